What follows belongs to an exercise in optimizing a design on an open flow for a short achievable clock period and few clock cycles; a production flow would make more cautious choices. Where RTL was checked, it was by simulation tests only, not by an equivalence proof against the original. Runs are listed by start time; runs that overlapped did not see each other's results, and the first one shown may already differ from the original design. Some runs may be left out. An edit can pass the tests and still lose a function that they never use. For runs 1, 3, 4 and 6, only the layout was checked, not whether the RTL still works. Power is estimated from default activity; no workload was simulated.

==> run.sh <==
#!/bin/bash
# synth_recipe.tcl (not shown) runs the flow's synth.tcl, then flattens the netlist and writes it again
# the make line also repeats each setting of config.mk as NAME=value (left out here)
make -C /OpenROAD-flow-scripts/flow DESIGN_CONFIG=/design/flow/config.mk WORK_HOME=/design/flow/orfs CLKGATE_MAP_FILE= SYNTH_SCRIPT=/design/flow/synth_recipe.tcl finish
==> config.mk <==
export PLATFORM = sky130hd
export DESIGN_NAME = seq_store_top
export DESIGN_NICKNAME = seq_store_top
export VERILOG_FILES = /design/flow/design.v
export SDC_FILE = /design/flow/constraint.sdc
export NUM_CORES = 4
export LEC_CHECK = 0
export CAP_MARGIN = 20
export CORE_MARGIN = 2
export CORE_UTILIZATION = 40
export SLEW_MARGIN = 20
==> constraint.sdc <==
create_clock -name core_clock -period 6.3 [get_ports {clk_i}]
set_input_delay 1.2600 -clock core_clock [delete_from_list [all_inputs] [get_ports {clk_i}]]
set_output_delay 1.2600 -clock core_clock [all_outputs]
set_load 0.01 [all_outputs]
==> design.v <==
`default_nettype none
package store_pkg;
  localparam int unsigned BUS_NIBBLES = 16;
  localparam int unsigned BUS_BYTES   = 8;
  localparam int unsigned BUS_NB_W    = 4;
  localparam int unsigned SEQ_NIBBLES = 32;
  localparam int unsigned SEQ_NB_W    = 5;
  typedef struct packed {
    logic [SEQ_NIBBLES-1:0][3:0] nb;
    logic [SEQ_NIBBLES-1:0]      en;
  } seq_entry_t;
  typedef struct packed {
    logic [BUS_NB_W-1:0] addr_off;
    logic                is_head;
    logic [BUS_NB_W:0]   lbn;
    logic                is_last;
    logic                is_final;
  } txn_beat_t;
  typedef struct packed {
    logic [7:0] vstart;
    logic [1:0] eew;
  } meta_t;
  typedef struct packed {
    logic [4*BUS_NIBBLES-1:0] data;
    logic [BUS_BYTES-1:0]     strb;
    logic                     last;
  } w_beat_t;
  typedef struct packed {
    logic [BUS_NB_W:0]       size;     
    logic [BUS_NB_W-1:0]     lower;
    logic [BUS_NIBBLES-1:0]  win;      
    logic                    last;
    logic                    final_;
  } txn_dec_t;
  typedef struct packed {
    logic [SEQ_NB_W-1:0]     rot;      
    logic [BUS_NIBBLES-1:0]  lo_new;   
    logic [1:0]              pops;     
    logic                    need2;    
    logic [BUS_NIBBLES-1:0]  win;
    logic                    last;
  } plan_t;
  localparam int unsigned OUT_CAP = 5;   
  localparam int unsigned ENTRY_W   = 5 * SEQ_NIBBLES;
  localparam int unsigned TXN_W     = 12;
  localparam int unsigned META_W    = 10;
  localparam int unsigned TXN_DEC_W = 2 * BUS_NB_W + 1 + BUS_NIBBLES + 2;
  localparam int unsigned BEAT_W    = 4 * BUS_NIBBLES + BUS_BYTES + 1;
endpackage
`default_nettype wire
`timescale 1ns/1ps
`default_nettype none
module word_queue #(
  parameter int unsigned IW    = 8,    
  parameter int unsigned SW    = 8,    
  parameter int unsigned DEPTH = 4,
  parameter int unsigned PW    = 2     
) (
  input  wire logic          clk_i,
  input  wire logic          rst_ni,
  input  wire logic          valid_i,
  output logic               ready_o,
  input  wire logic [IW-1:0] data_i,
  output logic [IW-1:0]      raw_o,
  input  wire logic [SW-1:0] store_i,
  input  wire logic          pop_i,
  output logic               head_v_o,
  output logic [SW-1:0]      head_o
);
  logic [DEPTH-1:0][SW-1:0] st_q;
  logic [IW-1:0]            in_q;
  logic                     in_v_q;
  logic                     ready_q;
  logic                     ne_q;
  logic [PW-1:0]            wr_q;
  logic [PW-1:0]            rd_q;
  logic [PW:0]              cnt_q;
  logic [PW:0]              cnt_d;
  logic                     take;
  assign take  = valid_i && ready_q;
  assign cnt_d = cnt_q + {{PW{1'b0}}, in_v_q} - {{PW{1'b0}}, pop_i};
  always_ff @(posedge clk_i or negedge rst_ni) begin
    if (!rst_ni) begin
      in_v_q  <= 1'b0;
      ready_q <= 1'b1;
      ne_q    <= 1'b0;
      wr_q    <= '0;
      rd_q    <= '0;
      cnt_q   <= '0;
    end else begin
      in_v_q  <= take;
      ready_q <= (cnt_q + {{PW{1'b0}}, in_v_q} + {{PW{1'b0}}, take}) < (PW + 1)'(DEPTH);
      ne_q    <= cnt_d != '0;
      cnt_q   <= cnt_d;
      if (in_v_q) wr_q <= wr_q + 1'b1;
      if (pop_i)  rd_q <= rd_q + 1'b1;
    end
  end
  always_ff @(posedge clk_i) begin
    in_q <= data_i;
    if (in_v_q) st_q[wr_q] <= store_i;
  end
  assign ready_o  = ready_q;
  assign raw_o    = in_q;
  assign head_v_o = ne_q;
  assign head_o   = st_q[rd_q];
endmodule
module seq_buffer #(
  parameter int unsigned DEPTH = 4,
  parameter int unsigned PW    = 2     
) (
  input  wire logic                  clk_i,
  input  wire logic                  rst_ni,
  input  wire logic                  rx_valid_i,
  output logic                       rx_ready_o,
  input  wire store_pkg::seq_entry_t rx_entry_i,
  input  wire logic [1:0]            pop_i,
  output logic                       ge1_o,
  output logic                       ge2_o,
  output store_pkg::seq_entry_t      head0_o,
  output store_pkg::seq_entry_t      head1_o
);
  logic [DEPTH-1:0][store_pkg::ENTRY_W-1:0] st_q;
  store_pkg::seq_entry_t in_q;
  logic                  in_v_q;
  logic                  ready_q;
  logic                  ge1_q;
  logic                  ge2_q;
  logic [PW-1:0]         wr_q;
  logic [PW-1:0]         rd_q;
  logic [PW-1:0]         rd1;
  logic [PW:0]           cnt_q;
  logic [PW:0]           cnt_d;
  logic                  take;
  assign take  = rx_valid_i && ready_q;
  assign cnt_d = cnt_q + {{PW{1'b0}}, in_v_q} - {{(PW-1){1'b0}}, pop_i};
  assign rd1   = rd_q + 1'b1;
  always_ff @(posedge clk_i or negedge rst_ni) begin
    if (!rst_ni) begin
      in_v_q  <= 1'b0;
      ready_q <= 1'b1;
      ge1_q   <= 1'b0;
      ge2_q   <= 1'b0;
      wr_q    <= '0;
      rd_q    <= '0;
      cnt_q   <= '0;
    end else begin
      in_v_q  <= take;
      ready_q <= (cnt_q + {{PW{1'b0}}, in_v_q} + {{PW{1'b0}}, take}) < (PW + 1)'(DEPTH);
      ge1_q   <= cnt_d >= (PW + 1)'(1);
      ge2_q   <= cnt_d >= (PW + 1)'(2);
      cnt_q   <= cnt_d;
      if (in_v_q) wr_q <= wr_q + 1'b1;
      rd_q <= rd_q + {{(PW-1){1'b0}}, pop_i};
    end
  end
  always_ff @(posedge clk_i) begin
    in_q <= rx_entry_i;
    if (in_v_q) st_q[wr_q] <= in_q;
  end
  assign rx_ready_o = ready_q;
  assign ge1_o      = ge1_q;
  assign ge2_o      = ge2_q;
  assign head0_o    = st_q[rd_q];
  assign head1_o    = st_q[rd1];
endmodule
`default_nettype wire
`timescale 1ns/1ps
`default_nettype none
module nibble_cursor (
  input  wire logic                       clk_i,
  input  wire logic                       rst_ni,
  input  wire logic                       txn_v_i,
  input  wire store_pkg::txn_dec_t        txn_i,
  output logic                            txn_pop_o,
  input  wire logic                       meta_v_i,
  input  wire logic [store_pkg::SEQ_NB_W-1:0] meta_off_i,
  output logic                            meta_pop_o,
  input  wire logic                       plan_take_i,
  output logic                            plan_v_o,
  output store_pkg::plan_t                plan_o
);
  logic                           first_q;    
  logic [store_pkg::SEQ_NB_W-1:0] ptr_q;      
  logic                           plan_v_q;
  store_pkg::plan_t               plan_q;
  store_pkg::plan_t               plan_d;
  logic                           adv;
  logic [store_pkg::SEQ_NB_W-1:0] p;
  logic [store_pkg::SEQ_NB_W:0]   ends;
  logic                           ge32;
  logic                           gt32;
  assign adv = txn_v_i && (!first_q || meta_v_i) && (!plan_v_q || plan_take_i);
  assign p    = first_q ? meta_off_i : ptr_q;
  assign ends = {1'b0, p} + {1'b0, txn_i.size};
  assign ge32 = ends[store_pkg::SEQ_NB_W];
  assign gt32 = ge32 && (ends[store_pkg::SEQ_NB_W-1:0] != '0);
  always_comb begin
    plan_d.rot    = p - {1'b0, txn_i.lower};
    for (int c = 0; c < store_pkg::BUS_NIBBLES; c++) begin
      plan_d.lo_new[c] = store_pkg::SEQ_NB_W'(c) < p;
    end
    plan_d.pops   = txn_i.final_ ? (gt32 ? 2'd2 : 2'd1) : {1'b0, ge32};
    plan_d.need2  = gt32;
    plan_d.win    = txn_i.win;
    plan_d.last   = txn_i.last;
  end
  always_ff @(posedge clk_i or negedge rst_ni) begin
    if (!rst_ni) begin
      first_q  <= 1'b1;
      ptr_q    <= '0;
      plan_v_q <= 1'b0;
    end else begin
      if (adv) begin
        first_q  <= txn_i.final_;
        ptr_q    <= ends[store_pkg::SEQ_NB_W-1:0];
        plan_v_q <= 1'b1;
      end else if (plan_take_i) begin
        plan_v_q <= 1'b0;
      end
    end
  end
  always_ff @(posedge clk_i) begin
    if (adv) plan_q <= plan_d;
  end
  assign txn_pop_o  = adv;
  assign meta_pop_o = adv && first_q;
  assign plan_v_o   = plan_v_q;
  assign plan_o     = plan_q;
endmodule
`default_nettype wire
`timescale 1ns/1ps
`default_nettype none
module store_commit_fsm (
  input  wire logic              clk_i,
  input  wire logic              rst_ni,
  input  wire logic              plan_v_i,
  input  wire logic              need2_i,
  input  wire logic [1:0]        pops_i,
  output logic                   plan_take_o,
  input  wire logic              ent_ge1_i,
  input  wire logic              ent_ge2_i,
  output logic [1:0]             ent_pop_o,
  input  wire logic              w_pop_i,
  output logic                   issue_o
);
  logic [2:0] infl_q;
  logic       room_q;
  logic       go;
  logic [2:0] infl_d;
  assign go     = plan_v_i && (need2_i ? ent_ge2_i : ent_ge1_i) && room_q;
  assign infl_d = infl_q + {2'b0, go} - {2'b0, w_pop_i};
  always_ff @(posedge clk_i or negedge rst_ni) begin
    if (!rst_ni) begin
      infl_q <= '0;
      room_q <= 1'b1;
    end else begin
      infl_q <= infl_d;
      room_q <= infl_d < 3'(store_pkg::OUT_CAP);
    end
  end
  assign plan_take_o = go;
  assign ent_pop_o   = go ? pops_i : 2'd0;
  assign issue_o     = go;
endmodule
`default_nettype wire
`timescale 1ns/1ps
`default_nettype none
module beat_packer (
  input  wire logic                  clk_i,
  input  wire logic                  rst_ni,
  input  wire logic                  issue_i,
  input  wire store_pkg::plan_t      plan_i,
  input  wire store_pkg::seq_entry_t head0_i,
  input  wire store_pkg::seq_entry_t head1_i,
  output logic                       beat_v_o,
  output store_pkg::w_beat_t         beat_o
);
  localparam int unsigned N  = store_pkg::SEQ_NIBBLES;
  localparam int unsigned B  = store_pkg::BUS_NIBBLES;
  localparam int unsigned R1 = B + 3;
  logic [N-1:0][4:0]  join_d;
  logic [N-1:0][4:0]  join_q;
  logic [4:0]         j_rot_q;
  logic [B-1:0]       j_win_q;
  logic               j_last_q;
  logic [R1-1:0][4:0] rot_d;
  logic [R1-1:0][4:0] rot_q;
  logic [1:0]         r_rot_q;
  logic [B-1:0]       r_win_q;
  logic               r_last_q;
  logic [B-1:0][4:0]  bus;
  logic [B-1:0][3:0]  nb;
  logic [B-1:0]       en;
  logic [store_pkg::BUS_BYTES-1:0] strb;
  store_pkg::w_beat_t beat_q;
  logic v1_q, v2_q, v3_q;
  always_comb begin
    for (int c = 0; c < N; c++) begin
      join_d[c] = {head0_i.en[c], head0_i.nb[c]};
    end
    for (int c = 0; c < B; c++) begin
      if (plan_i.lo_new[c]) join_d[c] = {head1_i.en[c], head1_i.nb[c]};
    end
  end
  always_comb begin
    for (int j = 0; j < R1; j++) begin
      rot_d[j] = join_q[(j + 4 * j_rot_q[4:2]) % N];
    end
  end
  always_comb begin
    for (int i = 0; i < B; i++) begin
      bus[i] = rot_q[i + r_rot_q];
      nb[i]  = r_win_q[i] ? bus[i][3:0] : 4'd0;
      en[i]  = r_win_q[i] && bus[i][4];
    end
    for (int k = 0; k < store_pkg::BUS_BYTES; k++) begin
      strb[k] = en[2*k] | en[2*k+1];
    end
  end
  always_ff @(posedge clk_i or negedge rst_ni) begin
    if (!rst_ni) begin
      v1_q <= 1'b0;
      v2_q <= 1'b0;
      v3_q <= 1'b0;
    end else begin
      v1_q <= issue_i;
      v2_q <= v1_q;
      v3_q <= v2_q;
    end
  end
  always_ff @(posedge clk_i) begin
    join_q   <= join_d;
    j_rot_q  <= plan_i.rot;
    j_win_q  <= plan_i.win;
    j_last_q <= plan_i.last;
    rot_q    <= rot_d;
    r_rot_q  <= j_rot_q[1:0];
    r_win_q  <= j_win_q;
    r_last_q <= j_last_q;
    beat_q   <= {nb, strb, r_last_q};
  end
  assign beat_v_o = v3_q;
  assign beat_o   = beat_q;
endmodule
`default_nettype wire
`timescale 1ns/1ps
`default_nettype none
module w_beat_fifo (
  input  wire logic               clk_i,
  input  wire logic               rst_ni,
  input  wire logic               push_i,
  input  wire store_pkg::w_beat_t beat_i,
  output logic                    w_valid_o,
  input  wire logic               w_ready_i,
  output store_pkg::w_beat_t      w_o,
  output logic                    w_pop_o
);
  localparam int unsigned BW = store_pkg::BEAT_W;
  logic [3:0][BW-1:0] ring_q;
  logic [BW-1:0]      out_q;
  logic               out_v_q;
  logic [1:0]         wr_q;
  logic [1:0]         rd_q;
  logic [2:0]         cnt_q;
  logic               ne_q;
  logic               load;
  logic               enq;
  logic               deq;
  logic [2:0]         cnt_d;
  assign load  = !out_v_q || w_ready_i;
  assign deq   = load && ne_q;
  assign enq   = push_i && !(load && !ne_q);
  assign cnt_d = cnt_q + {2'b0, enq} - {2'b0, deq};
  always_ff @(posedge clk_i or negedge rst_ni) begin
    if (!rst_ni) begin
      out_v_q <= 1'b0;
      wr_q    <= '0;
      rd_q    <= '0;
      cnt_q   <= '0;
      ne_q    <= 1'b0;
    end else begin
      if (load) out_v_q <= ne_q || push_i;
      if (enq)  wr_q    <= wr_q + 2'd1;
      if (deq)  rd_q    <= rd_q + 2'd1;
      cnt_q <= cnt_d;
      ne_q  <= cnt_d != 3'd0;
    end
  end
  always_ff @(posedge clk_i) begin
    if (push_i) ring_q[wr_q] <= beat_i;
    if (load)   out_q        <= ne_q ? ring_q[rd_q] : beat_i;
  end
  assign w_valid_o = out_v_q;
  assign w_o       = out_q;
  assign w_pop_o   = out_v_q && w_ready_i;
endmodule
`default_nettype wire
`timescale 1ns/1ps
`default_nettype none
module seq_store_top (
  input  wire logic                  clk_i,
  input  wire logic                  rst_ni,
  input  wire logic                  rx_deshfu_valid_i,
  output logic                       rx_deshfu_ready_o,
  input  wire store_pkg::seq_entry_t rx_deshfu_i,
  input  wire logic                  txn_valid_i,
  output logic                       txn_ready_o,
  input  wire store_pkg::txn_beat_t  txn_i,
  input  wire logic                  meta_valid_i,
  output logic                       meta_ready_o,
  input  wire store_pkg::meta_t      meta_i,
  output logic                       axi_w_valid_o,
  input  wire logic                  axi_w_ready_i,
  output store_pkg::w_beat_t         axi_w_o
);
  localparam int unsigned NW = store_pkg::SEQ_NB_W;
  localparam int unsigned TW = store_pkg::TXN_W;
  localparam int unsigned DW = store_pkg::TXN_DEC_W;
  localparam int unsigned MW = store_pkg::META_W;
  store_pkg::txn_beat_t txn_raw;
  store_pkg::txn_dec_t  txn_dec;
  store_pkg::txn_dec_t  txn_head;
  logic                 txn_head_v;
  logic                 txn_pop;
  logic [4:0]           upper;
  always_comb begin
    txn_dec.lower  = txn_raw.is_head ? txn_raw.addr_off : 4'd0;
    upper          = txn_raw.is_last ? txn_raw.lbn : 5'd16;
    txn_dec.size   = upper - {1'b0, txn_dec.lower};
    for (int i = 0; i < store_pkg::BUS_NIBBLES; i++) begin
      txn_dec.win[i] = (5'(i) >= {1'b0, txn_dec.lower}) && (5'(i) < upper);
    end
    txn_dec.last   = txn_raw.is_last;
    txn_dec.final_ = txn_raw.is_final;
  end
  word_queue #(.IW(TW), .SW(DW), .DEPTH(4)) u_txn_q (
    .clk_i    (clk_i),
    .rst_ni   (rst_ni),
    .valid_i  (txn_valid_i),
    .ready_o  (txn_ready_o),
    .data_i   (txn_i),
    .raw_o    (txn_raw),
    .store_i  (txn_dec),
    .pop_i    (txn_pop),
    .head_v_o (txn_head_v),
    .head_o   (txn_head)
  );
  store_pkg::meta_t meta_raw;
  logic [NW-1:0]    meta_off;
  logic [NW-1:0]    meta_head;
  logic             meta_head_v;
  logic             meta_pop;
  always_comb begin
    case (meta_raw.eew)
      2'd0:    meta_off = {meta_raw.vstart[3:0], 1'b0};
      2'd1:    meta_off = {meta_raw.vstart[2:0], 2'b0};
      2'd2:    meta_off = {meta_raw.vstart[1:0], 3'b0};
      default: meta_off = {meta_raw.vstart[0],   4'b0};
    endcase
  end
  word_queue #(.IW(MW), .SW(NW), .DEPTH(4)) u_meta_q (
    .clk_i    (clk_i),
    .rst_ni   (rst_ni),
    .valid_i  (meta_valid_i),
    .ready_o  (meta_ready_o),
    .data_i   (meta_i),
    .raw_o    (meta_raw),
    .store_i  (meta_off),
    .pop_i    (meta_pop),
    .head_v_o (meta_head_v),
    .head_o   (meta_head)
  );
  store_pkg::seq_entry_t head0;
  store_pkg::seq_entry_t head1;
  logic                  ent_ge1;
  logic                  ent_ge2;
  logic [1:0]            ent_pop;
  seq_buffer #(.DEPTH(4)) u_seq_buffer (
    .clk_i      (clk_i),
    .rst_ni     (rst_ni),
    .rx_valid_i (rx_deshfu_valid_i),
    .rx_ready_o (rx_deshfu_ready_o),
    .rx_entry_i (rx_deshfu_i),
    .pop_i      (ent_pop),
    .ge1_o      (ent_ge1),
    .ge2_o      (ent_ge2),
    .head0_o    (head0),
    .head1_o    (head1)
  );
  store_pkg::plan_t   plan;
  logic               plan_v;
  logic               plan_take;
  logic               issue;
  logic               w_pop;
  logic               beat_v;
  store_pkg::w_beat_t beat;
  nibble_cursor u_nibble_cursor (
    .clk_i       (clk_i),
    .rst_ni      (rst_ni),
    .txn_v_i     (txn_head_v),
    .txn_i       (txn_head),
    .txn_pop_o   (txn_pop),
    .meta_v_i    (meta_head_v),
    .meta_off_i  (meta_head),
    .meta_pop_o  (meta_pop),
    .plan_take_i (plan_take),
    .plan_v_o    (plan_v),
    .plan_o      (plan)
  );
  store_commit_fsm u_store_commit_fsm (
    .clk_i       (clk_i),
    .rst_ni      (rst_ni),
    .plan_v_i    (plan_v),
    .need2_i     (plan.need2),
    .pops_i      (plan.pops),
    .plan_take_o (plan_take),
    .ent_ge1_i   (ent_ge1),
    .ent_ge2_i   (ent_ge2),
    .ent_pop_o   (ent_pop),
    .w_pop_i     (w_pop),
    .issue_o     (issue)
  );
  beat_packer u_beat_packer (
    .clk_i    (clk_i),
    .rst_ni   (rst_ni),
    .issue_i  (issue),
    .plan_i   (plan),
    .head0_i  (head0),
    .head1_i  (head1),
    .beat_v_o (beat_v),
    .beat_o   (beat)
  );
  w_beat_fifo u_w_beat_fifo (
    .clk_i     (clk_i),
    .rst_ni    (rst_ni),
    .push_i    (beat_v),
    .beat_i    (beat),
    .w_valid_o (axi_w_valid_o),
    .w_ready_i (axi_w_ready_i),
    .w_o       (axi_w_o),
    .w_pop_o   (w_pop)
  );
endmodule
`default_nettype wire
==> flow_metrics.tcl, run 1 <==
set metrics [dict create \
    dpl.cell_count 11565 \
    rsz0062_at_grt "no" \
    worst-path-max-fanout 74 \
    initial_core_util_pct 40.2 \
    yosys-top-cells-count "sky130_fd_sc_hd__edfxtp_1 (1174), sky130_fd_sc_hd__inv_1 (923), sky130_fd_sc_hd__nand2_1 (721)" \
    drtAntennaViolNets 0 \
    clk_transition_reported_paths_ns 0.06 \
    async_flop_share_pct 3.04 \
    timing.fmax_ghz 0.236 \
    drt-total-wl_um 350000 \
    ys_seq_elements 1775 \
    synth_flop_cell "sky130_fd_sc_hd__edfxtp_1" \
    layout-drive-gt1-share_pct 17.6 \
    report.final.slew_viol_count 0 \
    synth_largest_area_cell "sky130_fd_sc_hd__edfxtp_1" \
    setup.worst_path.class "reg -> reg" \
    number_of_standard_cell_rows_in_the_floorplan 180 \
    cts_htree_levels 4 \
    global_route_wire_length_before_repair_um 505000 \
    final_core_util_pct 45.3 \
    floorplan.core_area_sq_um 241000 \
    critPathArrivalTime_ns 4.91 \
    synth.top_cells.by_area "sky130_fd_sc_hd__edfxtp_1 (36%), sky130_fd_sc_hd__mux4_2 (14%), sky130_fd_sc_hd__dfxtp_1 (11%), sky130_fd_sc_hd__o22ai_1 (4.2%), sky130_fd_sc_hd__mux2_2 (3.9%)" \
    synth-seq-area-share_pct 49.1 \
    setup.worst_path.start_class "register" \
    cts.root.buffer_cell "sky130_fd_sc_hd__clkbuf_16" \
    routedLengthMet1_um 134000 \
    distinct_cells_synth 83 \
    slew-limit-headroom_pct 10.1 \
    synthDominantCellAreaShare_pct 36.4 \
    fin_hold_ws_ns 0.203 \
    synthesis.yosys.warnings 8 \
    cts_buffers 195 \
    mappedNetlistNets 8975 \
    worstSetupEndpointType "register" \
    layoutNonFillerInstCount 11959 \
    post-cts-setup-buffer-count 0 \
    met2_wirelength_um 153000 \
    mappedNetlistArea_sq_um 96900 \
    cp.required_ns 6.98 \
    grt_pass1_vias 72591 \
    dieWidth_um 496 \
    gpl.final_weighted_congestion 0.975 \
    period_needed_ns 4.23 \
    worst-slew-pin-transition_ns 1.34 \
    groute.usage.overall_pct 27.6 \
    place.port_buffers 260 \
    status "complete, no violations" \
    cts-root-to-sink-buffers 3 \
    highest_layer "met5" \
    grt_max_degree 178 \
    min-delay-path-class "in -> async" \
    post_detail_place_hpwl_um 227000 \
    nets 8829 \
    synth_most_common_cell "sky130_fd_sc_hd__edfxtp_1" \
    io_pins 265 \
    flow.area_growth_from_synthesis_pct 12.5 \
    hold_viol_final 0 \
    synthCells 8724 \
    initial_antenna_violation_count 42 \
    syn_avg_cell_area_sq_um 11.1 \
    synth_enable_flop_cells 1174 \
    dr.first_iter.drc_count 11522 \
    worstSkewPairLatency_ns 0.88 \
    cts_sinks 1775 \
    grt_overflow_total 0 \
    via_count 76029 \
    final_min_period_over_clock_period_pct 67.1 \
    met3_wl_um 41500 \
    wl_per_cell_um 29.3 \
    first_pass_iteration_count_of_the_detailed_router 8 \
    tritoncts "built" \
    drc 0 \
    finClkSkew_ns 0.0955 \
    maxCapViolCount 0 \
    finalSetupViolCount 0 \
    drt-vias-per-instance 6.36 \
    cts_repair_resize_count 0 \
    die_h_um 496 \
    cts.hold.buffers_added 0 \
    die_area_sq_um 246000 \
]
==> worst max-delay path, cell delays in order (launching register included) <==
cell                        delay [ns]
sky130_fd_sc_hd__dfrtp_4          0.51
sky130_fd_sc_hd__inv_1            0.33
sky130_fd_sc_hd__ha_4             0.79
sky130_fd_sc_hd__nor2b_4          1.04
sky130_fd_sc_hd__buf_4            0.52
sky130_fd_sc_hd__a21oi_1          0.15
sky130_fd_sc_hd__or2_2            0.34
sky130_fd_sc_hd__a2bb2oi_1        0.18
sky130_fd_sc_hd__o22ai_1          0.15
==> area by class of cell <==
cell class	count	area, sq um
Timing Repair Buffer	423	4130
Sequential cell	1775	47600
Fill cell	21891	132000
Inverter	929	3490
Clock inverter	77	982
Clock buffer	291	5880
Tap cell	3185	3990
Antenna cell	25	62.6
Multi-Input combinational cell	5254	42900
==> state kept, by name (all words and copies together) (netlist names), 5 cells and up <==
name / cells
u_nibble_cursor.plan_q: 41
u_seq_buffer.in_q: 160
u_beat_packer.j_win_q: 16
u_beat_packer.j_rot_q: 5
u_txn_q.st_q: 108
u_beat_packer.beat_q: 73
u_meta_q.in_q: 6
u_beat_packer.r_win_q: 16
u_seq_buffer.st_q: 640
u_txn_q.in_q: 12
u_beat_packer.join_q: 160
u_beat_packer.rot_q: 95
u_w_beat_fifo.out_q: 73
u_meta_q.st_q: 20
u_w_beat_fifo.ring_q: 292
u_nibble_cursor.ptr_q: 5
==> cell families (layout without fill, tap and decap cells) <==
logic type                 after synthesis  in the layout  synth area share, %
muxes                                 1179           1179                 20.2
DFF                                   1775           1775                 49.1
and+or+nand+nor                       1617           1617                 7.23
other                                    0             25                    0
AOI/OAI and AO/OA                     2356           2356                 15.3
buffers and inverters                 1695           1720                 7.03
adders and majority gates               63             63                0.860
xor gates and xnor gates                39             39                0.353
==> layout by cell type, fill, tap and decap left out, types with 57 or more instances in the layout <==
cell type and n:
sky130_fd_sc_hd__edfxtp_1 1174, sky130_fd_sc_hd__inv_1 921, sky130_fd_sc_hd__nand2_1 721, sky130_fd_sc_hd__o22ai_1 658
sky130_fd_sc_hd__o21ai_0 653, sky130_fd_sc_hd__mux4_2 581, sky130_fd_sc_hd__dfxtp_1 542, sky130_fd_sc_hd__nor2_1 491
sky130_fd_sc_hd__a21oi_1 362, sky130_fd_sc_hd__mux2_2 338, sky130_fd_sc_hd__clkdlybuf4s50_1 259, sky130_fd_sc_hd__mux2i_1 252
sky130_fd_sc_hd__clkbuf_16 210, sky130_fd_sc_hd__nor2b_1 144, sky130_fd_sc_hd__buf_4 139, sky130_fd_sc_hd__a22oi_1 100
sky130_fd_sc_hd__o31ai_1 91, sky130_fd_sc_hd__o221ai_1 89, sky130_fd_sc_hd__a21boi_0 83, sky130_fd_sc_hd__a221o_1 69
sky130_fd_sc_hd__or2_2 57
==> final timing paths <==
| path | slack (ns) | cells after the start | endpoint | from |
|---|---|---|---|---|
| min in group core_clock | 0.31 | 0 | u_beat_packer.r_win_q[5] | u_beat_packer.j_win_q[5] |
| worst min register to register | 0.31 | 0 | u_beat_packer.r_win_q[5] | u_beat_packer.j_win_q[5] |
| worst max register to register | 2.07 | 8 | u_seq_buffer.st_q[468] | u_seq_buffer.wr_q[0] |
| worst max-delay path | 2.07 | 8 | u_seq_buffer.st_q[468] | u_seq_buffer.wr_q[0] |
| max in group asynchronous | 4.85 | 2 | u_txn_q.in_v_q | rst_ni |
| worst min-delay path | 0.20 | 1 | u_w_beat_fifo.ne_q | rst_ni |
==> metal layers <==
| metal | up-vias | GRT usage, % |
|---|---|---|
| li1 | 32155 | - |
| met1 | 37574 | 37.1 |
| met2 | 5234 | 40.8 |
| met3 | 1046 | 7.00 |
| met4 | 20 | 15.2 |
| met5 | - | 0 |
==> stage by stage <==
stage	worst slack [ns]	cell area, sq um	TNS (ns)
global placement	1.86	102000	0
global route	1.97	109000	0
detailed placement	1.90	102000	0
finish	2.07	109000	0
floorplan	-0.115	96900	-0.197
CTS	2.10	109000	0
Power of run 1 is not shown: the default activity estimate is doubtful for this run.
==> inputs of run 2 (changes only) <==
--- a/design.v
+++ b/design.v
@@ -34,13 +34,13 @@
   } txn_dec_t;
   typedef struct packed {
     logic [SEQ_NB_W-1:0]     rot;      
-    logic [BUS_NIBBLES-1:0]  lo_new;   
+    logic [SEQ_NB_W-1:0]     ptr;      
     logic [1:0]              pops;     
     logic                    need2;    
     logic [BUS_NIBBLES-1:0]  win;
     logic                    last;
   } plan_t;
-  localparam int unsigned OUT_CAP = 5;   
+  localparam int unsigned OUT_CAP = 3;   
   localparam int unsigned ENTRY_W   = 5 * SEQ_NIBBLES;
   localparam int unsigned TXN_W     = 12;
   localparam int unsigned META_W    = 10;
@@ -51,59 +51,58 @@
 `timescale 1ns/1ps
 `default_nettype none
 module word_queue #(
-  parameter int unsigned IW    = 8,    
-  parameter int unsigned SW    = 8,    
-  parameter int unsigned DEPTH = 4,
-  parameter int unsigned PW    = 2     
+  parameter int unsigned SW    = 8,
+  parameter int unsigned DEPTH = 4
 ) (
   input  wire logic          clk_i,
   input  wire logic          rst_ni,
   input  wire logic          valid_i,
   output logic               ready_o,
-  input  wire logic [IW-1:0] data_i,
-  output logic [IW-1:0]      raw_o,
-  input  wire logic [SW-1:0] store_i,
+  input  wire logic [SW-1:0] data_i,
   input  wire logic          pop_i,
   output logic               head_v_o,
   output logic [SW-1:0]      head_o
 );
-  logic [DEPTH-1:0][SW-1:0] st_q;
-  logic [IW-1:0]            in_q;
-  logic                     in_v_q;
+  logic [DEPTH-1:0][SW-1:0] sl_q;
+  logic [DEPTH-1:0]         occ_q;    
+  logic [DEPTH-1:0]         occ_d;
+  logic [DEPTH-1:0]         wr_here;
   logic                     ready_q;
-  logic                     ne_q;
-  logic [PW-1:0]            wr_q;
-  logic [PW-1:0]            rd_q;
-  logic [PW:0]              cnt_q;
-  logic [PW:0]              cnt_d;
   logic                     take;
-  assign take  = valid_i && ready_q;
-  assign cnt_d = cnt_q + {{PW{1'b0}}, in_v_q} - {{PW{1'b0}}, pop_i};
+  assign take = valid_i && ready_q;
+  always_comb begin
+    for (int k = 0; k < DEPTH; k++) begin
+      if (pop_i) begin
+        wr_here[k] = take && occ_q[k] && (k == DEPTH - 1 || !occ_q[(k + 1) % DEPTH]);
+      end else begin
+        wr_here[k] = take && !occ_q[k] && (k == 0 || occ_q[(k + DEPTH - 1) % DEPTH]);
+      end
+    end
+    occ_d = occ_q;
+    if (pop_i && !take) occ_d = occ_q >> 1;
+    if (!pop_i && take) occ_d = {occ_q[DEPTH-2:0], 1'b1};
+  end
   always_ff @(posedge clk_i or negedge rst_ni) begin
     if (!rst_ni) begin
-      in_v_q  <= 1'b0;
-      ready_q <= 1'b1;
-      ne_q    <= 1'b0;
-      wr_q    <= '0;
-      rd_q    <= '0;
-      cnt_q   <= '0;
+      occ_q   <= '0;
+      ready_q <= 1'b0;
     end else begin
-      in_v_q  <= take;
-      ready_q <= (cnt_q + {{PW{1'b0}}, in_v_q} + {{PW{1'b0}}, take}) < (PW + 1)'(DEPTH);
-      ne_q    <= cnt_d != '0;
-      cnt_q   <= cnt_d;
-      if (in_v_q) wr_q <= wr_q + 1'b1;
-      if (pop_i)  rd_q <= rd_q + 1'b1;
+      occ_q   <= occ_d;
+      ready_q <= !occ_q[DEPTH-1] && !(take && occ_q[DEPTH-2]);
     end
   end
   always_ff @(posedge clk_i) begin
-    in_q <= data_i;
-    if (in_v_q) st_q[wr_q] <= store_i;
+    for (int k = 0; k < DEPTH; k++) begin
+      if (wr_here[k]) begin
+        sl_q[k] <= data_i;
+      end else if (pop_i) begin
+        sl_q[k] <= (k == DEPTH - 1) ? sl_q[k] : sl_q[(k + 1) % DEPTH];
+      end
+    end
   end
   assign ready_o  = ready_q;
-  assign raw_o    = in_q;
-  assign head_v_o = ne_q;
-  assign head_o   = st_q[rd_q];
+  assign head_v_o = occ_q[0];
+  assign head_o   = sl_q[0];
 endmodule
 module seq_buffer #(
   parameter int unsigned DEPTH = 4,
@@ -121,48 +120,46 @@
   output store_pkg::seq_entry_t      head1_o
 );
   logic [DEPTH-1:0][store_pkg::ENTRY_W-1:0] st_q;
-  store_pkg::seq_entry_t in_q;
-  logic                  in_v_q;
   logic                  ready_q;
   logic                  ge1_q;
   logic                  ge2_q;
-  logic [PW-1:0]         wr_q;
+  logic [DEPTH-1:0]      wr_oh_q;   
   logic [PW-1:0]         rd_q;
-  logic [PW-1:0]         rd1;
+  logic [PW-1:0]         rd1_q;     
   logic [PW:0]           cnt_q;
   logic [PW:0]           cnt_d;
   logic                  take;
   assign take  = rx_valid_i && ready_q;
-  assign cnt_d = cnt_q + {{PW{1'b0}}, in_v_q} - {{(PW-1){1'b0}}, pop_i};
-  assign rd1   = rd_q + 1'b1;
+  assign cnt_d = cnt_q + {{PW{1'b0}}, take} - {{(PW-1){1'b0}}, pop_i};
   always_ff @(posedge clk_i or negedge rst_ni) begin
     if (!rst_ni) begin
-      in_v_q  <= 1'b0;
-      ready_q <= 1'b1;
+      ready_q <= 1'b0;
       ge1_q   <= 1'b0;
       ge2_q   <= 1'b0;
-      wr_q    <= '0;
+      wr_oh_q <= (DEPTH)'(1);
       rd_q    <= '0;
+      rd1_q   <= (PW)'(1);
       cnt_q   <= '0;
     end else begin
-      in_v_q  <= take;
-      ready_q <= (cnt_q + {{PW{1'b0}}, in_v_q} + {{PW{1'b0}}, take}) < (PW + 1)'(DEPTH);
+      ready_q <= (cnt_q + {{PW{1'b0}}, take}) < (PW + 1)'(DEPTH);
       ge1_q   <= cnt_d >= (PW + 1)'(1);
       ge2_q   <= cnt_d >= (PW + 1)'(2);
       cnt_q   <= cnt_d;
-      if (in_v_q) wr_q <= wr_q + 1'b1;
-      rd_q <= rd_q + {{(PW-1){1'b0}}, pop_i};
+      if (take) wr_oh_q <= {wr_oh_q[DEPTH-2:0], wr_oh_q[DEPTH-1]};
+      rd_q  <= rd_q  + {{(PW-1){1'b0}}, pop_i};
+      rd1_q <= rd1_q + {{(PW-1){1'b0}}, pop_i};
     end
   end
   always_ff @(posedge clk_i) begin
-    in_q <= rx_entry_i;
-    if (in_v_q) st_q[wr_q] <= in_q;
+    for (int k = 0; k < DEPTH; k++) begin
+      if (take && wr_oh_q[k]) st_q[k] <= rx_entry_i;
+    end
   end
   assign rx_ready_o = ready_q;
   assign ge1_o      = ge1_q;
   assign ge2_o      = ge2_q;
   assign head0_o    = st_q[rd_q];
-  assign head1_o    = st_q[rd1];
+  assign head1_o    = st_q[rd1_q];
 endmodule
 `default_nettype wire
 `timescale 1ns/1ps
@@ -180,30 +177,39 @@
   output logic                            plan_v_o,
   output store_pkg::plan_t                plan_o
 );
-  logic                           first_q;    
-  logic [store_pkg::SEQ_NB_W-1:0] ptr_q;      
-  logic                           plan_v_q;
-  store_pkg::plan_t               plan_q;
-  store_pkg::plan_t               plan_d;
-  logic                           adv;
-  logic [store_pkg::SEQ_NB_W-1:0] p;
-  logic [store_pkg::SEQ_NB_W:0]   ends;
-  logic                           ge32;
-  logic                           gt32;
+  localparam int unsigned NW = store_pkg::SEQ_NB_W;
+  logic             first_q;    
+  logic [NW-1:0]    ptr_q;      
+  logic             plan_v_q;
+  store_pkg::plan_t plan_q;
+  store_pkg::plan_t plan_d;
+  logic             adv;
+  logic [NW:0]   ends_f, ends_c;
+  logic [NW-1:0] rot_f, rot_c;
+  logic [1:0]    pops_f, pops_c;
+  logic          gt32_f, gt32_c;
+  function automatic logic [1:0] pops_of(input logic [NW:0] ends, input logic final_);
+    logic ge32, gt32;
+    ge32 = ends[NW];
+    gt32 = ge32 && (ends[NW-1:0] != '0);
+    pops_of = final_ ? (gt32 ? 2'd2 : 2'd1) : {1'b0, ge32};
+  endfunction
+  assign ends_f = {1'b0, meta_off_i} + {1'b0, txn_i.size};
+  assign ends_c = {1'b0, ptr_q}      + {1'b0, txn_i.size};
+  assign gt32_f = ends_f[NW] && (ends_f[NW-1:0] != '0);
+  assign gt32_c = ends_c[NW] && (ends_c[NW-1:0] != '0);
+  assign pops_f = pops_of(ends_f, txn_i.final_);
+  assign pops_c = pops_of(ends_c, txn_i.final_);
+  assign rot_f  = meta_off_i - {1'b0, txn_i.lower};
+  assign rot_c  = ptr_q      - {1'b0, txn_i.lower};
   assign adv = txn_v_i && (!first_q || meta_v_i) && (!plan_v_q || plan_take_i);
-  assign p    = first_q ? meta_off_i : ptr_q;
-  assign ends = {1'b0, p} + {1'b0, txn_i.size};
-  assign ge32 = ends[store_pkg::SEQ_NB_W];
-  assign gt32 = ge32 && (ends[store_pkg::SEQ_NB_W-1:0] != '0);
   always_comb begin
-    plan_d.rot    = p - {1'b0, txn_i.lower};
-    for (int c = 0; c < store_pkg::BUS_NIBBLES; c++) begin
-      plan_d.lo_new[c] = store_pkg::SEQ_NB_W'(c) < p;
-    end
-    plan_d.pops   = txn_i.final_ ? (gt32 ? 2'd2 : 2'd1) : {1'b0, ge32};
-    plan_d.need2  = gt32;
-    plan_d.win    = txn_i.win;
-    plan_d.last   = txn_i.last;
+    plan_d.rot   = first_q ? rot_f  : rot_c;
+    plan_d.ptr   = first_q ? meta_off_i : ptr_q;
+    plan_d.pops  = first_q ? pops_f : pops_c;
+    plan_d.need2 = first_q ? gt32_f : gt32_c;
+    plan_d.win   = txn_i.win;
+    plan_d.last  = txn_i.last;
   end
   always_ff @(posedge clk_i or negedge rst_ni) begin
     if (!rst_ni) begin
@@ -213,7 +219,7 @@
     end else begin
       if (adv) begin
         first_q  <= txn_i.final_;
-        ptr_q    <= ends[store_pkg::SEQ_NB_W-1:0];
+        ptr_q    <= first_q ? ends_f[NW-1:0] : ends_c[NW-1:0];
         plan_v_q <= 1'b1;
       end else if (plan_take_i) begin
         plan_v_q <= 1'b0;
@@ -277,42 +283,48 @@
   output store_pkg::w_beat_t         beat_o
 );
   localparam int unsigned N  = store_pkg::SEQ_NIBBLES;
+  localparam int unsigned NW = store_pkg::SEQ_NB_W;
   localparam int unsigned B  = store_pkg::BUS_NIBBLES;
-  localparam int unsigned R1 = B + 3;
+  localparam int unsigned CW = B + 7;   
   logic [N-1:0][4:0]  join_d;
-  logic [N-1:0][4:0]  join_q;
-  logic [4:0]         j_rot_q;
-  logic [B-1:0]       j_win_q;
-  logic               j_last_q;
-  logic [R1-1:0][4:0] rot_d;
-  logic [R1-1:0][4:0] rot_q;
-  logic [1:0]         r_rot_q;
-  logic [B-1:0]       r_win_q;
-  logic               r_last_q;
+  logic [CW-1:0][4:0] crs_d;
+  logic [CW-1:0][4:0] crs_q;
+  logic [2:0]         c_rot_q;
+  logic [B-1:0]       c_win_q;
+  logic               c_last_q;
+  logic               c_v_q;
   logic [B-1:0][4:0]  bus;
   logic [B-1:0][3:0]  nb;
   logic [B-1:0]       en;
   logic [store_pkg::BUS_BYTES-1:0] strb;
-  store_pkg::w_beat_t beat_q;
-  logic v1_q, v2_q, v3_q;
+  logic [N-1:0][4:0]  r16;
   always_comb begin
     for (int c = 0; c < N; c++) begin
       join_d[c] = {head0_i.en[c], head0_i.nb[c]};
     end
     for (int c = 0; c < B; c++) begin
-      if (plan_i.lo_new[c]) join_d[c] = {head1_i.en[c], head1_i.nb[c]};
+      if (NW'(c) < plan_i.ptr) join_d[c] = {head1_i.en[c], head1_i.nb[c]};
     end
-  end
-  always_comb begin
-    for (int j = 0; j < R1; j++) begin
-      rot_d[j] = join_q[(j + 4 * j_rot_q[4:2]) % N];
+    for (int j = 0; j < N; j++) begin
+      r16[j] = plan_i.rot[4] ? join_d[(j + 16) % N] : join_d[j];
+    end
+    for (int j = 0; j < CW; j++) begin
+      crs_d[j] = plan_i.rot[3] ? r16[j + 8] : r16[j];
     end
   end
+  logic [B+2:0][4:0]  r4;
+  logic [B:0][4:0]    r2;
   always_comb begin
+    for (int j = 0; j < B + 3; j++) begin
+      r4[j] = c_rot_q[2] ? crs_q[j + 4] : crs_q[j];
+    end
+    for (int j = 0; j < B + 1; j++) begin
+      r2[j] = c_rot_q[1] ? r4[j + 2] : r4[j];
+    end
     for (int i = 0; i < B; i++) begin
-      bus[i] = rot_q[i + r_rot_q];
-      nb[i]  = r_win_q[i] ? bus[i][3:0] : 4'd0;
-      en[i]  = r_win_q[i] && bus[i][4];
+      bus[i] = c_rot_q[0] ? r2[i + 1] : r2[i];
+      nb[i]  = c_win_q[i] ? bus[i][3:0] : 4'd0;
+      en[i]  = c_win_q[i] && bus[i][4];
     end
     for (int k = 0; k < store_pkg::BUS_BYTES; k++) begin
       strb[k] = en[2*k] | en[2*k+1];
@@ -320,28 +332,19 @@
   end
   always_ff @(posedge clk_i or negedge rst_ni) begin
     if (!rst_ni) begin
-      v1_q <= 1'b0;
-      v2_q <= 1'b0;
-      v3_q <= 1'b0;
+      c_v_q <= 1'b0;
     end else begin
-      v1_q <= issue_i;
-      v2_q <= v1_q;
-      v3_q <= v2_q;
+      c_v_q <= issue_i;
     end
   end
   always_ff @(posedge clk_i) begin
-    join_q   <= join_d;
-    j_rot_q  <= plan_i.rot;
-    j_win_q  <= plan_i.win;
-    j_last_q <= plan_i.last;
-    rot_q    <= rot_d;
-    r_rot_q  <= j_rot_q[1:0];
-    r_win_q  <= j_win_q;
-    r_last_q <= j_last_q;
-    beat_q   <= {nb, strb, r_last_q};
+    crs_q    <= crs_d;
+    c_rot_q  <= plan_i.rot[2:0];
+    c_win_q  <= plan_i.win;
+    c_last_q <= plan_i.last;
   end
-  assign beat_v_o = v3_q;
-  assign beat_o   = beat_q;
+  assign beat_v_o = c_v_q;
+  assign beat_o   = {nb, strb, c_last_q};
 endmodule
 `default_nettype wire
 `timescale 1ns/1ps
@@ -357,21 +360,21 @@
   output logic                    w_pop_o
 );
   localparam int unsigned BW = store_pkg::BEAT_W;
-  logic [3:0][BW-1:0] ring_q;
+  logic [1:0][BW-1:0] ring_q;
   logic [BW-1:0]      out_q;
   logic               out_v_q;
-  logic [1:0]         wr_q;
-  logic [1:0]         rd_q;
-  logic [2:0]         cnt_q;
+  logic               wr_q;
+  logic               rd_q;
+  logic [1:0]         cnt_q;
   logic               ne_q;
   logic               load;
   logic               enq;
   logic               deq;
-  logic [2:0]         cnt_d;
+  logic [1:0]         cnt_d;
   assign load  = !out_v_q || w_ready_i;
   assign deq   = load && ne_q;
   assign enq   = push_i && !(load && !ne_q);
-  assign cnt_d = cnt_q + {2'b0, enq} - {2'b0, deq};
+  assign cnt_d = cnt_q + {1'b0, enq} - {1'b0, deq};
   always_ff @(posedge clk_i or negedge rst_ni) begin
     if (!rst_ni) begin
       out_v_q <= 1'b0;
@@ -381,14 +384,15 @@
       ne_q    <= 1'b0;
     end else begin
       if (load) out_v_q <= ne_q || push_i;
-      if (enq)  wr_q    <= wr_q + 2'd1;
-      if (deq)  rd_q    <= rd_q + 2'd1;
+      if (enq)  wr_q    <= !wr_q;
+      if (deq)  rd_q    <= !rd_q;
       cnt_q <= cnt_d;
-      ne_q  <= cnt_d != 3'd0;
+      ne_q  <= cnt_d != 2'd0;
     end
   end
   always_ff @(posedge clk_i) begin
-    if (push_i) ring_q[wr_q] <= beat_i;
+    if (push_i && !wr_q) ring_q[0] <= beat_i;
+    if (push_i &&  wr_q) ring_q[1] <= beat_i;
     if (load)   out_q        <= ne_q ? ring_q[rd_q] : beat_i;
   end
   assign w_valid_o = out_v_q;
@@ -415,58 +419,50 @@
   output store_pkg::w_beat_t         axi_w_o
 );
   localparam int unsigned NW = store_pkg::SEQ_NB_W;
-  localparam int unsigned TW = store_pkg::TXN_W;
   localparam int unsigned DW = store_pkg::TXN_DEC_W;
-  localparam int unsigned MW = store_pkg::META_W;
-  store_pkg::txn_beat_t txn_raw;
   store_pkg::txn_dec_t  txn_dec;
   store_pkg::txn_dec_t  txn_head;
   logic                 txn_head_v;
   logic                 txn_pop;
   logic [4:0]           upper;
   always_comb begin
-    txn_dec.lower  = txn_raw.is_head ? txn_raw.addr_off : 4'd0;
-    upper          = txn_raw.is_last ? txn_raw.lbn : 5'd16;
+    txn_dec.lower  = txn_i.is_head ? txn_i.addr_off : 4'd0;
+    upper          = txn_i.is_last ? txn_i.lbn : 5'd16;
     txn_dec.size   = upper - {1'b0, txn_dec.lower};
     for (int i = 0; i < store_pkg::BUS_NIBBLES; i++) begin
       txn_dec.win[i] = (5'(i) >= {1'b0, txn_dec.lower}) && (5'(i) < upper);
     end
-    txn_dec.last   = txn_raw.is_last;
-    txn_dec.final_ = txn_raw.is_final;
+    txn_dec.last   = txn_i.is_last;
+    txn_dec.final_ = txn_i.is_final;
   end
-  word_queue #(.IW(TW), .SW(DW), .DEPTH(4)) u_txn_q (
+  word_queue #(.SW(DW), .DEPTH(4)) u_txn_q (
     .clk_i    (clk_i),
     .rst_ni   (rst_ni),
     .valid_i  (txn_valid_i),
     .ready_o  (txn_ready_o),
-    .data_i   (txn_i),
-    .raw_o    (txn_raw),
-    .store_i  (txn_dec),
+    .data_i   (txn_dec),
     .pop_i    (txn_pop),
     .head_v_o (txn_head_v),
     .head_o   (txn_head)
   );
-  store_pkg::meta_t meta_raw;
   logic [NW-1:0]    meta_off;
   logic [NW-1:0]    meta_head;
   logic             meta_head_v;
   logic             meta_pop;
   always_comb begin
-    case (meta_raw.eew)
-      2'd0:    meta_off = {meta_raw.vstart[3:0], 1'b0};
-      2'd1:    meta_off = {meta_raw.vstart[2:0], 2'b0};
-      2'd2:    meta_off = {meta_raw.vstart[1:0], 3'b0};
-      default: meta_off = {meta_raw.vstart[0],   4'b0};
+    case (meta_i.eew)
+      2'd0:    meta_off = {meta_i.vstart[3:0], 1'b0};
+      2'd1:    meta_off = {meta_i.vstart[2:0], 2'b0};
+      2'd2:    meta_off = {meta_i.vstart[1:0], 3'b0};
+      default: meta_off = {meta_i.vstart[0],   4'b0};
     endcase
   end
-  word_queue #(.IW(MW), .SW(NW), .DEPTH(4)) u_meta_q (
+  word_queue #(.SW(NW), .DEPTH(4)) u_meta_q (
     .clk_i    (clk_i),
     .rst_ni   (rst_ni),
     .valid_i  (meta_valid_i),
     .ready_o  (meta_ready_o),
-    .data_i   (meta_i),
-    .raw_o    (meta_raw),
-    .store_i  (meta_off),
+    .data_i   (meta_off),
     .pop_i    (meta_pop),
     .head_v_o (meta_head_v),
     .head_o   (meta_head)
@@ -476,7 +472,7 @@
   logic                  ent_ge1;
   logic                  ent_ge2;
   logic [1:0]            ent_pop;
-  seq_buffer #(.DEPTH(4)) u_seq_buffer (
+  seq_buffer #(.DEPTH(4), .PW(2)) u_seq_buffer (
     .clk_i      (clk_i),
     .rst_ni     (rst_ni),
     .rx_valid_i (rx_deshfu_valid_i),
--- a/config.mk
+++ b/config.mk
@@ -7,5 +7,8 @@
 export LEC_CHECK = 0
 export CAP_MARGIN = 20
 export CORE_MARGIN = 2
-export CORE_UTILIZATION = 40
+export CORE_UTILIZATION = 55
+export CTS_CLUSTER_DIAMETER = 120
+export CTS_CLUSTER_SIZE = 30
+export SETUP_SLACK_MARGIN = 3.8
 export SLEW_MARGIN = 20
==> flow_metrics.tcl, run 2 <==
set metrics [dict create \
    status "complete, no violations" \
    largest_reg_flops 640 \
    synth_enable_flop_cells 1013 \
    synth_flop_cell "sky130_fd_sc_hd__edfxtp_1" \
    total_power_mw 29.9 \
    grt_overflow_total 0 \
    dr.first_iter.drc_count 3274 \
    initial_core_util_pct 55.5 \
    p_clk_share_pct 12.5 \
    worst-path-max-fanout 1 \
    internal-power_mw 18.5 \
    mappedNetlistNets 3241 \
    critPathArrivalTime_ns 1.31 \
    number_of_standard_cell_rows_in_the_floorplan 112 \
    worstSkewPairLatency_ns 0.69 \
    post_detail_place_hpwl_um 85900 \
    die_area_sq_um 96600 \
    mappedNetlistArea_sq_um 51800 \
    cts-root-to-sink-buffers 3 \
    final_min_period_over_clock_period_pct 40.8 \
    worst-slew-pin-transition_ns 1.06 \
    timing.critical_path.max_delay_family "flip-flops" \
    drt-vias-per-instance 6.28 \
    setup.worst_path.class "reg -> out" \
    combPwrFrac_pct 47.5 \
    ys_seq_elements 1190 \
    syn_avg_cell_area_sq_um 17.2 \
    nets 3499 \
    drt-total-wl_um 134000 \
    worstSetupEndpointType "output port" \
    cts_sinks 1190 \
    synthesis.yosys.warnings 8 \
    power_density_nw_per_um2 509 \
    cts.hold.buffers_added 0 \
    async_flop_share_pct 3.53 \
    dieWidth_um 311 \
    seq_power_share_pct 39.9 \
    drc 0 \
    rsz0062_at_grt "yes" \
    hold_viol_final 0 \
    setup.worst_path.start_class "register" \
    setup_tns_ns 0 \
    cts_htree_levels 2 \
    cp.required_ns 5.04 \
    maxCapViolCount 0 \
    yosys-top-cells-count "sky130_fd_sc_hd__edfxtp_1 (1013), sky130_fd_sc_hd__mux4_2 (330), sky130_fd_sc_hd__mux2i_1 (215)" \
    distinct_cells_synth 69 \
    report.final.slew_viol_count 0 \
    worst_path_largest_cell_delay_ns 0.45 \
    initial_antenna_violation_count 19 \
    drtAntennaViolNets 0 \
    buffers_and_inverters_on_the_worst_path 1 \
    largest_registers "u_seq_buffer.st_q (640), u_w_beat_fifo.ring_q (146), u_beat_packer.crs_q (115)" \
    groute.usage.overall_pct 27.6 \
    floorplan.core_area_sq_um 93300 \
    synth_largest_area_cell "sky130_fd_sc_hd__edfxtp_1" \
    io_pins 265 \
    min-delay-path-class "reg -> reg" \
    switching_share_of_power_pct 38.1 \
    layout.filler_cells 6692 \
    finalSetupViolCount 0 \
    layout-drive-gt1-share_pct 27.0 \
    synth.top_cells.by_area "sky130_fd_sc_hd__edfxtp_1 (59%), sky130_fd_sc_hd__mux4_2 (14%), sky130_fd_sc_hd__dfxtp_1 (5.2%), sky130_fd_sc_hd__mux2i_1 (4.2%), sky130_fd_sc_hd__mux2_2 (2.7%)" \
    critical_path.cell_chain "buf_2" \
    slew-limit-headroom_pct 29.7 \
    cts.root.buffer_cell "sky130_fd_sc_hd__clkbuf_16" \
    wl_per_cell_um 29.4 \
    grt_max_degree 106 \
    cp_slowest_cell "sky130_fd_sc_hd__edfxtp_1" \
    static-leakage-power_nw 20.0 \
    tritoncts "built" \
    die_h_um 311 \
    synth-seq-area-share_pct 66.0 \
    global_route_wire_length_before_repair_um 194000 \
    largest-register "u_seq_buffer.st_q" \
    cts_buffers 45 \
    grt_pass1_vias 28607 \
    synth_most_common_cell "sky130_fd_sc_hd__edfxtp_1" \
    timing.fmax_ghz 0.389 \
    final_common_cell "sky130_fd_sc_hd__edfxtp_1" \
    synthCells 3019 \
    period_needed_ns 2.57 \
    gpl.final_weighted_congestion 0.840 \
    ir_drop_v 0.000268 \
    via_count 28678 \
    clk_transition_reported_paths_ns 0.12 \
    finClkSkew_ns 0.0260 \
    net_switching_mw 11.4 \
    synthDominantCellAreaShare_pct 58.7 \
    place.port_buffers 260 \
    first_pass_iteration_count_of_the_detailed_router 5 \
    most_frequent_cells_in_the_layout "sky130_fd_sc_hd__edfxtp_1 (1013), sky130_fd_sc_hd__mux4_2 (330), sky130_fd_sc_hd__mux2i_1 (183), sky130_fd_sc_hd__clkdlybuf4s50_1 (169), sky130_fd_sc_hd__nand2_1 (159)" \
    flow.area_growth_from_synthesis_pct 13.6 \
]
run 2: cell count changes in the layout (fill, tap and decap cells not counted), moves of 158 or more:
cell and change:
sky130_fd_sc_hd__a21oi_1 -246, sky130_fd_sc_hd__clkbuf_16 -158, sky130_fd_sc_hd__dfxtp_1 -410, sky130_fd_sc_hd__edfxtp_1 -161, sky130_fd_sc_hd__inv_1 -889, sky130_fd_sc_hd__mux2_2 -271, sky130_fd_sc_hd__mux4_2 -251, sky130_fd_sc_hd__nand2_1 -562
sky130_fd_sc_hd__nor2_1 -354, sky130_fd_sc_hd__o21ai_0 -542, sky130_fd_sc_hd__o22ai_1 -632
run 2: routing by layer:
metal / up-vias / routed length, um / track usage (%)
met5: - / 160 / 0
met4: 22 / 4060 / 8.30
met3: 158 / 8400 / 3.59
met2: 1038 / 66000 / 45.3
met1: 14963 / 55500 / 39.2
li1: 12497 / - / -
run 2: cell families (layout without fill, tap and decap cells):
group                    count (synthesis)  after routing  share of synthesized area, %
AND/OR/NAND/NOR                        428            434                          3.75
multiplexers                           695            695                          21.9
buffers and inverters                  228            508                          2.04
other                                    0              3                             0
adder cells (fa/ha/maj)                 34             34                         0.908
AO/OA/AOI/OAI                          421            422                          5.02
flip-flops                            1190           1190                          66.0
XOR/XNOR                                23             23                         0.389
run 2: repair_timing:
action | in CTS | in global routing
pin swaps | 10 | 3
cloned | 14 | 4
setup endpoints to repair | 1109 | 202
resized for setup | 428 | 90
setup buffers | 48 | 29
run 2: final timing paths:
path	to	cells after the start	slack, ns	start
max in group asynchronous	u_seq_buffer.rd1_q[1]	1	5.23	rst_ni
worst min-delay path	u_beat_packer.c_win_q[2]	0	0.34	u_nibble_cursor.plan_q[3]
worst max register to register	u_beat_packer.crs_q[47]	6	3.73	u_seq_buffer.rd1_q[0]
worst min register to register	u_beat_packer.c_win_q[2]	0	0.34	u_nibble_cursor.plan_q[3]
min in group asynchronous	u_store_commit_fsm.infl_q[0]	1	0.59	rst_ni
worst max-delay path	axi_w_o[51]	1	3.73	u_w_beat_fifo.out_q[51]
run 2: metrics by stage:
| step | hold slack (ns) | setup WS [ns] | util, % | cells | instance area (sq um) |
|---|---|---|---|---|---|
| after floorplan | 0.323 | 2.50 | - | 3019 | 52300 |
| after global placement | 0.327 | 2.38 | 60.0 | 4389 | 56000 |
| after detailed placement | 0.332 | 2.40 | 60.0 | 4389 | 56000 |
| after CTS | 0.348 | 3.67 | 62.3 | 4527 | 58200 |
| after global routing | 0.368 | 3.69 | 63.0 | 4561 | 58800 |
| final | 0.341 | 3.73 | 63.0 | 4563 | 58800 |
run 2: power groups by stage:
stage               Clock (mW)  Sequential [mW]  Combinational (mW)
floorplan                    0             11.5                8.90
global placement             0             12.4                12.3
detailed placement           0             12.5                12.4
CTS                       3.83             12.0                13.7
global route              4.06             12.1                15.1
finish                    3.75             11.9                14.2
run 2: final cells by class:
class                           instances  area [sq um]  share of cell area [%]
Multi-Input combinational cell       1608         17600                    29.9
Clock inverter                          2          20.0                  0.0340
Clock buffer                           74          1280                    2.17
Antenna cell                            3          7.51                  0.0128
Sequential cell                      1190         34200                    58.2
Tap cell                             1254          1570                    2.67
Timing Repair Buffer                  386          3920                    6.67
Inverter                               46           225                   0.383
Testbench counts for the RTL of run 2, summed over its fixed seeds: cycles 8,520.
==> inputs of run 3 (changes only) <==
--- a/design.v
+++ b/design.v
@@ -105,8 +105,7 @@
   assign head_o   = sl_q[0];
 endmodule
 module seq_buffer #(
-  parameter int unsigned DEPTH = 4,
-  parameter int unsigned PW    = 2     
+  parameter int unsigned DEPTH = 4
 ) (
   input  wire logic                  clk_i,
   input  wire logic                  rst_ni,
@@ -119,47 +118,45 @@
   output store_pkg::seq_entry_t      head0_o,
   output store_pkg::seq_entry_t      head1_o
 );
-  logic [DEPTH-1:0][store_pkg::ENTRY_W-1:0] st_q;
-  logic                  ready_q;
-  logic                  ge1_q;
-  logic                  ge2_q;
-  logic [DEPTH-1:0]      wr_oh_q;   
-  logic [PW-1:0]         rd_q;
-  logic [PW-1:0]         rd1_q;     
-  logic [PW:0]           cnt_q;
-  logic [PW:0]           cnt_d;
-  logic                  take;
-  assign take  = rx_valid_i && ready_q;
-  assign cnt_d = cnt_q + {{PW{1'b0}}, take} - {{(PW-1){1'b0}}, pop_i};
+  localparam int unsigned EW = store_pkg::ENTRY_W;
+  logic [DEPTH-1:0][EW-1:0] sl_q;
+  logic [DEPTH-1:0]         occ_q;    
+  logic [DEPTH-1:0]         occ_p;    
+  logic [DEPTH-1:0]         wr_here;
+  logic [DEPTH-1:0][EW-1:0] moved;
+  logic                     ready_q;
+  logic                     take;
+  assign take = rx_valid_i && ready_q;
+  always_comb begin
+    occ_p = occ_q >> pop_i;
+    for (int k = 0; k < DEPTH; k++) begin
+      wr_here[k] = take && !occ_p[k] && (k == 0 || occ_p[(k + DEPTH - 1) % DEPTH]);
+      case (pop_i)
+        2'd1:    moved[k] = (k + 1 < DEPTH) ? sl_q[(k + 1) % DEPTH] : rx_entry_i;
+        2'd2:    moved[k] = (k + 2 < DEPTH) ? sl_q[(k + 2) % DEPTH] : rx_entry_i;
+        default: moved[k] = sl_q[k];
+      endcase
+    end
+  end
   always_ff @(posedge clk_i or negedge rst_ni) begin
     if (!rst_ni) begin
+      occ_q   <= '0;
       ready_q <= 1'b0;
-      ge1_q   <= 1'b0;
-      ge2_q   <= 1'b0;
-      wr_oh_q <= (DEPTH)'(1);
-      rd_q    <= '0;
-      rd1_q   <= (PW)'(1);
-      cnt_q   <= '0;
     end else begin
-      ready_q <= (cnt_q + {{PW{1'b0}}, take}) < (PW + 1)'(DEPTH);
-      ge1_q   <= cnt_d >= (PW + 1)'(1);
-      ge2_q   <= cnt_d >= (PW + 1)'(2);
-      cnt_q   <= cnt_d;
-      if (take) wr_oh_q <= {wr_oh_q[DEPTH-2:0], wr_oh_q[DEPTH-1]};
-      rd_q  <= rd_q  + {{(PW-1){1'b0}}, pop_i};
-      rd1_q <= rd1_q + {{(PW-1){1'b0}}, pop_i};
+      occ_q   <= take ? {occ_p[DEPTH-2:0], 1'b1} : occ_p;
+      ready_q <= !occ_q[DEPTH-1] && !(take && occ_q[DEPTH-2]);
     end
   end
   always_ff @(posedge clk_i) begin
     for (int k = 0; k < DEPTH; k++) begin
-      if (take && wr_oh_q[k]) st_q[k] <= rx_entry_i;
+      sl_q[k] <= wr_here[k] ? rx_entry_i : moved[k];
     end
   end
   assign rx_ready_o = ready_q;
-  assign ge1_o      = ge1_q;
-  assign ge2_o      = ge2_q;
-  assign head0_o    = st_q[rd_q];
-  assign head1_o    = st_q[rd1_q];
+  assign ge1_o      = occ_q[0];
+  assign ge2_o      = occ_q[1];
+  assign head0_o    = sl_q[0];
+  assign head1_o    = sl_q[1];
 endmodule
 `default_nettype wire
 `timescale 1ns/1ps
@@ -178,7 +175,7 @@
   output store_pkg::plan_t                plan_o
 );
   localparam int unsigned NW = store_pkg::SEQ_NB_W;
-  logic             first_q;    
+  logic             cont_q;     
   logic [NW-1:0]    ptr_q;      
   logic             plan_v_q;
   store_pkg::plan_t plan_q;
@@ -202,24 +199,24 @@
   assign pops_c = pops_of(ends_c, txn_i.final_);
   assign rot_f  = meta_off_i - {1'b0, txn_i.lower};
   assign rot_c  = ptr_q      - {1'b0, txn_i.lower};
-  assign adv = txn_v_i && (!first_q || meta_v_i) && (!plan_v_q || plan_take_i);
+  assign adv = txn_v_i && (cont_q || meta_v_i) && (!plan_v_q || plan_take_i);
   always_comb begin
-    plan_d.rot   = first_q ? rot_f  : rot_c;
-    plan_d.ptr   = first_q ? meta_off_i : ptr_q;
-    plan_d.pops  = first_q ? pops_f : pops_c;
-    plan_d.need2 = first_q ? gt32_f : gt32_c;
+    plan_d.rot   = !cont_q ? rot_f  : rot_c;
+    plan_d.ptr   = !cont_q ? meta_off_i : ptr_q;
+    plan_d.pops  = !cont_q ? pops_f : pops_c;
+    plan_d.need2 = !cont_q ? gt32_f : gt32_c;
     plan_d.win   = txn_i.win;
     plan_d.last  = txn_i.last;
   end
   always_ff @(posedge clk_i or negedge rst_ni) begin
     if (!rst_ni) begin
-      first_q  <= 1'b1;
+      cont_q   <= 1'b0;
       ptr_q    <= '0;
       plan_v_q <= 1'b0;
     end else begin
       if (adv) begin
-        first_q  <= txn_i.final_;
-        ptr_q    <= first_q ? ends_f[NW-1:0] : ends_c[NW-1:0];
+        cont_q   <= !txn_i.final_;
+        ptr_q    <= !cont_q ? ends_f[NW-1:0] : ends_c[NW-1:0];
         plan_v_q <= 1'b1;
       end else if (plan_take_i) begin
         plan_v_q <= 1'b0;
@@ -230,7 +227,7 @@
     if (adv) plan_q <= plan_d;
   end
   assign txn_pop_o  = adv;
-  assign meta_pop_o = adv && first_q;
+  assign meta_pop_o = adv && !cont_q;
   assign plan_v_o   = plan_v_q;
   assign plan_o     = plan_q;
 endmodule
@@ -251,18 +248,18 @@
   output logic                   issue_o
 );
   logic [2:0] infl_q;
-  logic       room_q;
+  logic       full_q;
   logic       go;
   logic [2:0] infl_d;
-  assign go     = plan_v_i && (need2_i ? ent_ge2_i : ent_ge1_i) && room_q;
+  assign go     = plan_v_i && (need2_i ? ent_ge2_i : ent_ge1_i) && !full_q;
   assign infl_d = infl_q + {2'b0, go} - {2'b0, w_pop_i};
   always_ff @(posedge clk_i or negedge rst_ni) begin
     if (!rst_ni) begin
       infl_q <= '0;
-      room_q <= 1'b1;
+      full_q <= 1'b0;
     end else begin
       infl_q <= infl_d;
-      room_q <= infl_d < 3'(store_pkg::OUT_CAP);
+      full_q <= infl_d >= 3'(store_pkg::OUT_CAP);
     end
   end
   assign plan_take_o = go;
@@ -360,44 +357,51 @@
   output logic                    w_pop_o
 );
   localparam int unsigned BW = store_pkg::BEAT_W;
-  logic [1:0][BW-1:0] ring_q;
+  logic [2:0][BW-1:0] ring_q;
   logic [BW-1:0]      out_q;
   logic               out_v_q;
-  logic               wr_q;
-  logic               rd_q;
+  logic [1:0]         wr_q;
+  logic [1:0]         rd_q;
+  logic [1:0]         rd1;
   logic [1:0]         cnt_q;
-  logic               ne_q;
-  logic               load;
-  logic               enq;
-  logic               deq;
   logic [1:0]         cnt_d;
-  assign load  = !out_v_q || w_ready_i;
-  assign deq   = load && ne_q;
-  assign enq   = push_i && !(load && !ne_q);
-  assign cnt_d = cnt_q + {1'b0, enq} - {1'b0, deq};
+  logic               pop;
+  logic [BW-1:0]      head_d;
+  function automatic logic [1:0] next3(input logic [1:0] p);
+    next3 = (p == 2'd2) ? 2'd0 : p + 2'd1;
+  endfunction
+  assign pop   = out_v_q && w_ready_i;
+  assign rd1   = next3(rd_q);
+  assign cnt_d = cnt_q + {1'b0, push_i} - {1'b0, pop};
+  always_comb begin
+    if (pop) begin
+      head_d = (cnt_q >= 2'd2) ? ring_q[rd1] : beat_i;
+    end else begin
+      head_d = (cnt_q >= 2'd1) ? ring_q[rd_q] : beat_i;
+    end
+  end
   always_ff @(posedge clk_i or negedge rst_ni) begin
     if (!rst_ni) begin
       out_v_q <= 1'b0;
       wr_q    <= '0;
       rd_q    <= '0;
       cnt_q   <= '0;
-      ne_q    <= 1'b0;
     end else begin
-      if (load) out_v_q <= ne_q || push_i;
-      if (enq)  wr_q    <= !wr_q;
-      if (deq)  rd_q    <= !rd_q;
-      cnt_q <= cnt_d;
-      ne_q  <= cnt_d != 2'd0;
+      out_v_q <= cnt_d != 2'd0;
+      cnt_q   <= cnt_d;
+      if (push_i) wr_q <= next3(wr_q);
+      if (pop)    rd_q <= rd1;
     end
   end
   always_ff @(posedge clk_i) begin
-    if (push_i && !wr_q) ring_q[0] <= beat_i;
-    if (push_i &&  wr_q) ring_q[1] <= beat_i;
-    if (load)   out_q        <= ne_q ? ring_q[rd_q] : beat_i;
+    for (int k = 0; k < 3; k++) begin
+      if (push_i && wr_q == 2'(k)) ring_q[k] <= beat_i;
+    end
+    out_q <= head_d;
   end
   assign w_valid_o = out_v_q;
   assign w_o       = out_q;
-  assign w_pop_o   = out_v_q && w_ready_i;
+  assign w_pop_o   = pop;
 endmodule
 `default_nettype wire
 `timescale 1ns/1ps
@@ -424,14 +428,23 @@
   store_pkg::txn_dec_t  txn_head;
   logic                 txn_head_v;
   logic                 txn_pop;
-  logic [4:0]           upper;
+  logic [4:0]  size_hl, size_h;
+  logic [15:0] win_lo, win_up;
   always_comb begin
-    txn_dec.lower  = txn_i.is_head ? txn_i.addr_off : 4'd0;
-    upper          = txn_i.is_last ? txn_i.lbn : 5'd16;
-    txn_dec.size   = upper - {1'b0, txn_dec.lower};
+    size_hl = txn_i.lbn - {1'b0, txn_i.addr_off};
+    size_h  = 5'd16 - {1'b0, txn_i.addr_off};
     for (int i = 0; i < store_pkg::BUS_NIBBLES; i++) begin
-      txn_dec.win[i] = (5'(i) >= {1'b0, txn_dec.lower}) && (5'(i) < upper);
+      win_lo[i] = 4'(i) >= txn_i.addr_off;
+      win_up[i] = 5'(i) < txn_i.lbn;
     end
+    case ({txn_i.is_head, txn_i.is_last})
+      2'b11:   txn_dec.size = size_hl;
+      2'b10:   txn_dec.size = size_h;
+      2'b01:   txn_dec.size = txn_i.lbn;
+      default: txn_dec.size = 5'd16;
+    endcase
+    txn_dec.lower  = txn_i.is_head ? txn_i.addr_off : 4'd0;
+    txn_dec.win    = (txn_i.is_head ? win_lo : 16'hffff) & (txn_i.is_last ? win_up : 16'hffff);
     txn_dec.last   = txn_i.is_last;
     txn_dec.final_ = txn_i.is_final;
   end
@@ -472,7 +485,7 @@
   logic                  ent_ge1;
   logic                  ent_ge2;
   logic [1:0]            ent_pop;
-  seq_buffer #(.DEPTH(4), .PW(2)) u_seq_buffer (
+  seq_buffer #(.DEPTH(4)) u_seq_buffer (
     .clk_i      (clk_i),
     .rst_ni     (rst_ni),
     .rx_valid_i (rx_deshfu_valid_i),
--- a/config.mk
+++ b/config.mk
@@ -8,7 +8,7 @@
 export CAP_MARGIN = 20
 export CORE_MARGIN = 2
 export CORE_UTILIZATION = 55
-export CTS_CLUSTER_DIAMETER = 120
+export CTS_CLUSTER_DIAMETER = 80
 export CTS_CLUSTER_SIZE = 30
-export SETUP_SLACK_MARGIN = 3.8
+export SETUP_SLACK_MARGIN = 4.0
 export SLEW_MARGIN = 20
==> flow_metrics.tcl, run 3 <==
set metrics [dict create \
    synth_enable_flop_cells 1013 \
    distinct_cells_synth 68 \
    cts_htree_levels 2 \
    clk_transition_reported_paths_ns 0.11 \
    status "complete, no violations" \
    synthesis.yosys.warnings 8 \
    synth_largest_area_cell "sky130_fd_sc_hd__edfxtp_1" \
    ys_seq_elements 1255 \
    worst-slew-pin-transition_ns 0.987 \
    critical_path.cell_chain "mux2_4, and4_4, nor3_4, and3_4, buf_12, clkbuf_16, mux2_2" \
    r2r_end "u_seq_buffer.sl_q[205]" \
    global_route_wire_length_before_repair_um 255000 \
    timing.critical_path.max_delay_family "simple AND/OR/NAND/NOR gates" \
    drtAntennaViolNets 0 \
    synthDominantCellAreaShare_pct 51.4 \
    cts.hold.buffers_added 0 \
    number_of_standard_cell_rows_in_the_floorplan 120 \
    finalSetupViolCount 0 \
    worstSkewPairLatency_ns 0.74 \
    initial_antenna_violation_count 9 \
    largest_reg_flops 640 \
    dr.first_iter.drc_count 4834 \
    setup.worst_path.start_class "register" \
    drt-total-wl_um 199000 \
    die_area_sq_um 110000 \
    final_min_period_over_clock_period_pct 44.1 \
    setup.worst_path.class "reg -> reg" \
    period_needed_ns 2.78 \
    synth_flop_cell "sky130_fd_sc_hd__edfxtp_1" \
    synthCells 4059 \
    regToRegStartpoint "u_nibble_cursor.plan_q[17]" \
    grt_overflow_total 0 \
    final_common_cell "sky130_fd_sc_hd__edfxtp_1" \
    flow.area_growth_from_synthesis_pct 27.5 \
    grt_max_degree 156 \
    nets 4809 \
    maxCapViolCount 0 \
    worstSetupStartpoint "u_nibble_cursor.plan_q[17]" \
    worstSetupEndpointType "register" \
    mappedNetlistNets 4276 \
    syn_avg_cell_area_sq_um 14.6 \
    cts-root-to-sink-buffers 3 \
    cts_sinks 1255 \
    grt_pass1_vias 36222 \
    slew-limit-headroom_pct 33.9 \
    buffers_and_inverters_on_the_worst_path 2 \
    tritoncts "built" \
    io_pins 265 \
    mappedNetlistArea_sq_um 59200 \
    synth_most_common_cell "sky130_fd_sc_hd__edfxtp_1" \
    cp_slowest_cell "sky130_fd_sc_hd__edfxtp_1" \
    drc 0 \
    dieWidth_um 332 \
    layout-drive-gt1-share_pct 42.7 \
    synth.top_cells.by_area "sky130_fd_sc_hd__edfxtp_1 (51%), sky130_fd_sc_hd__mux2_2 (12%), sky130_fd_sc_hd__mux2i_1 (8.0%), sky130_fd_sc_hd__dfxtp_1 (7.0%), sky130_fd_sc_hd__mux4_2 (4.6%)" \
    worst-path-max-fanout 8 \
    cts_buffers 55 \
    worstSetupEndpoint "u_seq_buffer.sl_q[205]" \
    most_frequent_cells_in_the_layout "sky130_fd_sc_hd__edfxtp_1 (1013), sky130_fd_sc_hd__mux2_2 (562), sky130_fd_sc_hd__mux2i_1 (431), sky130_fd_sc_hd__nor2_1 (219), sky130_fd_sc_hd__a21oi_1 (177)" \
    drt-vias-per-instance 6.57 \
    largest_registers "u_seq_buffer.sl_q (640), u_w_beat_fifo.ring_q (219), u_beat_packer.crs_q (115)" \
    yosys-top-cells-count "sky130_fd_sc_hd__edfxtp_1 (1013), sky130_fd_sc_hd__mux2_2 (636), sky130_fd_sc_hd__mux2i_1 (472)" \
    rsz0062_at_grt "yes" \
    worst_path_largest_cell_delay_ns 0.48 \
    cts.root.buffer_cell "sky130_fd_sc_hd__clkbuf_16" \
    finClkSkew_ns 0.0317 \
    largest-register "u_seq_buffer.sl_q" \
    initial_core_util_pct 55.4 \
    via_count 39733 \
    cp.required_ns 6.78 \
    crit_cells 7 \
    post_detail_place_hpwl_um 98000 \
    wl_per_cell_um 32.9 \
    min-delay-path-class "reg -> reg" \
    synth-seq-area-share_pct 59.8 \
    floorplan.core_area_sq_um 107000 \
    async_flop_share_pct 2.71 \
    groute.usage.overall_pct 31.5 \
    first_pass_iteration_count_of_the_detailed_router 5 \
    gpl.final_weighted_congestion 0.888 \
    report.final.slew_viol_count 0 \
    place.port_buffers 260 \
    timing.reg2reg.setup_slack_ns 3.52 \
    hold_viol_final 0 \
    worst_r2r_path_depth 7 \
    die_h_um 332 \
    setup_tns_ns 0 \
    critPathArrivalTime_ns 3.26 \
    timing.fmax_ghz 0.360 \
]
[run 3: logic make-up (layout without fill, tap and decap cells)]
logic type / count (synthesis) / in the layout / share of synthesized area [%]
other: 0 / 5 / 0
buffers and inverters: 311 / 855 / 2.36
AO/OA/AOI/OAI: 536 / 540 / 5.47
adder cells (fa/ha/maj): 29 / 29 / 0.676
XOR/XNOR: 15 / 15 / 0.222
multiplexers: 1322 / 1323 / 27.1
AND/OR/NAND/NOR: 591 / 621 / 4.37
flip-flops: 1255 / 1255 / 59.8
[run 3: layout make-up]
type | instances | area [sq um]
inverters | 44 | 176
diodes | 5 | 12.5
clock buffers | 75 | 1590
flip-flops and latches | 1255 | 35500
well taps | 1403 | 1760
multi-input cells | 2528 | 25900
clock inverters | 28 | 297
repair buffers | 708 | 10200
fillers | 6980 | 31400
[run 3: what timing repair did]
| action | in CTS | in global routing |
|---|---|---|
| endpoints found under the setup margin | 2018 | 1449 |
| endpoints found under the hold margin | 0 | 0 |
| pin swaps | 41 | 49 |
| resized for setup | 749 | 664 |
| setup buffers | 130 | 106 |
| gates cloned | 81 | 110 |
[run 3: worst min-delay path by stage]
stage,startpoint,endpoint,slack (ns),cells after the start
global placement,u_nibble_cursor.plan_q[14],u_beat_packer.c_win_q[13],0.33,0
global route,u_nibble_cursor.plan_q[25],u_beat_packer.c_rot_q[0],0.37,0
CTS,u_nibble_cursor.plan_q[25],u_beat_packer.c_rot_q[0],0.36,0
floorplan,u_nibble_cursor.plan_q[0],u_beat_packer.c_last_q,0.32,0
detailed placement,u_nibble_cursor.plan_q[25],u_beat_packer.c_rot_q[0],0.33,0
finish,u_nibble_cursor.plan_q[25],u_beat_packer.c_rot_q[0],0.36,0
[run 3: routing by layer]
| layer | GRT usage (%) | up-vias | routed length [um] |
|---|---|---|---|
| li1 | - | 16714 | - |
| met1 | 44.7 | 20453 | 77500 |
| met5 | 0 | - | 14 |
| met3 | 4.43 | 470 | 18700 |
| met4 | 9.46 | 2 | 9770 |
| met2 | 50.6 | 2094 | 92700 |
[run 3: stage by stage]
step	hold slack, ns	instance area [sq um]	utilization, %	std cells	setup slack, ns
3_3_place_gp	0.327	63100	59.0	5511	2.14
3_5_place_dp	0.333	63100	59.0	5511	2.16
2_1_floorplan	0.323	59300	-	4059	1.95
6_report	0.361	75500	70.6	6046	3.52
5_1_grt	0.367	75500	70.6	6042	3.54
4_1_cts	0.357	69500	65.0	5825	3.65
Power of run 3 is not shown: the default activity estimate is doubtful for this run.
==> inputs of run 4 (changes only) <==
--- a/config.mk
+++ b/config.mk
@@ -7,8 +7,8 @@
 export LEC_CHECK = 0
 export CAP_MARGIN = 20
 export CORE_MARGIN = 2
-export CORE_UTILIZATION = 55
-export CTS_CLUSTER_DIAMETER = 80
+export CORE_UTILIZATION = 70
+export CTS_CLUSTER_DIAMETER = 60
 export CTS_CLUSTER_SIZE = 30
 export SETUP_SLACK_MARGIN = 4.0
 export SLEW_MARGIN = 20
==> flow_metrics.tcl, run 4 <==
set metrics [dict create \
    status "aborted with a tool error" \
    stop_stage "global routing" \
    flow.first_error "[ERROR GRT-0232] Routing congestion too high. Check the congestion heatmap in the GUI." \
    gpl.final_weighted_congestion 0.910 \
    distinct_cells_synth 68 \
    synthDominantCellAreaShare_pct 51.4 \
    synth_enable_flop_cells 1013 \
    dieWidth_um 295 \
    async_flop_share_pct 2.71 \
    wep_type "sequential cell input" \
    post_detail_place_hpwl_um 93300 \
    worst_endpoint "u_seq_buffer.sl_q[134]$_DFFE_PP_/D" \
    cts.root.buffer_cell "sky130_fd_sc_hd__clkbuf_16" \
    initial_core_util_pct 70.7 \
    synth_largest_area_cell "sky130_fd_sc_hd__edfxtp_1" \
    cts_buffers 87 \
    groute.usage.overall_pct 70.9 \
    synth-seq-area-share_pct 59.8 \
    yosys.area_share.xor_xnor_pct 0.222 \
    yosys-top-cells-count "sky130_fd_sc_hd__edfxtp_1 (1013), sky130_fd_sc_hd__mux2_2 (636), sky130_fd_sc_hd__mux2i_1 (472)" \
    cts_sinks 1255 \
    synth_comb_area_leader "multiplexers" \
    initial_antenna_violation_count 43 \
    yosys.area_share.adder_pct 0.676 \
    synth-compound-area-share_pct 5.47 \
    mappedNetlistArea_sq_um 59200 \
    cts-root-to-sink-buffers 3 \
    io_pins 265 \
    synthesis.yosys.warnings 8 \
    die_h_um 295 \
    grt_overflow_total 80 \
    number_of_standard_cell_rows_in_the_floorplan 106 \
    synth.top_cells.by_area "sky130_fd_sc_hd__edfxtp_1 (51%), sky130_fd_sc_hd__mux2_2 (12%), sky130_fd_sc_hd__mux2i_1 (8.0%), sky130_fd_sc_hd__dfxtp_1 (7.0%), sky130_fd_sc_hd__mux4_2 (4.6%)" \
    place.port_buffers 260 \
    cts_htree_levels 3 \
    synth_flop_cell "sky130_fd_sc_hd__edfxtp_1" \
    ys_seq_elements 1255 \
    yosys-mux-area-fraction_pct 27.1 \
    syn_avg_cell_area_sq_um 14.6 \
    grt_max_degree 156 \
    synth_most_common_cell "sky130_fd_sc_hd__edfxtp_1" \
    mappedNetlistNets 4276 \
    synthCells 4059 \
    synthSimpleGateAreaFrac_pct 4.37 \
]
==> run 4: timing repair <==
| item | CTS |
|---|---|
| pin swaps | 62 |
| hold buffers | 0 |
| gates cloned | 122 |
| setup buffers | 155 |
| setup endpoints to repair | 2040 |
| resized for setup | 993 |
==> run 4: cells by family after synthesis <==
family | count (synthesis)
fa+ha+maj | 29
mux | 1322
flops | 1255
simple gates | 591
buf+inv | 311
xor+xnor | 15
compound gates | 536
==> run 4: routing by layer <==
| layer | global-route usage (%) | GRT overflow |
|---|---|---|
| met5 | 25.3 | 0 |
| met4 | 71.2 | 40 |
| met3 | 52.8 | 1 |
| met2 | 89.8 | 39 |
| met1 | 70.2 | 0 |
==> run 4: per-stage QoR <==
stage               utilization (%)  worst slack [ns]  cell area (sq um)  hold slack [ns]  std cells
floorplan                         -              1.95              59300            0.323       4059
global placement               74.9              1.82              62700            0.325       5241
detailed placement             74.9              1.80              62700            0.326       5241
CTS                            86.8              3.69              72600            0.330       5680
==> run 4: how the worst min path moves through the flow <==
stage | startpoint | endpoint | cells past startpoint
3_3_place_gp | u_nibble_cursor.plan_q[27] | u_beat_packer.c_rot_q[2] | 0
2_1_floorplan | u_nibble_cursor.plan_q[0] | u_beat_packer.c_last_q | 0
4_1_cts | u_nibble_cursor.plan_q[27] | u_beat_packer.c_rot_q[2] | 0
3_5_place_dp | u_nibble_cursor.plan_q[25] | u_beat_packer.c_rot_q[0] | 0
==> inputs of run 5 (changes only) <==
--- a/design.v
+++ b/design.v
@@ -46,6 +46,7 @@
   localparam int unsigned META_W    = 10;
   localparam int unsigned TXN_DEC_W = 2 * BUS_NB_W + 1 + BUS_NIBBLES + 2;
   localparam int unsigned BEAT_W    = 4 * BUS_NIBBLES + BUS_BYTES + 1;
+  localparam int unsigned PLAN_W    = 2 * SEQ_NB_W + 2 + 1 + BUS_NIBBLES + 1;
 endpackage
 `default_nettype wire
 `timescale 1ns/1ps
@@ -105,7 +106,8 @@
   assign head_o   = sl_q[0];
 endmodule
 module seq_buffer #(
-  parameter int unsigned DEPTH = 4
+  parameter int unsigned DEPTH = 4,
+  parameter int unsigned PW    = 2     
 ) (
   input  wire logic                  clk_i,
   input  wire logic                  rst_ni,
@@ -118,45 +120,49 @@
   output store_pkg::seq_entry_t      head0_o,
   output store_pkg::seq_entry_t      head1_o
 );
-  localparam int unsigned EW = store_pkg::ENTRY_W;
-  logic [DEPTH-1:0][EW-1:0] sl_q;
-  logic [DEPTH-1:0]         occ_q;    
-  logic [DEPTH-1:0]         occ_p;    
-  logic [DEPTH-1:0]         wr_here;
-  logic [DEPTH-1:0][EW-1:0] moved;
-  logic                     ready_q;
-  logic                     take;
+  logic [DEPTH-1:0][store_pkg::ENTRY_W-1:0] st_q;
+  logic                  ready_q;
+  logic                  ge1_q;
+  logic                  ge2_q;
+  logic [PW-1:0]         wr_q;
+  logic [PW-1:0]         rd_q;
+  logic [PW-1:0]         rd1x_q;    
+  logic [PW-1:0]         rd1;
+  logic [PW:0]           cnt_q;
+  logic [PW:0]           left;      
+  logic                  take;
   assign take = rx_valid_i && ready_q;
-  always_comb begin
-    occ_p = occ_q >> pop_i;
-    for (int k = 0; k < DEPTH; k++) begin
-      wr_here[k] = take && !occ_p[k] && (k == 0 || occ_p[(k + DEPTH - 1) % DEPTH]);
-      case (pop_i)
-        2'd1:    moved[k] = (k + 1 < DEPTH) ? sl_q[(k + 1) % DEPTH] : rx_entry_i;
-        2'd2:    moved[k] = (k + 2 < DEPTH) ? sl_q[(k + 2) % DEPTH] : rx_entry_i;
-        default: moved[k] = sl_q[k];
-      endcase
-    end
-  end
+  assign left = cnt_q - {{(PW-1){1'b0}}, pop_i};
+  assign rd1  = rd1x_q ^ (PW)'(1);
   always_ff @(posedge clk_i or negedge rst_ni) begin
     if (!rst_ni) begin
-      occ_q   <= '0;
       ready_q <= 1'b0;
+      ge1_q   <= 1'b0;
+      ge2_q   <= 1'b0;
+      wr_q    <= '0;
+      rd_q    <= '0;
+      rd1x_q  <= '0;
+      cnt_q   <= '0;
     end else begin
-      occ_q   <= take ? {occ_p[DEPTH-2:0], 1'b1} : occ_p;
-      ready_q <= !occ_q[DEPTH-1] && !(take && occ_q[DEPTH-2]);
+      ready_q <= take ? (cnt_q < (PW + 1)'(DEPTH - 1)) : (cnt_q < (PW + 1)'(DEPTH));
+      ge1_q   <= take ? 1'b1 : (left >= (PW + 1)'(1));
+      ge2_q   <= take ? (left >= (PW + 1)'(1)) : (left >= (PW + 1)'(2));
+      cnt_q   <= take ? left + 1'b1 : left;
+      if (take) wr_q <= wr_q + 1'b1;
+      rd_q   <= rd_q + {{(PW-1){1'b0}}, pop_i};
+      rd1x_q <= (rd1 + {{(PW-1){1'b0}}, pop_i}) ^ (PW)'(1);
     end
   end
   always_ff @(posedge clk_i) begin
     for (int k = 0; k < DEPTH; k++) begin
-      sl_q[k] <= wr_here[k] ? rx_entry_i : moved[k];
+      if (take && wr_q == (PW)'(k)) st_q[k] <= rx_entry_i;
     end
   end
   assign rx_ready_o = ready_q;
-  assign ge1_o      = occ_q[0];
-  assign ge2_o      = occ_q[1];
-  assign head0_o    = sl_q[0];
-  assign head1_o    = sl_q[1];
+  assign ge1_o      = ge1_q;
+  assign ge2_o      = ge2_q;
+  assign head0_o    = st_q[rd_q];
+  assign head1_o    = st_q[rd1];
 endmodule
 `default_nettype wire
 `timescale 1ns/1ps
@@ -224,7 +230,7 @@
     end
   end
   always_ff @(posedge clk_i) begin
-    if (adv) plan_q <= plan_d;
+    plan_q <= ({store_pkg::PLAN_W{adv}} & plan_d) | ({store_pkg::PLAN_W{!adv}} & plan_q);
   end
   assign txn_pop_o  = adv;
   assign meta_pop_o = adv && !cont_q;
@@ -357,51 +363,46 @@
   output logic                    w_pop_o
 );
   localparam int unsigned BW = store_pkg::BEAT_W;
-  logic [2:0][BW-1:0] ring_q;
+  logic [1:0][BW-1:0] ring_q;
   logic [BW-1:0]      out_q;
   logic               out_v_q;
-  logic [1:0]         wr_q;
-  logic [1:0]         rd_q;
-  logic [1:0]         rd1;
+  logic               wr_q;
+  logic               rd_q;
   logic [1:0]         cnt_q;
+  logic               ne_q;
+  logic               load;
+  logic               enq;
+  logic               deq;
   logic [1:0]         cnt_d;
-  logic               pop;
-  logic [BW-1:0]      head_d;
-  function automatic logic [1:0] next3(input logic [1:0] p);
-    next3 = (p == 2'd2) ? 2'd0 : p + 2'd1;
-  endfunction
-  assign pop   = out_v_q && w_ready_i;
-  assign rd1   = next3(rd_q);
-  assign cnt_d = cnt_q + {1'b0, push_i} - {1'b0, pop};
-  always_comb begin
-    if (pop) begin
-      head_d = (cnt_q >= 2'd2) ? ring_q[rd1] : beat_i;
-    end else begin
-      head_d = (cnt_q >= 2'd1) ? ring_q[rd_q] : beat_i;
-    end
-  end
+  logic [BW-1:0]      out_new;
+  assign load  = !out_v_q || w_ready_i;
+  assign deq   = load && ne_q;
+  assign enq   = push_i && !(load && !ne_q);
+  assign cnt_d = cnt_q + {1'b0, enq} - {1'b0, deq};
+  assign out_new = ne_q ? ring_q[rd_q] : beat_i;
   always_ff @(posedge clk_i or negedge rst_ni) begin
     if (!rst_ni) begin
       out_v_q <= 1'b0;
       wr_q    <= '0;
       rd_q    <= '0;
       cnt_q   <= '0;
+      ne_q    <= 1'b0;
     end else begin
-      out_v_q <= cnt_d != 2'd0;
-      cnt_q   <= cnt_d;
-      if (push_i) wr_q <= next3(wr_q);
-      if (pop)    rd_q <= rd1;
+      if (load) out_v_q <= ne_q || push_i;
+      if (enq)  wr_q    <= !wr_q;
+      if (deq)  rd_q    <= !rd_q;
+      cnt_q <= cnt_d;
+      ne_q  <= cnt_d != 2'd0;
     end
   end
   always_ff @(posedge clk_i) begin
-    for (int k = 0; k < 3; k++) begin
-      if (push_i && wr_q == 2'(k)) ring_q[k] <= beat_i;
-    end
-    out_q <= head_d;
+    if (push_i && !wr_q) ring_q[0] <= beat_i;
+    if (push_i &&  wr_q) ring_q[1] <= beat_i;
+    out_q <= ({BW{load}} & out_new) | ({BW{!load}} & out_q);
   end
   assign w_valid_o = out_v_q;
   assign w_o       = out_q;
-  assign w_pop_o   = pop;
+  assign w_pop_o   = out_v_q && w_ready_i;
 endmodule
 `default_nettype wire
 `timescale 1ns/1ps
@@ -485,7 +486,7 @@
   logic                  ent_ge1;
   logic                  ent_ge2;
   logic [1:0]            ent_pop;
-  seq_buffer #(.DEPTH(4)) u_seq_buffer (
+  seq_buffer #(.DEPTH(4), .PW(2)) u_seq_buffer (
     .clk_i      (clk_i),
     .rst_ni     (rst_ni),
     .rx_valid_i (rx_deshfu_valid_i),
--- a/config.mk
+++ b/config.mk
@@ -7,8 +7,8 @@
 export LEC_CHECK = 0
 export CAP_MARGIN = 20
 export CORE_MARGIN = 2
-export CORE_UTILIZATION = 70
-export CTS_CLUSTER_DIAMETER = 60
+export CORE_UTILIZATION = 55
+export CTS_CLUSTER_DIAMETER = 80
 export CTS_CLUSTER_SIZE = 30
-export SETUP_SLACK_MARGIN = 4.0
+export SETUP_SLACK_MARGIN = 3.95
 export SLEW_MARGIN = 20
==> flow_metrics.tcl, run 5 <==
set metrics [dict create \
    multiInputGateArea_sq_um 18000 \
    largest-register "u_seq_buffer.st_q" \
    gpl.final_weighted_congestion 0.915 \
    cp.required_ns 5.04 \
    die_h_um 311 \
    final_common_cell "sky130_fd_sc_hd__edfxtp_1" \
    mappedNetlistNets 3297 \
    nets 3613 \
    post_detail_place_hpwl_um 83100 \
    synthCells 3070 \
    flow.area_growth_from_synthesis_pct 17.4 \
    synthesis.yosys.warnings 8 \
    cp_slowest_cell "sky130_fd_sc_hd__edfxtp_1" \
    ys_seq_elements 1188 \
    setup.worst_path.start_class "register" \
    layout.filler_cells 6492 \
    floorplan.core_area_sq_um 93200 \
    most_frequent_cells_in_the_layout "sky130_fd_sc_hd__edfxtp_1 (1013), sky130_fd_sc_hd__mux4_2 (329), sky130_fd_sc_hd__nand2_1 (240), sky130_fd_sc_hd__mux2i_1 (215), sky130_fd_sc_hd__clkdlybuf4s50_1 (170)" \
    largest_reg_flops 640 \
    synthDominantCellAreaShare_pct 58.9 \
    final_min_period_over_clock_period_pct 40.6 \
    place.port_buffers 260 \
    timing.fmax_ghz 0.391 \
    cts.root.buffer_cell "sky130_fd_sc_hd__clkbuf_16" \
    global_route_wire_length_before_repair_um 201000 \
    tritoncts "built" \
    initial_core_util_pct 55.4 \
    critical_path.cell_chain "buf_2" \
    drc 0 \
    hold_viol_final 0 \
    grt_overflow_total 0 \
    first_pass_iteration_count_of_the_detailed_router 7 \
    buffers_and_inverters_on_the_worst_path 1 \
    status "complete, no violations" \
    initial_antenna_violation_count 8 \
    die_area_sq_um 96400 \
    fin_hold_ws_ns 0.344 \
    dr.first_iter.drc_count 3138 \
    syn_avg_cell_area_sq_um 16.8 \
    distinct_cells_synth 59 \
    finalSetupViolCount 0 \
    mappedNetlistArea_sq_um 51700 \
    critPathArrivalTime_ns 1.30 \
    cts-root-to-sink-buffers 3 \
    timing.critical_path.max_delay_family "flip-flops" \
    via_count 29336 \
    setup_tns_ns 0 \
    slew-limit-headroom_pct 27.4 \
    worstSetupEndpointType "output port" \
    report.final.slew_viol_count 0 \
    maxCapViolCount 0 \
    period_needed_ns 2.56 \
    synth_largest_area_cell "sky130_fd_sc_hd__edfxtp_1" \
    async_flop_share_pct 3.37 \
    rsz0062_at_grt "yes" \
    dieWidth_um 311 \
    synth-seq-area-share_pct 66.0 \
    clk_transition_reported_paths_ns 0.12 \
    synth_most_common_cell "sky130_fd_sc_hd__edfxtp_1" \
    worstSkewPairLatency_ns 0.69 \
    layout-drive-gt1-share_pct 30.5 \
    largest_registers "u_seq_buffer.st_q (640), u_w_beat_fifo.ring_q (146), u_beat_packer.crs_q (115)" \
    worst-slew-pin-transition_ns 1.09 \
    cts_htree_levels 2 \
    synth.top_cells.by_area "sky130_fd_sc_hd__edfxtp_1 (59%), sky130_fd_sc_hd__mux4_2 (14%), sky130_fd_sc_hd__dfxtp_1 (5.2%), sky130_fd_sc_hd__mux2i_1 (4.9%), sky130_fd_sc_hd__mux2_2 (2.9%)" \
    drt-total-wl_um 138000 \
    seq_area_sq_um 34200 \
    drtAntennaViolNets 0 \
    groute.usage.overall_pct 28.5 \
    finClkSkew_ns 0.0338 \
    cts_buffers 52 \
    grt_pass1_vias 29240 \
    synth_enable_flop_cells 1013 \
    min-delay-path-class "reg -> reg" \
    io_pins 265 \
    number_of_standard_cell_rows_in_the_floorplan 112 \
    drt-vias-per-instance 6.26 \
    yosys-top-cells-count "sky130_fd_sc_hd__edfxtp_1 (1013), sky130_fd_sc_hd__mux4_2 (329), sky130_fd_sc_hd__nand2_1 (258)" \
    grt_max_degree 151 \
    wl_per_cell_um 29.5 \
    worst_path_largest_cell_delay_ns 0.45 \
    synth_flop_cell "sky130_fd_sc_hd__edfxtp_1" \
    cts_sinks 1188 \
    worst-path-max-fanout 1 \
    setup.worst_path.class "reg -> out" \
]
-- run 5: cell count changes after synthesis, sizes merged, moves of 66 or more --
cell and delta:
mux2 -593, nor2 -239, mux2i -222, mux4 +208, nand2 +167, a21oi -157, dfxtp -73, o21ai +73
a221oi -66
-- run 5: routing by layer --
layer	global-route usage (%)	vias up	routed length, um
li1	-	12704	-
met1	39.1	15451	56100
met2	48.1	1016	70000
met3	4.28	155	8510
met4	7.24	10	3550
met5	0	-	74
-- run 5: layout make-up --
cell class                      count  area share (%)
Sequential cell                  1188            56.3
Multi-Input combinational cell   1635            29.7
Timing Repair Buffer              435            8.02
Tap cell                         1254            2.59
Clock buffer                       73            2.44
Inverter                           73           0.478
Clock inverter                     23           0.429
Antenna cell                        5          0.0206
Timing Repair inverter              1          0.0124
-- run 5: per-stage QoR --
| stage | instance area (sq um) | worst slack [ns] | instances | utilization [%] |
|---|---|---|---|---|
| finish | 60700 | 3.74 | 4687 | 65.1 |
| detailed placement | 55600 | 2.28 | 4435 | 59.7 |
| global placement | 55600 | 2.32 | 4435 | 59.7 |
| global route | 60700 | 3.69 | 4685 | 65.1 |
| floorplan | 52000 | 2.52 | 3070 | - |
| CTS | 59900 | 3.69 | 4651 | 64.3 |
-- run 5: cell families (layout without fill, tap and decap cells) --
family	after synthesis	in the layout	share of synthesized area (%)
AND/OR/NAND/NOR	458	464	3.75
AO/OA/AOI/OAI	388	392	4.34
adder cells (fa/ha/maj)	39	39	1.03
other	0	5	0
XOR/XNOR	25	25	0.424
multiplexers	715	715	22.1
buffers and inverters	257	605	2.27
flip-flops	1188	1188	66.0
-- run 5: final timing paths --
check	startpoint	endpoint	slack [ns]	cells past startpoint
worst max-delay path	register	axi_w_o[13]	3.74	1
worst min-delay path	register	u_beat_packer.c_win_q[8]	0.34	0
worst max register to register	u_seq_buffer.rd_q[1]	u_beat_packer.crs_q[1]	3.82	7
worst min register to register	register	u_beat_packer.c_win_q[8]	0.34	0
max in group asynchronous	rst_ni	u_w_beat_fifo.rd_q	5.25	1
min in group asynchronous	rst_ni	u_meta_q.occ_q[2]	0.57	1
-- run 5: repair_timing --
action / 4_1_cts / 5_1_grt
hold buffers: 0 / 0
setup buffers: 91 / 25
pin swaps: 21 / 26
cloned: 29 / 5
setup endpoints to repair: 1114 / 467
resized for setup: 668 / 135
Testbench counts for the RTL of run 5, summed over its fixed seeds: cycles 8,520.
Power of run 5 is not shown: the default activity estimate is doubtful for this run.
==> inputs of run 6 (changes only) <==
--- a/design.v
+++ b/design.v
@@ -46,7 +46,6 @@
   localparam int unsigned META_W    = 10;
   localparam int unsigned TXN_DEC_W = 2 * BUS_NB_W + 1 + BUS_NIBBLES + 2;
   localparam int unsigned BEAT_W    = 4 * BUS_NIBBLES + BUS_BYTES + 1;
-  localparam int unsigned PLAN_W    = 2 * SEQ_NB_W + 2 + 1 + BUS_NIBBLES + 1;
 endpackage
 `default_nettype wire
 `timescale 1ns/1ps
@@ -86,13 +85,14 @@
   always_ff @(posedge clk_i or negedge rst_ni) begin
     if (!rst_ni) begin
       occ_q   <= '0;
-      ready_q <= 1'b0;
     end else begin
       occ_q   <= occ_d;
-      ready_q <= !occ_q[DEPTH-1] && !(take && occ_q[DEPTH-2]);
     end
   end
   always_ff @(posedge clk_i) begin
+    ready_q <= !occ_q[DEPTH-1] && !(take && occ_q[DEPTH-2]);
+  end
+  always_ff @(posedge clk_i) begin
     for (int k = 0; k < DEPTH; k++) begin
       if (wr_here[k]) begin
         sl_q[k] <= data_i;
@@ -136,7 +136,6 @@
   assign rd1  = rd1x_q ^ (PW)'(1);
   always_ff @(posedge clk_i or negedge rst_ni) begin
     if (!rst_ni) begin
-      ready_q <= 1'b0;
       ge1_q   <= 1'b0;
       ge2_q   <= 1'b0;
       wr_q    <= '0;
@@ -144,7 +143,6 @@
       rd1x_q  <= '0;
       cnt_q   <= '0;
     end else begin
-      ready_q <= take ? (cnt_q < (PW + 1)'(DEPTH - 1)) : (cnt_q < (PW + 1)'(DEPTH));
       ge1_q   <= take ? 1'b1 : (left >= (PW + 1)'(1));
       ge2_q   <= take ? (left >= (PW + 1)'(1)) : (left >= (PW + 1)'(2));
       cnt_q   <= take ? left + 1'b1 : left;
@@ -154,6 +152,9 @@
     end
   end
   always_ff @(posedge clk_i) begin
+    ready_q <= take ? (cnt_q < (PW + 1)'(DEPTH - 1)) : (cnt_q < (PW + 1)'(DEPTH));
+  end
+  always_ff @(posedge clk_i) begin
     for (int k = 0; k < DEPTH; k++) begin
       if (take && wr_q == (PW)'(k)) st_q[k] <= rx_entry_i;
     end
@@ -230,7 +231,7 @@
     end
   end
   always_ff @(posedge clk_i) begin
-    plan_q <= ({store_pkg::PLAN_W{adv}} & plan_d) | ({store_pkg::PLAN_W{!adv}} & plan_q);
+    if (adv) plan_q <= plan_d;
   end
   assign txn_pop_o  = adv;
   assign meta_pop_o = adv && !cont_q;
@@ -363,46 +364,51 @@
   output logic                    w_pop_o
 );
   localparam int unsigned BW = store_pkg::BEAT_W;
-  logic [1:0][BW-1:0] ring_q;
+  logic [2:0][BW-1:0] ring_q;
   logic [BW-1:0]      out_q;
   logic               out_v_q;
-  logic               wr_q;
-  logic               rd_q;
+  logic [1:0]         wr_q;
+  logic [1:0]         rd_q;
+  logic [1:0]         rd1;
   logic [1:0]         cnt_q;
-  logic               ne_q;
-  logic               load;
-  logic               enq;
-  logic               deq;
   logic [1:0]         cnt_d;
-  logic [BW-1:0]      out_new;
-  assign load  = !out_v_q || w_ready_i;
-  assign deq   = load && ne_q;
-  assign enq   = push_i && !(load && !ne_q);
-  assign cnt_d = cnt_q + {1'b0, enq} - {1'b0, deq};
-  assign out_new = ne_q ? ring_q[rd_q] : beat_i;
+  logic               pop;
+  logic [BW-1:0]      head_d;
+  function automatic logic [1:0] next3(input logic [1:0] p);
+    next3 = (p == 2'd2) ? 2'd0 : p + 2'd1;
+  endfunction
+  assign pop   = out_v_q && w_ready_i;
+  assign rd1   = next3(rd_q);
+  assign cnt_d = cnt_q + {1'b0, push_i} - {1'b0, pop};
+  always_comb begin
+    if (pop) begin
+      head_d = (cnt_q >= 2'd2) ? ring_q[rd1] : beat_i;
+    end else begin
+      head_d = (cnt_q >= 2'd1) ? ring_q[rd_q] : beat_i;
+    end
+  end
   always_ff @(posedge clk_i or negedge rst_ni) begin
     if (!rst_ni) begin
       out_v_q <= 1'b0;
       wr_q    <= '0;
       rd_q    <= '0;
       cnt_q   <= '0;
-      ne_q    <= 1'b0;
     end else begin
-      if (load) out_v_q <= ne_q || push_i;
-      if (enq)  wr_q    <= !wr_q;
-      if (deq)  rd_q    <= !rd_q;
-      cnt_q <= cnt_d;
-      ne_q  <= cnt_d != 2'd0;
+      out_v_q <= cnt_d != 2'd0;
+      cnt_q   <= cnt_d;
+      if (push_i) wr_q <= next3(wr_q);
+      if (pop)    rd_q <= rd1;
     end
   end
   always_ff @(posedge clk_i) begin
-    if (push_i && !wr_q) ring_q[0] <= beat_i;
-    if (push_i &&  wr_q) ring_q[1] <= beat_i;
-    out_q <= ({BW{load}} & out_new) | ({BW{!load}} & out_q);
+    for (int k = 0; k < 3; k++) begin
+      if (push_i && wr_q == 2'(k)) ring_q[k] <= beat_i;
+    end
+    out_q <= head_d;
   end
   assign w_valid_o = out_v_q;
   assign w_o       = out_q;
-  assign w_pop_o   = out_v_q && w_ready_i;
+  assign w_pop_o   = pop;
 endmodule
 `default_nettype wire
 `timescale 1ns/1ps
--- a/config.mk
+++ b/config.mk
@@ -10,5 +10,5 @@
 export CORE_UTILIZATION = 55
 export CTS_CLUSTER_DIAMETER = 80
 export CTS_CLUSTER_SIZE = 30
-export SETUP_SLACK_MARGIN = 3.95
+export SETUP_SLACK_MARGIN = 4.0
 export SLEW_MARGIN = 20
==> flow_metrics.tcl, run 6 <==
set metrics [dict create \
    worstSkewPairLatency_ns 0.73 \
    report.final.slew_viol_count 0 \
    status "complete, no violations" \
    die_h_um 323 \
    largest-register "u_seq_buffer.st_q" \
    met3_wl_um 11700 \
    synth-seq-area-share_pct 63.7 \
    cts.root.buffer_cell "sky130_fd_sc_hd__clkbuf_16" \
    worst_path_largest_cell_delay_ns 0.36 \
    dr.first_iter.drc_count 3883 \
    grt_pass1_vias 33208 \
    cts-root-to-sink-buffers 3 \
    total_non_filler_cell_area_in_the_finished_layout_sq_um 65400 \
    yosys-top-cells-count "sky130_fd_sc_hd__edfxtp_1 (1013), sky130_fd_sc_hd__mux4_2 (330), sky130_fd_sc_hd__mux2i_1 (296)" \
    initial_antenna_violation_count 17 \
    cp.required_ns 6.78 \
    drt-total-wl_um 156000 \
    synthCells 3455 \
    synth_flop_cell "sky130_fd_sc_hd__edfxtp_1" \
    critPathArrivalTime_ns 3.05 \
    gpl.final_weighted_congestion 0.863 \
    drtAntennaViolNets 0 \
    maxCapViolCount 0 \
    mappedNetlistArea_sq_um 55900 \
    layout-drive-gt1-share_pct 31.3 \
    routedLengthMet1_um 61900 \
    via_count 33190 \
    met2_wirelength_um 76600 \
    hold_viol_final 0 \
    syn_avg_cell_area_sq_um 16.2 \
    cp_slowest_cell "sky130_fd_sc_hd__or3_4" \
    synthesis.yosys.warnings 8 \
    floorplan.core_area_sq_um 100000 \
    global_route_wire_length_before_repair_um 223000 \
    largest_reg_flops 640 \
    setup.worst_path.class "in -> reg" \
    first_pass_iteration_count_of_the_detailed_router 6 \
    drt-vias-per-instance 6.43 \
    synthDominantCellAreaShare_pct 54.4 \
    final_common_cell "sky130_fd_sc_hd__edfxtp_1" \
    cts_buffers 53 \
    finClkSkew_ns 0.0342 \
    cts_htree_levels 2 \
    post_detail_place_hpwl_um 95400 \
    place.port_buffers 260 \
    die_area_sq_um 104000 \
    critical_path.cell_chain "buf_8, nand2b_4, nand2_4, inv_2, ha_4, nor2b_4, o21a_1, or3_4, a32o_2, mux2_4" \
    async_flop_share_pct 3.01 \
    ys_seq_elements 1262 \
    rsz0062_at_grt "yes" \
    slew-limit-headroom_pct 31.4 \
    clk_transition_reported_paths_ns 0.11 \
    mappedNetlistNets 3682 \
    io_pins 265 \
    grt_max_degree 94 \
    number_of_standard_cell_rows_in_the_floorplan 116 \
    largest_registers "u_seq_buffer.st_q (640), u_w_beat_fifo.ring_q (219), u_beat_packer.crs_q (115)" \
    finalSetupViolCount 0 \
    synth_enable_flop_cells 1013 \
    worst-slew-pin-transition_ns 1.03 \
    synth_most_common_cell "sky130_fd_sc_hd__edfxtp_1" \
    groute.usage.overall_pct 29.5 \
    initial_core_util_pct 55.7 \
    drc 0 \
    flow.area_growth_from_synthesis_pct 17.0 \
    tritoncts "built" \
    final_min_period_over_clock_period_pct 40.7 \
    timing.fmax_ghz 0.390 \
    dpl-instance-area_sq_um 60000 \
    grt_overflow_total 0 \
    min-delay-path-class "reg -> reg" \
    synth_largest_area_cell "sky130_fd_sc_hd__edfxtp_1" \
    distinct_cells_synth 69 \
    nets 3988 \
    worst-path-max-fanout 7 \
    period_needed_ns 2.56 \
    synth.top_cells.by_area "sky130_fd_sc_hd__edfxtp_1 (54%), sky130_fd_sc_hd__mux4_2 (13%), sky130_fd_sc_hd__dfxtp_1 (7.6%), sky130_fd_sc_hd__mux2i_1 (5.3%), sky130_fd_sc_hd__mux2_2 (4.2%)" \
    setup.worst_path.start_class "input port" \
    most_frequent_cells_in_the_layout "sky130_fd_sc_hd__edfxtp_1 (1013), sky130_fd_sc_hd__mux4_2 (330), sky130_fd_sc_hd__mux2i_1 (244), sky130_fd_sc_hd__nor2_1 (222), sky130_fd_sc_hd__clkdlybuf4s50_1 (169)" \
    highest_layer "met5" \
    cts_sinks 1262 \
    setup_tns_ns 0 \
    wl_per_cell_um 30.1 \
    dieWidth_um 323 \
    worstSetupEndpointType "register" \
]
==> run 6: per-stage QoR <==
stage | hold WS, ns | setup WS (ns) | std cells | util, %
2_1_floorplan | 0.323 | 3.14 | 3455 | -
3_3_place_gp | 0.330 | 2.34 | 4899 | 59.8
3_5_place_dp | 0.329 | 2.28 | 4899 | 59.8
4_1_cts | 0.358 | 3.72 | 5114 | 63.9
5_1_grt | 0.366 | 3.72 | 5162 | 65.1
6_report | 0.352 | 3.74 | 5165 | 65.1
==> run 6: logic make-up after synthesis <==
| kind of cell | count (synthesis) | synth area share, % |
|---|---|---|
| flip-flops | 1262 | 63.7 |
| multiplexers | 844 | 23.0 |
| AND/OR/NAND/NOR | 517 | 4.12 |
| AO/OA/AOI/OAI | 502 | 5.73 |
| buffers and inverters | 268 | 2.16 |
| adder cells (fa/ha/maj) | 39 | 0.953 |
| XOR/XNOR | 23 | 0.360 |
==> run 6: metal layers <==
metal	GRT usage, %	vias up
met1	39.8	17304
met4	9.79	14
met2	49.3	1335
li1	-	14300
met5	0	-
met3	4.69	237
==> run 6: final timing paths <==
kind / startpoint / to / slack [ns] / cells past startpoint
max: txn_i[1] / u_txn_q.sl_q[52] / 3.74 / 10
min: u_nibble_cursor.plan_q[27] / u_beat_packer.c_rot_q[2] / 0.35 / 0
max reg2reg: u_txn_q.sl_q[23] / u_nibble_cursor.plan_q[19] / 3.85 / 7
min reg2reg: u_nibble_cursor.plan_q[27] / u_beat_packer.c_rot_q[2] / 0.35 / 0
max in group asynchronous: rst_ni / u_w_beat_fifo.rd_q[0] / 4.87 / 1
min in group asynchronous: rst_ni / u_nibble_cursor.ptr_q[1] / 0.68 / 1
==> run 6: critical path, delay by kind of cell <==
kind	cells	cell delay [ns]
AND/OR/NAND/NOR	4	0.72
multiplexers	1	0.26
AO/OA/AOI/OAI	2	0.46
buffers and inverters	2	0.15
adder cells (fa/ha/maj)	1	0.20
==> run 6: layout make-up <==
class                           instances  area (sq um)
Antenna cell                            8          20.0
Clock buffer                           73          1510
Clock inverter                         21           228
Fill cell                            7107         35000
Inverter                               42           190
Multi-Input combinational cell       1937         20700
Sequential cell                      1262         35700
Tap cell                             1357          1700
Timing Repair Buffer                  465          5390
==> run 6: timing repair <==
| action | CTS | global route |
|---|---|---|
| gates cloned | 27 | 5 |
| hold buffers | 0 | 0 |
| setup buffers | 94 | 38 |
| gates resized for setup | 667 | 181 |
| pin swaps | 33 | 26 |
| setup endpoints to repair | 1521 | 549 |
Power of run 6 is not shown: the default activity estimate is doubtful for this run.
==> inputs of run 7 (changes only) <==
--- a/design.v
+++ b/design.v
@@ -52,7 +52,8 @@
 `default_nettype none
 module word_queue #(
   parameter int unsigned SW    = 8,
-  parameter int unsigned DEPTH = 4
+  parameter int unsigned DEPTH = 4,
+  parameter bit          PUSH  = 0     
 ) (
   input  wire logic          clk_i,
   input  wire logic          rst_ni,
@@ -61,7 +62,8 @@
   input  wire logic [SW-1:0] data_i,
   input  wire logic          pop_i,
   output logic               head_v_o,
-  output logic [SW-1:0]      head_o
+  output logic [SW-1:0]      head_o,
+  output logic [DEPTH-1:0]   occ_o
 );
   logic [DEPTH-1:0][SW-1:0] sl_q;
   logic [DEPTH-1:0]         occ_q;    
@@ -69,7 +71,7 @@
   logic [DEPTH-1:0]         wr_here;
   logic                     ready_q;
   logic                     take;
-  assign take = valid_i && ready_q;
+  assign take = valid_i && (PUSH || ready_q);
   always_comb begin
     for (int k = 0; k < DEPTH; k++) begin
       if (pop_i) begin
@@ -102,9 +104,67 @@
     end
   end
   assign ready_o  = ready_q;
+  assign occ_o    = occ_q;
   assign head_v_o = occ_q[0];
   assign head_o   = sl_q[0];
 endmodule
+module staged_queue #(
+  parameter int unsigned IW    = 8,    
+  parameter int unsigned SW    = 8,    
+  parameter int unsigned DEPTH = 4
+) (
+  input  wire logic          clk_i,
+  input  wire logic          rst_ni,
+  input  wire logic          valid_i,
+  output logic               ready_o,
+  input  wire logic [IW-1:0] data_i,
+  output logic [IW-1:0]      raw_o,
+  input  wire logic [SW-1:0] store_i,
+  input  wire logic          pop_i,
+  output logic               head_v_o,
+  output logic [SW-1:0]      head_o
+);
+  logic [IW-1:0] in_q;
+  logic          in_v_q;
+  logic          ready_q;
+  logic          take;
+  logic          room;
+  logic [DEPTH-1:0] occ;
+  assign take = valid_i && ready_q;
+  always_ff @(posedge clk_i or negedge rst_ni) begin
+    if (!rst_ni) begin
+      in_v_q <= 1'b0;
+    end else begin
+      in_v_q <= take;
+    end
+  end
+  always_ff @(posedge clk_i) begin
+    in_q <= data_i;
+  end
+  always_comb begin
+    case ({1'b0, in_v_q} + {1'b0, take})
+      2'd0:    room = !occ[DEPTH-1];
+      2'd1:    room = !occ[DEPTH-2];
+      default: room = !occ[DEPTH-3];
+    endcase
+  end
+  always_ff @(posedge clk_i) begin
+    ready_q <= room;
+  end
+  word_queue #(.SW(SW), .DEPTH(DEPTH), .PUSH(1'b1)) u_q (
+    .clk_i    (clk_i),
+    .rst_ni   (rst_ni),
+    .valid_i  (in_v_q),
+    .ready_o  (),
+    .data_i   (store_i),
+    .pop_i    (pop_i),
+    .head_v_o (head_v_o),
+    .head_o   (head_o),
+    .occ_o    (occ)
+  );
+  assign ready_o = ready_q;
+  assign raw_o   = in_q;
+endmodule
 module seq_buffer #(
   parameter int unsigned DEPTH = 4,
   parameter int unsigned PW    = 2     
@@ -431,6 +491,7 @@
 );
   localparam int unsigned NW = store_pkg::SEQ_NB_W;
   localparam int unsigned DW = store_pkg::TXN_DEC_W;
+  store_pkg::txn_beat_t txn_raw;
   store_pkg::txn_dec_t  txn_dec;
   store_pkg::txn_dec_t  txn_head;
   logic                 txn_head_v;
@@ -438,29 +499,31 @@
   logic [4:0]  size_hl, size_h;
   logic [15:0] win_lo, win_up;
   always_comb begin
-    size_hl = txn_i.lbn - {1'b0, txn_i.addr_off};
-    size_h  = 5'd16 - {1'b0, txn_i.addr_off};
+    size_hl = txn_raw.lbn - {1'b0, txn_raw.addr_off};
+    size_h  = 5'd16 - {1'b0, txn_raw.addr_off};
     for (int i = 0; i < store_pkg::BUS_NIBBLES; i++) begin
-      win_lo[i] = 4'(i) >= txn_i.addr_off;
-      win_up[i] = 5'(i) < txn_i.lbn;
+      win_lo[i] = 4'(i) >= txn_raw.addr_off;
+      win_up[i] = 5'(i) < txn_raw.lbn;
     end
-    case ({txn_i.is_head, txn_i.is_last})
+    case ({txn_raw.is_head, txn_raw.is_last})
       2'b11:   txn_dec.size = size_hl;
       2'b10:   txn_dec.size = size_h;
-      2'b01:   txn_dec.size = txn_i.lbn;
+      2'b01:   txn_dec.size = txn_raw.lbn;
       default: txn_dec.size = 5'd16;
     endcase
-    txn_dec.lower  = txn_i.is_head ? txn_i.addr_off : 4'd0;
-    txn_dec.win    = (txn_i.is_head ? win_lo : 16'hffff) & (txn_i.is_last ? win_up : 16'hffff);
-    txn_dec.last   = txn_i.is_last;
-    txn_dec.final_ = txn_i.is_final;
+    txn_dec.lower  = txn_raw.is_head ? txn_raw.addr_off : 4'd0;
+    txn_dec.win    = (txn_raw.is_head ? win_lo : 16'hffff) & (txn_raw.is_last ? win_up : 16'hffff);
+    txn_dec.last   = txn_raw.is_last;
+    txn_dec.final_ = txn_raw.is_final;
   end
-  word_queue #(.SW(DW), .DEPTH(4)) u_txn_q (
+  staged_queue #(.IW(store_pkg::TXN_W), .SW(DW), .DEPTH(4)) u_txn_q (
     .clk_i    (clk_i),
     .rst_ni   (rst_ni),
     .valid_i  (txn_valid_i),
     .ready_o  (txn_ready_o),
-    .data_i   (txn_dec),
+    .data_i   (txn_i),
+    .raw_o    (txn_raw),
+    .store_i  (txn_dec),
     .pop_i    (txn_pop),
     .head_v_o (txn_head_v),
     .head_o   (txn_head)
@@ -485,7 +548,8 @@
     .data_i   (meta_off),
     .pop_i    (meta_pop),
     .head_v_o (meta_head_v),
-    .head_o   (meta_head)
+    .head_o   (meta_head),
+    .occ_o    ()
   );
   store_pkg::seq_entry_t head0;
   store_pkg::seq_entry_t head1;
--- a/config.mk
+++ b/config.mk
@@ -7,7 +7,7 @@
 export LEC_CHECK = 0
 export CAP_MARGIN = 20
 export CORE_MARGIN = 2
-export CORE_UTILIZATION = 55
+export CORE_UTILIZATION = 58
 export CTS_CLUSTER_DIAMETER = 80
 export CTS_CLUSTER_SIZE = 30
 export SETUP_SLACK_MARGIN = 4.0
==> flow_metrics.tcl, run 7 <==
set metrics [dict create \
    status "complete, no violations" \
    hold_start "u_nibble_cursor.plan_q[0]" \
    worst_r2r_path_depth 8 \
    floorplan.core_area_sq_um 96300 \
    place.port_buffers 260 \
    synth.top_cells.by_area "sky130_fd_sc_hd__edfxtp_1 (54%), sky130_fd_sc_hd__mux4_2 (13%), sky130_fd_sc_hd__dfxtp_1 (7.9%), sky130_fd_sc_hd__mux2i_1 (5.3%), sky130_fd_sc_hd__mux2_2 (3.9%)" \
    synthesis.yosys.warnings 9 \
    worst-path-max-fanout 2 \
    global_route_wire_length_before_repair_um 218000 \
    synth_enable_flop_cells 1013 \
    regToRegStartpoint "u_nibble_cursor.plan_q[17]" \
    synth_most_common_cell "sky130_fd_sc_hd__edfxtp_1" \
    final_min_period_over_clock_period_pct 39.7 \
    drt-total-wl_um 154000 \
    synth_largest_area_cell "sky130_fd_sc_hd__edfxtp_1" \
    synthSimpleGateAreaFrac_pct 4.08 \
    yosys.area_share.adder_pct 0.993 \
    critPathArrivalTime_ns 1.24 \
    synthCells 3475 \
    groute.usage.overall_pct 30.0 \
    dieWidth_um 315 \
    synth_comb_area_leader "multiplexers" \
    io_pins 265 \
    post_detail_place_hpwl_um 93600 \
    synth-compound-area-share_pct 5.76 \
    timing.fmax_ghz 0.400 \
    mappedNetlistNets 3704 \
    cts-root-to-sink-buffers 3 \
    cts_htree_levels 2 \
    global_route.usage.met1_pct 41.8 \
    worst-slew-pin-transition_ns 1.15 \
    grt_pass1_vias 32979 \
    die_h_um 315 \
    mappedNetlistArea_sq_um 56200 \
    period_needed_ns 2.50 \
    flow.area_growth_from_synthesis_pct 16.3 \
    initial_antenna_violation_count 4 \
    grt_overflow_total 0 \
    wl_per_cell_um 30.3 \
    critical_path.cell_chain "buf_6" \
    final_common_cell "sky130_fd_sc_hd__edfxtp_1" \
    synth-seq-area-share_pct 63.8 \
    largest-register "u_seq_buffer.st_q" \
    timing.reg2reg.setup_slack_ns 3.85 \
    cts.hold.buffers_added 0 \
    largest_reg_flops 640 \
    syn_avg_cell_area_sq_um 16.2 \
    yosys-mux-area-fraction_pct 22.8 \
    async_flop_share_pct 3.06 \
    drt-vias-per-instance 6.61 \
    first_pass_iteration_count_of_the_detailed_router 6 \
    maxCapViolCount 0 \
    yosys.area_share.xor_xnor_pct 0.359 \
    r2r_end "u_txn_q.u_q.sl_q[71]" \
    die_area_sq_um 99400 \
    tritoncts "built" \
    slew-limit-headroom_pct 23.1 \
    grt_most_used_layer "met2" \
    rsz0062_at_grt "yes" \
    synth_flop_cell "sky130_fd_sc_hd__edfxtp_1" \
    buffers_and_inverters_on_the_worst_path 1 \
    nets 3998 \
    worst_hold_path.num_cells 0 \
    grt_max_degree 154 \
    cts_buffers 54 \
    gpl.final_weighted_congestion 0.849 \
    final_ws_setup_ns 3.80 \
    grt_use_met2_pct 50.2 \
    cts.root.buffer_cell "sky130_fd_sc_hd__clkbuf_16" \
    ys_seq_elements 1275 \
    setup_tns_ns 0 \
    synthDominantCellAreaShare_pct 54.1 \
    drtAntennaViolNets 0 \
    setup.worst_path.class "reg -> out" \
    cts_sinks 1275 \
    yosys-top-cells-count "sky130_fd_sc_hd__edfxtp_1 (1013), sky130_fd_sc_hd__mux4_2 (330), sky130_fd_sc_hd__mux2i_1 (296)" \
    most_frequent_cells_in_the_layout "sky130_fd_sc_hd__edfxtp_1 (1013), sky130_fd_sc_hd__mux4_2 (330), sky130_fd_sc_hd__mux2i_1 (264), sky130_fd_sc_hd__nor2_1 (225), sky130_fd_sc_hd__clkdlybuf4s50_1 (180)" \
    hold_viol_final 0 \
    via_count 33670 \
    worstSkewPairLatency_ns 0.71 \
    number_of_standard_cell_rows_in_the_floorplan 114 \
    min-delay-path-class "reg -> reg" \
    finClkSkew_ns 0.0263 \
    initial_core_util_pct 58.4 \
    layout-drive-gt1-share_pct 29.8 \
    largest_registers "u_seq_buffer.st_q (640), u_w_beat_fifo.ring_q (219), u_beat_packer.crs_q (115)" \
    dr.first_iter.drc_count 3899 \
    report.final.slew_viol_count 0 \
    cp.required_ns 5.04 \
    drc 0 \
    cp_slowest_cell "sky130_fd_sc_hd__dfrtp_2" \
    setup.worst_path.start_class "register" \
    finalSetupViolCount 0 \
    place_ws_ns 2.49 \
    worstSetupStartpoint "u_w_beat_fifo.out_v_q" \
    clk_transition_reported_paths_ns 0.11 \
    whs_endpoint "u_beat_packer.c_last_q" \
    globalRouteMet3Util_pct 3.49 \
    timing.critical_path.max_delay_family "flip-flops" \
    distinct_cells_synth 67 \
    layout.filler_cells 6419 \
    worstSetupEndpointType "output port" \
    worst_path_largest_cell_delay_ns 0.43 \
]
## run 7: layout make-up
cell class,count,area (sq um),area share [%]
sequential,1275,36000,55.1
multi-input combinational,1937,20300,31.0
timing repair buffer,453,5430,8.30
tap,1276,1600,2.44
clock buffer,78,1520,2.32
clock inverter,22,282,0.431
inverter,47,219,0.335
timing repair inverter,1,7.51,0.0115
antenna,3,7.51,0.0115
## run 7: per-layer routing
layer | routed length (um) | vias to the layer above
met1 | 61600 | 17553
met3 | 11400 | 227
met2 | 76700 | 1543
met4 | 4680 | 2
met5 | 13 | -
li1 | - | 14345
## run 7: how the worst max path moves through the flow
| stage | endpoint | cells after the start |
|---|---|---|
| floorplan | u_seq_buffer.st_q[0] | 1 |
| global placement | u_seq_buffer.st_q[304] | 3 |
| detailed placement | u_seq_buffer.st_q[401] | 3 |
| CTS | axi_w_valid_o | 1 |
| global route | u_nibble_cursor.plan_q[19] | 7 |
| finish | axi_w_valid_o | 1 |
## run 7: per-stage QoR
step,util [%],hold WS [ns],instances,area [sq um]
5_1_grt,67.9,0.354,5092,65300
6_report,67.9,0.334,5092,65300
3_5_place_dp,62.3,0.329,4827,60000
2_1_floorplan,-,0.323,3475,56400
4_1_cts,66.2,0.338,5022,63800
3_3_place_gp,62.3,0.326,4827,60000
## run 7: timing repair
action	CTS	global route
gates resized for setup	610	166
cloned	18	20
pin swaps	24	33
setup buffers	77	47
endpoints found under the setup margin	1341	457
## run 7: cells by family after synthesis
group	count (synthesis)
xor gates and xnor gates	23
muxes	842
and+or+nand+nor	515
buffers and inverters	273
DFF	1275
AOI/OAI and AO/OA	506
adders and majority gates	41
Testbench counts for the RTL of run 7, summed over its fixed seeds: cycles 8,528.
Power of run 7 is not shown: the default activity estimate is doubtful for this run.
==> inputs of run 8 (changes only) <==
--- a/design.v
+++ b/design.v
@@ -27,6 +27,7 @@
   } w_beat_t;
   typedef struct packed {
     logic [BUS_NB_W:0]       size;     
+    logic [SEQ_NB_W:0]       fill;     
     logic [BUS_NB_W-1:0]     lower;
     logic [BUS_NIBBLES-1:0]  win;      
     logic                    last;
@@ -44,7 +45,7 @@
   localparam int unsigned ENTRY_W   = 5 * SEQ_NIBBLES;
   localparam int unsigned TXN_W     = 12;
   localparam int unsigned META_W    = 10;
-  localparam int unsigned TXN_DEC_W = 2 * BUS_NB_W + 1 + BUS_NIBBLES + 2;
+  localparam int unsigned TXN_DEC_W = 2 * BUS_NB_W + 1 + SEQ_NB_W + 1 + BUS_NIBBLES + 2;
   localparam int unsigned BEAT_W    = 4 * BUS_NIBBLES + BUS_BYTES + 1;
 endpackage
 `default_nettype wire
@@ -252,18 +253,15 @@
   logic [NW-1:0] rot_f, rot_c;
   logic [1:0]    pops_f, pops_c;
   logic          gt32_f, gt32_c;
-  function automatic logic [1:0] pops_of(input logic [NW:0] ends, input logic final_);
-    logic ge32, gt32;
-    ge32 = ends[NW];
-    gt32 = ge32 && (ends[NW-1:0] != '0);
-    pops_of = final_ ? (gt32 ? 2'd2 : 2'd1) : {1'b0, ge32};
-  endfunction
+  logic ge32_f, ge32_c;
   assign ends_f = {1'b0, meta_off_i} + {1'b0, txn_i.size};
   assign ends_c = {1'b0, ptr_q}      + {1'b0, txn_i.size};
-  assign gt32_f = ends_f[NW] && (ends_f[NW-1:0] != '0);
-  assign gt32_c = ends_c[NW] && (ends_c[NW-1:0] != '0);
-  assign pops_f = pops_of(ends_f, txn_i.final_);
-  assign pops_c = pops_of(ends_c, txn_i.final_);
+  assign ge32_f = {1'b0, meta_off_i} >= txn_i.fill;
+  assign ge32_c = {1'b0, ptr_q}      >= txn_i.fill;
+  assign gt32_f = {1'b0, meta_off_i} >  txn_i.fill;
+  assign gt32_c = {1'b0, ptr_q}      >  txn_i.fill;
+  assign pops_f = txn_i.final_ ? (gt32_f ? 2'd2 : 2'd1) : {1'b0, ge32_f};
+  assign pops_c = txn_i.final_ ? (gt32_c ? 2'd2 : 2'd1) : {1'b0, ge32_c};
   assign rot_f  = meta_off_i - {1'b0, txn_i.lower};
   assign rot_c  = ptr_q      - {1'b0, txn_i.lower};
   assign adv = txn_v_i && (cont_q || meta_v_i) && (!plan_v_q || plan_take_i);
@@ -497,6 +495,7 @@
   logic                 txn_head_v;
   logic                 txn_pop;
   logic [4:0]  size_hl, size_h;
+  logic [5:0]  fill_hl, fill_l;
   logic [15:0] win_lo, win_up;
   always_comb begin
     size_hl = txn_raw.lbn - {1'b0, txn_raw.addr_off};
@@ -505,11 +504,13 @@
       win_lo[i] = 4'(i) >= txn_raw.addr_off;
       win_up[i] = 5'(i) < txn_raw.lbn;
     end
+    fill_hl = 6'd32 - {1'b0, txn_raw.lbn} + {2'b0, txn_raw.addr_off};
+    fill_l  = 6'd32 - {1'b0, txn_raw.lbn};
     case ({txn_raw.is_head, txn_raw.is_last})
-      2'b11:   txn_dec.size = size_hl;
-      2'b10:   txn_dec.size = size_h;
-      2'b01:   txn_dec.size = txn_raw.lbn;
-      default: txn_dec.size = 5'd16;
+      2'b11:   begin txn_dec.size = size_hl;     txn_dec.fill = fill_hl; end
+      2'b10:   begin txn_dec.size = size_h;      txn_dec.fill = {2'b01, txn_raw.addr_off}; end
+      2'b01:   begin txn_dec.size = txn_raw.lbn; txn_dec.fill = fill_l; end
+      default: begin txn_dec.size = 5'd16;       txn_dec.fill = 6'd16; end
     endcase
     txn_dec.lower  = txn_raw.is_head ? txn_raw.addr_off : 4'd0;
     txn_dec.win    = (txn_raw.is_head ? win_lo : 16'hffff) & (txn_raw.is_last ? win_up : 16'hffff);
--- a/config.mk
+++ b/config.mk
@@ -8,7 +8,7 @@
 export CAP_MARGIN = 20
 export CORE_MARGIN = 2
 export CORE_UTILIZATION = 58
-export CTS_CLUSTER_DIAMETER = 80
+export CTS_CLUSTER_DIAMETER = 50
 export CTS_CLUSTER_SIZE = 30
 export SETUP_SLACK_MARGIN = 4.0
 export SLEW_MARGIN = 20
==> flow_metrics.tcl, run 8 <==
set metrics [dict create \
    status "complete, no violations" \
    net_switching_mw 14.2 \
    final_common_cell "sky130_fd_sc_hd__edfxtp_1" \
    finalSetupViolCount 0 \
    die_area_sq_um 101000 \
    slew-limit-headroom_pct 25.6 \
    internal-power_mw 24.1 \
    largest_reg_flops 640 \
    cts-root-to-sink-buffers 3 \
    largest-register "u_seq_buffer.st_q" \
    synth-seq-area-share_pct 63.8 \
    synth_most_common_cell "sky130_fd_sc_hd__edfxtp_1" \
    cts.hold.buffers_added 0 \
    io_pins 265 \
    power_density_nw_per_um2 556 \
    final_min_period_over_clock_period_pct 40.2 \
    grt_overflow_total 0 \
    hold_viol_final 0 \
    number_of_standard_cell_rows_in_the_floorplan 115 \
    clk_transition_reported_paths_ns 0.07 \
    static-leakage-power_nw 24.0 \
    report.final.slew_viol_count 0 \
    timing.fmax_ghz 0.395 \
    flow.area_growth_from_synthesis_pct 20.3 \
    mappedNetlistNets 3790 \
    timing.critical_path.max_delay_family "flip-flops" \
    seq_power_share_pct 34.9 \
    fin_hold_ws_ns 0.341 \
    synthesis.yosys.warnings 9 \
    rsz0062_at_grt "yes" \
    dr.first_iter.drc_count 3864 \
    p_clk_share_pct 21.6 \
    synthCells 3551 \
    finClkSkew_ns 0.0486 \
    yosys-mux-area-fraction_pct 22.7 \
    drt-vias-per-instance 6.52 \
    layout-drive-gt1-share_pct 30.2 \
    layoutNonFillerInstCount 5320 \
    worst_path_largest_cell_delay_ns 0.42 \
    synthSimpleGateAreaFrac_pct 4.13 \
    yosys.area_share.adder_pct 1.19 \
    crit_cells 1 \
    cts_buffers 137 \
    synthDominantCellAreaShare_pct 54.3 \
    gpl.final_weighted_congestion 0.888 \
    synth.top_cells.by_area "sky130_fd_sc_hd__edfxtp_1 (54%), sky130_fd_sc_hd__mux4_2 (13%), sky130_fd_sc_hd__dfxtp_1 (7.8%), sky130_fd_sc_hd__mux2i_1 (5.1%), sky130_fd_sc_hd__mux2_2 (2.6%)" \
    grt_max_degree 98 \
    dieWidth_um 319 \
    drtAntennaViolNets 0 \
    tritoncts "built" \
    distinct_cells_synth 71 \
    worst_hold_path.num_cells 0 \
    global_route_wire_length_before_repair_um 229000 \
    nets 4154 \
    setup.worst_path.start_class "register" \
    synth_largest_area_cell "sky130_fd_sc_hd__edfxtp_1" \
    floorplan.core_area_sq_um 98300 \
    synth_enable_flop_cells 1037 \
    yosys.area_share.xor_xnor_pct 0.397 \
    period_needed_ns 2.53 \
    place_ws_ns 2.44 \
    dpl-instance-area_sq_um 61200 \
    synth-compound-area-share_pct 5.57 \
    combPwrFrac_pct 43.6 \
    die_h_um 319 \
    most_frequent_cells_in_the_layout "sky130_fd_sc_hd__edfxtp_1 (1037), sky130_fd_sc_hd__mux4_2 (330), sky130_fd_sc_hd__mux2i_1 (261), sky130_fd_sc_hd__nor2_1 (227), sky130_fd_sc_hd__clkdlybuf4s50_1 (179)" \
    layout.filler_cells 6261 \
    groute.usage.overall_pct 30.8 \
    min-delay-path-class "reg -> reg" \
    worst-slew-pin-transition_ns 1.12 \
    place.port_buffers 260 \
    cp_slowest_cell "sky130_fd_sc_hd__dfrtp_2" \
    syn_avg_cell_area_sq_um 16.2 \
    grt_pass1_vias 34390 \
    dpl.cell_count 4921 \
    buffers_and_inverters_on_the_worst_path 1 \
    seq_area_sq_um 36800 \
    ys_seq_elements 1299 \
    cp.required_ns 5.04 \
    switching_share_of_power_pct 37.1 \
    critical_path.cell_chain "buf_6" \
    worst_r2r_path_depth 10 \
    synth_flop_cell "sky130_fd_sc_hd__edfxtp_1" \
    ir_drop_v 0.000367 \
    worstSetupEndpointType "output port" \
    setup.worst_path.class "reg -> out" \
    worst-path-max-fanout 2 \
    cts_htree_levels 4 \
    synth_comb_area_leader "multiplexers" \
    cts.root.buffer_cell "sky130_fd_sc_hd__clkbuf_16" \
    total_power_mw 38.3 \
    async_flop_share_pct 3.00 \
    worstSkewPairLatency_ns 0.75 \
    initial_core_util_pct 58.4 \
    drc 0 \
    yosys-top-cells-count "sky130_fd_sc_hd__edfxtp_1 (1037), sky130_fd_sc_hd__mux4_2 (330), sky130_fd_sc_hd__mux2i_1 (295)" \
    drt-total-wl_um 157000 \
    post_detail_place_hpwl_um 95600 \
    largest_registers "u_seq_buffer.st_q (640), u_w_beat_fifo.ring_q (219), u_txn_q.u_q.sl_q (132)" \
    initial_antenna_violation_count 11 \
    total_non_filler_cell_area_in_the_finished_layout_sq_um 69000 \
    multiInputGateArea_sq_um 20700 \
    via_count 34707 \
    setup_tns_ns 0 \
    final_ws_setup_ns 3.77 \
    first_pass_iteration_count_of_the_detailed_router 8 \
    critPathArrivalTime_ns 1.27 \
    maxCapViolCount 0 \
    cts_sinks 1299 \
    final_core_util_pct 70.2 \
    wl_per_cell_um 29.6 \
    mappedNetlistArea_sq_um 57400 \
]
## run 8: cell families (layout without fill, tap and decap cells)
group / after synthesis / after routing
AOI/OAI and AO/OA: 497 / 499
other: 0 / 9
DFF: 1299 / 1299
muxes: 858 / 858
xor gates and xnor gates: 26 / 26
and+or+nand+nor: 535 / 547
adders and majority gates: 51 / 51
buffers and inverters: 285 / 744
## run 8: worst paths after layout
path / start / to / slack, ns
max in group asynchronous: rst_ni / u_w_beat_fifo.rd_q[0] / 4.89
max reg2reg: u_nibble_cursor.plan_q[17] / u_seq_buffer.ge2_q / 3.89
min: u_nibble_cursor.plan_q[7] / u_beat_packer.c_win_q[6] / 0.34
min in group asynchronous: rst_ni / u_seq_buffer.rd_q[1] / 0.68
min reg2reg: u_nibble_cursor.plan_q[7] / u_beat_packer.c_win_q[6] / 0.34
max: u_w_beat_fifo.out_v_q / axi_w_valid_o / 3.77
## run 8: what timing repair did
action	4_1_cts	5_1_grt
gates resized for setup	644	126
pin swaps	18	23
setup endpoints to repair	1326	467
setup buffers	81	35
cloned	20	6
## run 8: per-layer routing
layer  vias up  track usage [%]  share of wire [%]
li1      14870                -                  -
met5         -                0             0.0083
met2      1686             49.4                 48
met3       268             4.68                7.3
met1     17881             42.7                 40
met4         2             12.5                4.0
## run 8: final cells by class
type | count | area share [%]
sequential | 1299 | 53.2
multi-input combinational | 1981 | 30.0
timing repair buffer | 437 | 7.25
clock buffer | 158 | 5.42
tap | 1287 | 2.33
clock inverter | 90 | 1.37
inverter | 59 | 0.377
antenna | 9 | 0.0326
## run 8: power groups by stage
| stage | clock, mW | sequential, mW | combinational [mW] |
|---|---|---|---|
| global placement | 0 | 13.7 | 13.6 |
| finish | 8.28 | 13.4 | 16.7 |
| floorplan | 0 | 12.9 | 9.83 |
| global route | 8.74 | 13.5 | 17.6 |
| CTS | 8.39 | 13.3 | 16.0 |
| detailed placement | 0 | 13.8 | 13.9 |
Testbench counts for the RTL of run 8, summed over its fixed seeds: cycles 8,528.
==> inputs of run 9 (changes only) <==
--- a/config.mk
+++ b/config.mk
@@ -8,7 +8,7 @@
 export CAP_MARGIN = 20
 export CORE_MARGIN = 2
 export CORE_UTILIZATION = 58
-export CTS_CLUSTER_DIAMETER = 50
-export CTS_CLUSTER_SIZE = 30
+export CTS_CLUSTER_DIAMETER = 80
+export CTS_CLUSTER_SIZE = 22
 export SETUP_SLACK_MARGIN = 4.0
 export SLEW_MARGIN = 20
==> flow_metrics.tcl, run 9 <==
set metrics [dict create \
    die_area_sq_um 101000 \
    dr.first_iter.drc_count 4043 \
    first_pass_iteration_count_of_the_detailed_router 6 \
    global_route_wire_length_before_repair_um 225000 \
    rsz0062_at_grt "yes" \
    most_frequent_cells_in_the_layout "sky130_fd_sc_hd__edfxtp_1 (1037), sky130_fd_sc_hd__mux4_2 (330), sky130_fd_sc_hd__mux2i_1 (263), sky130_fd_sc_hd__nor2_1 (227), sky130_fd_sc_hd__clkdlybuf4s50_1 (178)" \
    seq_area_sq_um 36800 \
    gpl.final_weighted_congestion 0.888 \
    worst_r2r_path_depth 10 \
    critical_path.cell_chain "buf_6" \
    cp.required_ns 5.04 \
    layout.filler_cells 6613 \
    post_detail_place_hpwl_um 95600 \
    mappedNetlistNets 3790 \
    timing.reg2reg.setup_slack_ns 3.98 \
    report.final.slew_viol_count 0 \
    async_flop_share_pct 3.00 \
    worst-path-max-fanout 2 \
    synth_enable_flop_cells 1037 \
    synthCells 3551 \
    cts.hold.buffers_added 0 \
    distinct_cells_synth 71 \
    final_ws_setup_ns 3.84 \
    synthesis.yosys.warnings 9 \
    synth_most_common_cell "sky130_fd_sc_hd__edfxtp_1" \
    timing.critical_path.max_delay_family "flip-flops" \
    dpl-instance-area_sq_um 61200 \
    drt-vias-per-instance 6.56 \
    maxCapViolCount 0 \
    worstSkewPairLatency_ns 0.67 \
    worstSetupEndpointType "output port" \
    place_ws_ns 2.44 \
    drtAntennaViolNets 0 \
    cts_buffers 70 \
    final_min_period_over_clock_period_pct 39.0 \
    tritoncts "built" \
    wl_per_cell_um 29.9 \
    period_needed_ns 2.46 \
    slew-limit-headroom_pct 24.6 \
    power_density_nw_per_um2 525 \
    synth-seq-area-share_pct 63.8 \
    final_common_cell "sky130_fd_sc_hd__edfxtp_1" \
    largest_registers "u_seq_buffer.st_q (640), u_w_beat_fifo.ring_q (219), u_txn_q.u_q.sl_q (132)" \
    via_count 33972 \
    static-leakage-power_nw 22.7 \
    io_pins 265 \
    grt_pass1_vias 33751 \
    place.port_buffers 260 \
    min-delay-path-class "reg -> reg" \
    initial_antenna_violation_count 11 \
    cts.root.buffer_cell "sky130_fd_sc_hd__clkbuf_16" \
    clk_transition_reported_paths_ns 0.09 \
    mappedNetlistArea_sq_um 57400 \
    total_non_filler_cell_area_in_the_finished_layout_sq_um 66100 \
    dieWidth_um 319 \
    met3_wl_um 10800 \
    synthDominantCellAreaShare_pct 54.3 \
    drt-total-wl_um 155000 \
    initial_core_util_pct 58.4 \
    floorplan.core_area_sq_um 98300 \
    finalSetupViolCount 0 \
    nets 4071 \
    setup.worst_path.start_class "register" \
    critPathArrivalTime_ns 1.20 \
    yosys-top-cells-count "sky130_fd_sc_hd__edfxtp_1 (1037), sky130_fd_sc_hd__mux4_2 (330), sky130_fd_sc_hd__mux2i_1 (295)" \
    cts-root-to-sink-buffers 3 \
    finClkSkew_ns 0.0381 \
    drc 0 \
    setup_tns_ns 0 \
    routedLengthMet1_um 63000 \
    fin_hold_ws_ns 0.348 \
    regToRegStartpoint "u_nibble_cursor.plan_q[17]" \
    largest-register "u_seq_buffer.st_q" \
    synth.top_cells.by_area "sky130_fd_sc_hd__edfxtp_1 (54%), sky130_fd_sc_hd__mux4_2 (13%), sky130_fd_sc_hd__dfxtp_1 (7.8%), sky130_fd_sc_hd__mux2i_1 (5.1%), sky130_fd_sc_hd__mux2_2 (2.6%)" \
    grt_overflow_total 0 \
    worst_path_largest_cell_delay_ns 0.42 \
    largest_reg_flops 640 \
    setup.worst_path.class "reg -> out" \
    multiInputGateArea_sq_um 20500 \
    synth_flop_cell "sky130_fd_sc_hd__edfxtp_1" \
    layout-drive-gt1-share_pct 26.9 \
    ys_seq_elements 1299 \
    worst-slew-pin-transition_ns 1.13 \
    cp_slowest_cell "sky130_fd_sc_hd__dfrtp_2" \
    met2_wirelength_um 75300 \
    highest_layer "met5" \
    r2r_end "u_seq_buffer.ge2_q" \
    synth_largest_area_cell "sky130_fd_sc_hd__edfxtp_1" \
    hold_viol_final 0 \
    timing.fmax_ghz 0.407 \
    worstSetupEndpoint "axi_w_valid_o" \
    worstSetupStartpoint "u_w_beat_fifo.out_v_q" \
    cts_htree_levels 3 \
    number_of_standard_cell_rows_in_the_floorplan 115 \
    flow.area_growth_from_synthesis_pct 15.2 \
    crit_cells 1 \
    buffers_and_inverters_on_the_worst_path 1 \
    cts_sinks 1299 \
    die_h_um 319 \
    grt_max_degree 98 \
    groute.usage.overall_pct 30.2 \
    status "complete, no violations" \
    ir_drop_v 0.000299 \
    syn_avg_cell_area_sq_um 16.2 \
]
[run 9: cell counts after synthesis]
Identical to the previous run, type by type.
[run 9: cell families (layout without fill, tap and decap cells)]
logic type / after synthesis / in the layout / share of synthesized area, %
fa+ha+maj: 51 / 51 / 1.19
other cells: 0 / 7 / 0
flops: 1299 / 1299 / 63.8
mux: 858 / 858 / 22.7
xor+xnor: 26 / 26 / 0.397
compound gates: 497 / 499 / 5.57
buf+inv: 285 / 602 / 2.29
simple gates: 535 / 546 / 4.13
[run 9: stage by stage]
stage                     utilization, %  power (mW)  std cells
after global placement              62.3        27.3       4921
after detailed placement            62.3        27.7       4921
after floorplan                        -        22.7       3551
final                               67.3        34.7       5175
after CTS                           66.6        34.2       5140
after global routing                67.3        36.2       5175
[run 9: what timing repair did]
| item | CTS | global route |
|---|---|---|
| hold endpoints to repair | 0 | 0 |
| pin swaps | 19 | 9 |
| setup buffers | 76 | 26 |
| gates resized for setup | 635 | 102 |
| cloned | 22 | 2 |
| endpoints found under the setup margin | 1328 | 442 |
[run 9: worst register-to-register path, cell delays in order, from the launching register on]
cell	delay [ns]
sky130_fd_sc_hd__edfxtp_1	0.45
sky130_fd_sc_hd__mux2i_4	0.23
sky130_fd_sc_hd__nor2_2	0.12
sky130_fd_sc_hd__and3_4	0.22
sky130_fd_sc_hd__ha_4	0.13
sky130_fd_sc_hd__inv_2	0.03
sky130_fd_sc_hd__fa_2	0.58
sky130_fd_sc_hd__inv_2	0.06
sky130_fd_sc_hd__ha_4	0.16
sky130_fd_sc_hd__nor2_4	0.12
sky130_fd_sc_hd__o211ai_1	0.09
[run 9: final cells by class]
cell class | instances | area share, %
flip-flops and latches | 1299 | 55.6
multi-input cells | 1980 | 31.1
repair buffers | 422 | 7.26
clock buffers | 109 | 2.97
well taps | 1287 | 2.44
inverters | 59 | 0.396
clock inverters | 12 | 0.246
diodes | 7 | 0.0265
[run 9: worst min path at each step]
stage                               startpoint                        end  slack, ns  cells after the start
finish              u_nibble_cursor.plan_q[15]  u_beat_packer.c_win_q[14]       0.35                      0
global route        u_nibble_cursor.plan_q[15]  u_beat_packer.c_win_q[14]       0.36                      0
CTS                 u_nibble_cursor.plan_q[15]  u_beat_packer.c_win_q[14]       0.35                      0
detailed placement  u_nibble_cursor.plan_q[15]  u_beat_packer.c_win_q[14]       0.33                      0
global placement     u_nibble_cursor.plan_q[7]   u_beat_packer.c_win_q[6]       0.33                      0
floorplan            u_nibble_cursor.plan_q[0]     u_beat_packer.c_last_q       0.32                      0
[run 9: per-layer routing]
metal	global-route usage, %	up-vias
li1	-	14604
met3	3.50	224
met4	11.2	2
met5	0	-
met2	48.8	1516
met1	42.6	17626
[run 9: where the power goes]
| group | total (mW) | leakage [nW] | internal [mW] | switching, mW |
|---|---|---|---|---|
| Combinational | 16.4 | 9.80 | 7.14 | 9.24 |
| Sequential | 13.3 | 11.8 | 12.0 | 1.31 |
| Clock | 5.01 | 1.02 | 2.31 | 2.70 |
| Total | 34.7 | 22.7 | 21.5 | 13.2 |
==> inputs of run 10 (changes only) <==
--- a/config.mk
+++ b/config.mk
@@ -9,6 +9,6 @@
 export CORE_MARGIN = 2
 export CORE_UTILIZATION = 58
 export CTS_CLUSTER_DIAMETER = 80
-export CTS_CLUSTER_SIZE = 22
+export CTS_CLUSTER_SIZE = 30
 export SETUP_SLACK_MARGIN = 4.0
 export SLEW_MARGIN = 20
==> flow_metrics.tcl, run 10 <==
set metrics [dict create \
    hold_viol_final 0 \
    wl_per_cell_um 30.2 \
    die_h_um 319 \
    clk_transition_reported_paths_ns 0.11 \
    rsz0062_at_grt "yes" \
    cts_buffers 54 \
    synthDominantCellAreaShare_pct 54.3 \
    grt_max_degree 98 \
    total_power_mw 34.5 \
    drt-total-wl_um 156000 \
    layout-drive-gt1-share_pct 27.5 \
    cp.required_ns 5.04 \
    ys_seq_elements 1299 \
    final_min_period_over_clock_period_pct 39.6 \
    worst-slew-pin-transition_ns 1.14 \
    synth-seq-area-share_pct 63.8 \
    initial_core_util_pct 58.4 \
    worst-path-max-fanout 2 \
    worstSetupEndpointType "output port" \
    critPathArrivalTime_ns 1.23 \
    cts-root-to-sink-buffers 3 \
    nets 4074 \
    yosys-top-cells-count "sky130_fd_sc_hd__edfxtp_1 (1037), sky130_fd_sc_hd__mux4_2 (330), sky130_fd_sc_hd__mux2i_1 (295)" \
    slew-limit-headroom_pct 24.2 \
    via_count 33948 \
    report.final.slew_viol_count 0 \
    initial_antenna_violation_count 11 \
    syn_avg_cell_area_sq_um 16.2 \
    largest-register "u_seq_buffer.st_q" \
    largest_registers "u_seq_buffer.st_q (640), u_w_beat_fifo.ring_q (219), u_txn_q.u_q.sl_q (132)" \
    first_pass_iteration_count_of_the_detailed_router 6 \
    final_common_cell "sky130_fd_sc_hd__edfxtp_1" \
    cts_sinks 1299 \
    synthesis.yosys.warnings 9 \
    layout.filler_cells 6602 \
    setup_tns_ns 0 \
    drc 0 \
    grt_pass1_vias 33353 \
    synth_enable_flop_cells 1037 \
    setup.worst_path.start_class "register" \
    tritoncts "built" \
    buffers_and_inverters_on_the_worst_path 1 \
    status "complete, no violations" \
    setup.worst_path.class "reg -> out" \
    synth_most_common_cell "sky130_fd_sc_hd__edfxtp_1" \
    synth_flop_cell "sky130_fd_sc_hd__edfxtp_1" \
    worst_path_largest_cell_delay_ns 0.43 \
    groute.usage.overall_pct 30.0 \
    period_needed_ns 2.49 \
    gpl.final_weighted_congestion 0.888 \
    drt-vias-per-instance 6.56 \
    static-leakage-power_nw 22.7 \
    io_pins 265 \
    finalSetupViolCount 0 \
    async_flop_share_pct 3.00 \
    critical_path.cell_chain "buf_6" \
    min-delay-path-class "reg -> reg" \
    ir_drop_v 0.000314 \
    power_density_nw_per_um2 521 \
    maxCapViolCount 0 \
    mappedNetlistArea_sq_um 57400 \
    floorplan.core_area_sq_um 98300 \
    cts_htree_levels 2 \
    worstSkewPairLatency_ns 0.71 \
    mappedNetlistNets 3790 \
    synth_largest_area_cell "sky130_fd_sc_hd__edfxtp_1" \
    dieWidth_um 319 \
    grt_overflow_total 0 \
    timing.critical_path.max_delay_family "flip-flops" \
    dr.first_iter.drc_count 3841 \
    cp_slowest_cell "sky130_fd_sc_hd__dfrtp_2" \
    largest_reg_flops 640 \
    cts.root.buffer_cell "sky130_fd_sc_hd__clkbuf_16" \
    synth.top_cells.by_area "sky130_fd_sc_hd__edfxtp_1 (54%), sky130_fd_sc_hd__mux4_2 (13%), sky130_fd_sc_hd__dfxtp_1 (7.8%), sky130_fd_sc_hd__mux2i_1 (5.1%), sky130_fd_sc_hd__mux2_2 (2.6%)" \
    number_of_standard_cell_rows_in_the_floorplan 115 \
    post_detail_place_hpwl_um 95600 \
    synthCells 3551 \
    flow.area_growth_from_synthesis_pct 15.2 \
    timing.fmax_ghz 0.401 \
    most_frequent_cells_in_the_layout "sky130_fd_sc_hd__edfxtp_1 (1037), sky130_fd_sc_hd__mux4_2 (330), sky130_fd_sc_hd__mux2i_1 (266), sky130_fd_sc_hd__nor2_1 (226), sky130_fd_sc_hd__clkdlybuf4s50_1 (179)" \
    place.port_buffers 260 \
    global_route_wire_length_before_repair_um 224000 \
    distinct_cells_synth 71 \
    finClkSkew_ns 0.0216 \
    die_area_sq_um 101000 \
    drtAntennaViolNets 0 \
    cts.hold.buffers_added 0 \
]
## run 10: where the power goes
group / leakage (nW) / switching [mW] / internal (mW) / total (mW)
sequential: 11.8 / 1.30 / 12.0 / 13.3
combinational: 9.97 / 9.31 / 7.29 / 16.6
clock: 0.875 / 2.68 / 1.84 / 4.52
## run 10: per-layer routing
metal	global-route usage [%]	up-vias	wire (um)
met2	48.6	1558	76400
met3	3.26	204	11200
met5	0	-	13
met1	42.7	17593	63500
li1	-	14591	-
met4	10.7	2	5380
## run 10: timing repair
action | 4_1_cts | 5_1_grt
gates cloned | 19 | 13
pin swaps | 18 | 13
setup endpoints to repair | 1326 | 471
setup buffers | 77 | 35
gates resized for setup | 643 | 116
## run 10: logic make-up (layout without fill, tap and decap cells)
| kind of cell | count (synthesis) | count (layout) | share of synthesized area [%] |
|---|---|---|---|
| simple gates | 535 | 547 | 4.13 |
| compound gates | 497 | 499 | 5.57 |
| mux | 858 | 858 | 22.7 |
| buf+inv | 285 | 597 | 2.29 |
| flops | 1299 | 1299 | 63.8 |
| fa+ha+maj | 51 | 51 | 1.19 |
| xor+xnor | 26 | 26 | 0.397 |
| other cells | 0 | 11 | 0 |
## run 10: worst paths after layout
path / start / to / slack (ns) / cells past startpoint
worst max register to register: u_nibble_cursor.plan_q[17] / u_seq_buffer.cnt_q[2] / 3.96 / 9
worst min-delay path: u_nibble_cursor.plan_q[16] / u_beat_packer.c_win_q[15] / 0.35 / 0
max in group asynchronous: rst_ni / u_w_beat_fifo.out_v_q / 5.37 / 2
worst max-delay path: u_w_beat_fifo.out_v_q / axi_w_valid_o / 3.81 / 1
min in group asynchronous: rst_ni / u_txn_q.in_v_q / 0.43 / 1
worst min register to register: u_nibble_cursor.plan_q[16] / u_beat_packer.c_win_q[15] / 0.35 / 0
## run 10: stage by stage
stage	area [sq um]	hold slack (ns)	instances	setup slack [ns]	util [%]
6_report	66100	0.353	5175	3.81	67.2
2_1_floorplan	57600	0.323	3551	3.40	-
4_1_cts	65000	0.352	5115	3.77	66.1
3_5_place_dp	61200	0.327	4921	2.44	62.3
3_3_place_gp	61200	0.332	4921	2.46	62.3
5_1_grt	66100	0.363	5172	3.77	67.2
## run 10: final cells by class
type,instances,area [sq um],area share (%)
diodes,11,27.5,0.0417
clock buffers,74,1490,2.25
clock inverters,24,284,0.430
inverters,59,256,0.388
multi-input cells,1981,20600,31.1
flip-flops and latches,1299,36800,55.6
well taps,1287,1610,2.44
repair buffers,440,5120,7.74
==> inputs of run 11 (changes only) <==
--- a/design.v
+++ b/design.v
@@ -435,7 +435,7 @@
   function automatic logic [1:0] next3(input logic [1:0] p);
     next3 = (p == 2'd2) ? 2'd0 : p + 2'd1;
   endfunction
-  assign pop   = out_v_q && w_ready_i;
+  assign pop   = (cnt_q != 2'd0) && w_ready_i;
   assign rd1   = next3(rd_q);
   assign cnt_d = cnt_q + {1'b0, push_i} - {1'b0, pop};
   always_comb begin
--- a/config.mk
+++ b/config.mk
@@ -9,6 +9,6 @@
 export CORE_MARGIN = 2
 export CORE_UTILIZATION = 58
 export CTS_CLUSTER_DIAMETER = 80
-export CTS_CLUSTER_SIZE = 30
+export CTS_CLUSTER_SIZE = 22
 export SETUP_SLACK_MARGIN = 4.0
 export SLEW_MARGIN = 20
==> flow_metrics.tcl, run 11 <==
set metrics [dict create \
    worst_hold_path.num_cells 0 \
    cts_sinks 1299 \
    cp_slowest_cell "sky130_fd_sc_hd__dfxtp_4" \
    synth_flop_cell "sky130_fd_sc_hd__edfxtp_1" \
    buffers_and_inverters_on_the_worst_path 1 \
    drtAntennaViolNets 0 \
    cp.required_ns 5.04 \
    synth-seq-area-share_pct 62.3 \
    total_non_filler_cell_area_in_the_finished_layout_sq_um 68700 \
    dpl-instance-area_sq_um 62600 \
    setup.worst_path.start_class "register" \
    groute.usage.overall_pct 31.2 \
    synthCells 3877 \
    period_needed_ns 2.46 \
    final_core_util_pct 68.5 \
    dr.first_iter.drc_count 4645 \
    synthesis.yosys.warnings 9 \
    report.final.slew_viol_count 0 \
    via_count 36613 \
    grt_pass1_vias 35391 \
    ys_seq_elements 1299 \
    mappedNetlistNets 4116 \
    yosys-top-cells-count "sky130_fd_sc_hd__edfxtp_1 (1037), sky130_fd_sc_hd__mux4_2 (336), sky130_fd_sc_hd__mux2i_1 (288)" \
    crit_cells 1 \
    critPathArrivalTime_ns 1.20 \
    worst-slew-pin-transition_ns 1.00 \
    synth_largest_area_cell "sky130_fd_sc_hd__edfxtp_1" \
    wl_per_cell_um 29.9 \
    timing.critical_path.max_delay_family "flip-flops" \
    worst_path_largest_cell_delay_ns 0.40 \
    gpl.final_weighted_congestion 0.930 \
    tritoncts "built" \
    drt-vias-per-instance 6.57 \
    status "complete, no violations" \
    mappedNetlistArea_sq_um 58700 \
    cts_buffers 70 \
    setup_tns_ns 0 \
    rsz0062_at_grt "yes" \
    die_area_sq_um 104000 \
    final_min_period_over_clock_period_pct 39.0 \
    worst_r2r_path_depth 10 \
    drc 0 \
    first_pass_iteration_count_of_the_detailed_router 7 \
    most_frequent_cells_in_the_layout "sky130_fd_sc_hd__edfxtp_1 (1037), sky130_fd_sc_hd__mux4_2 (336), sky130_fd_sc_hd__nand2_1 (238), sky130_fd_sc_hd__mux2i_1 (232), sky130_fd_sc_hd__a21oi_1 (220)" \
    syn_avg_cell_area_sq_um 15.2 \
    global_route_wire_length_before_repair_um 237000 \
    finClkSkew_ns 0.0288 \
    ir_drop_v 0.000331 \
    maxCapViolCount 0 \
    cts.root.buffer_cell "sky130_fd_sc_hd__clkbuf_16" \
    nets 4393 \
    dieWidth_um 322 \
    synth_most_common_cell "sky130_fd_sc_hd__edfxtp_1" \
    final_common_cell "sky130_fd_sc_hd__edfxtp_1" \
    synth_enable_flop_cells 1037 \
    layout-drive-gt1-share_pct 26.9 \
    post_detail_place_hpwl_um 101000 \
    synth.top_cells.by_area "sky130_fd_sc_hd__edfxtp_1 (53%), sky130_fd_sc_hd__mux4_2 (13%), sky130_fd_sc_hd__dfxtp_1 (7.6%), sky130_fd_sc_hd__mux2i_1 (4.9%), sky130_fd_sc_hd__mux2_2 (2.6%)" \
    distinct_cells_synth 74 \
    flow.area_growth_from_synthesis_pct 17.0 \
    synthDominantCellAreaShare_pct 53.0 \
    timing.fmax_ghz 0.407 \
    static-leakage-power_nw 23.4 \
    initial_antenna_violation_count 17 \
    drt-total-wl_um 167000 \
    io_pins 265 \
    hold_viol_final 0 \
    worstSkewPairLatency_ns 0.69 \
    clk_transition_reported_paths_ns 0.09 \
    number_of_standard_cell_rows_in_the_floorplan 116 \
    async_flop_share_pct 3.00 \
    place.port_buffers 260 \
    grt_overflow_total 0 \
    cts_htree_levels 3 \
    largest_registers "u_seq_buffer.st_q (640), u_w_beat_fifo.ring_q (219), u_txn_q.u_q.sl_q (132)" \
    setup.worst_path.class "reg -> out" \
    largest-register "u_seq_buffer.st_q" \
    grt_max_degree 103 \
    initial_core_util_pct 58.6 \
    slew-limit-headroom_pct 32.7 \
    critical_path.cell_chain "buf_6" \
    floorplan.core_area_sq_um 100000 \
    power_density_nw_per_um2 521 \
    min-delay-path-class "reg -> reg" \
    largest_reg_flops 640 \
    finalSetupViolCount 0 \
    worst-path-max-fanout 2 \
    worstSetupEndpointType "output port" \
    cts-root-to-sink-buffers 3 \
    die_h_um 322 \
]
[run 11: cell types whose count changed in the layout (fill, tap and decap cells not counted), moves of 27 or more]
cell                       before  now
sky130_fd_sc_hd__and2_1         4   68
sky130_fd_sc_hd__mux2_1        79    0
sky130_fd_sc_hd__mux2_2       127   76
sky130_fd_sc_hd__nand2_1      156  238
sky130_fd_sc_hd__o21ai_0       74  205
sky130_fd_sc_hd__a221oi_1      89   11
sky130_fd_sc_hd__o21ai_1       42    6
sky130_fd_sc_hd__o22ai_1       33    6
sky130_fd_sc_hd__o21a_1         4   74
sky130_fd_sc_hd__mux2i_1      266  232
sky130_fd_sc_hd__nor2_1       226  161
sky130_fd_sc_hd__mux2_4        25   58
sky130_fd_sc_hd__a21boi_0       0   68
sky130_fd_sc_hd__a21oi_1      141  220
[run 11: logic make-up (layout without fill, tap and decap cells)]
logic type / Yosys count / in the layout / synth area share, %
flip-flops: 1299 / 1299 / 62.3
AO/OA/AOI/OAI: 769 / 769 / 8.12
multiplexers: 760 / 760 / 20.4
AND/OR/NAND/NOR: 645 / 655 / 5.12
buffers and inverters: 327 / 645 / 2.52
adder cells (fa/ha/maj): 51 / 51 / 1.16
XOR/XNOR: 26 / 26 / 0.388
other: 0 / 11 / 0
[run 11: power breakdown]
| part | internal [mW] | leakage (nW) | total, mW | switching [mW] |
|---|---|---|---|---|
| Clock | 2.22 | 1.00 | 4.97 | 2.74 |
| Sequential | 12.0 | 11.8 | 13.4 | 1.35 |
| Combinational | 7.59 | 10.6 | 17.5 | 9.93 |
[run 11: path summary, 6_finish.rpt]
kind	startpoint	end	slack [ns]
min in group asynchronous	rst_ni	u_meta_q.occ_q[2]	0.74
min	u_nibble_cursor.plan_q[4]	u_beat_packer.c_win_q[3]	0.35
min reg2reg	u_nibble_cursor.plan_q[4]	u_beat_packer.c_win_q[3]	0.35
max	u_seq_buffer.ready_q	rx_deshfu_ready_o	3.84
max reg2reg	u_nibble_cursor.plan_q[17]	u_txn_q.u_q.sl_q[62]	3.88
max in group asynchronous	rst_ni	u_seq_buffer.rd_q[1]	4.82
[run 11: what timing repair did]
item	in CTS	in global routing
setup buffers	77	42
hold buffers	0	0
gates cloned	18	18
pin swaps	33	27
resized for setup	628	220
endpoints found under the setup margin	1406	653
[run 11: area by class of cell]
cell class | count | area [sq um]
Antenna cell | 11 | 27.5
Clock buffer | 114 | 2000
Clock inverter | 9 | 85.1
Fill cell | 6681 | 31600
Inverter | 65 | 294
Multi-Input combinational cell | 2261 | 22400
Sequential cell | 1299 | 36700
Tap cell | 1357 | 1700
Timing Repair Buffer | 456 | 5480
Timing Repair inverter | 1 | 11.3
[run 11: per-layer routing]
layer / wire, um / GRT usage [%]
met3: 13500 / 4.36
met2: 80800 / 50.8
met5: 222 / 0
met1: 66000 / 44.0
met4: 6110 / 10.4
[run 11: stage by stage]
| step | instances | total power, mW | worst slack, ns | hold slack [ns] |
|---|---|---|---|---|
| floorplan | 3877 | 22.8 | 3.34 | 0.323 |
| global placement | 5283 | 27.7 | 2.40 | 0.333 |
| detailed placement | 5284 | 28.1 | 2.41 | 0.329 |
| CTS | 5502 | 34.6 | 3.81 | 0.348 |
| global route | 5567 | 37.3 | 3.81 | 0.354 |
| finish | 5573 | 35.8 | 3.84 | 0.347 |
Testbench counts for the RTL of run 11, summed over its fixed seeds: cycles 8,528.
==> inputs of run 12 (changes only) <==
--- a/config.mk
+++ b/config.mk
@@ -9,6 +9,6 @@
 export CORE_MARGIN = 2
 export CORE_UTILIZATION = 58
 export CTS_CLUSTER_DIAMETER = 80
-export CTS_CLUSTER_SIZE = 22
+export CTS_CLUSTER_SIZE = 16
 export SETUP_SLACK_MARGIN = 4.0
 export SLEW_MARGIN = 20
==> flow_metrics.tcl, run 12 <==
set metrics [dict create \
    status "complete, no violations" \
    ys_seq_elements 1299 \
    tritoncts "built" \
    setup_tns_ns 0 \
    drtAntennaViolNets 0 \
    mappedNetlistNets 4116 \
    worst_path_largest_cell_delay_ns 0.40 \
    wl_per_cell_um 29.6 \
    cp_slowest_cell "sky130_fd_sc_hd__dfxtp_4" \
    buffers_and_inverters_on_the_worst_path 1 \
    cts.hold.buffers_added 0 \
    timing.fmax_ghz 0.406 \
    setup.worst_path.start_class "register" \
    dieWidth_um 322 \
    timing.critical_path.max_delay_family "flip-flops" \
    drt-total-wl_um 165000 \
    final_ws_setup_ns 3.84 \
    most_frequent_cells_in_the_layout "sky130_fd_sc_hd__edfxtp_1 (1037), sky130_fd_sc_hd__mux4_2 (336), sky130_fd_sc_hd__nand2_1 (239), sky130_fd_sc_hd__mux2i_1 (229), sky130_fd_sc_hd__a21oi_1 (224)" \
    synthDominantCellAreaShare_pct 53.0 \
    worst-slew-pin-transition_ns 1.03 \
    drt-vias-per-instance 6.53 \
    initial_core_util_pct 58.6 \
    grt_max_degree 103 \
    mappedNetlistArea_sq_um 58700 \
    hold_viol_final 0 \
    synthCells 3877 \
    layout.filler_cells 6662 \
    via_count 36464 \
    power_density_nw_per_um2 527 \
    global_route.usage.met1_pct 43.4 \
    cts_sinks 1299 \
    die_area_sq_um 104000 \
    largest_reg_flops 640 \
    synth_largest_area_cell "sky130_fd_sc_hd__edfxtp_1" \
    regToRegStartpoint "u_nibble_cursor.plan_q[17]" \
    grt_overflow_total 0 \
    setup.worst_path.class "reg -> out" \
    dr.first_iter.drc_count 4275 \
    distinct_cells_synth 74 \
    groute.usage.overall_pct 31.3 \
    global_route_wire_length_before_repair_um 237000 \
    globalRouteMet3Util_pct 4.87 \
    largest-register "u_seq_buffer.st_q" \
    synth-seq-area-share_pct 62.3 \
    slew-limit-headroom_pct 30.7 \
    grt_use_met2_pct 50.4 \
    rsz0062_at_grt "yes" \
    flow.area_growth_from_synthesis_pct 17.1 \
    total_non_filler_cell_area_in_the_finished_layout_sq_um 68800 \
    io_pins 265 \
    worst-path-max-fanout 2 \
    critPathArrivalTime_ns 1.20 \
    finClkSkew_ns 0.0246 \
    static-leakage-power_nw 23.4 \
    maxCapViolCount 0 \
    critical_path.cell_chain "buf_6" \
    hold_start "u_nibble_cursor.plan_q[13]" \
    grt_most_used_layer "met2" \
    yosys-top-cells-count "sky130_fd_sc_hd__edfxtp_1 (1037), sky130_fd_sc_hd__mux4_2 (336), sky130_fd_sc_hd__mux2i_1 (288)" \
    die_h_um 322 \
    syn_avg_cell_area_sq_um 15.2 \
    synth_enable_flop_cells 1037 \
    period_needed_ns 2.46 \
    async_flop_share_pct 3.00 \
    synthesis.yosys.warnings 9 \
    place_ws_ns 2.41 \
    floorplan.core_area_sq_um 100000 \
    gpl.final_weighted_congestion 0.930 \
    synth.top_cells.by_area "sky130_fd_sc_hd__edfxtp_1 (53%), sky130_fd_sc_hd__mux4_2 (13%), sky130_fd_sc_hd__dfxtp_1 (7.6%), sky130_fd_sc_hd__mux2i_1 (4.9%), sky130_fd_sc_hd__mux2_2 (2.6%)" \
    seq_area_sq_um 36700 \
    cts-root-to-sink-buffers 3 \
    cts_htree_levels 3 \
    number_of_standard_cell_rows_in_the_floorplan 116 \
    place.port_buffers 260 \
    synth_most_common_cell "sky130_fd_sc_hd__edfxtp_1" \
    min-delay-path-class "reg -> reg" \
    finalSetupViolCount 0 \
    multiInputGateArea_sq_um 22300 \
    report.final.slew_viol_count 0 \
    dpl-instance-area_sq_um 62600 \
    initial_antenna_violation_count 17 \
    layout-drive-gt1-share_pct 26.9 \
    worstSkewPairLatency_ns 0.70 \
    clk_transition_reported_paths_ns 0.07 \
    ir_drop_v 0.000304 \
    cts_buffers 92 \
    grt_pass1_vias 35948 \
    cp.required_ns 5.04 \
    first_pass_iteration_count_of_the_detailed_router 5 \
    synth_flop_cell "sky130_fd_sc_hd__edfxtp_1" \
    nets 4395 \
    worstSetupEndpointType "output port" \
    largest_registers "u_seq_buffer.st_q (640), u_w_beat_fifo.ring_q (219), u_txn_q.u_q.sl_q (132)" \
    cts.root.buffer_cell "sky130_fd_sc_hd__clkbuf_16" \
    final_common_cell "sky130_fd_sc_hd__edfxtp_1" \
    drc 0 \
    worstSetupStartpoint "u_seq_buffer.ready_q" \
    final_min_period_over_clock_period_pct 39.1 \
    post_detail_place_hpwl_um 101000 \
]
-- run 12: cell counts after synthesis --
No cell type changed its count.
-- run 12: where the power goes --
group	leakage (nW)	total, mW	switching (mW)	internal (mW)
logic	10.3	17.2	9.80	7.39
clock network	1.27	5.67	2.91	2.76
registers	11.8	13.4	1.36	12.0
-- run 12: timing repair --
item	in CTS	in global routing
gates resized for setup	619	190
pin swaps	29	27
setup endpoints to repair	1403	528
setup buffers	73	31
gates cloned	18	13
-- run 12: worst paths after layout --
path | cells past startpoint | end | slack [ns]
max in group asynchronous | 1 | u_seq_buffer.rd1x_q[1] | 4.84
min in group asynchronous | 1 | u_meta_q.occ_q[2] | 0.72
setup / recovery | 1 | rx_deshfu_ready_o | 3.84
hold reg to reg | 0 | u_beat_packer.c_win_q[12] | 0.34
setup reg to reg | 9 | u_txn_q.u_q.sl_q[37] | 3.91
hold / removal | 0 | u_beat_packer.c_win_q[12] | 0.34
-- run 12: cells by family (layout without fill, tap and decap cells) --
| kind of cell | after synthesis | in the layout | share of synthesized area (%) |
|---|---|---|---|
| AND/OR/NAND/NOR | 645 | 655 | 5.12 |
| other | 0 | 12 | 0 |
| flip-flops | 1299 | 1299 | 62.3 |
| adder cells (fa/ha/maj) | 51 | 51 | 1.16 |
| AO/OA/AOI/OAI | 769 | 769 | 8.12 |
| multiplexers | 760 | 760 | 20.4 |
| XOR/XNOR | 26 | 26 | 0.388 |
| buffers and inverters | 327 | 656 | 2.52 |
-- run 12: cell type report --
cell class / count / share of cell area (%)
clock buffers: 144 / 3.64
repair inverters: 1 / 0.0164
inverters: 65 / 0.431
well taps: 1357 / 2.47
multi-input cells: 2261 / 32.4
diodes: 12 / 0.0436
repair buffers: 436 / 7.43
clock inverters: 10 / 0.202
flip-flops and latches: 1299 / 53.4
-- run 12: layer usage --
layer | routed length, um | vias up
met3 | 13100 | 318
met4 | 6720 | 12
met2 | 79500 | 1743
li1 | - | 15658
met5 | 80 | -
met1 | 66000 | 18733
-- run 12: stage by stage --
| step | util, % | total power [mW] | hold WS, ns | instances |
|---|---|---|---|---|
| 6_report | 68.6 | 36.2 | 0.337 | 5585 |
| 5_1_grt | 68.6 | 37.7 | 0.344 | 5580 |
| 4_1_cts | 67.1 | 35.2 | 0.346 | 5529 |
| 3_5_place_dp | 62.4 | 28.1 | 0.329 | 5284 |
| 3_3_place_gp | 62.3 | 27.7 | 0.333 | 5283 |
| 2_1_floorplan | - | 22.8 | 0.323 | 3877 |
==> inputs of run 13 (changes only) <==
--- a/config.mk
+++ b/config.mk
@@ -10,5 +10,5 @@
 export CORE_UTILIZATION = 58
 export CTS_CLUSTER_DIAMETER = 80
 export CTS_CLUSTER_SIZE = 16
-export SETUP_SLACK_MARGIN = 4.0
+export SETUP_SLACK_MARGIN = 4.2
 export SLEW_MARGIN = 20
==> flow_metrics.tcl, run 13 <==
set metrics [dict create \
    status "complete, no violations" \
    cts_sinks 1299 \
    grt_max_degree 97 \
    most_frequent_cells_in_the_layout "sky130_fd_sc_hd__edfxtp_1 (1037), sky130_fd_sc_hd__mux4_2 (336), sky130_fd_sc_hd__nand2_1 (196), sky130_fd_sc_hd__mux2i_1 (180), sky130_fd_sc_hd__clkdlybuf4s50_1 (179)" \
    final_core_util_pct 74.4 \
    place_ws_ns 2.47 \
    ys_seq_elements 1299 \
    static-leakage-power_nw 25.8 \
    period_needed_ns 2.54 \
    synthesis.yosys.warnings 9 \
    cts.root.buffer_cell "sky130_fd_sc_hd__clkbuf_16" \
    drt-total-wl_um 178000 \
    async_flop_share_pct 3.00 \
    synth-seq-area-share_pct 62.3 \
    critPathArrivalTime_ns 3.05 \
    initial_antenna_violation_count 17 \
    ir_drop_v 0.000277 \
    mappedNetlistNets 4116 \
    syn_avg_cell_area_sq_um 15.2 \
    worst-slew-pin-transition_ns 0.978 \
    final_min_period_over_clock_period_pct 40.3 \
    post_detail_place_hpwl_um 101000 \
    tritoncts "built" \
    worstSetupEndpointType "register" \
    timing.reg2reg.setup_slack_ns 3.76 \
    worst-path-max-fanout 4 \
    final_common_cell "sky130_fd_sc_hd__edfxtp_1" \
    dpl-instance-area_sq_um 62700 \
    gpl.final_weighted_congestion 0.882 \
    yosys-top-cells-count "sky130_fd_sc_hd__edfxtp_1 (1037), sky130_fd_sc_hd__mux4_2 (336), sky130_fd_sc_hd__mux2i_1 (288)" \
    synth_enable_flop_cells 1037 \
    worst_r2r_path_depth 9 \
    initial_core_util_pct 58.6 \
    place.port_buffers 260 \
    synthDominantCellAreaShare_pct 53.0 \
    setup.worst_path.start_class "register" \
    clk_transition_reported_paths_ns 0.08 \
    number_of_standard_cell_rows_in_the_floorplan 116 \
    dpl.cell_count 5282 \
    layout-drive-gt1-share_pct 38.6 \
    regToRegStartpoint "u_nibble_cursor.plan_q[17]" \
    die_h_um 322 \
    total_power_mw 41.4 \
    cts_htree_levels 3 \
    hold_start "u_nibble_cursor.plan_q[10]" \
    setup.worst_path.class "reg -> reg" \
    fin_hold_ws_ns 0.344 \
    rsz0062_at_grt "yes" \
    worstSetupStartpoint "u_nibble_cursor.plan_q[17]" \
    finalSetupViolCount 0 \
    report.final.slew_viol_count 0 \
    worstSkewPairLatency_ns 0.71 \
    timing.fmax_ghz 0.394 \
    synth_flop_cell "sky130_fd_sc_hd__edfxtp_1" \
    floorplan.core_area_sq_um 100000 \
    largest-register "u_seq_buffer.st_q" \
    hold_viol_final 0 \
    io_pins 265 \
    largest_reg_flops 640 \
    synth_largest_area_cell "sky130_fd_sc_hd__edfxtp_1" \
    worst_hold_path.num_cells 0 \
    grt_pass1_vias 37597 \
    drt-vias-per-instance 6.62 \
    final_ws_setup_ns 3.76 \
    dieWidth_um 322 \
    cts_buffers 91 \
    cts-root-to-sink-buffers 3 \
    cp.required_ns 6.81 \
    layoutNonFillerInstCount 5799 \
    groute.usage.overall_pct 33.5 \
    finClkSkew_ns 0.0220 \
    flow.area_growth_from_synthesis_pct 27.1 \
    min-delay-path-class "reg -> reg" \
    largest_registers "u_seq_buffer.st_q (640), u_w_beat_fifo.ring_q (219), u_txn_q.u_q.sl_q (132)" \
    mappedNetlistArea_sq_um 58700 \
    wl_per_cell_um 30.7 \
    slew-limit-headroom_pct 34.5 \
    setup_tns_ns 0 \
    dr.first_iter.drc_count 4733 \
    maxCapViolCount 0 \
    nets 4601 \
    total_non_filler_cell_area_in_the_finished_layout_sq_um 74700 \
    first_pass_iteration_count_of_the_detailed_router 6 \
    cts.hold.buffers_added 0 \
    synthCells 3877 \
    drtAntennaViolNets 0 \
    synth_most_common_cell "sky130_fd_sc_hd__edfxtp_1" \
    power_density_nw_per_um2 554 \
    via_count 38408 \
    global_route_wire_length_before_repair_um 252000 \
    distinct_cells_synth 74 \
    synth.top_cells.by_area "sky130_fd_sc_hd__edfxtp_1 (53%), sky130_fd_sc_hd__mux4_2 (13%), sky130_fd_sc_hd__dfxtp_1 (7.6%), sky130_fd_sc_hd__mux2i_1 (4.9%), sky130_fd_sc_hd__mux2_2 (2.6%)" \
    drc 0 \
    die_area_sq_um 104000 \
    grt_overflow_total 0 \
]
[run 13: cell counts after synthesis]
Identical to the previous run, type by type.
[run 13: cell families (layout without fill, tap and decap cells)]
family | Yosys count | count (layout) | share of synthesized area (%)
AND/OR/NAND/NOR | 645 | 651 | 5.12
other | 0 | 13 | 0
buffers and inverters | 327 | 872 | 2.52
XOR/XNOR | 26 | 26 | 0.388
flip-flops | 1299 | 1299 | 62.3
adder cells (fa/ha/maj) | 51 | 51 | 1.16
multiplexers | 760 | 760 | 20.4
AO/OA/AOI/OAI | 769 | 770 | 8.12
[run 13: worst paths after layout]
path / to
min in group asynchronous: u_txn_q.u_q.occ_q[3]
min reg2reg: u_beat_packer.c_win_q[9]
min: u_beat_packer.c_win_q[9]
max in group asynchronous: u_seq_buffer.rd_q[0]
max reg2reg: u_seq_buffer.ge2_q
max: u_seq_buffer.ge2_q
[run 13: layout make-up]
cell class                 instances  area, sq um
fill                            5877        25600
timing repair inverter             1         8.76
antenna                           13         32.5
inverter                          65          290
clock inverter                    10          135
timing repair buffer             646         8280
tap                             1357         1700
sequential                      1299        36700
multi-input combinational       2258        25000
clock buffer                     150         2500
[run 13: where the power goes]
| part | internal, mW | switching [mW] |
|---|---|---|
| combinational | 10.4 | 11.8 |
| clock | 2.73 | 2.92 |
| sequential | 12.0 | 1.49 |
[run 13: per-layer routing]
| metal | share of wire, % | vias to the layer above | GRT usage (%) |
|---|---|---|---|
| met1 | 38 | 19756 | 45.8 |
| met5 | 0.027 | - | 0 |
| met4 | 4.5 | 8 | 13.8 |
| met3 | 9.4 | 409 | 6.31 |
| met2 | 48 | 2130 | 53.4 |
| li1 | - | 16105 | - |
[run 13: timing repair]
action | CTS | global route
pin swaps | 104 | 129
endpoints found under the setup margin | 1581 | 628
cloned | 47 | 16
resized for setup | 1136 | 434
setup buffers | 188 | 93
[run 13: critical path: stages (launching register included)]
cell,delay (ns)
sky130_fd_sc_hd__edfxtp_1,0.43
sky130_fd_sc_hd__mux2i_4,0.23
sky130_fd_sc_hd__nor2_2,0.12
sky130_fd_sc_hd__and3_4,0.27
sky130_fd_sc_hd__ha_4,0.15
sky130_fd_sc_hd__inv_2,0.03
sky130_fd_sc_hd__fa_2,0.45
sky130_fd_sc_hd__buf_6,0.16
sky130_fd_sc_hd__nor2_1,0.25
sky130_fd_sc_hd__o211ai_1,0.26
==> inputs of run 14 (changes only) <==
--- a/config.mk
+++ b/config.mk
@@ -7,8 +7,8 @@
 export LEC_CHECK = 0
 export CAP_MARGIN = 20
 export CORE_MARGIN = 2
-export CORE_UTILIZATION = 58
+export CORE_UTILIZATION = 62
 export CTS_CLUSTER_DIAMETER = 80
 export CTS_CLUSTER_SIZE = 16
-export SETUP_SLACK_MARGIN = 4.2
+export SETUP_SLACK_MARGIN = 4.0
 export SLEW_MARGIN = 20
==> flow_metrics.tcl, run 14 <==
set metrics [dict create \
    setup.worst_path.start_class "register" \
    report.final.slew_viol_count 0 \
    most_frequent_cells_in_the_layout "sky130_fd_sc_hd__edfxtp_1 (1037), sky130_fd_sc_hd__mux4_2 (336), sky130_fd_sc_hd__nand2_1 (236), sky130_fd_sc_hd__mux2i_1 (236), sky130_fd_sc_hd__a21oi_1 (210)" \
    number_of_standard_cell_rows_in_the_floorplan 112 \
    cts-root-to-sink-buffers 3 \
    ir_drop_v 0.000340 \
    worst_r2r_path_depth 10 \
    worst-slew-pin-transition_ns 1.20 \
    synthDominantCellAreaShare_pct 53.0 \
    worstSetupEndpointType "output port" \
    crit_cells 1 \
    io_pins 265 \
    largest_registers "u_seq_buffer.st_q (640), u_w_beat_fifo.ring_q (219), u_txn_q.u_q.sl_q (132)" \
    worstSkewPairLatency_ns 0.71 \
    global_route_wire_length_before_repair_um 240000 \
    wl_per_cell_um 30.4 \
    layoutNonFillerInstCount 5520 \
    syn_avg_cell_area_sq_um 15.2 \
    final_core_util_pct 74.0 \
    slew-limit-headroom_pct 19.9 \
    cts_buffers 91 \
    synth_largest_area_cell "sky130_fd_sc_hd__edfxtp_1" \
    rsz0062_at_grt "yes" \
    final_common_cell "sky130_fd_sc_hd__edfxtp_1" \
    mappedNetlistNets 4116 \
    drtAntennaViolNets 0 \
    status "complete, no violations" \
    synthSimpleGateAreaFrac_pct 5.12 \
    die_area_sq_um 97200 \
    distinct_cells_synth 74 \
    static-leakage-power_nw 23.7 \
    cp_slowest_cell "sky130_fd_sc_hd__dfrtp_1" \
    synth.top_cells.by_area "sky130_fd_sc_hd__edfxtp_1 (53%), sky130_fd_sc_hd__mux4_2 (13%), sky130_fd_sc_hd__dfxtp_1 (7.6%), sky130_fd_sc_hd__mux2i_1 (4.9%), sky130_fd_sc_hd__mux2_2 (2.6%)" \
    timing.fmax_ghz 0.408 \
    nets 4426 \
    floorplan.core_area_sq_um 93600 \
    total_power_mw 36.6 \
    groute.usage.overall_pct 33.4 \
    clk_transition_reported_paths_ns 0.07 \
    synth_enable_flop_cells 1037 \
    yosys-mux-area-fraction_pct 20.4 \
    hold_viol_final 0 \
    grt_max_degree 220 \
    maxCapViolCount 0 \
    timing.critical_path.max_delay_family "flip-flops" \
    place.port_buffers 260 \
    mappedNetlistArea_sq_um 58700 \
    post_detail_place_hpwl_um 99900 \
    cts.hold.buffers_added 0 \
    min-delay-path-class "reg -> reg" \
    fin_hold_ws_ns 0.319 \
    via_count 37338 \
    initial_antenna_violation_count 22 \
    finClkSkew_ns 0.0302 \
    largest_reg_flops 640 \
    cts_htree_levels 3 \
    drt-total-wl_um 168000 \
    synth-seq-area-share_pct 62.3 \
    yosys-top-cells-count "sky130_fd_sc_hd__edfxtp_1 (1037), sky130_fd_sc_hd__mux4_2 (336), sky130_fd_sc_hd__mux2i_1 (288)" \
    critPathArrivalTime_ns 1.19 \
    initial_core_util_pct 62.8 \
    dpl-instance-area_sq_um 62400 \
    grt_pass1_vias 36522 \
    cts_sinks 1299 \
    first_pass_iteration_count_of_the_detailed_router 6 \
    gpl.final_weighted_congestion 0.910 \
    worst-path-max-fanout 1 \
    setup_tns_ns 0 \
    final_min_period_over_clock_period_pct 39.0 \
    layout-drive-gt1-share_pct 28.0 \
    die_h_um 312 \
    drc 0 \
    synth_most_common_cell "sky130_fd_sc_hd__edfxtp_1" \
    ys_seq_elements 1299 \
    synthCells 3877 \
    drt-vias-per-instance 6.76 \
    dieWidth_um 312 \
    multiInputGateArea_sq_um 22400 \
    power_density_nw_per_um2 528 \
    cts.root.buffer_cell "sky130_fd_sc_hd__clkbuf_16" \
    dpl.cell_count 5178 \
    dr.first_iter.drc_count 4739 \
    synthesis.yosys.warnings 9 \
    synth_flop_cell "sky130_fd_sc_hd__edfxtp_1" \
    worst_path_largest_cell_delay_ns 0.39 \
    yosys.area_share.xor_xnor_pct 0.388 \
    cp.required_ns 5.04 \
    layout.filler_cells 5782 \
    async_flop_share_pct 3.00 \
    critical_path.cell_chain "buf_6" \
    synth_comb_area_leader "multiplexers" \
    tritoncts "built" \
    worst_hold_path.num_cells 0 \
    seq_area_sq_um 36700 \
    period_needed_ns 2.45 \
    finalSetupViolCount 0 \
    buffers_and_inverters_on_the_worst_path 1 \
    grt_overflow_total 0 \
    total_non_filler_cell_area_in_the_finished_layout_sq_um 69300 \
    yosys.area_share.adder_pct 1.16 \
    flow.area_growth_from_synthesis_pct 17.9 \
    largest-register "u_seq_buffer.st_q" \
    place_ws_ns 2.54 \
    final_ws_setup_ns 3.85 \
    setup.worst_path.class "reg -> out" \
    synth-compound-area-share_pct 8.12 \
]
-- run 14: cell counts after synthesis --
Identical to the previous run, type by type.
-- run 14: per-layer routing --
layer	vias up	wire length, um	GRT usage (%)
li1	15717	-	-
met1	19076	63700	45.9
met2	2171	80700	53.5
met3	360	16100	5.97
met4	14	6990	13.5
met5	-	84	0
-- run 14: final timing paths --
path	start	to	slack [ns]
min in group asynchronous	rst_ni	u_meta_q.occ_q[2]	0.56
max in group asynchronous	rst_ni	u_seq_buffer.rd1x_q[1]	5.25
max reg2reg	u_nibble_cursor.plan_q[17]	u_seq_buffer.ge2_q	3.87
min	u_nibble_cursor.plan_q[1]	u_beat_packer.c_win_q[0]	0.32
min reg2reg	u_nibble_cursor.plan_q[1]	u_beat_packer.c_win_q[0]	0.32
max	u_w_beat_fifo.out_v_q	axi_w_valid_o	3.85
-- run 14: cell type report --
class	count	area share [%]
diodes	13	0.0470
clock buffers	150	3.61
clock inverters	9	0.186
inverters	65	0.410
multi-input cells	2258	32.3
flip-flops and latches	1299	53.1
well taps	1254	2.27
repair buffers	471	8.14
repair inverters	1	0.0126
-- run 14: timing repair --
action,in CTS,in global routing
gates cloned,21,10
hold endpoints to repair,0,0
resized for setup,652,212
pin swaps,28,39
endpoints found under the setup margin,1270,341
setup buffers,109,30
-- run 14: cells by family (layout without fill, tap and decap cells) --
| logic type | after synthesis | after routing |
|---|---|---|
| other | 0 | 13 |
| flip-flops | 1299 | 1299 |
| AO/OA/AOI/OAI | 769 | 769 |
| AND/OR/NAND/NOR | 645 | 652 |
| buffers and inverters | 327 | 696 |
| XOR/XNOR | 26 | 26 |
| multiplexers | 760 | 760 |
| adder cells (fa/ha/maj) | 51 | 51 |
-- run 14: power by group --
part / total (mW) / switching [mW] / internal [mW]
logic: 17.5 / 9.88 / 7.64
clock network: 5.63 / 2.89 / 2.73
registers: 13.4 / 1.42 / 12.0
==> inputs of run 15 (changes only) <==
--- a/config.mk
+++ b/config.mk
@@ -7,8 +7,8 @@
 export LEC_CHECK = 0
 export CAP_MARGIN = 20
 export CORE_MARGIN = 2
-export CORE_UTILIZATION = 62
-export CTS_CLUSTER_DIAMETER = 80
-export CTS_CLUSTER_SIZE = 16
-export SETUP_SLACK_MARGIN = 4.0
+export CORE_UTILIZATION = 58
+export CTS_CLUSTER_DIAMETER = 100
+export CTS_CLUSTER_SIZE = 20
+export SETUP_SLACK_MARGIN = 3.95
 export SLEW_MARGIN = 20
==> flow_metrics.tcl, run 15 <==
set metrics [dict create \
    cts_sinks 1299 \
    final_ws_setup_ns 3.86 \
    synthCells 3877 \
    drt-total-wl_um 162000 \
    yosys-top-cells-count "sky130_fd_sc_hd__edfxtp_1 (1037), sky130_fd_sc_hd__mux4_2 (336), sky130_fd_sc_hd__mux2i_1 (288)" \
    min-delay-path-class "reg -> reg" \
    rsz0062_at_grt "yes" \
    drt-vias-per-instance 6.54 \
    setup.worst_path.start_class "register" \
    final_common_cell "sky130_fd_sc_hd__edfxtp_1" \
    cp_slowest_cell "sky130_fd_sc_hd__dfrtp_1" \
    synth.top_cells.by_area "sky130_fd_sc_hd__edfxtp_1 (53%), sky130_fd_sc_hd__mux4_2 (13%), sky130_fd_sc_hd__dfxtp_1 (7.6%), sky130_fd_sc_hd__mux2i_1 (4.9%), sky130_fd_sc_hd__mux2_2 (2.6%)" \
    place_ws_ns 2.49 \
    initial_core_util_pct 58.6 \
    timing.critical_path.max_delay_family "flip-flops" \
    globalRouteMet3Util_pct 4.80 \
    seq_power_share_pct 38.0 \
    ir_drop_v 0.000327 \
    distinct_cells_synth 74 \
    timing.fmax_ghz 0.411 \
    maxCapViolCount 0 \
    setup.worst_path.class "reg -> out" \
    synth_largest_area_cell "sky130_fd_sc_hd__edfxtp_1" \
    place.port_buffers 260 \
    cts_buffers 75 \
    groute.usage.overall_pct 31.0 \
    async_flop_share_pct 3.00 \
    cts_htree_levels 3 \
    setup_tns_ns 0 \
    cts-root-to-sink-buffers 3 \
    flow.area_growth_from_synthesis_pct 15.1 \
    drc 0 \
    worst-path-max-fanout 1 \
    fin_hold_ws_ns 0.343 \
    synth_most_common_cell "sky130_fd_sc_hd__edfxtp_1" \
    synth_flop_cell "sky130_fd_sc_hd__edfxtp_1" \
    grt_use_met2_pct 49.3 \
    synth-seq-area-share_pct 62.3 \
    tritoncts "built" \
    cts.root.buffer_cell "sky130_fd_sc_hd__clkbuf_16" \
    largest_reg_flops 640 \
    post_detail_place_hpwl_um 100000 \
    largest-register "u_seq_buffer.st_q" \
    first_pass_iteration_count_of_the_detailed_router 6 \
    global_route_wire_length_before_repair_um 235000 \
    grt_pass1_vias 35521 \
    slew-limit-headroom_pct 36.8 \
    switching_share_of_power_pct 39.1 \
    report.final.slew_viol_count 0 \
    worstSetupEndpointType "output port" \
    critPathArrivalTime_ns 1.18 \
    dieWidth_um 322 \
    die_h_um 322 \
    total_power_mw 35.2 \
    nets 4373 \
    grt_most_used_layer "met2" \
    dr.first_iter.drc_count 4333 \
    synthesis.yosys.warnings 9 \
    period_needed_ns 2.44 \
    final_min_period_over_clock_period_pct 38.7 \
    critical_path.cell_chain "buf_6" \
    worst_path_largest_cell_delay_ns 0.40 \
    die_area_sq_um 104000 \
    buffers_and_inverters_on_the_worst_path 1 \
    finClkSkew_ns 0.0246 \
    internal-power_mw 21.5 \
    ys_seq_elements 1299 \
    grt_overflow_total 0 \
    synthDominantCellAreaShare_pct 53.0 \
    power_density_nw_per_um2 521 \
    largest_registers "u_seq_buffer.st_q (640), u_w_beat_fifo.ring_q (219), u_txn_q.u_q.sl_q (132)" \
    p_clk_share_pct 14.4 \
    via_count 36319 \
    number_of_standard_cell_rows_in_the_floorplan 116 \
    mappedNetlistArea_sq_um 58700 \
    floorplan.core_area_sq_um 100000 \
    dpl.cell_count 5282 \
    initial_antenna_violation_count 15 \
    global_route.usage.met1_pct 43.7 \
    syn_avg_cell_area_sq_um 15.2 \
    synth_enable_flop_cells 1037 \
    combPwrFrac_pct 47.7 \
    grt_max_degree 116 \
    layoutNonFillerInstCount 5555 \
    cp.required_ns 5.04 \
    worstSkewPairLatency_ns 0.67 \
    layout.filler_cells 6765 \
    most_frequent_cells_in_the_layout "sky130_fd_sc_hd__edfxtp_1 (1037), sky130_fd_sc_hd__mux4_2 (336), sky130_fd_sc_hd__nand2_1 (243), sky130_fd_sc_hd__mux2i_1 (241), sky130_fd_sc_hd__a21oi_1 (229)" \
    finalSetupViolCount 0 \
    gpl.final_weighted_congestion 0.888 \
    drtAntennaViolNets 0 \
    wl_per_cell_um 29.2 \
    layout-drive-gt1-share_pct 25.5 \
    cts.hold.buffers_added 0 \
    io_pins 265 \
    hold_viol_final 0 \
    clk_transition_reported_paths_ns 0.08 \
    static-leakage-power_nw 23.0 \
    net_switching_mw 13.8 \
    status "complete, no violations" \
    worst-slew-pin-transition_ns 0.948 \
    mappedNetlistNets 4116 \
]
## run 15: worst paths after layout
path,start,endpoint,slack (ns),cells after the start
setup reg to reg,u_nibble_cursor.plan_q[17],u_seq_buffer.ge2_q,3.92,10
min in group asynchronous,rst_ni,u_txn_q.u_q.occ_q[2],0.59,1
hold reg to reg,u_nibble_cursor.plan_q[26],u_beat_packer.c_rot_q[1],0.34,0
hold / removal,u_nibble_cursor.plan_q[26],u_beat_packer.c_rot_q[1],0.34,0
max in group asynchronous,rst_ni,u_seq_buffer.rd1x_q[1],5.25,1
setup / recovery,u_w_beat_fifo.out_v_q,axi_w_valid_o,3.86,1
## run 15: per-layer routing
metal	vias up	part of all wire [%]
met5	-	0.024
met4	6	3.9
met3	278	8.0
met2	1739	48
met1	18717	40
li1	15579	-
## run 15: cells by family after synthesis
family,after synthesis,share of synthesized area (%)
flip-flops,1299,62.3
multiplexers,760,20.4
buffers and inverters,327,2.52
AO/OA/AOI/OAI,769,8.12
XOR/XNOR,26,0.388
adder cells (fa/ha/maj),51,1.16
AND/OR/NAND/NOR,645,5.12
## run 15: layout make-up
cell class              instances  area [sq um]  area share, %
diodes                          9          22.5         0.0333
clock buffers                 124          2110           3.12
clock inverters                 8          83.8          0.124
inverters                      65           287          0.424
multi-input cells            2259         21900           32.3
flip-flops and latches       1299         36700           54.3
well taps                    1357          1700           2.51
repair buffers                433          4860           7.19
repair inverters                1          8.76         0.0129
## run 15: timing repair
action,4_1_cts,5_1_grt
pin swaps,25,18
cloned,17,7
endpoints found under the hold margin,0,0
setup endpoints to repair,1285,602
gates resized for setup,533,164
setup buffers,70,38
## run 15: worst register-to-register path, cell delays in order (launching register included)
cell                       delay, ns
sky130_fd_sc_hd__edfxtp_1       0.43
sky130_fd_sc_hd__mux2i_4        0.22
sky130_fd_sc_hd__nor2_2         0.11
sky130_fd_sc_hd__and3_4         0.23
sky130_fd_sc_hd__ha_4           0.14
sky130_fd_sc_hd__inv_2          0.03
sky130_fd_sc_hd__fa_2           0.58
sky130_fd_sc_hd__inv_2          0.06
sky130_fd_sc_hd__ha_4           0.16
sky130_fd_sc_hd__nor2_4         0.11
sky130_fd_sc_hd__o211ai_1       0.15
## run 15: power groups by stage
stage | Combinational [mW] | Clock (mW) | Sequential [mW]
2_1_floorplan | 9.94 | 0 | 12.9
3_3_place_gp | 14.0 | 0 | 13.7
3_5_place_dp | 14.3 | 0 | 13.9
4_1_cts | 15.9 | 5.16 | 13.3
5_1_grt | 17.7 | 5.48 | 13.5
6_report | 16.8 | 5.06 | 13.4
## run 15: per-stage QoR
step | util, % | cell area [sq um]
6_report | 67.4 | 67600
3_3_place_gp | 62.3 | 62500
3_5_place_dp | 62.3 | 62500
2_1_floorplan | - | 58900
5_1_grt | 67.4 | 67600
4_1_cts | 66.2 | 66400
==> inputs of run 16 (changes only) <==
--- a/config.mk
+++ b/config.mk
@@ -10,5 +10,5 @@
 export CORE_UTILIZATION = 58
 export CTS_CLUSTER_DIAMETER = 100
 export CTS_CLUSTER_SIZE = 20
-export SETUP_SLACK_MARGIN = 3.95
+export SETUP_SLACK_MARGIN = 4.05
 export SLEW_MARGIN = 20
==> flow_metrics.tcl, run 16 <==
set metrics [dict create \
    largest_reg_flops 640 \
    wl_per_cell_um 30.6 \
    setup.worst_path.class "reg -> reg" \
    synthCells 3877 \
    place_ws_ns 2.50 \
    gpl.final_weighted_congestion 0.872 \
    finClkSkew_ns 0.0363 \
    yosys-top-cells-count "sky130_fd_sc_hd__edfxtp_1 (1037), sky130_fd_sc_hd__mux4_2 (336), sky130_fd_sc_hd__mux2i_1 (288)" \
    seq_power_share_pct 35.2 \
    groute.usage.overall_pct 32.3 \
    setup_tns_ns 0 \
    io_pins 265 \
    multiInputGateArea_sq_um 23600 \
    synthDominantCellAreaShare_pct 53.0 \
    regToRegStartpoint "u_nibble_cursor.plan_q[17]" \
    tritoncts "built" \
    report.final.slew_viol_count 0 \
    number_of_standard_cell_rows_in_the_floorplan 116 \
    layout-drive-gt1-share_pct 32.3 \
    die_h_um 322 \
    combPwrFrac_pct 51.4 \
    floorplan.core_area_sq_um 100000 \
    drc 0 \
    critPathArrivalTime_ns 2.91 \
    synth.top_cells.by_area "sky130_fd_sc_hd__edfxtp_1 (53%), sky130_fd_sc_hd__mux4_2 (13%), sky130_fd_sc_hd__dfxtp_1 (7.6%), sky130_fd_sc_hd__mux2i_1 (4.9%), sky130_fd_sc_hd__mux2_2 (2.6%)" \
    drt-total-wl_um 173000 \
    min-delay-path-class "reg -> reg" \
    yosys.area_share.adder_pct 1.16 \
    cts-root-to-sink-buffers 3 \
    hold_viol_final 0 \
    synthSimpleGateAreaFrac_pct 5.12 \
    static-leakage-power_nw 24.3 \
    p_clk_share_pct 13.3 \
    cts_htree_levels 3 \
    first_pass_iteration_count_of_the_detailed_router 5 \
    grt_pass1_vias 36166 \
    slew-limit-headroom_pct 30.9 \
    worst-slew-pin-transition_ns 1.04 \
    worstSetupStartpoint "u_nibble_cursor.plan_q[17]" \
    dieWidth_um 322 \
    synth_most_common_cell "sky130_fd_sc_hd__edfxtp_1" \
    seq_area_sq_um 36700 \
    grt_max_degree 96 \
    grt_overflow_total 0 \
    cts_sinks 1299 \
    worstSetupEndpointType "register" \
    drt-vias-per-instance 6.63 \
    maxCapViolCount 0 \
    nets 4475 \
    hold_start "u_nibble_cursor.plan_q[10]" \
    yosys.area_share.xor_xnor_pct 0.388 \
    flow.area_growth_from_synthesis_pct 21.3 \
    clk_transition_reported_paths_ns 0.09 \
    cp.required_ns 6.72 \
    largest_registers "u_seq_buffer.st_q (640), u_w_beat_fifo.ring_q (219), u_txn_q.u_q.sl_q (132)" \
    drtAntennaViolNets 0 \
    worstSkewPairLatency_ns 0.70 \
    cts_buffers 75 \
    period_needed_ns 2.49 \
    initial_core_util_pct 58.6 \
    yosys-mux-area-fraction_pct 20.4 \
    global_route_wire_length_before_repair_um 243000 \
    finalSetupViolCount 0 \
    mappedNetlistNets 4116 \
    dr.first_iter.drc_count 4841 \
    status "complete, no violations" \
    final_min_period_over_clock_period_pct 39.5 \
    ys_seq_elements 1299 \
    internal-power_mw 23.1 \
    synth-seq-area-share_pct 62.3 \
    layoutNonFillerInstCount 5658 \
    final_ws_setup_ns 3.81 \
    most_frequent_cells_in_the_layout "sky130_fd_sc_hd__edfxtp_1 (1037), sky130_fd_sc_hd__mux4_2 (336), sky130_fd_sc_hd__nand2_1 (215), sky130_fd_sc_hd__mux2i_1 (207)" \
    rsz0062_at_grt "yes" \
    die_area_sq_um 104000 \
    synth_comb_area_leader "multiplexers" \
    post_detail_place_hpwl_um 102000 \
    final_common_cell "sky130_fd_sc_hd__edfxtp_1" \
    net_switching_mw 15.0 \
    via_count 37490 \
    initial_antenna_violation_count 21 \
    switching_share_of_power_pct 39.4 \
    place.port_buffers 260 \
    cts.root.buffer_cell "sky130_fd_sc_hd__clkbuf_16" \
    ir_drop_v 0.000319 \
    timing.fmax_ghz 0.402 \
    setup.worst_path.start_class "register" \
    synth_flop_cell "sky130_fd_sc_hd__edfxtp_1" \
    synth-compound-area-share_pct 8.12 \
    power_density_nw_per_um2 534 \
    final_core_util_pct 71.1 \
    dpl.cell_count 5284 \
    distinct_cells_synth 74 \
    worst-path-max-fanout 5 \
    async_flop_share_pct 3.00 \
    synth_enable_flop_cells 1037 \
    synth_largest_area_cell "sky130_fd_sc_hd__edfxtp_1" \
    mappedNetlistArea_sq_um 58700 \
    synthesis.yosys.warnings 9 \
    layout.filler_cells 6438 \
    largest-register "u_seq_buffer.st_q" \
    syn_avg_cell_area_sq_um 15.2 \
]
[run 16: power by group through the flow]
stage	logic, mW	registers [mW]	clock network [mW]
after floorplan	10.0	12.9	0
after global placement	13.9	13.8	0
after detailed placement	14.2	13.9	0
after CTS	17.3	13.3	5.15
after global routing	20.5	13.5	5.44
final	19.6	13.4	5.07
[run 16: final timing paths]
check | endpoint | slack, ns | cells after the start
worst max-delay path | u_txn_q.u_q.sl_q[95] | 3.81 | 11
worst min-delay path | u_beat_packer.c_win_q[9] | 0.34 | 0
worst max register to register | u_txn_q.u_q.sl_q[95] | 3.81 | 11
worst min register to register | u_beat_packer.c_win_q[9] | 0.34 | 0
max in group asynchronous | u_w_beat_fifo.rd_q[1] | 5.21 | 1
min in group asynchronous | u_meta_q.occ_q[0] | 0.58 | 1
[run 16: critical path: stages (launching register included)]
cell and delay (ns):
sky130_fd_sc_hd__edfxtp_1 0.44, sky130_fd_sc_hd__mux2i_4 0.23, sky130_fd_sc_hd__buf_12 0.13, sky130_fd_sc_hd__o21ai_4 0.15, sky130_fd_sc_hd__nand2b_4 0.12, sky130_fd_sc_hd__inv_16 0.08
sky130_fd_sc_hd__buf_12 0.09, sky130_fd_sc_hd__mux2i_4 0.28, sky130_fd_sc_hd__buf_6 0.14, sky130_fd_sc_hd__buf_6 0.12, sky130_fd_sc_hd__buf_12 0.14, sky130_fd_sc_hd__mux2_4 0.30
[run 16: cell type report]
| cell class | instances | area share [%] |
|---|---|---|
| sequential | 1299 | 51.5 |
| timing repair buffer | 536 | 9.52 |
| clock buffer | 123 | 2.92 |
| timing repair inverter | 1 | 0.0123 |
| antenna | 11 | 0.0386 |
| clock inverter | 8 | 0.137 |
| inverter | 65 | 0.395 |
| multi-input combinational | 2258 | 33.1 |
| tap | 1357 | 2.38 |
[run 16: cells by family after synthesis]
| family | Yosys count |
|---|---|
| XOR/XNOR | 26 |
| multiplexers | 760 |
| flip-flops | 1299 |
| buffers and inverters | 327 |
| adder cells (fa/ha/maj) | 51 |
| AND/OR/NAND/NOR | 645 |
| AO/OA/AOI/OAI | 769 |
[run 16: what timing repair did]
item / CTS / global route
cloned: 29 / 17
resized for setup: 787 / 383
pin swaps: 41 / 92
endpoints found under the setup margin: 1433 / 541
setup buffers: 121 / 65
hold buffers: 0 / 0
[run 16: per-layer routing]
metal | vias to the layer above | GRT usage (%) | share of wire (%)
met5 | - | 0 | 0.050
met2 | 2023 | 51.5 | 48
li1 | 15804 | - | -
met1 | 19314 | 45.4 | 39
met4 | 14 | 11.3 | 4.0
met3 | 335 | 5.36 | 9.5
[run 16: metrics by stage]
| stage | hold slack [ns] | cell area [sq um] | power [mW] |
|---|---|---|---|
| detailed placement | 0.327 | 62700 | 28.2 |
| floorplan | 0.323 | 59100 | 22.9 |
| global placement | 0.330 | 62600 | 27.7 |
| global route | 0.353 | 71300 | 39.5 |
| finish | 0.337 | 71300 | 38.0 |
| CTS | 0.340 | 68500 | 35.8 |
==> inputs of run 17 (changes only) <==
--- a/config.mk
+++ b/config.mk
@@ -7,8 +7,8 @@
 export LEC_CHECK = 0
 export CAP_MARGIN = 20
 export CORE_MARGIN = 2
-export CORE_UTILIZATION = 58
-export CTS_CLUSTER_DIAMETER = 100
+export CORE_UTILIZATION = 56
+export CTS_CLUSTER_DIAMETER = 120
 export CTS_CLUSTER_SIZE = 20
-export SETUP_SLACK_MARGIN = 4.05
+export SETUP_SLACK_MARGIN = 3.95
 export SLEW_MARGIN = 20
==> flow_metrics.tcl, run 17 <==
set metrics [dict create \
    worstSkewPairLatency_ns 0.68 \
    rsz0062_at_grt "yes" \
    via_count 36038 \
    final_ws_setup_ns 3.87 \
    largest-register "u_seq_buffer.st_q" \
    ys_seq_elements 1299 \
    finClkSkew_ns 0.0268 \
    cp.required_ns 5.04 \
    drtAntennaViolNets 0 \
    most_frequent_cells_in_the_layout "sky130_fd_sc_hd__edfxtp_1 (1037), sky130_fd_sc_hd__mux4_2 (336), sky130_fd_sc_hd__mux2i_1 (245), sky130_fd_sc_hd__nand2_1 (241), sky130_fd_sc_hd__a21oi_1 (221)" \
    dpl-instance-area_sq_um 62600 \
    status "complete, no violations" \
    place_ws_ns 2.41 \
    distinct_cells_synth 74 \
    synthCells 3877 \
    drt-vias-per-instance 6.47 \
    setup.worst_path.start_class "register" \
    worst-path-max-fanout 2 \
    cts-root-to-sink-buffers 3 \
    synth.top_cells.by_area "sky130_fd_sc_hd__edfxtp_1 (53%), sky130_fd_sc_hd__mux4_2 (13%), sky130_fd_sc_hd__dfxtp_1 (7.6%), sky130_fd_sc_hd__mux2i_1 (4.9%), sky130_fd_sc_hd__mux2_2 (2.6%)" \
    cts.root.buffer_cell "sky130_fd_sc_hd__clkbuf_16" \
    final_min_period_over_clock_period_pct 38.5 \
    mappedNetlistArea_sq_um 58700 \
    die_area_sq_um 108000 \
    grt_overflow_total 0 \
    mappedNetlistNets 4116 \
    grt_max_degree 88 \
    hold_viol_final 0 \
    global_route_wire_length_before_repair_um 236000 \
    total_non_filler_cell_area_in_the_finished_layout_sq_um 67700 \
    dieWidth_um 328 \
    dpl.cell_count 5308 \
    initial_core_util_pct 56.6 \
    power_density_nw_per_um2 520 \
    synth_most_common_cell "sky130_fd_sc_hd__edfxtp_1" \
    first_pass_iteration_count_of_the_detailed_router 6 \
    async_flop_share_pct 3.00 \
    post_detail_place_hpwl_um 101000 \
    layout-drive-gt1-share_pct 25.6 \
    tritoncts "built" \
    setup.worst_path.class "reg -> out" \
    io_pins 265 \
    synthDominantCellAreaShare_pct 53.0 \
    timing.critical_path.max_delay_family "flip-flops" \
    grt_pass1_vias 35486 \
    syn_avg_cell_area_sq_um 15.2 \
    number_of_standard_cell_rows_in_the_floorplan 118 \
    maxCapViolCount 0 \
    cts_buffers 74 \
    fin_hold_ws_ns 0.347 \
    critPathArrivalTime_ns 1.17 \
    synth_enable_flop_cells 1037 \
    cts_sinks 1299 \
    final_common_cell "sky130_fd_sc_hd__edfxtp_1" \
    gpl.final_weighted_congestion 0.899 \
    yosys-top-cells-count "sky130_fd_sc_hd__edfxtp_1 (1037), sky130_fd_sc_hd__mux4_2 (336), sky130_fd_sc_hd__mux2i_1 (288)" \
    total_power_mw 35.1 \
    period_needed_ns 2.43 \
    wl_per_cell_um 29.3 \
    timing.fmax_ghz 0.412 \
    dr.first_iter.drc_count 4088 \
    layout.filler_cells 7324 \
    floorplan.core_area_sq_um 104000 \
    synth_largest_area_cell "sky130_fd_sc_hd__edfxtp_1" \
    critical_path.cell_chain "buf_6" \
    synthesis.yosys.warnings 9 \
    min-delay-path-class "reg -> reg" \
    drc 0 \
    worst_path_largest_cell_delay_ns 0.37 \
    synth_flop_cell "sky130_fd_sc_hd__edfxtp_1" \
    report.final.slew_viol_count 0 \
    initial_antenna_violation_count 24 \
    die_h_um 328 \
    largest_reg_flops 640 \
    cts_htree_levels 3 \
    clk_transition_reported_paths_ns 0.09 \
    finalSetupViolCount 0 \
    synth-seq-area-share_pct 62.3 \
    ir_drop_v 0.000491 \
    final_core_util_pct 65.2 \
    largest_registers "u_seq_buffer.st_q (640), u_w_beat_fifo.ring_q (219), u_txn_q.u_q.sl_q (132)" \
    flow.area_growth_from_synthesis_pct 15.2 \
    slew-limit-headroom_pct 22.7 \
    worstSetupEndpointType "output port" \
    cp_slowest_cell "sky130_fd_sc_hd__dfxtp_4" \
    nets 4365 \
    setup_tns_ns 0 \
    buffers_and_inverters_on_the_worst_path 1 \
    groute.usage.overall_pct 29.8 \
    drt-total-wl_um 163000 \
    layoutNonFillerInstCount 5570 \
    worst-slew-pin-transition_ns 1.15 \
    static-leakage-power_nw 22.9 \
    place.port_buffers 260 \
]
## run 17: cell counts after synthesis
Identical to the previous run, type by type.
## run 17: kinds of logic (layout without fill, tap and decap cells)
kind of cell / Yosys count / after routing / synth area share (%)
and+or+nand+nor: 645 / 654 / 5.12
xor gates and xnor gates: 26 / 26 / 0.388
muxes: 760 / 760 / 20.4
DFF: 1299 / 1299 / 62.3
AOI/OAI and AO/OA: 769 / 769 / 8.12
buffers and inverters: 327 / 620 / 2.52
adders and majority gates: 51 / 51 / 1.16
other: 0 / 11 / 0
## run 17: worst paths after layout
path                                       startpoint                         to  slack [ns]  cells past startpoint
max in group asynchronous                      rst_ni       u_seq_buffer.rd_q[0]        5.26                      1
min reg2reg                u_nibble_cursor.plan_q[27]   u_beat_packer.c_rot_q[2]        0.35                      0
min                        u_nibble_cursor.plan_q[27]   u_beat_packer.c_rot_q[2]        0.35                      0
min in group asynchronous                      rst_ni          u_meta_q.occ_q[0]        0.58                      1
max reg2reg                    u_w_beat_fifo.cnt_q[0]  u_store_commit_fsm.full_q        3.89                     10
max                              u_seq_buffer.ready_q          rx_deshfu_ready_o        3.87                      1
## run 17: area by class of cell
cell class              instances  area, sq um  share of cell area [%]
diodes                         11         27.5                  0.0407
clock buffers                 124         2080                    3.08
clock inverters                 5         66.3                  0.0980
inverters                      65          273                   0.403
multi-input cells            2260        21800                    32.3
flip-flops and latches       1299        36700                    54.3
well taps                    1380         1730                    2.55
repair buffers                425         4890                    7.23
repair inverters                1         8.76                  0.0129
## run 17: repair_timing
item	in CTS	in global routing
cloned	14	9
gates resized for setup	574	136
setup endpoints to repair	1296	475
hold buffers	0	0
pin swaps	18	18
setup buffers	70	29
## run 17: worst reg2reg max path, stage by stage (launching register included)
cell and delay (ns):
sky130_fd_sc_hd__dfrtp_2 0.45, sky130_fd_sc_hd__or2_2 0.41, sky130_fd_sc_hd__nand2_4 0.12, sky130_fd_sc_hd__inv_4 0.05, sky130_fd_sc_hd__ha_4 0.25, sky130_fd_sc_hd__inv_2 0.03, sky130_fd_sc_hd__ha_4 0.15, sky130_fd_sc_hd__fa_2 0.37
sky130_fd_sc_hd__xor2_2 0.17, sky130_fd_sc_hd__xnor2_2 0.15, sky130_fd_sc_hd__a21o_1 0.16
## run 17: power breakdown
| group | switching, mW | leakage (nW) | internal (mW) |
|---|---|---|---|
| logic | 9.53 | 10.1 | 7.16 |
| clock network | 2.75 | 1.02 | 2.29 |
| registers | 1.41 | 11.8 | 12.0 |
## run 17: layer usage
metal  wire (um)  vias to the layer above  GRT usage [%]
li1            -                    15560              -
met1       65500                    18617           41.9
met2       79400                     1583           48.5
met3       12500                      262           4.00
met4        5770                       16           10.2
met5         109                        -              0

==> port drivers added, routing unchanged <==
In the flow no input, the clock included, has a driving cell. The finished layouts below were timed again as built, in two steps. Step 1 (the two cells are an assumption about what drives the block):
set clk [get_ports {clk_i}]
set_driving_cell -lib_cell sky130_fd_sc_hd__clkbuf_16 $clk
set_driving_cell -lib_cell sky130_fd_sc_hd__buf_2 [delete_from_list [all_inputs] $clk]
Step 2, shift: input delay + t, output delay - t, t = (earliest + latest rising clock arrival at the registers) / 2. This alone moves slack from input paths to output paths. a / b / c = no drivers / after step 1 / after step 2; a / b = the first two.
run | shift t [ns] | slack for setup (ns) | hold WS [ns]
run 1 | 0.931 | 2.071 / 2.071 / 1.907 | 0.203 / 0.136 / 0.311
run 2 | 0.744 | 3.728 / 3.660 / 3.147 | 0.341 / 0.341 / 0.341
run 3 | 0.799 | 3.521 / 3.521 / 2.888 | 0.361 / 0.361 / 0.361
run 5 | 0.742 | 3.743 / 3.676 / 3.214 | 0.344 / 0.344 / 0.344
run 6 | 0.776 | 3.736 / 3.705 / 2.983 | 0.352 / 0.352 / 0.352
run 7 | 0.772 | 3.798 / 3.719 / 3.280 | 0.334 / 0.334 / 0.334
run 8 | 0.803 | 3.768 / 3.694 / 3.240 | 0.341 / 0.341 / 0.341
run 9 | 0.722 | 3.842 / 3.768 / 3.317 | 0.348 / 0.348 / 0.348
run 10 | 0.770 | 3.807 / 3.730 / 3.284 | 0.353 / 0.353 / 0.353
run 11 | 0.736 | 3.842 / 3.775 / 3.295 | 0.347 / 0.347 / 0.347
run 12 | 0.764 | 3.839 / 3.769 / 3.289 | 0.337 / 0.337 / 0.337
run 13 | 0.765 | 3.759 / 3.759 / 3.341 | 0.344 / 0.344 / 0.344
run 14 | 0.762 | 3.846 / 3.775 / 3.234 | 0.319 / 0.319 / 0.319
run 15 | 0.737 | 3.865 / 3.790 / 3.262 | 0.343 / 0.343 / 0.343
run 16 | 0.756 | 3.814 / 3.777 / 3.241 | 0.337 / 0.337 / 0.337
run 17 | 0.741 | 3.872 / 3.799 / 3.178 | 0.347 / 0.347 / 0.347
After both steps every run listed still meets setup and hold. For run 6, which loses most, drivers alone change the setup slack by -0.031 ns; drivers and shift together by -0.753 ns.
